Source: an optimization exercise on an open RTL-to-GDS flow (aim: small area, a short achievable clock period and few clock cycles per item). Production flows keep margins and buffers that such runs may drop. Where RTL was checked, it was by simulation tests only, not by an equivalence proof against the original. Runs are listed by start time; runs that overlapped did not see each other's results, and the first one shown may already differ from the original design. Some runs may be left out. An edit can pass the tests and still lose a function that they never use. Only the layout flow was run in run 2; the RTL was not checked for function there.

<file path="design/flow/config.mk">
export PLATFORM = sky130hd
export DESIGN_NAME = sgd_top
export DESIGN_NICKNAME = sgd_top
export VERILOG_FILES = /design/flow/design.v
export SDC_FILE = /design/flow/constraint.sdc
export NUM_CORES = 4
export LEC_CHECK = 0
export CAP_MARGIN = 20
export CORE_MARGIN = 2
export CORE_UTILIZATION = 40
export SLEW_MARGIN = 20
</file>
<file path="design/flow/constraint.sdc">
create_clock -name core_clock -period 10.0 [get_ports {clk}]
set_input_delay 2.0000 -clock core_clock [delete_from_list [all_inputs] [get_ports {clk}]]
set_output_delay 2.0000 -clock core_clock [all_outputs]
set_load 0.01 [all_outputs]
</file>
<file path="design/flow/design.v">
`default_nettype none
package sgd_pkg;
    localparam int NUM_FEATURES  = 4;
    localparam int FEATURE_WIDTH = 8;
    localparam int MODEL_WIDTH   = 32;
    localparam int COUNT_WIDTH   = 16;
    typedef logic signed [FEATURE_WIDTH-1:0]              feature_t;
    typedef logic        [NUM_FEATURES*FEATURE_WIDTH-1:0] features_t;
    typedef logic signed [MODEL_WIDTH-1:0]                model_word_t;
    typedef logic        [NUM_FEATURES*MODEL_WIDTH-1:0]   model_vec_t;
    typedef logic        [COUNT_WIDTH-1:0]                count_t;
    typedef logic        [$clog2(MODEL_WIDTH)-1:0]        shift_t;
    typedef logic        [$clog2(NUM_FEATURES)-1:0]       index_t;
    typedef enum logic [2:0] {
        CTRL_IDLE,
        CTRL_RUN,
        CTRL_WAIT_UPDATE,
        CTRL_WRITE_BACK,
        CTRL_DONE
    } ctrl_state_t;
endpackage
`default_nettype wire
`timescale 1ns/100ps
`default_nettype none
module sgd_control (
    input  wire                  clk,
    input  wire                  rst_n,
    input  wire                  start,
    input  wire sgd_pkg::count_t mini_batch_size,
    input  wire sgd_pkg::count_t number_of_samples,
    input  wire sgd_pkg::count_t number_of_epochs,
    input  wire sgd_pkg::shift_t step_shift,
    input  wire                  sample_valid,
    input  wire                  update_done,
    input  wire                  wb_done,
    output logic                 sample_ready,
    output logic                 take,
    output logic                 batch_end,
    output sgd_pkg::shift_t      step_shift_q,
    output logic                 wb_start,
    output logic                 done
);
    sgd_pkg::ctrl_state_t state;
    sgd_pkg::count_t      mbs_q;
    sgd_pkg::count_t      nsamp_q;
    sgd_pkg::count_t      nepoch_q;
    sgd_pkg::count_t      batch_cnt;
    sgd_pkg::count_t      sample_cnt;
    sgd_pkg::count_t      epoch_cnt;
    logic                 epoch_end;
    logic                 final_q;
    assign sample_ready = (state == sgd_pkg::CTRL_RUN);
    assign take         = sample_valid & sample_ready;
    assign done         = (state == sgd_pkg::CTRL_DONE);
    assign epoch_end    = (sample_cnt == nsamp_q - 1'b1);
    assign batch_end    = (batch_cnt == mbs_q - 1'b1) | epoch_end;
    always_ff @(posedge clk) begin
        if ((state == sgd_pkg::CTRL_IDLE || state == sgd_pkg::CTRL_DONE) && start) begin
            mbs_q        <= mini_batch_size;
            nsamp_q      <= number_of_samples;
            nepoch_q     <= number_of_epochs;
            step_shift_q <= step_shift;
        end
    end
    always_ff @(posedge clk) begin
        if (!rst_n) begin
            state      <= sgd_pkg::CTRL_IDLE;
            batch_cnt  <= '0;
            sample_cnt <= '0;
            epoch_cnt  <= '0;
            final_q    <= 1'b0;
            wb_start   <= 1'b0;
        end else begin
            wb_start <= 1'b0;
            case (state)
                sgd_pkg::CTRL_IDLE, sgd_pkg::CTRL_DONE: begin
                    if (start) begin
                        state      <= sgd_pkg::CTRL_RUN;
                        batch_cnt  <= '0;
                        sample_cnt <= '0;
                        epoch_cnt  <= '0;
                        final_q    <= 1'b0;
                    end
                end
                sgd_pkg::CTRL_RUN: begin
                    if (take) begin
                        batch_cnt <= batch_end ? '0 : batch_cnt + 1'b1;
                        if (epoch_end) begin
                            sample_cnt <= '0;
                            epoch_cnt  <= epoch_cnt + 1'b1;
                        end else begin
                            sample_cnt <= sample_cnt + 1'b1;
                        end
                        if (batch_end) begin
                            state   <= sgd_pkg::CTRL_WAIT_UPDATE;
                            final_q <= epoch_end && (epoch_cnt == nepoch_q - 1'b1);
                        end
                    end
                end
                sgd_pkg::CTRL_WAIT_UPDATE: begin
                    if (update_done) begin
                        if (final_q) begin
                            state    <= sgd_pkg::CTRL_WRITE_BACK;
                            wb_start <= 1'b1;
                        end else begin
                            state <= sgd_pkg::CTRL_RUN;
                        end
                    end
                end
                sgd_pkg::CTRL_WRITE_BACK: begin
                    if (wb_done) begin
                        state <= sgd_pkg::CTRL_DONE;
                    end
                end
                default: begin
                    state <= sgd_pkg::CTRL_IDLE;
                end
            endcase
        end
    end
endmodule
`default_nettype wire
`timescale 1ns/100ps
`default_nettype none
module sgd_dot_product (
    input  wire                       clk,
    input  wire                       rst_n,
    input  wire                       take,
    input  wire sgd_pkg::features_t   sample_features,
    input  wire sgd_pkg::model_word_t sample_label,
    input  wire                       batch_end,
    input  wire sgd_pkg::model_vec_t  model_vec,
    output logic                      dp_valid,
    output sgd_pkg::model_word_t      dp_value,
    output sgd_pkg::features_t        dp_features,
    output sgd_pkg::model_word_t      dp_label,
    output logic                      dp_batch_end
);
    localparam int FW = sgd_pkg::FEATURE_WIDTH;
    localparam int MW = sgd_pkg::MODEL_WIDTH;
    logic                 s1_valid;
    sgd_pkg::model_word_t s1_prod [sgd_pkg::NUM_FEATURES];
    sgd_pkg::features_t   s1_features;
    sgd_pkg::model_word_t s1_label;
    logic                 s1_batch_end;
    sgd_pkg::model_word_t s1_sum;
    always_ff @(posedge clk) begin
        if (!rst_n) begin
            s1_valid <= 1'b0;
            dp_valid <= 1'b0;
        end else begin
            s1_valid <= take;
            dp_valid <= s1_valid;
        end
    end
    always_ff @(posedge clk) begin
        for (int i = 0; i < sgd_pkg::NUM_FEATURES; i++) begin
            s1_prod[i] <= sgd_pkg::model_word_t'(
                              {{(MW-FW){sample_features[i*FW+FW-1]}}, sample_features[i*FW +: FW]})
                          * sgd_pkg::model_word_t'(model_vec[i*MW +: MW]);
        end
        s1_features  <= sample_features;
        s1_label     <= sample_label;
        s1_batch_end <= batch_end;
    end
    always_comb begin
        s1_sum = '0;
        for (int i = 0; i < sgd_pkg::NUM_FEATURES; i++) begin
            s1_sum = s1_sum + s1_prod[i];
        end
    end
    always_ff @(posedge clk) begin
        dp_value     <= s1_sum;
        dp_features  <= s1_features;
        dp_label     <= s1_label;
        dp_batch_end <= s1_batch_end;
    end
endmodule
`default_nettype wire
`timescale 1ns/100ps
`default_nettype none
module sgd_gradient (
    input  wire                       clk,
    input  wire                       rst_n,
    input  wire                       start,
    input  wire                       dp_valid,
    input  wire sgd_pkg::model_word_t dp_value,
    input  wire sgd_pkg::features_t   dp_features,
    input  wire sgd_pkg::model_word_t dp_label,
    input  wire                       dp_batch_end,
    input  wire sgd_pkg::shift_t      step_shift_q,
    output logic                      grad_valid,
    output sgd_pkg::model_vec_t       grad_vec
);
    localparam int FW = sgd_pkg::FEATURE_WIDTH;
    localparam int MW = sgd_pkg::MODEL_WIDTH;
    sgd_pkg::model_word_t diff;
    logic                 l_valid;
    sgd_pkg::model_word_t l_loss;
    sgd_pkg::features_t   l_features;
    logic                 l_batch_end;
    sgd_pkg::model_word_t acc [sgd_pkg::NUM_FEATURES];
    sgd_pkg::model_word_t acc_next [sgd_pkg::NUM_FEATURES];
    assign diff = dp_value - dp_label;
    always_ff @(posedge clk) begin
        if (!rst_n) begin
            l_valid <= 1'b0;
        end else begin
            l_valid <= dp_valid;
        end
    end
    always_ff @(posedge clk) begin
        l_loss      <= diff >>> step_shift_q;
        l_features  <= dp_features;
        l_batch_end <= dp_batch_end;
    end
    always_comb begin
        for (int i = 0; i < sgd_pkg::NUM_FEATURES; i++) begin
            acc_next[i] = acc[i] + l_loss * sgd_pkg::model_word_t'(
                              {{(MW-FW){l_features[i*FW+FW-1]}}, l_features[i*FW +: FW]});
        end
    end
    always_ff @(posedge clk) begin
        if (!rst_n) begin
            grad_valid <= 1'b0;
        end else begin
            grad_valid <= l_valid & l_batch_end;
        end
    end
    always_ff @(posedge clk) begin
        for (int i = 0; i < sgd_pkg::NUM_FEATURES; i++) begin
            if (start) begin
                acc[i] <= '0;
            end else if (l_valid) begin
                acc[i] <= l_batch_end ? '0 : acc_next[i];
            end
        end
        if (l_valid && l_batch_end) begin
            for (int i = 0; i < sgd_pkg::NUM_FEATURES; i++) begin
                grad_vec[i*MW +: MW] <= acc_next[i];
            end
        end
    end
endmodule
`default_nettype wire
`timescale 1ns/100ps
`default_nettype none
module sgd_model (
    input  wire                       clk,
    input  wire                       rst_n,
    input  wire                       start,
    input  wire                       grad_valid,
    input  wire sgd_pkg::model_vec_t  grad_vec,
    input  wire sgd_pkg::index_t      rd_index,
    output sgd_pkg::model_vec_t       model_vec,
    output logic                      update_done,
    output sgd_pkg::model_word_t      rd_word
);
    localparam int MW = sgd_pkg::MODEL_WIDTH;
    sgd_pkg::model_word_t words [sgd_pkg::NUM_FEATURES];
    always_ff @(posedge clk) begin
        for (int i = 0; i < sgd_pkg::NUM_FEATURES; i++) begin
            if (start) begin
                words[i] <= '0;
            end else if (grad_valid) begin
                words[i] <= words[i] - sgd_pkg::model_word_t'(grad_vec[i*MW +: MW]);
            end
        end
    end
    always_ff @(posedge clk) begin
        if (!rst_n) begin
            update_done <= 1'b0;
        end else begin
            update_done <= grad_valid;
        end
    end
    always_comb begin
        for (int i = 0; i < sgd_pkg::NUM_FEATURES; i++) begin
            model_vec[i*MW +: MW] = words[i];
        end
    end
    assign rd_word = words[rd_index];
endmodule
`default_nettype wire
`timescale 1ns/100ps
`default_nettype none
module sgd_x_writeback (
    input  wire                       clk,
    input  wire                       rst_n,
    input  wire                       wb_start,
    input  wire sgd_pkg::model_word_t rd_word,
    input  wire                       x_out_ready,
    output sgd_pkg::index_t           rd_index,
    output sgd_pkg::model_word_t      x_out_data,
    output logic                      x_out_valid,
    output logic                      x_out_last,
    output logic                      wb_done
);
    localparam sgd_pkg::index_t LAST_INDEX = sgd_pkg::index_t'(sgd_pkg::NUM_FEATURES - 1);
    sgd_pkg::index_t idx;
    logic            xfer;
    logic            load;
    assign rd_index = idx;
    assign xfer     = x_out_valid & x_out_ready;
    assign load     = wb_start | (xfer & ~x_out_last);
    assign wb_done  = xfer & x_out_last;
    always_ff @(posedge clk) begin
        if (!rst_n) begin
            idx         <= '0;
            x_out_valid <= 1'b0;
            x_out_last  <= 1'b0;
        end else if (load) begin
            x_out_valid <= 1'b1;
            x_out_last  <= (idx == LAST_INDEX);
            idx         <= (idx == LAST_INDEX) ? '0 : idx + 1'b1;
        end else if (wb_done) begin
            x_out_valid <= 1'b0;
            x_out_last  <= 1'b0;
        end
    end
    always_ff @(posedge clk) begin
        if (load) begin
            x_out_data <= rd_word;
        end
    end
endmodule
`default_nettype wire
`timescale 1ns/100ps
`default_nettype none
module sgd_top (
    input  wire                       clk,
    input  wire                       rst_n,
    input  wire                       start,
    input  wire sgd_pkg::count_t      mini_batch_size,
    input  wire sgd_pkg::count_t      number_of_samples,
    input  wire sgd_pkg::count_t      number_of_epochs,
    input  wire sgd_pkg::shift_t      step_shift,
    input  wire sgd_pkg::features_t   sample_features,
    input  wire sgd_pkg::model_word_t sample_label,
    input  wire                       sample_valid,
    output wire                       sample_ready,
    output wire sgd_pkg::model_word_t x_out_data,
    output wire                       x_out_valid,
    input  wire                       x_out_ready,
    output wire                       x_out_last,
    output wire                       done
);
    logic                 take;
    logic                 batch_end;
    sgd_pkg::shift_t      step_shift_q;
    logic                 wb_start;
    logic                 wb_done;
    logic                 dp_valid;
    sgd_pkg::model_word_t dp_value;
    sgd_pkg::features_t   dp_features;
    sgd_pkg::model_word_t dp_label;
    logic                 dp_batch_end;
    logic                 grad_valid;
    sgd_pkg::model_vec_t  grad_vec;
    sgd_pkg::model_vec_t  model_vec;
    logic                 update_done;
    sgd_pkg::index_t      rd_index;
    sgd_pkg::model_word_t rd_word;
    sgd_control u_control (
        .clk               (clk),
        .rst_n             (rst_n),
        .start             (start),
        .mini_batch_size   (mini_batch_size),
        .number_of_samples (number_of_samples),
        .number_of_epochs  (number_of_epochs),
        .step_shift        (step_shift),
        .sample_valid      (sample_valid),
        .update_done       (update_done),
        .wb_done           (wb_done),
        .sample_ready      (sample_ready),
        .take              (take),
        .batch_end         (batch_end),
        .step_shift_q      (step_shift_q),
        .wb_start          (wb_start),
        .done              (done)
    );
    sgd_dot_product u_dot_product (
        .clk             (clk),
        .rst_n           (rst_n),
        .take            (take),
        .sample_features (sample_features),
        .sample_label    (sample_label),
        .batch_end       (batch_end),
        .model_vec       (model_vec),
        .dp_valid        (dp_valid),
        .dp_value        (dp_value),
        .dp_features     (dp_features),
        .dp_label        (dp_label),
        .dp_batch_end    (dp_batch_end)
    );
    sgd_gradient u_gradient (
        .clk          (clk),
        .rst_n        (rst_n),
        .start        (start),
        .dp_valid     (dp_valid),
        .dp_value     (dp_value),
        .dp_features  (dp_features),
        .dp_label     (dp_label),
        .dp_batch_end (dp_batch_end),
        .step_shift_q (step_shift_q),
        .grad_valid   (grad_valid),
        .grad_vec     (grad_vec)
    );
    sgd_model u_model (
        .clk         (clk),
        .rst_n       (rst_n),
        .start       (start),
        .grad_valid  (grad_valid),
        .grad_vec    (grad_vec),
        .rd_index    (rd_index),
        .model_vec   (model_vec),
        .update_done (update_done),
        .rd_word     (rd_word)
    );
    sgd_x_writeback u_x_writeback (
        .clk         (clk),
        .rst_n       (rst_n),
        .wb_start    (wb_start),
        .rd_word     (rd_word),
        .x_out_ready (x_out_ready),
        .rd_index    (rd_index),
        .x_out_data  (x_out_data),
        .x_out_valid (x_out_valid),
        .x_out_last  (x_out_last),
        .wb_done     (wb_done)
    );
endmodule
`default_nettype wire
</file>
<file path="design/flow/run.sh">
#!/bin/bash
# synth_recipe.tcl (not shown) runs the flow's synth.tcl, then flattens the netlist and writes it again
# the make line also repeats each setting of config.mk as NAME=value (left out here)
make -C /OpenROAD-flow-scripts/flow DESIGN_CONFIG=/design/flow/config.mk WORK_HOME=/design/flow/orfs CLKGATE_MAP_FILE= SYNTH_SCRIPT=/design/flow/synth_recipe.tcl finish
</file>
==> results of run 1 <==
cell usage after synthesis (13+ instances only):
cell type	instances
inv_1	1690
fa_1	1443
and2_1	1104
nand2_1	807
ha_1	728
dfxtp_1	673
nor2_1	608
clkbuf_1	438
a21oi_1	388
xnor2_1	387
edfxtp_1	213
o21ai_0	171
xor2_1	166
a21o_1	142
nand3_1	141
nor2b_1	140
nand2b_1	137
mux2i_1	132
nor3_1	109
a2bb2oi_1	97
o21a_1	82
a211oi_1	63
and3_1	56
a31oi_1	49
o21bai_1	40
a222oi_1	33
nand4_1	33
o211ai_1	32
or3_1	30
nor4_1	29
o31ai_1	25
buf_1	23
o31a_1	21
a211o_1	17
o22ai_1	15
o311ai_0	14
o2111ai_1	13
or2_2	13
cell type report:
cell class / count / area, sq um
Inverter: 1696 / 6370
Sequential cell: 886 / 19900
Clock buffer: 140 / 2960
Fill cell: 23700 / 139000
Clock inverter: 59 / 662
Tap cell: 3220 / 4030
Timing Repair Buffer: 286 / 2550
Antenna cell: 20 / 50.0
Multi-Input combinational cell: 7539 / 70900
registers in the layout (all words and copies together) (netlist names), 32 cells and up:
| signal | cells |
|---|---|
| u_dot_product.dp_label | 32 |
| u_dot_product.s1_label | 32 |
| u_dot_product.dp_value | 32 |
| u_dot_product.s1_features | 32 |
| u_gradient.l_loss | 32 |
| u_gradient.grad_vec | 128 |
| u_x_writeback.x_out_data | 32 |
| u_dot_product.s1_prod | 128 |
| u_gradient.acc | 128 |
| u_dot_product.dp_features | 32 |
| u_gradient.l_features | 32 |
| u_model.words | 128 |
cell families after synthesis:
| kind of cell | count (synthesis) | synth area share, % |
|---|---|---|
| and+or+nand+nor | 3290 | 17.1 |
| AOI/OAI and AO/OA | 1371 | 9.53 |
| adders and majority gates | 2171 | 38.4 |
| buffers and inverters | 2168 | 8.25 |
| DFF | 886 | 20.1 |
| muxes | 154 | 1.71 |
| xor gates and xnor gates | 553 | 4.90 |
metal layers:
layer | up-vias | part of all wire, % | routed length, um
met2 | 2245 | 45 | 137000
met3 | 515 | 5.9 | 18100
met1 | 37700 | 44 | 134000
li1 | 33600 | - | -
met5 | - | 0 | 0
met4 | 0 | 5.3 | 16300
critical path, delay by kind of cell:
kind	cells	cell delay, ns
and+or+nand+nor	3	0.33
xor gates and xnor gates	1	0.18
adders and majority gates	5	2.26
AOI/OAI and AO/OA	7	2.33
buffers and inverters	4	1.28
path summary, 6_finish.rpt:
path	cells past startpoint	endpoint	slack [ns]
worst min register to register	0	u_dot_product.dp_features[4]$_DFF_P_	0.29
worst max register to register	22	u_gradient.acc[0][30]$_SDFFE_PP0P_	2.68
worst min-delay path	0	u_dot_product.dp_features[4]$_DFF_P_	0.29
worst max-delay path	20	u_dot_product.s1_prod[0][31]$_DFF_P_	2.24
stage by stage:
stage,std cells,hold slack (ns),worst slack (ns),utilization [%],cell area (sq um)
floorplan,10600,0.310,2.78,-,98900
global placement,13600,0.310,1.44,42.2,104000
detailed placement,13600,0.312,1.51,42.2,104000
CTS,13800,0.285,2.33,43.7,107000
global route,13800,0.290,1.88,43.7,107000
finish,13800,0.290,2.24,43.7,107000
==> impl_metrics.ini, run 1 <==
[detailed_routing]
vias = 74100
wl_um = 305000
drtIter0Drc = 5568
first_pass_iters = 7
drc = 0
wl_per_cell_um = 22.1
antenna_left = 0
viasPerCell = 5.35

[clock_network]
htree_levels = 3
cts_buffer_depth = 3
cts.sinks = 886
post-cts-setup-buffers = 0
hold_buffers = 0
cts-root-buf = clkbuf_16
cts_made_buffers = 105
clk_latency_ns = 0.82
cts_resized = 0
clkSlewWorstSetupHoldPaths_ns = 0.07
cts_tree = built

[floorplan]
design.core.area_sq_um = 246000
initial_utilization_pct = 40.2
io_pins = 158
die_h_um = 501
dieArea_sq_um = 251000
fp-row-count = 182
die_w_um = 501

[placement]
port-buffer-count = 157
place_hpwl_um = 237000
gp_congestion = 0.967

[cells_and_area]
nets = 12800
syn_to_final_growth_pct = 8.58
layout_commonest_cell = inv_1
drive_gt1_share_pct = 3.94
layout_common_cells = inv_1 (1688), fa_1 (1443), and2_1 (1103), nand2_1 (807), ha_1 (727)

[global_route]
antenna_found_initial = 25
grt_pass1_vias = 77700
grt_max_degree = 149
gr-total-overflow = 0
met3_usage_pct = 3.58
grt_pass1_wl_um = 471000
track_usage_pct = 24.6
globalRouteMet1Util_pct = 33.1
grt.busiest_layer = met2
use_met2_pct = 38.8

[yosys]
ys_ff_latch = 886
yosys.area.top_type = fa_1
ys_seq_area_share_pct = 20.1
synth_top_area_share_pct = 29.2
synth_edf_count = 213
synthesis.area_sq_um = 98900
synth_warnings = 9
postSynthAreaPerCell_sq_um = 9.34
async_flop_share_pct = 0
synth_cell_type_count = 110
synth.area.top_cells = fa_1 (29%), dfxtp_1 (14%), ha_1 (9.2%)
ys.flop_type = dfxtp_1
syn_inst = 10600
synth.net_count = 12900

[critical_path]
cp-startpoint = sample_features[7]
arrival_ns = 8.40
rr_startpoint = u_gradient.l_loss[5]$_DFF_P_
cpMaxStageDelayCell = a2111oi_0
cpMostUsedCell = fa_1
setup.worst_path.end_class = register
critPathKind = in -> reg
path_cells = clkdlybuf4s50_1 > inv_1 > nor2_1 > fa_1 > fa_1 > fa_1 > inv_1 > fa_1 > inv_1 > ha_1 > o21a_1 > o21ai_0 > nor2_1 > a221oi_1 > a21oi_1 > a41oi_1 > nor3_1 > a2111oi_0 > a21oi_1 > xnor2_1
required_ns = 10.64
max_stage_delay_ns = 0.65
crit_path_start_kind = input pin
critPathMaxFanout = 15

[sta]
setup_viol = 0
tightest_slew_ns = 1.15
slew_viol_final = 0
final_hold_viol_count = 0
fin_crit_sh_pct = 77.6
clock_skew_ns = 0.105
fmax_mhz = 129
rsz0062_at_grt = no
max_slew_margin_pct = 23.4
min_period_ns = 7.76
fin_setup_tns_ns = 0

[worst_hold_path]
min_path_type = reg -> reg
hp-start = u_dot_product.s1_features[4]$_DFF_P_

[flow_run]
cap_viol_max_count = 0

[run_status]
outcome = complete, no violations
Testbench counts, summed over its fixed seeds: cycles 7,691, samples 3,865.
Power of run 1 is not shown: default switching activity piles up to over one toggle a cycle in this logic, so the estimate is an artifact.
--- run 2: outline of the changes from run 1 ---
design/flow/design.v: 433 -> 2818 lines; modules unchanged: 0
  sgd_control: edited, 97 -> 77 lines
  sgd_dot_product: edited, 54 -> 36 lines
  sgd_tree_dot: new, 1909 lines, shown in part
  sgd_gradient: edited, 63 -> 42 lines
  sgd_tree_upd: new, 529 lines
  sgd_model: edited, 36 -> 19 lines
  sgd_x_writeback: edited, 40 -> 33 lines
  sgd_top: edited, 103 -> 120 lines
  code outside the modules changed too, not shown
==> module sgd_control as of run 2 <==
module sgd_control (
    input  wire                  clk,
    input  wire                  rst_n,
    input  wire                  start,
    input  wire sgd_pkg::count_t mini_batch_size,
    input  wire sgd_pkg::count_t number_of_samples,
    input  wire sgd_pkg::count_t number_of_epochs,
    input  wire sgd_pkg::shift_t step_shift,
    input  wire                  sample_valid,
    input  wire                  wb_done,
    output logic                 start_acc,
    output logic                 sample_ready,
    output logic                 take,
    output logic                 batch_end,
    output logic                 run_end,
    output sgd_pkg::shift_t      step_shift_q,
    output logic                 done
);
    logic            busy;
    logic [1:0]      stall_q;
    sgd_pkg::count_t mbs_q;
    sgd_pkg::count_t nsamp_q;
    sgd_pkg::count_t bcnt;
    sgd_pkg::count_t scnt;
    sgd_pkg::count_t ecnt;
    logic            epoch_end;
    assign start_acc = start & ~busy;
    assign take      = sample_valid & sample_ready;
    assign epoch_end = (scnt == sgd_pkg::count_t'(1));
    assign batch_end = (bcnt == sgd_pkg::count_t'(1)) | epoch_end;
    assign run_end   = epoch_end & (ecnt == sgd_pkg::count_t'(1));
    always_ff @(posedge clk) begin
        if (start_acc) begin
            mbs_q        <= mini_batch_size;
            nsamp_q      <= number_of_samples;
            step_shift_q <= step_shift;
            bcnt         <= mini_batch_size;
            scnt         <= number_of_samples;
            ecnt         <= number_of_epochs;
        end else if (take) begin
            bcnt <= batch_end ? mbs_q : bcnt - 1'b1;
            scnt <= epoch_end ? nsamp_q : scnt - 1'b1;
            if (epoch_end) begin
                ecnt <= ecnt - 1'b1;
            end
        end
    end
    always_ff @(posedge clk) begin
        if (!rst_n) begin
            busy         <= 1'b0;
            done         <= 1'b0;
            sample_ready <= 1'b0;
            stall_q      <= '0;
        end else begin
            if (take & batch_end & ~run_end) begin
                stall_q <= 2'd2;
            end else if (stall_q != '0) begin
                stall_q <= stall_q - 1'b1;
            end
            if (start_acc) begin
                busy         <= 1'b1;
                done         <= 1'b0;
                sample_ready <= 1'b1;
            end else begin
                if (take) begin
                    sample_ready <= ~batch_end;
                end else if (stall_q == 2'd1) begin
                    sample_ready <= 1'b1;
                end
                if (wb_done) begin
                    busy <= 1'b0;
                    done <= 1'b1;
                end
            end
        end
    end
endmodule
==> module sgd_dot_product as of run 2 <==
module sgd_dot_product (
    input  wire                       clk,
    input  wire sgd_pkg::booth_vec_t  e,
    input  wire sgd_pkg::model_word_t b,
    input  wire sgd_pkg::model_vec_t  x,
    output sgd_pkg::model_word_t      dp_0,
    output sgd_pkg::model_word_t      dp_1
);
    localparam int MW = sgd_pkg::MODEL_WIDTH;
    localparam int NR = 4 * sgd_pkg::NUM_FEATURES + 2;
    logic [NR*MW-1:0]     rows;
    logic [2:0]           neg3;
    sgd_pkg::model_word_t sum_0;
    sgd_pkg::model_word_t sum_1;
    always_comb begin
        for (int j = 0; j < sgd_pkg::NUM_FEATURES; j++) begin
            for (int k = 0; k < 4; k++) begin
                rows[(4*j+k)*MW +: MW] = sgd_pkg::booth_row(e[3*(4*j+k) +: 3], x[MW*j +: MW], k, 1'b0);
            end
            for (int k = 1; k < 4; k++) begin
                rows[(4*j+k)*MW + 2*k-2] = e[3*(4*j+k-1) + 2];
            end
        end
        neg3 = 3'(e[3*3+2]) + 3'(e[3*7+2]) + 3'(e[3*11+2]) + 3'(e[3*15+2]);
        rows[16*MW +: MW] = ~b;
        rows[17*MW +: MW] = {23'd0, neg3, 6'd1};
    end
    sgd_tree_dot u_sum (
        .rows (rows),
        .sum  ({sum_1, sum_0})
    );
    always_ff @(posedge clk) begin
        dp_0 <= sum_0;
        dp_1 <= sum_1;
    end
endmodule
==> module sgd_tree_dot as of run 2, first 125 of 1909 lines <==
module sgd_tree_dot (
    input  wire [575:0] rows,
    output wire [63:0] sum
);
    wire n1;
    wire n2;
    wire n3;
    wire n4;
    wire n5;
    wire n6;
    wire n7;
    wire n8;
    wire n9;
    wire n10;
    wire n11;
    wire n12;
    wire n13;
    wire n14;
    wire n15;
    wire n16;
    wire n17;
    wire n18;
    wire n19;
    wire n20;
    wire n21;
    wire n22;
    wire n23;
    wire n24;
    wire n25;
    wire n26;
    wire n27;
    wire n28;
    wire n29;
    wire n30;
    wire n31;
    wire n32;
    wire n33;
    wire n34;
    wire n35;
    wire n36;
    wire n37;
    wire n38;
    wire n39;
    wire n40;
    wire n41;
    wire n42;
    wire n43;
    wire n44;
    wire n45;
    wire n46;
    wire n47;
    wire n48;
    wire n49;
    wire n50;
    wire n51;
    wire n52;
    wire n53;
    wire n54;
    wire n55;
    wire n56;
    wire n57;
    wire n58;
    wire n59;
    wire n60;
    wire n61;
    wire n62;
    wire n63;
    wire n64;
    wire n65;
    wire n66;
    wire n67;
    wire n68;
    wire n69;
    wire n70;
    wire n71;
    wire n72;
    wire n73;
    wire n74;
    wire n75;
    wire n76;
    wire n77;
    wire n78;
    wire n79;
    wire n80;
    wire n81;
    wire n82;
    wire n83;
    wire n84;
    wire n85;
    wire n86;
    wire n87;
    wire n88;
    wire n89;
    wire n90;
    wire n91;
    wire n92;
    wire n93;
    wire n94;
    wire n95;
    wire n96;
    wire n97;
    wire n98;
    wire n99;
    wire n100;
    wire n101;
    wire n102;
    wire n103;
    wire n104;
    wire n105;
    wire n106;
    wire n107;
    wire n108;
    wire n109;
    wire n110;
    wire n111;
    wire n112;
    wire n113;
    wire n114;
    wire n115;
    wire n116;
    wire n117;
    wire n118;
    wire n119;
    wire n120;
    wire n121;
==> module sgd_gradient as of run 2 <==
module sgd_gradient (
    input  wire                       clk,
    input  wire                       dp_valid,
    input  wire sgd_pkg::model_word_t dp_0,
    input  wire sgd_pkg::model_word_t dp_1,
    input  wire sgd_pkg::booth_vec_t  e,
    input  wire sgd_pkg::shift_t      step_shift_q,
    input  wire sgd_pkg::model_vec_t  w,
    output sgd_pkg::model_vec_t       w_next
);
    localparam int MW = sgd_pkg::MODEL_WIDTH;
    sgd_pkg::model_word_t dp_value;
    sgd_pkg::model_word_t loss;
    logic [2*MW-1:0]      ext;
    logic [6*MW-1:0]      rows [sgd_pkg::NUM_FEATURES];
    assign dp_value = dp_0 + dp_1;
    assign ext      = {{MW{dp_value[MW-1]}}, dp_value} >> step_shift_q;
    always_ff @(posedge clk) begin
        loss <= ext[MW-1:0] & {MW{dp_valid}};
    end
    always_comb begin
        for (int j = 0; j < sgd_pkg::NUM_FEATURES; j++) begin
            for (int k = 0; k < 4; k++) begin
                rows[j][k*MW +: MW] = sgd_pkg::booth_row(e[3*(4*j+k) +: 3], loss, k, 1'b1);
            end
            for (int k = 1; k < 4; k++) begin
                rows[j][k*MW + 2*k-2] = ~e[3*(4*j+k-1) + 2];
            end
            rows[j][4*MW +: MW] = {25'd0, ~e[3*(4*j+3) + 2], 6'd0};
            rows[j][5*MW +: MW] = w[MW*j +: MW];
        end
    end
    for (genvar j = 0; j < sgd_pkg::NUM_FEATURES; j++) begin : g_word
        sgd_pkg::model_word_t sum_s;
        sgd_pkg::model_word_t sum_c;
        sgd_tree_upd u_sum (
            .rows (rows[j]),
            .sum  ({sum_c, sum_s})
        );
        assign w_next[MW*j +: MW] = sum_s + sum_c;
    end
endmodule
==> module sgd_tree_upd as of run 2 <==
module sgd_tree_upd (
    input  wire [191:0] rows,
    output wire [63:0] sum
);
    wire n1;
    wire n2;
    wire n3;
    wire n4;
    wire n5;
    wire n6;
    wire n7;
    wire n8;
    wire n9;
    wire n10;
    wire n11;
    wire n12;
    wire n13;
    wire n14;
    wire n15;
    wire n16;
    wire n17;
    wire n18;
    wire n19;
    wire n20;
    wire n21;
    wire n22;
    wire n23;
    wire n24;
    wire n25;
    wire n26;
    wire n27;
    wire n28;
    wire n29;
    wire n30;
    wire n31;
    wire n32;
    wire n33;
    wire n34;
    wire n35;
    wire n36;
    wire n37;
    wire n38;
    wire n39;
    wire n40;
    wire n41;
    wire n42;
    wire n43;
    wire n44;
    wire n45;
    wire n46;
    wire n47;
    wire n48;
    wire n49;
    wire n50;
    wire n51;
    wire n52;
    wire n53;
    wire n54;
    wire n55;
    wire n56;
    wire n57;
    wire n58;
    wire n59;
    wire n60;
    wire n61;
    wire n62;
    wire n63;
    wire n64;
    wire n65;
    wire n66;
    wire n67;
    wire n68;
    wire n69;
    wire n70;
    wire n71;
    wire n72;
    wire n73;
    wire n74;
    wire n75;
    wire n76;
    wire n77;
    wire n78;
    wire n79;
    wire n80;
    wire n81;
    wire n82;
    wire n83;
    wire n84;
    wire n85;
    wire n86;
    wire n87;
    wire n88;
    wire n89;
    wire n90;
    wire n91;
    wire n92;
    wire n93;
    wire n94;
    wire n95;
    wire n96;
    wire n97;
    wire n98;
    wire n99;
    wire n100;
    wire n101;
    wire n102;
    wire n103;
    wire n104;
    wire n105;
    wire n106;
    wire n107;
    wire n108;
    wire n109;
    wire n110;
    wire n111;
    wire n112;
    wire n113;
    wire n114;
    wire n115;
    wire n116;
    wire n117;
    wire n118;
    wire n119;
    wire n120;
    wire n121;
    wire n122;
    wire n123;
    wire n124;
    wire n125;
    wire n126;
    wire n127;
    wire n128;
    wire n129;
    wire n130;
    wire n131;
    wire n132;
    wire n133;
    wire n134;
    wire n135;
    wire n136;
    wire n137;
    wire n138;
    wire n139;
    wire n140;
    wire n141;
    wire n142;
    wire n143;
    wire n144;
    wire n145;
    wire n146;
    wire n147;
    wire n148;
    wire n149;
    wire n150;
    wire n151;
    wire n152;
    wire n153;
    wire n154;
    wire n155;
    wire n156;
    wire n157;
    wire n158;
    wire n159;
    wire n160;
    wire n161;
    wire n162;
    wire n163;
    wire n164;
    wire n165;
    wire n166;
    wire n167;
    wire n168;
    wire n169;
    wire n170;
    wire n171;
    wire n172;
    wire n173;
    wire n174;
    wire n175;
    wire n176;
    wire n177;
    wire n178;
    wire n179;
    wire n180;
    wire n181;
    wire n182;
    wire n183;
    wire n184;
    wire n185;
    wire n186;
    wire n187;
    wire n188;
    wire n189;
    wire n190;
    wire n191;
    wire n192;
    wire n193;
    wire n194;
    wire n195;
    wire n196;
    wire n197;
    wire n198;
    wire n199;
    wire n200;
    wire n201;
    wire n202;
    wire n203;
    wire n204;
    wire n205;
    wire n206;
    wire n207;
    wire n208;
    wire n209;
    wire n210;
    wire n211;
    wire n212;
    wire n213;
    wire n214;
    wire n215;
    wire n216;
    wire n217;
    wire n218;
    wire n219;
    wire n220;
    wire n221;
    wire n222;
    wire n223;
    wire n224;
    wire n225;
    wire n226;
    wire n227;
    wire n228;
    wire n229;
    wire n230;
    wire n231;
    wire n232;
    assign n1 = rows[4] ^ rows[36];
    assign n2 = rows[4] & rows[36];
    assign n3 = rows[5] ^ rows[37];
    assign n4 = rows[5] & rows[37];
    assign n5 = rows[6] ^ rows[38] ^ rows[70];
    assign n6 = (rows[6] & rows[38]) | (rows[6] & rows[70]) | (rows[38] & rows[70]);
    assign n7 = rows[102] ^ rows[134];
    assign n8 = rows[102] & rows[134];
    assign n9 = rows[7] ^ rows[39] ^ rows[71];
    assign n10 = (rows[7] & rows[39]) | (rows[7] & rows[71]) | (rows[39] & rows[71]);
    assign n11 = rows[103] ^ rows[167];
    assign n12 = rows[103] & rows[167];
    assign n13 = rows[8] ^ rows[40] ^ rows[72];
    assign n14 = (rows[8] & rows[40]) | (rows[8] & rows[72]) | (rows[40] & rows[72]);
    assign n15 = rows[104] ^ rows[168];
    assign n16 = rows[104] & rows[168];
    assign n17 = rows[9] ^ rows[41] ^ rows[73];
    assign n18 = (rows[9] & rows[41]) | (rows[9] & rows[73]) | (rows[41] & rows[73]);
    assign n19 = rows[105] ^ rows[169];
    assign n20 = rows[105] & rows[169];
    assign n21 = rows[10] ^ rows[42] ^ rows[74];
    assign n22 = (rows[10] & rows[42]) | (rows[10] & rows[74]) | (rows[42] & rows[74]);
    assign n23 = rows[106] ^ rows[170];
    assign n24 = rows[106] & rows[170];
    assign n25 = rows[11] ^ rows[43] ^ rows[75];
    assign n26 = (rows[11] & rows[43]) | (rows[11] & rows[75]) | (rows[43] & rows[75]);
    assign n27 = rows[107] ^ rows[171];
    assign n28 = rows[107] & rows[171];
    assign n29 = rows[12] ^ rows[44] ^ rows[76];
    assign n30 = (rows[12] & rows[44]) | (rows[12] & rows[76]) | (rows[44] & rows[76]);
    assign n31 = rows[108] ^ rows[172];
    assign n32 = rows[108] & rows[172];
    assign n33 = rows[13] ^ rows[45] ^ rows[77];
    assign n34 = (rows[13] & rows[45]) | (rows[13] & rows[77]) | (rows[45] & rows[77]);
    assign n35 = rows[109] ^ rows[173];
    assign n36 = rows[109] & rows[173];
    assign n37 = rows[14] ^ rows[46] ^ rows[78];
    assign n38 = (rows[14] & rows[46]) | (rows[14] & rows[78]) | (rows[46] & rows[78]);
    assign n39 = rows[110] ^ rows[174];
    assign n40 = rows[110] & rows[174];
    assign n41 = rows[15] ^ rows[47] ^ rows[79];
    assign n42 = (rows[15] & rows[47]) | (rows[15] & rows[79]) | (rows[47] & rows[79]);
    assign n43 = rows[111] ^ rows[175];
    assign n44 = rows[111] & rows[175];
    assign n45 = rows[16] ^ rows[48] ^ rows[80];
    assign n46 = (rows[16] & rows[48]) | (rows[16] & rows[80]) | (rows[48] & rows[80]);
    assign n47 = rows[112] ^ rows[176];
    assign n48 = rows[112] & rows[176];
    assign n49 = rows[17] ^ rows[49] ^ rows[81];
    assign n50 = (rows[17] & rows[49]) | (rows[17] & rows[81]) | (rows[49] & rows[81]);
    assign n51 = rows[113] ^ rows[177];
    assign n52 = rows[113] & rows[177];
    assign n53 = rows[18] ^ rows[50] ^ rows[82];
    assign n54 = (rows[18] & rows[50]) | (rows[18] & rows[82]) | (rows[50] & rows[82]);
    assign n55 = rows[114] ^ rows[178];
    assign n56 = rows[114] & rows[178];
    assign n57 = rows[19] ^ rows[51] ^ rows[83];
    assign n58 = (rows[19] & rows[51]) | (rows[19] & rows[83]) | (rows[51] & rows[83]);
    assign n59 = rows[115] ^ rows[179];
    assign n60 = rows[115] & rows[179];
    assign n61 = rows[20] ^ rows[52] ^ rows[84];
    assign n62 = (rows[20] & rows[52]) | (rows[20] & rows[84]) | (rows[52] & rows[84]);
    assign n63 = rows[116] ^ rows[180];
    assign n64 = rows[116] & rows[180];
    assign n65 = rows[21] ^ rows[53] ^ rows[85];
    assign n66 = (rows[21] & rows[53]) | (rows[21] & rows[85]) | (rows[53] & rows[85]);
    assign n67 = rows[117] ^ rows[181];
    assign n68 = rows[117] & rows[181];
    assign n69 = rows[22] ^ rows[54] ^ rows[86];
    assign n70 = (rows[22] & rows[54]) | (rows[22] & rows[86]) | (rows[54] & rows[86]);
    assign n71 = rows[118] ^ rows[182];
    assign n72 = rows[118] & rows[182];
    assign n73 = rows[23] ^ rows[55] ^ rows[87];
    assign n74 = (rows[23] & rows[55]) | (rows[23] & rows[87]) | (rows[55] & rows[87]);
    assign n75 = rows[119] ^ rows[183];
    assign n76 = rows[119] & rows[183];
    assign n77 = rows[24] ^ rows[56] ^ rows[88];
    assign n78 = (rows[24] & rows[56]) | (rows[24] & rows[88]) | (rows[56] & rows[88]);
    assign n79 = rows[120] ^ rows[184];
    assign n80 = rows[120] & rows[184];
    assign n81 = rows[25] ^ rows[57] ^ rows[89];
    assign n82 = (rows[25] & rows[57]) | (rows[25] & rows[89]) | (rows[57] & rows[89]);
    assign n83 = rows[121] ^ rows[185];
    assign n84 = rows[121] & rows[185];
    assign n85 = rows[26] ^ rows[58] ^ rows[90];
    assign n86 = (rows[26] & rows[58]) | (rows[26] & rows[90]) | (rows[58] & rows[90]);
    assign n87 = rows[122] ^ rows[186];
    assign n88 = rows[122] & rows[186];
    assign n89 = rows[27] ^ rows[59] ^ rows[91];
    assign n90 = (rows[27] & rows[59]) | (rows[27] & rows[91]) | (rows[59] & rows[91]);
    assign n91 = rows[123] ^ rows[187];
    assign n92 = rows[123] & rows[187];
    assign n93 = rows[28] ^ rows[60] ^ rows[92];
    assign n94 = (rows[28] & rows[60]) | (rows[28] & rows[92]) | (rows[60] & rows[92]);
    assign n95 = rows[124] ^ rows[188];
    assign n96 = rows[124] & rows[188];
    assign n97 = rows[29] ^ rows[61] ^ rows[93];
    assign n98 = (rows[29] & rows[61]) | (rows[29] & rows[93]) | (rows[61] & rows[93]);
    assign n99 = rows[125] ^ rows[189];
    assign n100 = rows[125] & rows[189];
    assign n101 = rows[30] ^ rows[62] ^ rows[94];
    assign n102 = (rows[30] & rows[62]) | (rows[30] & rows[94]) | (rows[62] & rows[94]);
    assign n103 = rows[126] ^ rows[190];
    assign n104 = rows[126] & rows[190];
    assign n105 = rows[31] ^ rows[63] ^ rows[95];
    assign n107 = rows[127] ^ rows[191];
    assign n109 = rows[2] ^ rows[34];
    assign n110 = rows[2] & rows[34];
    assign n111 = rows[3] ^ rows[35];
    assign n112 = rows[3] & rows[35];
    assign n113 = rows[68] ^ rows[100] ^ rows[164];
    assign n114 = (rows[68] & rows[100]) | (rows[68] & rows[164]) | (rows[100] & rows[164]);
    assign n115 = rows[69] ^ rows[165] ^ n2;
    assign n116 = (rows[69] & rows[165]) | (rows[69] & n2) | (rows[165] & n2);
    assign n117 = rows[166] ^ n4 ^ n5;
    assign n118 = (rows[166] & n4) | (rows[166] & n5) | (n4 & n5);
    assign n119 = n6 ^ n8 ^ n9;
    assign n120 = (n6 & n8) | (n6 & n9) | (n8 & n9);
    assign n121 = n10 ^ n12 ^ n13;
    assign n122 = (n10 & n12) | (n10 & n13) | (n12 & n13);
    assign n123 = n14 ^ n16 ^ n17;
    assign n124 = (n14 & n16) | (n14 & n17) | (n16 & n17);
    assign n125 = n18 ^ n20 ^ n21;
    assign n126 = (n18 & n20) | (n18 & n21) | (n20 & n21);
    assign n127 = n22 ^ n24 ^ n25;
    assign n128 = (n22 & n24) | (n22 & n25) | (n24 & n25);
    assign n129 = n26 ^ n28 ^ n29;
    assign n130 = (n26 & n28) | (n26 & n29) | (n28 & n29);
    assign n131 = n30 ^ n32 ^ n33;
    assign n132 = (n30 & n32) | (n30 & n33) | (n32 & n33);
    assign n133 = n34 ^ n36 ^ n37;
    assign n134 = (n34 & n36) | (n34 & n37) | (n36 & n37);
    assign n135 = n38 ^ n40 ^ n41;
    assign n136 = (n38 & n40) | (n38 & n41) | (n40 & n41);
    assign n137 = n42 ^ n44 ^ n45;
    assign n138 = (n42 & n44) | (n42 & n45) | (n44 & n45);
    assign n139 = n46 ^ n48 ^ n49;
    assign n140 = (n46 & n48) | (n46 & n49) | (n48 & n49);
    assign n141 = n50 ^ n52 ^ n53;
    assign n142 = (n50 & n52) | (n50 & n53) | (n52 & n53);
    assign n143 = n54 ^ n56 ^ n57;
    assign n144 = (n54 & n56) | (n54 & n57) | (n56 & n57);
    assign n145 = n58 ^ n60 ^ n61;
    assign n146 = (n58 & n60) | (n58 & n61) | (n60 & n61);
    assign n147 = n62 ^ n64 ^ n65;
    assign n148 = (n62 & n64) | (n62 & n65) | (n64 & n65);
    assign n149 = n66 ^ n68 ^ n69;
    assign n150 = (n66 & n68) | (n66 & n69) | (n68 & n69);
    assign n151 = n70 ^ n72 ^ n73;
    assign n152 = (n70 & n72) | (n70 & n73) | (n72 & n73);
    assign n153 = n74 ^ n76 ^ n77;
    assign n154 = (n74 & n76) | (n74 & n77) | (n76 & n77);
    assign n155 = n78 ^ n80 ^ n81;
    assign n156 = (n78 & n80) | (n78 & n81) | (n80 & n81);
    assign n157 = n82 ^ n84 ^ n85;
    assign n158 = (n82 & n84) | (n82 & n85) | (n84 & n85);
    assign n159 = n86 ^ n88 ^ n89;
    assign n160 = (n86 & n88) | (n86 & n89) | (n88 & n89);
    assign n161 = n90 ^ n92 ^ n93;
    assign n162 = (n90 & n92) | (n90 & n93) | (n92 & n93);
    assign n163 = n94 ^ n96 ^ n97;
    assign n164 = (n94 & n96) | (n94 & n97) | (n96 & n97);
    assign n165 = n98 ^ n100 ^ n101;
    assign n166 = (n98 & n100) | (n98 & n101) | (n100 & n101);
    assign n167 = n102 ^ n104 ^ n105;
    assign n169 = rows[0] ^ rows[32];
    assign n170 = rows[0] & rows[32];
    assign n171 = rows[1] ^ rows[161];
    assign n172 = rows[1] & rows[161];
    assign n173 = rows[66] ^ rows[162] ^ n109;
    assign n174 = (rows[66] & rows[162]) | (rows[66] & n109) | (rows[162] & n109);
    assign n175 = rows[163] ^ n110 ^ n111;
    assign n176 = (rows[163] & n110) | (rows[163] & n111) | (n110 & n111);
    assign n177 = n1 ^ n112 ^ n113;
    assign n178 = (n1 & n112) | (n1 & n113) | (n112 & n113);
    assign n179 = n3 ^ n114 ^ n115;
    assign n180 = (n3 & n114) | (n3 & n115) | (n114 & n115);
    assign n181 = n7 ^ n116 ^ n117;
    assign n182 = (n7 & n116) | (n7 & n117) | (n116 & n117);
    assign n183 = n11 ^ n118 ^ n119;
    assign n184 = (n11 & n118) | (n11 & n119) | (n118 & n119);
    assign n185 = n15 ^ n120 ^ n121;
    assign n186 = (n15 & n120) | (n15 & n121) | (n120 & n121);
    assign n187 = n19 ^ n122 ^ n123;
    assign n188 = (n19 & n122) | (n19 & n123) | (n122 & n123);
    assign n189 = n23 ^ n124 ^ n125;
    assign n190 = (n23 & n124) | (n23 & n125) | (n124 & n125);
    assign n191 = n27 ^ n126 ^ n127;
    assign n192 = (n27 & n126) | (n27 & n127) | (n126 & n127);
    assign n193 = n31 ^ n128 ^ n129;
    assign n194 = (n31 & n128) | (n31 & n129) | (n128 & n129);
    assign n195 = n35 ^ n130 ^ n131;
    assign n196 = (n35 & n130) | (n35 & n131) | (n130 & n131);
    assign n197 = n39 ^ n132 ^ n133;
    assign n198 = (n39 & n132) | (n39 & n133) | (n132 & n133);
    assign n199 = n43 ^ n134 ^ n135;
    assign n200 = (n43 & n134) | (n43 & n135) | (n134 & n135);
    assign n201 = n47 ^ n136 ^ n137;
    assign n202 = (n47 & n136) | (n47 & n137) | (n136 & n137);
    assign n203 = n51 ^ n138 ^ n139;
    assign n204 = (n51 & n138) | (n51 & n139) | (n138 & n139);
    assign n205 = n55 ^ n140 ^ n141;
    assign n206 = (n55 & n140) | (n55 & n141) | (n140 & n141);
    assign n207 = n59 ^ n142 ^ n143;
    assign n208 = (n59 & n142) | (n59 & n143) | (n142 & n143);
    assign n209 = n63 ^ n144 ^ n145;
    assign n210 = (n63 & n144) | (n63 & n145) | (n144 & n145);
    assign n211 = n67 ^ n146 ^ n147;
    assign n212 = (n67 & n146) | (n67 & n147) | (n146 & n147);
    assign n213 = n71 ^ n148 ^ n149;
    assign n214 = (n71 & n148) | (n71 & n149) | (n148 & n149);
    assign n215 = n75 ^ n150 ^ n151;
    assign n216 = (n75 & n150) | (n75 & n151) | (n150 & n151);
    assign n217 = n79 ^ n152 ^ n153;
    assign n218 = (n79 & n152) | (n79 & n153) | (n152 & n153);
    assign n219 = n83 ^ n154 ^ n155;
    assign n220 = (n83 & n154) | (n83 & n155) | (n154 & n155);
    assign n221 = n87 ^ n156 ^ n157;
    assign n222 = (n87 & n156) | (n87 & n157) | (n156 & n157);
    assign n223 = n91 ^ n158 ^ n159;
    assign n224 = (n91 & n158) | (n91 & n159) | (n158 & n159);
    assign n225 = n95 ^ n160 ^ n161;
    assign n226 = (n95 & n160) | (n95 & n161) | (n160 & n161);
    assign n227 = n99 ^ n162 ^ n163;
    assign n228 = (n99 & n162) | (n99 & n163) | (n162 & n163);
    assign n229 = n103 ^ n164 ^ n165;
    assign n230 = (n103 & n164) | (n103 & n165) | (n164 & n165);
    assign n231 = n107 ^ n166 ^ n167;
    assign sum[0] = rows[160];
    assign sum[1] = n170;
    assign sum[2] = n172;
    assign sum[3] = n174;
    assign sum[4] = n176;
    assign sum[5] = n178;
    assign sum[6] = n180;
    assign sum[7] = n182;
    assign sum[8] = n184;
    assign sum[9] = n186;
    assign sum[10] = n188;
    assign sum[11] = n190;
    assign sum[12] = n192;
    assign sum[13] = n194;
    assign sum[14] = n196;
    assign sum[15] = n198;
    assign sum[16] = n200;
    assign sum[17] = n202;
    assign sum[18] = n204;
    assign sum[19] = n206;
    assign sum[20] = n208;
    assign sum[21] = n210;
    assign sum[22] = n212;
    assign sum[23] = n214;
    assign sum[24] = n216;
    assign sum[25] = n218;
    assign sum[26] = n220;
    assign sum[27] = n222;
    assign sum[28] = n224;
    assign sum[29] = n226;
    assign sum[30] = n228;
    assign sum[31] = n230;
    assign sum[32] = n169;
    assign sum[33] = n171;
    assign sum[34] = n173;
    assign sum[35] = n175;
    assign sum[36] = n177;
    assign sum[37] = n179;
    assign sum[38] = n181;
    assign sum[39] = n183;
    assign sum[40] = n185;
    assign sum[41] = n187;
    assign sum[42] = n189;
    assign sum[43] = n191;
    assign sum[44] = n193;
    assign sum[45] = n195;
    assign sum[46] = n197;
    assign sum[47] = n199;
    assign sum[48] = n201;
    assign sum[49] = n203;
    assign sum[50] = n205;
    assign sum[51] = n207;
    assign sum[52] = n209;
    assign sum[53] = n211;
    assign sum[54] = n213;
    assign sum[55] = n215;
    assign sum[56] = n217;
    assign sum[57] = n219;
    assign sum[58] = n221;
    assign sum[59] = n223;
    assign sum[60] = n225;
    assign sum[61] = n227;
    assign sum[62] = n229;
    assign sum[63] = n231;
endmodule
==> module sgd_model as of run 2 <==
module sgd_model (
    input  wire                       clk,
    input  wire                       clear,
    input  wire                       upd_batch_end,
    input  wire sgd_pkg::model_vec_t  w_next,
    output sgd_pkg::model_vec_t       x,
    output sgd_pkg::model_vec_t       w
);
    sgd_pkg::model_vec_t w_d;
    assign w_d = w_next & {$bits(w){~clear}};
    always_ff @(posedge clk) begin
        w <= w_d;
    end
    always_ff @(posedge clk) begin
        if (clear || upd_batch_end) begin
            x <= w_d;
        end
    end
endmodule
==> module sgd_x_writeback as of run 2 <==
module sgd_x_writeback (
    input  wire                       clk,
    input  wire                       rst_n,
    input  wire                       wb_start,
    input  wire sgd_pkg::model_vec_t  x,
    input  wire                       x_out_ready,
    output sgd_pkg::model_word_t      x_out_data,
    output logic                      x_out_valid,
    output logic                      x_out_last,
    output logic                      wb_done
);
    localparam int MW = sgd_pkg::MODEL_WIDTH;
    sgd_pkg::index_t idx;
    logic            xfer;
    assign xfer       = x_out_valid & x_out_ready;
    assign wb_done    = xfer & x_out_last;
    assign x_out_data = x[MW*idx +: MW];
    always_ff @(posedge clk) begin
        if (!rst_n) begin
            idx         <= '0;
            x_out_valid <= 1'b0;
            x_out_last  <= 1'b0;
        end else if (wb_start) begin
            idx         <= '0;
            x_out_valid <= 1'b1;
            x_out_last  <= 1'b0;
        end else if (xfer) begin
            idx         <= idx + 1'b1;
            x_out_valid <= ~x_out_last;
            x_out_last  <= (idx == 2'd2);
        end
    end
endmodule
==> module sgd_top as of run 2 <==
module sgd_top (
    input  wire                       clk,
    input  wire                       rst_n,
    input  wire                       start,
    input  wire sgd_pkg::count_t      mini_batch_size,
    input  wire sgd_pkg::count_t      number_of_samples,
    input  wire sgd_pkg::count_t      number_of_epochs,
    input  wire sgd_pkg::shift_t      step_shift,
    input  wire sgd_pkg::features_t   sample_features,
    input  wire sgd_pkg::model_word_t sample_label,
    input  wire                       sample_valid,
    output wire                       sample_ready,
    output wire sgd_pkg::model_word_t x_out_data,
    output wire                       x_out_valid,
    input  wire                       x_out_ready,
    output wire                       x_out_last,
    output wire                       done
);
    logic                 start_acc;
    logic                 start_q;
    logic                 take;
    logic                 batch_end;
    logic                 run_end;
    sgd_pkg::shift_t      step_shift_q;
    logic                 wb_done;
    logic                 v0, be0, last0;
    sgd_pkg::booth_vec_t  e0;
    sgd_pkg::model_word_t b0;
    logic                 v1, be1, last1;
    sgd_pkg::booth_vec_t  e1;
    sgd_pkg::model_word_t d1_0;
    sgd_pkg::model_word_t d1_1;
    logic                 v2, be2, last2;
    sgd_pkg::booth_vec_t  e2;
    sgd_pkg::model_vec_t  x;
    sgd_pkg::model_vec_t  w;
    sgd_pkg::model_vec_t  w_next;
    logic                 wb_start;
    sgd_control u_control (
        .clk               (clk),
        .rst_n             (rst_n),
        .start             (start),
        .mini_batch_size   (mini_batch_size),
        .number_of_samples (number_of_samples),
        .number_of_epochs  (number_of_epochs),
        .step_shift        (step_shift),
        .sample_valid      (sample_valid),
        .wb_done           (wb_done),
        .start_acc         (start_acc),
        .sample_ready      (sample_ready),
        .take              (take),
        .batch_end         (batch_end),
        .run_end           (run_end),
        .step_shift_q      (step_shift_q),
        .done              (done)
    );
    always_ff @(posedge clk) begin
        if (!rst_n) begin
            v0      <= 1'b0;
            v1      <= 1'b0;
            v2      <= 1'b0;
            start_q <= 1'b0;
        end else begin
            start_q <= start_acc;
            v0 <= take;
            v1 <= v0;
            v2 <= v1;
        end
    end
    always_ff @(posedge clk) begin
        e0    <= sgd_pkg::booth_enc_all(sample_features);
        b0    <= sample_label;
        be0   <= batch_end;
        last0 <= run_end;
        e1    <= e0;
        be1   <= be0;
        last1 <= last0;
        e2    <= e1;
        be2   <= be1;
        last2 <= last1;
    end
    sgd_dot_product u_dot_product (
        .clk      (clk),
        .e        (e0),
        .b        (b0),
        .x        (x),
        .dp_0     (d1_0),
        .dp_1     (d1_1)
    );
    sgd_gradient u_gradient (
        .clk          (clk),
        .dp_valid     (v1),
        .dp_0         (d1_0),
        .dp_1         (d1_1),
        .e            (e2),
        .step_shift_q (step_shift_q),
        .w            (w),
        .w_next       (w_next)
    );
    sgd_model u_model (
        .clk           (clk),
        .clear         (start_q),
        .upd_batch_end (v2 & be2),
        .w_next        (w_next),
        .x             (x),
        .w             (w)
    );
    assign wb_start = v2 & last2;
    sgd_x_writeback u_x_writeback (
        .clk         (clk),
        .rst_n       (rst_n),
        .wb_start    (wb_start),
        .x           (x),
        .x_out_ready (x_out_ready),
        .x_out_data  (x_out_data),
        .x_out_valid (x_out_valid),
        .x_out_last  (x_out_last),
        .wb_done     (wb_done)
    );
endmodule
--- a/design/flow/config.mk
+++ b/design/flow/config.mk
@@ -5,7 +5,9 @@
 export SDC_FILE = /design/flow/constraint.sdc
 export NUM_CORES = 4
 export LEC_CHECK = 0
+export ABC_AREA = 1
 export CAP_MARGIN = 20
 export CORE_MARGIN = 2
-export CORE_UTILIZATION = 40
+export CORE_UTILIZATION = 60
+export SETUP_SLACK_MARGIN = 5
 export SLEW_MARGIN = 20
==> impl_metrics.ini, run 2 <==
[floorplan]
design.core.area_sq_um = 109000
die_w_um = 336
die_h_um = 336
dieArea_sq_um = 113000
fp-row-count = 121
io_pins = 158
initial_utilization_pct = 60.6

[global_route]
antenna_found_initial = 18
grt.busiest_layer = met2
use_met2_pct = 61.4
met3_usage_pct = 15.3
gr-total-overflow = 0
grt_max_degree = 99
globalRouteMet1Util_pct = 54.9
grt_pass1_wl_um = 358000
grt_pass1_vias = 57500
track_usage_pct = 42.6

[cells_and_area]
drive_gt1_share_pct = 8.00
nFillCells = 9193
nets = 9029
layout_commonest_cell = inv_1
layout_common_cells = inv_1 (1517), xor2_1 (988), o22ai_1 (879), nand2_1 (777), fa_1 (733)
reg_top3 = u_model.w: 128 flops, u_model.x: 128 flops
syn_to_final_growth_pct = 11.2

[sta]
clock_skew_ns = 0.0489
tightest_slew_ns = 1.17
rsz0062_at_grt = yes
setup_viol = 0
final_hold_viol_count = 0
slew_viol_final = 0
fmax_mhz = 197
min_period_ns = 5.09
max_slew_margin_pct = 22.1
fin_setup_tns_ns = 0
fin_crit_sh_pct = 50.9

[clock_network]
hold_buffers = 0
cts-root-buf = clkbuf_16
htree_levels = 3
cts_tree = built
cts_made_buffers = 77
cts.sinks = 632
cts_buffer_depth = 3
clk_latency_ns = 0.71
clkSlewWorstSetupHoldPaths_ns = 0.06

[yosys]
ys_top_cells_by_count = inv_1 (1539), xor2_1 (992), o22ai_1 (895)
synthesis.area_sq_um = 66100
ys.flop_type = dfxtp_1
syn_inst = 7842
yosys.area.top_type = fa_1
synth_edf_count = 213
synth_warnings = 8
synth_cell_type_count = 58
async_flop_share_pct = 0
synth.net_count = 9009
yosysMostFrequentCell = inv_1
synth_top_area_share_pct = 22.2
synth.area.top_cells = fa_1 (22%), xor2_1 (13%), dfxtp_1 (13%)
postSynthAreaPerCell_sq_um = 8.42
ys_seq_area_share_pct = 22.4
ys_ff_latch = 632

[critical_path]
arrival_ns = 5.59
r2r_end = u_dot_product.dp_1[25]$_DFF_P_
crit_path_start_kind = register
setup.worst_path.end_class = register
r2r_slack_ns = 4.91
required_ns = 10.50
r2r_cells = 10
critPathMaxFanout = 8
rr_startpoint = u_model.x[17]$_DFFE_PP_
critPathKind = reg -> reg

[worst_hold_path]
min_path_type = reg -> reg
hp-start = e1[11]$_DFF_P_
min_path_cells = 0
hold_end = e2[11]$_DFF_P_

[detailed_routing]
drc = 0
viasPerCell = 6.26
wl_per_cell_um = 26.4
antenna_left = 0
drtIter0Drc = 7314
wl_um = 246000
first_pass_iters = 10
vias = 58500

[placement]
gp_congestion = 1.03
place_hpwl_um = 177000
port-buffer-count = 157

[flow_run]
cap_viol_max_count = 0

[run_status]
outcome = complete, no violations
[run 2: logic make-up (layout without fill, tap and decap cells)]
logic type	Yosys count	after routing	share of synthesized area [%]
buf+inv	2036	2120	11.6
compound gates	1598	1598	14.4
simple gates	1458	1458	9.17
xor+xnor	1054	1054	14.0
fa+ha+maj	1045	1045	28.1
flops	632	632	22.4
mux	19	19	0.320
other cells	0	7	0
[run 2: layout make-up]
type	instances	area, sq um	area share (%)
Clock buffer	95	2110	2.87
Timing Repair Buffer	339	3530	4.81
Sequential cell	632	14800	20.2
Tap cell	1414	1770	2.41
Clock inverter	48	539	0.734
Timing Repair inverter	9	62.6	0.0852
Multi-Input combinational cell	5174	44300	60.3
Antenna cell	7	17.5	0.0238
Inverter	1629	6280	8.55
[run 2: how the worst max path moves through the flow]
stage                                     from                              to  slack, ns  depth (start not counted)
finish                 u_model.x[17]$_DFFE_PP_  u_dot_product.dp_1[25]$_DFF_P_       4.91                         10
global route                    e2[37]$_DFF_P_        u_model.x[120]$_DFFE_PP_       4.89                         19
CTS                 u_gradient.loss[6]$_DFF_P_        u_model.x[120]$_DFFE_PP_       4.93                         22
detailed placement              e2[42]$_DFF_P_        u_model.x[120]$_DFFE_PP_       4.27                         21
global placement                e2[42]$_DFF_P_        u_model.x[120]$_DFFE_PP_       4.33                         21
floorplan                       e2[44]$_DFF_P_        u_model.x[120]$_DFFE_PP_       5.28                         20
[run 2: critical path: stages, from the launching register on]
cell	delay (ns)
edfxtp_1	0.71
inv_1	0.30
o22ai_1	0.27
xor2_1	0.30
fa_1	0.48
fa_1	0.52
fa_1	0.41
fa_1	0.41
fa_1	0.54
inv_1	0.05
fa_1	0.87
[run 2: routing by layer]
layer	up-vias	routed length, um
met2	4095	102000
met4	10	18400
met5	-	59
met1	28100	91200
li1	25300	-
met3	1005	35000
[run 2: repair_timing]
action                                  in CTS  in global routing
resized for setup                           89                258
pin swaps                                    0                 24
endpoints found under the setup margin     211                128
cloned                                       7                 10
setup buffers                               19                 59
[run 2: metrics by stage]
step / std cells / setup WS [ns] / instance area, sq um / utilization [%] / hold slack, ns
floorplan: 7842 / 5.28 / 66100 / - / 0.310
global placement: 9101 / 4.33 / 68600 / 62.9 / 0.310
detailed placement: 9101 / 4.27 / 68600 / 62.9 / 0.312
CTS: 9270 / 4.93 / 71700 / 65.8 / 0.316
global route: 9342 / 4.89 / 73500 / 67.4 / 0.334
finish: 9347 / 4.91 / 73500 / 67.4 / 0.315
Power of run 2 is left out for the same reason.
==> run 3, diff against run 2 <==
--- a/design/flow/design.v
+++ b/design/flow/design.v
@@ -67,7 +67,7 @@
     assign batch_end = (bcnt == sgd_pkg::count_t'(1)) | epoch_end;
     assign run_end   = epoch_end & (ecnt == sgd_pkg::count_t'(1));
     always_ff @(posedge clk) begin
-        if (start_acc) begin
+        if (!busy) begin
             mbs_q        <= mini_batch_size;
             nsamp_q      <= number_of_samples;
             step_shift_q <= step_shift;
@@ -2078,7 +2078,11 @@
     sgd_pkg::model_word_t loss;
     logic [2*MW-1:0]      ext;
     logic [6*MW-1:0]      rows [sgd_pkg::NUM_FEATURES];
-    assign dp_value = dp_0 + dp_1;
+    sgd_add #(.SKLANSKY(0)) u_dp_add (
+        .a (dp_0),
+        .b (dp_1),
+        .s (dp_value)
+    );
     assign ext      = {{MW{dp_value[MW-1]}}, dp_value} >> step_shift_q;
     always_ff @(posedge clk) begin
         loss <= ext[MW-1:0] & {MW{dp_valid}};
@@ -2102,8 +2106,50 @@
             .rows (rows[j]),
             .sum  ({sum_c, sum_s})
         );
-        assign w_next[MW*j +: MW] = sum_s + sum_c;
+        sgd_add #(.SKLANSKY(1)) u_add (
+            .a (sum_s),
+            .b (sum_c),
+            .s (w_next[MW*j +: MW])
+        );
+    end
+endmodule
+module sgd_add #(parameter int SKLANSKY = 1) (
+    input  wire [31:0] a,
+    input  wire [31:0] b,
+    output wire [31:0] s
+);
+    localparam int W  = 32;
+    localparam int LG = 5;
+    logic [W-1:0] g, p, p0;
+    always_comb begin
+        p0 = a ^ b;
+        g  = a & b;
+        p  = p0;
+        if (SKLANSKY) begin
+            for (int l = 0; l < LG; l++) begin
+                for (int i = 0; i < W; i++) begin
+                    if ((i >> l) % 2 == 1) begin
+                        g[i] = g[i] | (p[i] & g[((i >> l) << l) - 1]);
+                        p[i] = p[i] & p[((i >> l) << l) - 1];
+                    end
+                end
+            end
+        end else begin
+            for (int l = 0; l < LG; l++) begin
+                for (int i = (2 << l) - 1; i < W; i += (2 << l)) begin
+                    g[i] = g[i] | (p[i] & g[i - (1 << l)]);
+                    p[i] = p[i] & p[i - (1 << l)];
+                end
+            end
+            for (int l = LG - 2; l >= 0; l--) begin
+                for (int i = 3 * (1 << l) - 1; i < W; i += (2 << l)) begin
+                    g[i] = g[i] | (p[i] & g[i - (1 << l)]);
+                    p[i] = p[i] & p[i - (1 << l)];
+                end
+            end
+        end
     end
+    assign s = p0 ^ {g[W-2:0], 1'b0};
 endmodule
 module sgd_tree_upd (
     input  wire [191:0] rows,
@@ -2646,7 +2692,7 @@
     output sgd_pkg::model_vec_t       w
 );
     sgd_pkg::model_vec_t w_d;
-    assign w_d = w_next & {$bits(w){~clear}};
+    assign w_d = w_next & {(sgd_pkg::NUM_FEATURES*sgd_pkg::MODEL_WIDTH){~clear}};
     always_ff @(posedge clk) begin
         w <= w_d;
     end
--- a/design/flow/config.mk
+++ b/design/flow/config.mk
@@ -8,6 +8,6 @@
 export ABC_AREA = 1
 export CAP_MARGIN = 20
 export CORE_MARGIN = 2
-export CORE_UTILIZATION = 60
+export CORE_UTILIZATION = 45
 export SETUP_SLACK_MARGIN = 5
 export SLEW_MARGIN = 20
==> impl_metrics.ini, run 3 <==
[yosys]
syn_inst = 7093
ys.flop_type = dfxtp_1
postSynthAreaPerCell_sq_um = 8.89
ys_top_cells_by_count = inv_1 (1166), xor2_1 (934), o22ai_1 (880)
async_flop_share_pct = 0
yosys.area.top_type = fa_1
synth_warnings = 10
synth_edf_count = 213
synthesis.area_sq_um = 63100
ys_seq_area_share_pct = 23.4
synth_top_area_share_pct = 24.3
synth_cell_type_count = 59
yosysMostFrequentCell = inv_1
ys_ff_latch = 632
synth.net_count = 8285
synth.area.top_cells = fa_1 (24%), dfxtp_1 (13%), xor2_1 (13%)

[sta]
min_period_ns = 4.97
fin_setup_tns_ns = 0
setup_viol = 0
fmax_mhz = 201
rsz0062_at_grt = yes
fin_crit_sh_pct = 49.7
clock_skew_ns = 0.0515
final_hold_viol_count = 0
whs_ns = 0.319
slew_viol_final = 0
tightest_slew_ns = 1.15
max_slew_margin_pct = 22.7

[detailed_routing]
antenna_left = 1
wl_per_cell_um = 24.4
viasPerCell = 5.72
drtIter0Drc = 5315
first_pass_iters = 9
wl_um = 220000
drc = 0
vias = 51600

[floorplan]
dieArea_sq_um = 143000
design.core.area_sq_um = 139000
initial_utilization_pct = 45.3
die_w_um = 378
fp-row-count = 137
die_h_um = 378
io_pins = 158

[clock_network]
hold_buffers = 0
cts_made_buffers = 75
cts_tree = built
clk_latency_ns = 0.71
cts-root-buf = clkbuf_16
clkSlewWorstSetupHoldPaths_ns = 0.06
cts.sinks = 632
cts_buffer_depth = 3
htree_levels = 3

[critical_path]
required_ns = 10.60
critPathMaxFanout = 24
crit_path_start_kind = register
arrival_ns = 5.58
setup.worst_path.end_class = register
critPathKind = reg -> reg

[cells_and_area]
nets = 8267
drive_gt1_share_pct = 6.46
layout_common_cells = inv_1 (1149), xor2_1 (934), o22ai_1 (879), fa_1 (765), nand2_1 (734)
finalInstanceArea_sq_um = 69700
layout_commonest_cell = inv_1
syn_to_final_growth_pct = 10.4
final_core_util_pct = 50.0
reg_top3 = u_model.w: 128 flops, u_model.x: 128 flops

[run_status]
outcome = failed layout checks
so_faults = antenna violations

[placement]
place_hpwl_um = 162000
port-buffer-count = 157
placed_area_sq_um = 66000
gp_congestion = 0.984

[worst_hold_path]
min_path_type = reg -> reg

[flow_run]
cap_viol_max_count = 0

[global_route]
track_usage_pct = 30.4
antenna_found_initial = 10
grt_pass1_wl_um = 325000
grt_max_degree = 72
grt_pass1_vias = 50900
gr-total-overflow = 0
==> run 3: logic make-up after synthesis <==
| kind of cell | after synthesis | synth area share (%) |
|---|---|---|
| flops | 632 | 23.4 |
| mux | 30 | 0.510 |
| simple gates | 1261 | 8.27 |
| compound gates | 1461 | 13.8 |
| xor+xnor | 981 | 13.6 |
| buf+inv | 1658 | 10.1 |
| fa+ha+maj | 1070 | 30.3 |
==> run 3: worst max-delay path, cell delays in order (launching register included) <==
cell and delay (ns):
dfxtp_1 0.65, inv_1 0.58, o22ai_1 0.36, xor2_1 0.20, fa_1 0.44, inv_1 0.10
fa_1 0.45, fa_1 0.50, inv_1 0.05, fa_1 0.37, xnor2_1 0.23, nand3_1 0.18
nand2_1 0.10, nand2_1 0.05, nand2_1 0.11, inv_1 0.05, nand2_1 0.07, nand2_1 0.05
nand2_1 0.05, nand2_1 0.06, inv_1 0.05, nand3_1 0.06, nand2_1 0.07, inv_1 0.03
==> run 3: cell type report <==
type                            instances  area [sq um]
Fill cell                           13100         69700
Antenna cell                           12          30.0
Tap cell                             1876          2350
Clock buffer                           92          2020
Timing Repair Buffer                  294          2780
Timing Repair inverter                 11          82.6
Clock inverter                         47           711
Multi-Input combinational cell       4803         42100
Inverter                             1258          4840
Sequential cell                       632         14800
==> run 3: per-stage QoR <==
stage               setup slack, ns  instances
floorplan                      5.49       7093
global placement               4.73       8809
detailed placement             4.65       8810
CTS                            5.00       8972
global route                   4.89       9013
finish                         5.03       9025
==> run 3: final timing paths <==
path	from	to	slack, ns	cells after the start
min reg2reg	e1[5]$_DFF_P_	e2[5]$_DFF_P_	0.32	0
max reg2reg	e0[33]$_DFF_P_	u_dot_product.dp_1[31]$_DFF_P_	5.03	23
max	e0[33]$_DFF_P_	u_dot_product.dp_1[31]$_DFF_P_	5.03	23
min	e1[5]$_DFF_P_	e2[5]$_DFF_P_	0.32	0
==> run 3: metal layers <==
layer	vias up	track usage (%)	share of wire (%)
li1	23000	-	-
met1	25400	40.2	41
met2	2662	45.6	43
met3	531	8.37	11
met4	8	15.2	5.8
met5	-	0	0.027
==> run 3: timing repair <==
item,CTS,global route
gates cloned,8,3
resized for setup,38,62
setup buffers,15,37
setup endpoints to repair,161,166
hold endpoints to repair,0,0
Testbench counts for the RTL of run 3, summed over its fixed seeds: cycles 5,573, samples 3,865.
Power of run 3 is left out for the same reason.
==> run 4, diff against run 3 <==
==> design/flow/flow/run.sh (new file) <==
#!/bin/bash
# Own layout flow: the standard flow, with one netlist step between
# synthesis and floorplan, and a tighter setup target for the repairs.
#  1. standard synthesis (bash standard.sh synth), unchanged
#  2. flow/faopt.py re-chooses the polarity of each full adder (and xor/xnor)
#     so that fewer inverters are needed; registers are not touched
#  3. the rest of the standard flow, with the setup repair aiming at
#     SETUP_SLACK_MARGIN below (the clock and constraints are the standard flow's)
# Each tool's output goes to a log file of its own in this folder.
set -euo pipefail
MARGIN=${MARGIN:-5}
R=orfs/results/${FLOW_PLATFORM}/sgd_top/base

bash standard.sh synth > synth.log 2>&1
cp $R/1_2_yosys.v $R/1_2_yosys.std.v
python3 flow/faopt.py $R/1_2_yosys.std.v $R/1_2_yosys.opt.v > faopt.log 2>&1
cp $R/1_2_yosys.opt.v $R/1_2_yosys.v
touch $R/1_2_yosys.v
rm -f $R/1_synth.odb $R/1_synth.sdc
bash standard.sh synth > synth_odb.log 2>&1
bash standard.sh SETUP_SLACK_MARGIN=$MARGIN finish > finish.log 2>&1
==> design/flow/flow/faopt.py (new file) <==
#!/usr/bin/env python3
"""Full adders are self-dual: fa(~a, ~b, ~c) = ~fa(a, b, c) on both outputs.
Re-choose each full adder's polarity in a Yosys netlist so that fewer
inverters are needed, and rewrite the netlist. Usage: faopt.py in.v out.v"""
import re
import sys
import random
import os

INV_RE = re.compile(r'^sky130_fd_sc_hd__(clk)?inv_\d+$')
FA_RE = re.compile(r'^sky130_fd_sc_hd__fa_\d+$')
XOR_RE = re.compile(r'^sky130_fd_sc_hd__x(n?)or2_(\d+)$')
LIB = os.path.join(os.environ.get('FLOW_HOME', '/OpenROAD-flow-scripts/flow'),
                   'platforms/sky130hd/lib/sky130_fd_sc_hd__tt_025C_1v80.lib')


def output_pins():
    """cell name -> its output pins, from the liberty file"""
    outs = {}
    cell = None
    pin = None
    for line in open(LIB):
        m = re.match(r'\s*cell\s*\(\s*"?([\w]+)"?\s*\)', line)
        if m:
            cell = m.group(1)
            outs[cell] = set()
            continue
        m = re.match(r'\s*pin\s*\(\s*"?([\w]+)"?\s*\)', line)
        if m:
            pin = m.group(1)
            continue
        m = re.match(r'\s*direction\s*:\s*"?(\w+)"?', line)
        if m and cell and pin and m.group(1) == 'output':
            outs[cell].add(pin)
    return outs


OUTS = output_pins()


def main(src, dst):
    text = open(src).read()
    text = re.sub(r'\(\*.*?\*\)', '', text, flags=re.S)
    text = re.sub(r'/\*.*?\*/', '', text, flags=re.S)
    m = re.search(r'\bmodule\s+(\S+)\s*\((.*?)\);', text, re.S)
    body_start = m.end()
    end = text.rindex('endmodule')
    head, body, tail = text[:body_start], text[body_start:end], text[end:]
    # split the body into statements
    stmts = [s.strip() for s in body.split(';')]
    stmts = [s for s in stmts if s]
    cells = []   # [type, name, {pin: net}, idx]
    other = []   # statements kept as they are, with their index
    port_nets = set()
    for s in stmts:
        mm = re.match(r'^(\S+)\s+(\S+)\s*\((.*)\)$', s, re.S)
        if mm and mm.group(1).startswith('sky130_fd_sc_hd__'):
            pins = dict((p, n.strip()) for p, n in re.findall(r'\.(\w+)\(([^()]*)\)', mm.group(3)))
            cells.append([mm.group(1), mm.group(2), pins])
        else:
            other.append(s)
            if re.match(r'^(input|output|inout)\b', s):
                for n in re.findall(r'([\\\w$.\[\]]+)\s*$', s.split('\n')[-1]):
                    pass
    # nets named in non-cell statements (ports, assigns) are kept as they are
    fixed_text = '\n'.join(o for o in other if not re.match(r'^wire\b', o))
    fixed_names = set(re.findall(r'[\\]?[\w$.]+(?:\[\d+\])?', fixed_text))

    def fixed(net):
        base = re.sub(r'\[\d+\]$', '', net)
        return net in fixed_names or base in fixed_names

    driver = {}
    for c in cells:
        for p, n in c[2].items():
            if p in OUTS[c[0]]:
                driver[n] = c
    invs = [c for c in cells if INV_RE.match(c[0])]
    inv_out = {c[2]['Y']: c for c in invs}

    # root of a net through inverter chains: (root net, polarity)
    def root(n):
        pol = 0
        seen = 0
        while n in inv_out and not fixed(n) and seen < 10:
            n = inv_out[n][2]['A']
            pol ^= 1
            seen += 1
        return n, pol

    fas = [c for c in cells if FA_RE.match(c[0])]
    nfa = len(fas)
    fas += [c for c in cells if XOR_RE.match(c[0])]
    fa_idx = {id(c): i for i, c in enumerate(fas)}
    # removable inverters: output not fixed
    removable = [c for c in invs if not fixed(c[2]['Y'])]
    removable_ids = set(id(c) for c in removable)
    # consumers: (cell, pin) -> (root, polarity wanted in the original)
    uses = []
    for c in cells:
        if id(c) in removable_ids:
            continue
        for p, n in c[2].items():
            if p in OUTS[c[0]]:
                continue
            r, q = root(n)
            uses.append((c, p, r, q))
    # roots driven by an FA output
    def fa_of_root(r):
        d = driver.get(r)
        if d is not None and (FA_RE.match(d[0]) or XOR_RE.match(d[0])) and not fixed(r):
            return fa_idx[id(d)]
        return None

    by_root = {}
    for u in uses:
        by_root.setdefault(u[2], []).append(u)
    roots = list(by_root)
    root_fa = {r: fa_of_root(r) for r in roots}
    use_fa = []
    for (c, p, r, q) in uses:
        use_fa.append(fa_idx[id(c)] if FA_RE.match(c[0]) and p in ('A', 'B', 'CIN') else None)
    root_uses = {}
    for i, u in enumerate(uses):
        root_uses.setdefault(u[2], []).append(i)
    fa_roots = [set() for _ in fas]
    for r in roots:
        if root_fa[r] is not None:
            fa_roots[root_fa[r]].add(r)
    for i, u in enumerate(uses):
        if use_fa[i] is not None:
            fa_roots[use_fa[i]].add(u[2])

    flip = [0] * len(fas)

    def need_inv(r):
        pr = flip[root_fa[r]] if root_fa[r] is not None else 0
        for i in root_uses[r]:
            q = uses[i][3]
            g = flip[use_fa[i]] if use_fa[i] is not None else 0
            if q ^ g != pr:
                return 1
        return 0

    def cost_of(k):
        return sum(need_inv(r) for r in fa_roots[k])

    total0 = sum(need_inv(r) for r in roots)
    import math
    cur = [cost_of(k) for k in range(len(fas))]
    best = list(flip)
    total = sum(need_inv(r) for r in roots)
    best_total = total
    n = len(fas)
    steps = 400 * n
    for t in range(steps):
        temp = 2.0 * (1 - t / steps) + 0.01
        k = random.randrange(n)
        before = cost_of(k)
        flip[k] ^= 1
        after = cost_of(k)
        d = after - before
        if d <= 0 or random.random() < math.exp(-d / temp):
            total += d
            if total < best_total:
                best_total = total
                best = list(flip)
        else:
            flip[k] ^= 1
    flip[:] = best
    improved = True
    while improved:
        improved = False
        for k in range(n):
            before = cost_of(k)
            flip[k] ^= 1
            if cost_of(k) < before:
                improved = True
            else:
                flip[k] ^= 1
    total1 = sum(need_inv(r) for r in roots)
    sys.stderr.write(f"faopt: {len(fas)} full adders, {sum(flip)} flipped; "
                     f"inverters {len(invs)} -> {len(invs) - len(removable) + total1} "
                     f"(removable {len(removable)}, needed {total0} before, {total1} after)\n")

    for k in range(nfa, len(fas)):
        if flip[k]:
            c = fas[k]
            m = XOR_RE.match(c[0])
            c[0] = 'sky130_fd_sc_hd__x' + ('or2_' if m.group(1) else 'nor2_') + m.group(2)
            if 'X' in c[2]:
                c[2]['Y'] = c[2].pop('X')
            else:
                c[2]['X'] = c[2].pop('Y')
    # rewrite: one inverter per root that needs the other polarity
    spare = list(removable)
    inv_for = {}
    new_cells = []
    for r in roots:
        if need_inv(r):
            c = spare.pop() if spare else None
            if c is None:
                name = f"_faopt_inv_{len(inv_for)}_"
                c = ['sky130_fd_sc_hd__inv_1', name, {}]
                out = f"_faopt_n_{len(inv_for)}_"
            else:
                out = c[2]['Y']
            c[2] = {'A': r, 'Y': out}
            inv_for[r] = out
            new_cells.append(c)
    for i, (c, p, r, q) in enumerate(uses):
        g = flip[use_fa[i]] if use_fa[i] is not None else 0
        pr = flip[root_fa[r]] if root_fa[r] is not None else 0
        c[2][p] = r if (q ^ g) == pr else inv_for[r]
    kept = [c for c in cells if id(c) not in removable_ids] + new_cells
    # declare nets made here
    decl = ''.join(f"  wire {c[2]['Y']};\n" for c in new_cells if c[2]['Y'].startswith('_faopt_n_'))
    out = [head, '\n']
    for o in other:
        out.append('  ' + o + ' ;\n')
    out.append(decl)
    for c in kept:
        pins = ',\n'.join(f'    .{p}({n} )' for p, n in c[2].items())
        out.append(f'  {c[0]} {c[1]} (\n{pins}\n  );\n')
    out.append(tail)
    # every net read by a cell must still have a driver; if not, keep the input
    inputs = set()
    assigned = set()
    for o in other:
        m2 = re.match(r'^input\s+(?:\[[^\]]*\]\s*)?(\S+)', o)
        if m2:
            inputs.add(m2.group(1))
        m2 = re.match(r'^assign\s+(\S+)', o)
        if m2:
            assigned.add(re.sub(r'\[.*', '', m2.group(1)))
    driven = set()
    for c in kept:
        for p, n in c[2].items():
            if p in OUTS[c[0]]:
                driven.add(n)
    bad = []
    for c in kept:
        for p, n in c[2].items():
            if p in OUTS[c[0]] or re.match(r"^\d+'[bh]", n):
                continue
            base = re.sub(r'\[\d+\]$', '', n)
            if n not in driven and base not in inputs and base not in assigned and n not in assigned:
                bad.append(n)
    if bad:
        sys.stderr.write(f"faopt: {len(bad)} nets without a driver (e.g. {bad[:5]}); netlist left as it was\n")
        open(dst, 'w').write(open(src).read())
        return
    open(dst, 'w').write(''.join(out))


if __name__ == '__main__':
    random.seed(1)
    main(sys.argv[1], sys.argv[2])
==> design/flow/standard.sh (new file) <==
#!/bin/bash
# synth_recipe.tcl (not shown) runs the flow's synth.tcl, then flattens the netlist and writes it again
# the make line also repeats each setting of config.mk as NAME=value (left out here)
make -C /OpenROAD-flow-scripts/flow DESIGN_CONFIG=/design/flow/config.mk WORK_HOME=/design/flow/orfs CLKGATE_MAP_FILE= SYNTH_SCRIPT=/design/flow/synth_recipe.tcl "${@:-finish}"
removed: design/flow/run.sh
==> impl_metrics.ini, run 4 <==
[critical_path]
max_stage_delay_ns = 0.66
required_ns = 10.60
critPathMaxFanout = 23
cpMaxStageDelayCell = dfxtp_1
cp-startpoint = e0[30]$_DFF_P_
crit_path_start_kind = register
cpMostUsedCell = nand2_1
rr_startpoint = e0[30]$_DFF_P_
setup.worst_path.end_class = register
path_cells = inv_1 > buf_4 > o22ai_1 > xor2_1 > fa_1 > fa_1 > fa_1 > fa_1 > xnor2_1 > nand3_1 > nand2_1 > nand2_1 > nand2_1 > inv_1 > nand2_1 > nand2_1 > nand2_1 > nand2_1 > inv_1 > nand3_1 > nand2_1 > clkinv_1
arrival_ns = 5.62
critPathKind = reg -> reg

[cells_and_area]
nets = 7683
finalInstanceArea_sq_um = 67600
drive_gt1_share_pct = 7.00
final_core_util_pct = 50.5
syn_to_final_growth_pct = 11.2
multiInputGateArea_sq_um = 42200
layout_commonest_cell = o22ai_1
reg_top3 = u_model.w: 128 flops, u_model.x: 128 flops
nFillCells = 12400
layout_common_cells = o22ai_1 (877), fa_1 (765), nand2_1 (735), inv_1 (597), xnor2_1 (591)
regArea_sq_um = 14800

[detailed_routing]
dr_wl_met3_um = 25000
top_layer = met5
met2_length_um = 92300
viasPerCell = 6.01
vias = 50000
antenna_left = 0
first_pass_iters = 6
drtIter0Drc = 5563
drc = 0
wl_per_cell_um = 26.4
wl_um = 220000
wl_met1_um = 90800

[sta]
max_slew_margin_pct = 25.1
min_period_ns = 5.02
rsz0062_at_grt = yes
fin_crit_sh_pct = 50.2
slew_viol_final = 0
fmax_mhz = 199
tightest_slew_ns = 1.10
clock_skew_ns = 0.0498
final_hold_viol_count = 0
fin_setup_tns_ns = 0
setup_viol = 0
whs_ns = 0.322

[clock_network]
clk_latency_ns = 0.73
cts_tree = built
clkSlewWorstSetupHoldPaths_ns = 0.08
cts_made_buffers = 78
cts-root-buf = clkbuf_16
htree_levels = 3
hold_buffers = 0
cts_buffer_depth = 3
cts.sinks = 632

[floorplan]
die_w_um = 372
die_h_um = 372
fp-row-count = 134
dieArea_sq_um = 138000
io_pins = 158
initial_utilization_pct = 45.4
design.core.area_sq_um = 134000

[run_status]
outcome = complete, no violations

[yosys]
synth_warnings = 10
postSynthAreaPerCell_sq_um = 9.38
syn_inst = 6480
synth.net_count = 7672
synthesis.area_sq_um = 60800

[global_route]
grt_max_degree = 98
gr-total-overflow = 0
antenna_found_initial = 12
track_usage_pct = 31.6
grt_pass1_vias = 50000
grt_pass1_wl_um = 325000

[worst_hold_path]
min_path_type = reg -> reg
hp-start = e1[47]$_DFF_P_

[placement]
port-buffer-count = 157
gp_congestion = 0.996
placed_area_sq_um = 63800
place_hpwl_um = 161000

[flow_run]
cap_viol_max_count = 0
## run 4: path summary, 6_finish.rpt
kind | slack [ns] | cells past startpoint | end
setup / recovery | 4.98 | 22 | u_dot_product.dp_1[31]$_DFF_P_
hold / removal | 0.32 | 0 | e2[47]$_DFF_P_
setup reg to reg | 4.98 | 22 | u_dot_product.dp_1[31]$_DFF_P_
hold reg to reg | 0.32 | 0 | e2[47]$_DFF_P_
## run 4: area by class of cell
type,instances,area share [%]
flip-flops and latches,632,21.9
well taps,1768,3.27
inverters,645,3.74
clock inverters,42,0.596
diodes,2,0.00741
repair buffers,315,4.56
clock buffers,104,3.31
repair inverters,16,0.167
multi-input cells,4803,62.5
## run 4: routing by layer
metal	vias to the layer above	GRT usage (%)
met3	511	8.05
met5	-	0
met2	2865	45.6
met1	24800	44.0
li1	21800	-
met4	4	15.6
## run 4: worst max-delay path: cells and delay by family (launching register included)
kind | cells | cell delay [ns]
xor gates and xnor gates | 2 | 0.49
DFF | 1 | 0.66
buffers and inverters | 5 | 0.65
AOI/OAI and AO/OA | 1 | 0.30
adders and majority gates | 4 | 1.88
and+or+nand+nor | 10 | 0.91
## run 4: stage by stage
stage	setup WS, ns	instances
after floorplan	5.51	6480
after global placement	4.40	8116
after detailed placement	4.78	8119
after CTS	5.02	8281
after global routing	4.86	8325
final	4.98	8327
## run 4: what timing repair did
item / in CTS / in global routing
resized for setup: 61 / 76
setup buffers: 7 / 34
cloned: 9 / 7
setup endpoints to repair: 77 / 148
pin swaps: 1 / 2
Power of run 4 is left out for the same reason.
==> run 5, diff against run 4 <==
==> design/flow/run.sh (new file) <==
#!/bin/bash
# synth_recipe.tcl (not shown) runs the flow's synth.tcl, then flattens the netlist and writes it again
# the make line also repeats each setting of config.mk as NAME=value (left out here)
make -C /OpenROAD-flow-scripts/flow DESIGN_CONFIG=/design/flow/config.mk WORK_HOME=/design/flow/orfs CLKGATE_MAP_FILE= SYNTH_SCRIPT=/design/flow/synth_recipe.tcl finish
--- a/design/flow/config.mk
+++ b/design/flow/config.mk
@@ -8,6 +8,6 @@
 export ABC_AREA = 1
 export CAP_MARGIN = 20
 export CORE_MARGIN = 2
-export CORE_UTILIZATION = 45
+export CORE_UTILIZATION = 40
 export SETUP_SLACK_MARGIN = 5
 export SLEW_MARGIN = 20
removed: design/flow/flow/run.sh
removed: design/flow/flow/faopt.py
removed: design/flow/standard.sh
==> impl_metrics.ini, run 5 <==
[run_status]
outcome = complete, no violations

[critical_path]
critPathMaxFanout = 9
cp-startpoint = u_model.x[48]$_DFFE_PP_
r2r_end = u_model.x[12]$_DFFE_PP_
r2r_cells = 13
max_stage_delay_ns = 0.64
rr_startpoint = e2[1]$_DFF_P_
cp.depth = 5
setup.worst_path.end_class = output port
crit_family = buffers and inverters
path_buf_inv = 2
path_cells = clkinv_2 > o21ai_0 > a21oi_1 > a21oi_1 > clkdlybuf4s50_1
crit_path_start_kind = register
r2r_slack_ns = 5.03
cpMaxStageDelayCell = clkdlybuf4s50_1
arrival_ns = 2.97
critPathKind = reg -> out
cpMostUsedCell = a21oi_1
required_ns = 8.00

[placement]
port-buffer-count = 157
place_hpwl_um = 164000
place_ws_ns = 4.60
gp_congestion = 1.01

[clock_network]
cts_buffer_depth = 3
cts_tree = built
hold_buffers = 0
clkSlewWorstSetupHoldPaths_ns = 0.07
cts.sinks = 632
htree_levels = 3
clk_latency_ns = 0.71
cts_made_buffers = 79
cts-root-buf = clkbuf_16

[detailed_routing]
wl_per_cell_um = 24.2
drc = 0
first_pass_iters = 7
drtIter0Drc = 5462
wl_um = 222000
vias = 51500
antenna_left = 0
viasPerCell = 5.60

[yosys]
synth.net_count = 8285
ys_ff_latch = 632
postSynthAreaPerCell_sq_um = 8.89
synthesis.area_sq_um = 63100
synth.area.top_cells = fa_1 (24%), dfxtp_1 (13%), xor2_1 (13%)
synth_warnings = 10
yosysMostFrequentCell = inv_1
synth_edf_count = 213
syn_inst = 7093
synth_cell_type_count = 59
ys_seq_area_share_pct = 23.4
yosys.area.top_type = fa_1
ys_top_cells_by_count = inv_1 (1166), xor2_1 (934), o22ai_1 (880)
ys.flop_type = dfxtp_1
synth_top_area_share_pct = 24.3
async_flop_share_pct = 0

[worst_hold_path]
min_path_type = reg -> reg
hp-start = e1[10]$_DFF_P_
hold_end = e2[10]$_DFF_P_
min_path_cells = 0

[global_route]
grt_pass1_vias = 51700
gr-total-overflow = 0
grt_pass1_wl_um = 332000
antenna_found_initial = 12
track_usage_pct = 27.3
grt_max_degree = 89

[sta]
setup_viol = 0
fmax_mhz = 201
clock_skew_ns = 0.0437
slew_viol_final = 0
rsz0062_at_grt = yes
fin_setup_tns_ns = 0
final_hold_viol_count = 0
setup_ws_ns = 5.03
tightest_slew_ns = 1.09
max_slew_margin_pct = 25.3
min_period_ns = 4.97
fin_crit_sh_pct = 49.7

[floorplan]
initial_utilization_pct = 40.3
fp-row-count = 145
die_h_um = 401
die_w_um = 401
io_pins = 158
design.core.area_sq_um = 156000
dieArea_sq_um = 161000

[flow_run]
cap_viol_max_count = 0

[cells_and_area]
reg_top3 = u_model.w: 128 flops, u_model.x: 128 flops
drive_gt1_share_pct = 6.54
syn_to_final_growth_pct = 10.7
layout_commonest_cell = inv_1
layout_common_cells = inv_1 (1155), xor2_1 (934), o22ai_1 (879), fa_1 (765), nand2_1 (735)
nets = 8255
[run 5: layer usage]
layer	global-route usage (%)	wire, um
met5	0	86
met4	14.0	13400
met3	7.29	23500
met2	41.0	95500
met1	36.0	89800
[run 5: final cells by class]
type,instances,area [sq um]
well taps,2058,2570
repair inverters,9,67.6
clock inverters,50,532
flip-flops and latches,632,14800
inverters,1258,4810
repair buffers,280,2690
diodes,2,5.00
multi-input cells,4803,42100
clock buffers,98,2220
fillers,15100,86600
[run 5: how the worst max path moves through the flow]
stage / end
after floorplan: u_model.x[17]$_DFFE_PP_
after global placement: u_model.x[17]$_DFFE_PP_
after detailed placement: u_model.x[17]$_DFFE_PP_
after CTS: x_out_data[31]
after global routing: u_model.x[53]$_DFFE_PP_
final: x_out_data[16]
[run 5: repair_timing]
item	in CTS	in global routing
endpoints found under the setup margin	143	168
gates resized for setup	51	63
setup buffers	8	19
hold endpoints to repair	0	0
cloned	7	2
[run 5: per-stage QoR]
stage | instances | hold slack [ns] | util, % | area, sq um
after detailed placement | 9002 | 0.312 | 42.4 | 66300
after CTS | 9165 | 0.325 | 44.4 | 69400
after floorplan | 7093 | 0.310 | - | 63100
after global placement | 9001 | 0.311 | 42.4 | 66300
final | 9190 | 0.321 | 44.7 | 69800
after global routing | 9190 | 0.330 | 44.7 | 69800
[run 5: kinds of logic (layout without fill, tap and decap cells)]
logic type               after synthesis  count (layout)  share of synthesized area, %
AND/OR/NAND/NOR                     1261            1261                          8.27
buffers and inverters               1658            1695                          10.1
multiplexers                          30              30                         0.510
flip-flops                           632             632                          23.4
XOR/XNOR                             981             981                          13.6
adder cells (fa/ha/maj)             1070            1070                          30.3
AO/OA/AOI/OAI                       1461            1461                          13.8
other                                  0               2                             0
Power of run 5 is left out for the same reason.
==> run 6, diff against run 5 <==
==> design/flow/flow/run.sh (new file) <==
#!/bin/bash
# Own layout flow: the standard flow, with one netlist step between
# synthesis and floorplan, and a tighter setup target for the repairs.
#  1. standard synthesis (bash standard.sh synth), unchanged
#  2. flow/faopt.py re-chooses the polarity of each full adder (and xor/xnor)
#     so that fewer inverters are needed; registers are not touched
#  3. the rest of the standard flow, with the setup repair aiming at
#     SETUP_SLACK_MARGIN below (the clock and constraints are the standard flow's)
# Each tool's output goes to a log file of its own in this folder.
set -euo pipefail
MARGIN=${MARGIN:-5}
R=orfs/results/${FLOW_PLATFORM}/sgd_top/base

bash standard.sh synth > synth.log 2>&1
cp $R/1_2_yosys.v $R/1_2_yosys.std.v
python3 flow/faopt.py $R/1_2_yosys.std.v $R/1_2_yosys.opt.v > faopt.log 2>&1
cp $R/1_2_yosys.opt.v $R/1_2_yosys.v
touch $R/1_2_yosys.v
rm -f $R/1_synth.odb $R/1_synth.sdc
bash standard.sh synth > synth_odb.log 2>&1
bash standard.sh SETUP_SLACK_MARGIN=$MARGIN finish > finish.log 2>&1
==> design/flow/flow/faopt.py: back to that of run 4 <==
==> design/flow/standard.sh (new file) <==
#!/bin/bash
# synth_recipe.tcl (not shown) runs the flow's synth.tcl, then flattens the netlist and writes it again
# the make line also repeats each setting of config.mk as NAME=value (left out here)
make -C /OpenROAD-flow-scripts/flow DESIGN_CONFIG=/design/flow/config.mk WORK_HOME=/design/flow/orfs CLKGATE_MAP_FILE= SYNTH_SCRIPT=/design/flow/synth_recipe.tcl "${@:-finish}"
--- a/design/flow/config.mk
+++ b/design/flow/config.mk
@@ -8,6 +8,7 @@
 export ABC_AREA = 1
 export CAP_MARGIN = 20
 export CORE_MARGIN = 2
-export CORE_UTILIZATION = 40
+export CORE_UTILIZATION = 45
+export CTS_BUF_LIST = sky130_fd_sc_hd__clkbuf_4 sky130_fd_sc_hd__clkbuf_8
 export SETUP_SLACK_MARGIN = 5
 export SLEW_MARGIN = 20
removed: design/flow/run.sh
==> impl_metrics.ini, run 6 <==
[placement]
place_ws_ns = 4.78
place_hpwl_um = 161000
placed_area_sq_um = 63800
port-buffer-count = 157
gp_congestion = 0.996
place_inst = 8119

[clock_network]
cts_buffer_depth = 3
cts_tree = built
cts.sinks = 632
clkSlewWorstSetupHoldPaths_ns = 0.07
cts_made_buffers = 115
clk_latency_ns = 0.87
cts-root-buf = clkbuf_8
htree_levels = 3

[global_route]
gr-total-overflow = 0
grt_pass1_vias = 50200
antenna_found_initial = 13
grt_max_degree = 98
grt_pass1_wl_um = 325000
track_usage_pct = 31.6

[sta]
min_period_ns = 4.96
setup_viol = 0
tightest_slew_ns = 1.17
fmax_mhz = 202
slew_viol_final = 0
final_hold_viol_count = 0
fin_crit_sh_pct = 49.6
setup_ws_ns = 5.04
clock_skew_ns = 0.0633
max_slew_margin_pct = 20.2
fin_setup_tns_ns = 0
rsz0062_at_grt = yes

[cells_and_area]
finalInstanceArea_sq_um = 67500
drive_gt1_share_pct = 8.20
layout_commonest_cell = o22ai_1
nFillCells = 12400
nets = 7722
fin_cells = 8402
layout_common_cells = o22ai_1 (878), fa_1 (765), nand2_1 (735), inv_1 (595), xnor2_1 (591)
syn_to_final_growth_pct = 11.1
reg_top3 = u_model.w: 128 flops, u_model.x: 128 flops

[run_status]
outcome = complete, no violations

[flow_run]
cap_viol_max_count = 0

[floorplan]
io_pins = 158
die_w_um = 372
design.core.area_sq_um = 134000
fp-row-count = 134
dieArea_sq_um = 138000
die_h_um = 372
initial_utilization_pct = 45.4

[critical_path]
max_stage_delay_ns = 0.73
setup.worst_path.end_class = register
path_buf_inv = 1
crit_path_start_kind = register
critPathMaxFanout = 13
cpMostUsedCell = fa_1
path_cells = clkinvlp_2 > o22ai_1 > xor2_1 > fa_1 > fa_1 > fa_1 > fa_1 > fa_1 > fa_1
critPathKind = reg -> reg
crit_family = adder cells
required_ns = 10.72
cpMaxStageDelayCell = clkinvlp_2
arrival_ns = 5.68

[yosys]
postSynthAreaPerCell_sq_um = 9.38
synthesis.area_sq_um = 60800
synth_warnings = 10
synth.net_count = 7672
syn_inst = 6480

[detailed_routing]
met2_length_um = 91800
wl_per_cell_um = 26.2
first_pass_iters = 5
dr_wl_met3_um = 25400
drtIter0Drc = 5366
viasPerCell = 5.96
antenna_left = 0
wl_met1_um = 90600
drc = 0
top_layer = met5
wl_um = 220000
vias = 50100

[worst_hold_path]
min_path_type = reg -> reg
run 6: timing repair:
| item | in CTS | in global routing |
|---|---|---|
| hold buffers | 0 | 0 |
| setup buffers | 7 | 35 |
| pin swaps | 1 | 1 |
| endpoints found under the setup margin | 70 | 161 |
| cloned | 9 | 7 |
| resized for setup | 80 | 72 |
run 6: per-stage QoR:
step	hold WS, ns	utilization (%)
finish	0.319	50.5
global route	0.329	50.5
CTS	0.308	50.0
detailed placement	0.312	47.7
global placement	0.311	47.7
floorplan	0.310	-
run 6: final cells by class:
cell class / instances / area (sq um) / share of cell area [%]
timing repair buffer: 317 / 3040 / 4.50
inverter: 645 / 2530 / 3.75
tap: 1768 / 2210 / 3.28
clock buffer: 175 / 2170 / 3.21
sequential: 632 / 14800 / 21.9
timing repair inverter: 16 / 113 / 0.167
antenna: 3 / 7.51 / 0.0111
clock inverter: 43 / 440 / 0.652
multi-input combinational: 4803 / 42200 / 62.5
run 6: final timing paths:
kind	from	to	slack (ns)	depth (start not counted)
max	e0[31]$_DFF_P_	u_dot_product.dp_1[22]$_DFF_P_	5.04	9
min	e1[11]$_DFF_P_	e2[11]$_DFF_P_	0.32	0
max reg2reg	e0[31]$_DFF_P_	u_dot_product.dp_1[22]$_DFF_P_	5.04	9
min reg2reg	e1[11]$_DFF_P_	e2[11]$_DFF_P_	0.32	0
run 6: routing by layer:
layer / up-vias / global-route usage [%]
met5: - / 0
met4: 6 / 16.4
met3: 503 / 7.98
met2: 2889 / 45.2
met1: 24800 / 44.0
li1: 21900 / -
Power of run 6 is left out for the same reason.
==> run 7, diff against run 6 <==
--- a/design/flow/flow/run.sh
+++ b/design/flow/flow/run.sh
@@ -8,7 +8,7 @@
 #     SETUP_SLACK_MARGIN below (the clock and constraints are the standard flow's)
 # Each tool's output goes to a log file of its own in this folder.
 set -euo pipefail
-MARGIN=${MARGIN:-5}
+MARGIN=${MARGIN:-5.3}
 R=orfs/results/${FLOW_PLATFORM}/sgd_top/base
 
 bash standard.sh synth > synth.log 2>&1
==> impl_metrics.ini, run 7 <==
[critical_path]
critPathKind = reg -> out
cp-startpoint = u_model.x[54]$_DFFE_PP_
path_buf_inv = 4
cp.depth = 7
rr_startpoint = u_gradient.loss[8]$_DFF_P_
crit_family = buffers and inverters
r2r_cells = 17
path_cells = clkinvlp_4 > buf_4 > buf_4 > o21ai_0 > a21oi_1 > a21oi_2 > dlygate4sd2_1
critPathMaxFanout = 2
setup.worst_path.end_class = output port
cpMaxStageDelayCell = edfxtp_1
critPathCapture = x_out_data[22]
arrival_ns = 2.77
r2r_end = u_model.x[51]$_DFFE_PP_
required_ns = 8.00
crit_path_start_kind = register
cpMostUsedCell = buf_4
max_stage_delay_ns = 0.63
r2r_slack_ns = 5.39

[yosys]
syn_inst = 6480
synthesis.area_sq_um = 60800
synth_warnings = 10
postSynthAreaPerCell_sq_um = 9.38
synth.net_count = 7672

[clock_network]
cts_buffer_depth = 3
htree_levels = 3
clkSlewWorstSetupHoldPaths_ns = 0.06
cts_tree = built
cts_made_buffers = 115
hold_buffers = 0
cts-root-buf = clkbuf_8
cts.sinks = 632
clk_latency_ns = 0.87

[sta]
setup_viol = 0
final_hold_viol_count = 0
clock_skew_ns = 0.0636
fin_crit_sh_pct = 47.7
fmax_mhz = 210
tightest_slew_ns = 1.15
slew_viol_final = 0
max_slew_margin_pct = 21.7
rsz0062_at_grt = yes
fin_setup_tns_ns = 0
min_period_ns = 4.77

[global_route]
track_usage_pct = 32.2
grt_pass1_vias = 50900
grt_pass1_wl_um = 330000
grt_max_degree = 98
antenna_found_initial = 9
gr-total-overflow = 0

[cells_and_area]
layout_commonest_cell = o22ai_1
syn_to_final_growth_pct = 14.2
fin_cells = 8493
reg_top3 = u_model.w: 128 flops, u_model.x: 128 flops
layout_common_cells = o22ai_1 (857), fa_1 (761), nand2_1 (730), xnor2_1 (584), inv_1 (573)
drive_gt1_share_pct = 11.7
nets = 7814

[detailed_routing]
vias = 50800
drc = 0
wl_per_cell_um = 26.6
first_pass_iters = 6
viasPerCell = 5.98
wl_um = 226000
antenna_left = 0
drtIter0Drc = 5579

[placement]
place_hpwl_um = 161000
place_inst = 8119
port-buffer-count = 157
gp_congestion = 0.996

[run_status]
outcome = complete, no violations

[floorplan]
initial_utilization_pct = 45.4
design.core.area_sq_um = 134000
io_pins = 158
die_h_um = 372
fp-row-count = 134
dieArea_sq_um = 138000
die_w_um = 372

[flow_run]
cap_viol_max_count = 0

[worst_hold_path]
min_path_type = reg -> reg
## run 7: stage by stage
stage,instance area (sq um),hold WS (ns),utilization [%],worst slack (ns)
after floorplan,60800,0.310,-,5.51
after global placement,63800,0.311,47.7,4.40
after detailed placement,63800,0.312,47.7,4.78
after CTS,67800,0.308,50.7,5.29
after global routing,69400,0.329,51.9,5.20
final,69400,0.320,51.9,5.23
## run 7: how the worst min path moves through the flow
stage | cells after the start | from | slack [ns] | end
floorplan | 0 | be0$_DFF_P_ | 0.31 | be1$_DFF_P_
global placement | 0 | e1[38]$_DFF_P_ | 0.31 | e2[38]$_DFF_P_
detailed placement | 0 | e1[21]$_DFF_P_ | 0.31 | e2[21]$_DFF_P_
CTS | 0 | e1[16]$_DFF_P_ | 0.31 | e2[16]$_DFF_P_
global route | 0 | e1[14]$_DFF_P_ | 0.33 | e2[14]$_DFF_P_
finish | 0 | e1[11]$_DFF_P_ | 0.32 | e2[11]$_DFF_P_
## run 7: worst register-to-register path: stages (launching register included)
cell	delay (ns)
dfxtp_4	0.40
clkinvlp_4	0.15
buf_12	0.16
clkbuf_16	0.20
o22ai_1	0.20
xnor2_1	0.18
fa_2	0.49
fa_1	0.50
fa_1	0.42
ha_1	0.33
inv_1	0.08
nor3_4	0.26
nand3_1	0.16
nand2_4	0.20
nand3_1	0.14
nand3_1	0.09
nand2_1	0.06
nor2_2	0.34
## run 7: what timing repair did
action | 4_1_cts | 5_1_grt
setup endpoints to repair | 218 | 203
setup buffers | 64 | 57
pin swaps | 2 | 17
resized for setup | 198 | 252
cloned | 22 | 8
## run 7: routing by layer
metal | global-route usage (%) | share of wire [%]
met4 | 17.7 | 5.8
met2 | 46.1 | 42
met3 | 8.08 | 12
met1 | 44.3 | 41
met5 | 0 | 0.012
## run 7: final cells by class
class | instances | area, sq um
inverter | 645 | 2610
tap | 1768 | 2210
timing repair inverter | 24 | 178
clock inverter | 43 | 440
fill | 12300 | 64400
sequential | 632 | 14900
antenna | 2 | 5.00
clock buffer | 175 | 2170
multi-input combinational | 4803 | 42700
timing repair buffer | 401 | 4190
Power of run 7 is left out for the same reason.
==> run 8, diff against run 7 <==
--- a/design/flow/flow/run.sh
+++ b/design/flow/flow/run.sh
@@ -5,7 +5,8 @@
 #  2. flow/faopt.py re-chooses the polarity of each full adder (and xor/xnor)
 #     so that fewer inverters are needed; registers are not touched
 #  3. the rest of the standard flow, with the setup repair aiming at
-#     SETUP_SLACK_MARGIN below (the clock and constraints are the standard flow's)
+#     SETUP_SLACK_MARGIN below (the clock and constraints are the standard flow's), and
+#     every port buffered with buf_2 rather than the cell buffer_ports picks
 # Each tool's output goes to a log file of its own in this folder.
 set -euo pipefail
 MARGIN=${MARGIN:-5.3}
@@ -18,4 +19,4 @@
 touch $R/1_2_yosys.v
 rm -f $R/1_synth.odb $R/1_synth.sdc
 bash standard.sh synth > synth_odb.log 2>&1
-bash standard.sh SETUP_SLACK_MARGIN=$MARGIN finish > finish.log 2>&1
+bash standard.sh SETUP_SLACK_MARGIN=$MARGIN "BUFFER_PORTS_ARGS=-buffer_cell sky130_fd_sc_hd__buf_2" finish > finish.log 2>&1
==> impl_metrics.ini, run 8 <==
[run_status]
outcome = complete, no violations

[detailed_routing]
wl_um = 223000
antenna_left = 0
drtIter0Drc = 5689
drc = 0
wl_per_cell_um = 26.3
first_pass_iters = 8
viasPerCell = 5.99
vias = 50700

[yosys]
syn_inst = 6480
synth_warnings = 10
synth.net_count = 7672
postSynthAreaPerCell_sq_um = 9.38
synthesis.area_sq_um = 60800

[cells_and_area]
nFillCells = 12400
drive_gt1_share_pct = 13.3
reg_top3 = u_model.w: 128 flops, u_model.x: 128 flops
nets = 7791
layout_commonest_cell = o22ai_1
syn_to_final_growth_pct = 12.6
layout_common_cells = o22ai_1 (862), fa_1 (756), nand2_1 (728), inv_1 (591), xnor2_1 (583)

[global_route]
antenna_found_initial = 16
grt_pass1_vias = 50700
gr-total-overflow = 0
grt_pass1_wl_um = 327000
track_usage_pct = 31.9
grt_max_degree = 69

[sta]
fin_setup_tns_ns = 0
rsz0062_at_grt = yes
min_period_ns = 4.70
fmax_mhz = 213
max_slew_margin_pct = 27.5
final_hold_viol_count = 0
setup_viol = 0
slew_viol_final = 0
clock_skew_ns = 0.0672
fin_crit_sh_pct = 47.0
tightest_slew_ns = 1.09

[critical_path]
path_buf_inv = 3
crit_family = compound AO/OA/AOI/OAI gates
path_cells = clkinv_1 > clkbuf_8 > o21ai_0 > o22ai_2 > buf_2
arrival_ns = 2.70
required_ns = 8.00
cpMaxStageDelayCell = o22ai_2
cp.depth = 5
crit_path_start_kind = register
critPathKind = reg -> out
max_stage_delay_ns = 0.47
setup.worst_path.end_class = output port
r2r_cells = 21
critPathMaxFanout = 62

[clock_network]
htree_levels = 3
cts_buffer_depth = 3
cts.sinks = 632
clk_latency_ns = 0.88
cts-root-buf = clkbuf_8
cts_tree = built
cts_made_buffers = 111
hold_buffers = 0
clkSlewWorstSetupHoldPaths_ns = 0.06

[floorplan]
io_pins = 158
die_h_um = 372
dieArea_sq_um = 138000
design.core.area_sq_um = 134000
initial_utilization_pct = 45.4
fp-row-count = 134
die_w_um = 372

[worst_hold_path]
min_path_type = reg -> reg
min_path_cells = 0

[placement]
place_hpwl_um = 159000
gp_congestion = 0.982
port-buffer-count = 157

[flow_run]
cap_viol_max_count = 0
-- run 8: changes by cell type in the layout (fill, tap and decap cells not counted), sizes merged --
cell	delta
clkdlybuf4s50	-128
buf	+141
inv	+14
bufinv	+2
dlygate4sd2	-19
clkinvlp	-12
clkinv	-7
clkbuf	-9
clkdlybuf4s15	-5
diode	+3
dlymetal6s2s	-3
-- run 8: final timing paths --
| check | start | to | slack (ns) |
|---|---|---|---|
| worst max-delay path | u_x_writeback.idx[1]$_SDFFE_PP0P_ | x_out_data[31] | 5.30 |
| worst min-delay path | e1[25]$_DFF_P_ | e2[25]$_DFF_P_ | 0.32 |
| worst max register to register | e0[32]$_DFF_P_ | u_dot_product.dp_1[31]$_DFF_P_ | 5.36 |
| worst min register to register | e1[25]$_DFF_P_ | e2[25]$_DFF_P_ | 0.32 |
-- run 8: layout make-up --
type,instances,area [sq um],area share [%]
Multi-Input combinational cell,4803,42700,62.4
Clock inverter,43,495,0.724
Sequential cell,632,14800,21.7
Antenna cell,5,12.5,0.0183
Clock buffer,168,2090,3.05
Timing Repair inverter,21,158,0.230
Tap cell,1768,2210,3.23
Inverter,645,2570,3.75
Timing Repair Buffer,385,3350,4.90
-- run 8: worst register-to-register path: cells and delay by family (launching register included) --
| family | cells | cell delay [ns] |
|---|---|---|
| adder cells (fa/ha/maj) | 4 | 1.85 |
| buffers and inverters | 5 | 0.97 |
| AND/OR/NAND/NOR | 10 | 0.82 |
| XOR/XNOR | 2 | 0.55 |
| flip-flops | 1 | 0.33 |
-- run 8: repair_timing --
action / CTS / global route
setup buffers: 49 / 58
setup endpoints to repair: 224 / 209
resized for setup: 137 / 257
gates cloned: 20 / 5
pin swaps: 4 / 32
-- run 8: routing by layer --
layer / vias up / part of all wire (%) / track usage (%)
met5: - / 0.030 / 0
met3: 549 / 12 / 9.04
li1: 22100 / - / -
met1: 25300 / 41 / 43.6
met2: 2794 / 42 / 45.9
met4: 6 / 5.4 / 16.7
-- run 8: per-stage QoR --
step / setup WS [ns] / util (%) / cells / cell area (sq um) / hold slack (ns)
floorplan: 5.51 / - / 6480 / 60800 / 0.310
global placement: 4.69 / 47.1 / 8120 / 63000 / 0.311
detailed placement: 4.69 / 47.1 / 8121 / 63100 / 0.312
CTS: 5.27 / 50.0 / 8401 / 66900 / 0.321
global route: 5.16 / 51.1 / 8467 / 68400 / 0.325
finish: 5.30 / 51.1 / 8470 / 68400 / 0.323
Power of run 8 is left out for the same reason.
==> run 9, diff against run 8 <==
--- a/design/flow/flow/run.sh
+++ b/design/flow/flow/run.sh
@@ -9,7 +9,7 @@
 #     every port buffered with buf_2 rather than the cell buffer_ports picks
 # Each tool's output goes to a log file of its own in this folder.
 set -euo pipefail
-MARGIN=${MARGIN:-5.3}
+MARGIN=${MARGIN:-5.4}
 R=orfs/results/${FLOW_PLATFORM}/sgd_top/base
 
 bash standard.sh synth > synth.log 2>&1
==> impl_metrics.ini, run 9 <==
[run_status]
outcome = complete, no violations

[sta]
final_hold_viol_count = 0
setup_viol = 0
slew_viol_final = 0
tightest_slew_ns = 1.11
clock_skew_ns = 0.0786
fin_crit_sh_pct = 46.1
max_slew_margin_pct = 26.1
min_period_ns = 4.61
fin_setup_tns_ns = 0
rsz0062_at_grt = yes
fmax_mhz = 217

[yosys]
synth.net_count = 7672
postSynthAreaPerCell_sq_um = 9.38
syn_inst = 6480
synthesis.area_sq_um = 60800
synth_warnings = 10

[detailed_routing]
first_pass_iters = 8
antenna_left = 0
wl_um = 228000
drc = 0
viasPerCell = 6.03
drtIter0Drc = 6033
wl_per_cell_um = 26.7
vias = 51400

[clock_network]
htree_levels = 3
clkSlewWorstSetupHoldPaths_ns = 0.06
cts_tree = built
clk_latency_ns = 0.89
cts-root-buf = clkbuf_8
hold_buffers = 0
cts.sinks = 632
cts_buffer_depth = 3
cts_made_buffers = 111

[critical_path]
required_ns = 8.00
critPathKind = reg -> out
arrival_ns = 2.61
r2r_slack_ns = 5.41
setup.worst_path.end_class = output port
crit_path_start_kind = register
critPathMaxFanout = 4

[floorplan]
initial_utilization_pct = 45.4
die_w_um = 372
dieArea_sq_um = 138000
die_h_um = 372
design.core.area_sq_um = 134000
io_pins = 158
fp-row-count = 134

[cells_and_area]
drive_gt1_share_pct = 15.3
layout_common_cells = o22ai_1 (843), fa_1 (743), nand2_1 (727), xnor2_1 (581), inv_1 (568)
syn_to_final_growth_pct = 14.7
reg_top3 = u_model.w: 128 flops, u_model.x: 128 flops
final_core_util_pct = 52.1
nets = 7851
layout_commonest_cell = o22ai_1

[global_route]
grt_max_degree = 69
grt_pass1_wl_um = 329000
grt_pass1_vias = 50900
track_usage_pct = 32.1
gr-total-overflow = 0
antenna_found_initial = 20

[placement]
port-buffer-count = 157
place_hpwl_um = 159000
gp_congestion = 0.982

[flow_run]
cap_viol_max_count = 0

[worst_hold_path]
min_path_type = reg -> reg
run 9: worst max-delay path: stages (launching register included):
cell	delay [ns]
edfxtp_1	0.63
clkinvlp_4	0.37
buf_4	0.23
o21ai_0	0.15
a21oi_1	0.06
a21oi_1	0.17
buf_2	0.16
run 9: per-layer routing:
layer  GRT usage (%)  wire length, um
met1            43.3            90800
met2            46.1            96000
met3            9.72            28000
met4            17.4            13200
met5               0               38
run 9: what timing repair did:
action                     in CTS  in global routing
setup endpoints to repair     264                226
resized for setup             184                369
cloned                         23                 12
setup buffers                  70                 88
pin swaps                       5                 54
run 9: layout make-up:
| class | count | area [sq um] |
|---|---|---|
| Multi-Input combinational cell | 4803 | 43100 |
| Sequential cell | 632 | 14900 |
| Timing Repair Buffer | 442 | 4120 |
| Clock inverter | 43 | 495 |
| Clock buffer | 168 | 2090 |
| Tap cell | 1768 | 2210 |
| Timing Repair inverter | 24 | 180 |
| Fill cell | 12300 | 64100 |
| Antenna cell | 3 | 7.51 |
| Inverter | 645 | 2640 |
run 9: metrics by stage:
stage | setup WS [ns] | std cells | cell area, sq um | hold WS (ns)
global placement | 4.69 | 8120 | 63000 | 0.311
floorplan | 5.51 | 6480 | 60800 | 0.310
detailed placement | 4.69 | 8121 | 63100 | 0.312
finish | 5.39 | 8528 | 69700 | 0.311
CTS | 5.31 | 8425 | 67200 | 0.321
global route | 5.34 | 8526 | 69700 | 0.325
run 9: path summary, 6_finish.rpt:
path | cells past startpoint | startpoint | end
hold reg to reg | 0 | e1[25]$_DFF_P_ | e2[25]$_DFF_P_
hold / removal | 0 | e1[25]$_DFF_P_ | e2[25]$_DFF_P_
setup reg to reg | 10 | u_model.x[54]$_DFFE_PP_ | u_dot_product.dp_1[27]$_DFF_P_
setup / recovery | 6 | u_model.x[54]$_DFFE_PP_ | x_out_data[22]
Power of run 9 is left out for the same reason.
==> run 10, diff against run 9 <==
--- a/design/flow/design.v
+++ b/design/flow/design.v
@@ -121,7 +121,8 @@
     input  wire sgd_pkg::model_word_t b,
     input  wire sgd_pkg::model_vec_t  x,
     output sgd_pkg::model_word_t      dp_0,
-    output sgd_pkg::model_word_t      dp_1
+    output sgd_pkg::model_word_t      dp_1,
+    output sgd_pkg::model_word_t      dp_2
 );
     localparam int MW = sgd_pkg::MODEL_WIDTH;
     localparam int NR = 4 * sgd_pkg::NUM_FEATURES + 2;
@@ -129,6 +130,7 @@
     logic [2:0]           neg3;
     sgd_pkg::model_word_t sum_0;
     sgd_pkg::model_word_t sum_1;
+    sgd_pkg::model_word_t sum_2;
     always_comb begin
         for (int j = 0; j < sgd_pkg::NUM_FEATURES; j++) begin
             for (int k = 0; k < 4; k++) begin
@@ -144,16 +146,17 @@
     end
     sgd_tree_dot u_sum (
         .rows (rows),
-        .sum  ({sum_1, sum_0})
+        .sum  ({sum_2, sum_1, sum_0})
     );
     always_ff @(posedge clk) begin
         dp_0 <= sum_0;
         dp_1 <= sum_1;
+        dp_2 <= sum_2;
     end
 endmodule
 module sgd_tree_dot (
     input  wire [575:0] rows,
-    output wire [63:0] sum
+    output wire [95:0] sum
 );
     wire n1;
     wire n2;
@@ -1019,70 +1022,6 @@
     wire n862;
     wire n863;
     wire n864;
-    wire n865;
-    wire n866;
-    wire n867;
-    wire n868;
-    wire n869;
-    wire n870;
-    wire n871;
-    wire n872;
-    wire n873;
-    wire n874;
-    wire n875;
-    wire n876;
-    wire n877;
-    wire n878;
-    wire n879;
-    wire n880;
-    wire n881;
-    wire n882;
-    wire n883;
-    wire n884;
-    wire n885;
-    wire n886;
-    wire n887;
-    wire n888;
-    wire n889;
-    wire n890;
-    wire n891;
-    wire n892;
-    wire n893;
-    wire n894;
-    wire n895;
-    wire n896;
-    wire n897;
-    wire n898;
-    wire n899;
-    wire n900;
-    wire n901;
-    wire n902;
-    wire n903;
-    wire n904;
-    wire n905;
-    wire n906;
-    wire n907;
-    wire n908;
-    wire n909;
-    wire n910;
-    wire n911;
-    wire n912;
-    wire n913;
-    wire n914;
-    wire n915;
-    wire n916;
-    wire n917;
-    wire n918;
-    wire n919;
-    wire n920;
-    wire n921;
-    wire n922;
-    wire n923;
-    wire n924;
-    wire n925;
-    wire n926;
-    wire n927;
-    wire n928;
     assign n1 = rows[4] ^ rows[36] ^ rows[68];
     assign n2 = (rows[4] & rows[36]) | (rows[4] & rows[68]) | (rows[36] & rows[68]);
     assign n3 = rows[100] ^ rows[132] ^ rows[164];
@@ -1932,133 +1871,102 @@
     assign n861 = n790 ^ n792 ^ n793;
     assign n862 = (n790 & n792) | (n790 & n793) | (n792 & n793);
     assign n863 = n794 ^ n796 ^ n797;
-    assign n865 = n493 ^ n675;
-    assign n866 = n493 & n675;
-    assign n867 = n679 ^ n802 ^ n803;
-    assign n868 = (n679 & n802) | (n679 & n803) | (n802 & n803);
-    assign n869 = n683 ^ n804 ^ n805;
-    assign n870 = (n683 & n804) | (n683 & n805) | (n804 & n805);
-    assign n871 = n687 ^ n806 ^ n807;
-    assign n872 = (n687 & n806) | (n687 & n807) | (n806 & n807);
-    assign n873 = n691 ^ n808 ^ n809;
-    assign n874 = (n691 & n808) | (n691 & n809) | (n808 & n809);
-    assign n875 = n695 ^ n810 ^ n811;
-    assign n876 = (n695 & n810) | (n695 & n811) | (n810 & n811);
-    assign n877 = n699 ^ n812 ^ n813;
-    assign n878 = (n699 & n812) | (n699 & n813) | (n812 & n813);
-    assign n879 = n703 ^ n814 ^ n815;
-    assign n880 = (n703 & n814) | (n703 & n815) | (n814 & n815);
-    assign n881 = n707 ^ n816 ^ n817;
-    assign n882 = (n707 & n816) | (n707 & n817) | (n816 & n817);
-    assign n883 = n711 ^ n818 ^ n819;
-    assign n884 = (n711 & n818) | (n711 & n819) | (n818 & n819);
-    assign n885 = n715 ^ n820 ^ n821;
-    assign n886 = (n715 & n820) | (n715 & n821) | (n820 & n821);
-    assign n887 = n719 ^ n822 ^ n823;
-    assign n888 = (n719 & n822) | (n719 & n823) | (n822 & n823);
-    assign n889 = n723 ^ n824 ^ n825;
-    assign n890 = (n723 & n824) | (n723 & n825) | (n824 & n825);
-    assign n891 = n727 ^ n826 ^ n827;
-    assign n892 = (n727 & n826) | (n727 & n827) | (n826 & n827);
-    assign n893 = n731 ^ n828 ^ n829;
-    assign n894 = (n731 & n828) | (n731 & n829) | (n828 & n829);
-    assign n895 = n735 ^ n830 ^ n831;
-    assign n896 = (n735 & n830) | (n735 & n831) | (n830 & n831);
-    assign n897 = n739 ^ n832 ^ n833;
-    assign n898 = (n739 & n832) | (n739 & n833) | (n832 & n833);
-    assign n899 = n743 ^ n834 ^ n835;
-    assign n900 = (n743 & n834) | (n743 & n835) | (n834 & n835);
-    assign n901 = n747 ^ n836 ^ n837;
-    assign n902 = (n747 & n836) | (n747 & n837) | (n836 & n837);
-    assign n903 = n751 ^ n838 ^ n839;
-    assign n904 = (n751 & n838) | (n751 & n839) | (n838 & n839);
-    assign n905 = n755 ^ n840 ^ n841;
-    assign n906 = (n755 & n840) | (n755 & n841) | (n840 & n841);
-    assign n907 = n759 ^ n842 ^ n843;
-    assign n908 = (n759 & n842) | (n759 & n843) | (n842 & n843);
-    assign n909 = n763 ^ n844 ^ n845;
-    assign n910 = (n763 & n844) | (n763 & n845) | (n844 & n845);
-    assign n911 = n767 ^ n846 ^ n847;
-    assign n912 = (n767 & n846) | (n767 & n847) | (n846 & n847);
-    assign n913 = n771 ^ n848 ^ n849;
-    assign n914 = (n771 & n848) | (n771 & n849) | (n848 & n849);
-    assign n915 = n775 ^ n850 ^ n851;
-    assign n916 = (n775 & n850) | (n775 & n851) | (n850 & n851);
-    assign n917 = n779 ^ n852 ^ n853;
-    assign n918 = (n779 & n852) | (n779 & n853) | (n852 & n853);
-    assign n919 = n783 ^ n854 ^ n855;
-    assign n920 = (n783 & n854) | (n783 & n855) | (n854 & n855);
-    assign n921 = n787 ^ n856 ^ n857;
-    assign n922 = (n787 & n856) | (n787 & n857) | (n856 & n857);
-    assign n923 = n791 ^ n858 ^ n859;
-    assign n924 = (n791 & n858) | (n791 & n859) | (n858 & n859);
-    assign n925 = n795 ^ n860 ^ n861;
-    assign n926 = (n795 & n860) | (n795 & n861) | (n860 & n861);
-    assign n927 = n799 ^ n862 ^ n863;
-    assign sum[0] = n801;
-    assign sum[1] = n866;
-    assign sum[2] = n868;
-    assign sum[3] = n870;
-    assign sum[4] = n872;
-    assign sum[5] = n874;
-    assign sum[6] = n876;
-    assign sum[7] = n878;
-    assign sum[8] = n880;
-    assign sum[9] = n882;
-    assign sum[10] = n884;
-    assign sum[11] = n886;
-    assign sum[12] = n888;
-    assign sum[13] = n890;
-    assign sum[14] = n892;
-    assign sum[15] = n894;
-    assign sum[16] = n896;
-    assign sum[17] = n898;
-    assign sum[18] = n900;
-    assign sum[19] = n902;
-    assign sum[20] = n904;
-    assign sum[21] = n906;
-    assign sum[22] = n908;
-    assign sum[23] = n910;
-    assign sum[24] = n912;
-    assign sum[25] = n914;
-    assign sum[26] = n916;
-    assign sum[27] = n918;
-    assign sum[28] = n920;
-    assign sum[29] = n922;
-    assign sum[30] = n924;
-    assign sum[31] = n926;
-    assign sum[32] = n865;
-    assign sum[33] = n867;
-    assign sum[34] = n869;
-    assign sum[35] = n871;
-    assign sum[36] = n873;
-    assign sum[37] = n875;
-    assign sum[38] = n877;
-    assign sum[39] = n879;
-    assign sum[40] = n881;
-    assign sum[41] = n883;
-    assign sum[42] = n885;
-    assign sum[43] = n887;
-    assign sum[44] = n889;
-    assign sum[45] = n891;
-    assign sum[46] = n893;
-    assign sum[47] = n895;
-    assign sum[48] = n897;
-    assign sum[49] = n899;
-    assign sum[50] = n901;
-    assign sum[51] = n903;
-    assign sum[52] = n905;
-    assign sum[53] = n907;
-    assign sum[54] = n909;
-    assign sum[55] = n911;
-    assign sum[56] = n913;
-    assign sum[57] = n915;
-    assign sum[58] = n917;
-    assign sum[59] = n919;
-    assign sum[60] = n921;
-    assign sum[61] = n923;
-    assign sum[62] = n925;
-    assign sum[63] = n927;
+    assign sum[0] = n493;
+    assign sum[1] = n679;
+    assign sum[2] = n683;
+    assign sum[3] = n687;
+    assign sum[4] = n691;
+    assign sum[5] = n695;
+    assign sum[6] = n699;
+    assign sum[7] = n703;
+    assign sum[8] = n707;
+    assign sum[9] = n711;
+    assign sum[10] = n715;
+    assign sum[11] = n719;
+    assign sum[12] = n723;
+    assign sum[13] = n727;
+    assign sum[14] = n731;
+    assign sum[15] = n735;
+    assign sum[16] = n739;
+    assign sum[17] = n743;
+    assign sum[18] = n747;
+    assign sum[19] = n751;
+    assign sum[20] = n755;
+    assign sum[21] = n759;
+    assign sum[22] = n763;
+    assign sum[23] = n767;
+    assign sum[24] = n771;
+    assign sum[25] = n775;
+    assign sum[26] = n779;
+    assign sum[27] = n783;
+    assign sum[28] = n787;
+    assign sum[29] = n791;
+    assign sum[30] = n795;
+    assign sum[31] = n799;
+    assign sum[32] = n675;
+    assign sum[33] = n802;
+    assign sum[34] = n804;
+    assign sum[35] = n806;
+    assign sum[36] = n808;
+    assign sum[37] = n810;
+    assign sum[38] = n812;
+    assign sum[39] = n814;
+    assign sum[40] = n816;
+    assign sum[41] = n818;
+    assign sum[42] = n820;
+    assign sum[43] = n822;
+    assign sum[44] = n824;
+    assign sum[45] = n826;
+    assign sum[46] = n828;
+    assign sum[47] = n830;
+    assign sum[48] = n832;
+    assign sum[49] = n834;
+    assign sum[50] = n836;
+    assign sum[51] = n838;
+    assign sum[52] = n840;
+    assign sum[53] = n842;
+    assign sum[54] = n844;
+    assign sum[55] = n846;
+    assign sum[56] = n848;
+    assign sum[57] = n850;
+    assign sum[58] = n852;
+    assign sum[59] = n854;
+    assign sum[60] = n856;
+    assign sum[61] = n858;
+    assign sum[62] = n860;
+    assign sum[63] = n862;
+    assign sum[64] = n801;
+    assign sum[65] = n803;
+    assign sum[66] = n805;
+    assign sum[67] = n807;
+    assign sum[68] = n809;
+    assign sum[69] = n811;
+    assign sum[70] = n813;
+    assign sum[71] = n815;
+    assign sum[72] = n817;
+    assign sum[73] = n819;
+    assign sum[74] = n821;
+    assign sum[75] = n823;
+    assign sum[76] = n825;
+    assign sum[77] = n827;
+    assign sum[78] = n829;
+    assign sum[79] = n831;
+    assign sum[80] = n833;
+    assign sum[81] = n835;
+    assign sum[82] = n837;
+    assign sum[83] = n839;
+    assign sum[84] = n841;
+    assign sum[85] = n843;
+    assign sum[86] = n845;
+    assign sum[87] = n847;
+    assign sum[88] = n849;
+    assign sum[89] = n851;
+    assign sum[90] = n853;
+    assign sum[91] = n855;
+    assign sum[92] = n857;
+    assign sum[93] = n859;
+    assign sum[94] = n861;
+    assign sum[95] = n863;
 endmodule
 `default_nettype wire
 `timescale 1ns/100ps
@@ -2068,19 +1976,24 @@
     input  wire                       dp_valid,
     input  wire sgd_pkg::model_word_t dp_0,
     input  wire sgd_pkg::model_word_t dp_1,
+    input  wire sgd_pkg::model_word_t dp_2,
     input  wire sgd_pkg::booth_vec_t  e,
     input  wire sgd_pkg::shift_t      step_shift_q,
     input  wire sgd_pkg::model_vec_t  w,
     output sgd_pkg::model_vec_t       w_next
 );
     localparam int MW = sgd_pkg::MODEL_WIDTH;
+    sgd_pkg::model_word_t dp_s;
+    sgd_pkg::model_word_t dp_c;
     sgd_pkg::model_word_t dp_value;
     sgd_pkg::model_word_t loss;
     logic [2*MW-1:0]      ext;
     logic [6*MW-1:0]      rows [sgd_pkg::NUM_FEATURES];
+    assign dp_s = dp_0 ^ dp_1 ^ dp_2;
+    assign dp_c = {((dp_0 & dp_1) | (dp_0 & dp_2) | (dp_1 & dp_2)), 1'b0};
     sgd_add #(.SKLANSKY(0)) u_dp_add (
-        .a (dp_0),
-        .b (dp_1),
+        .a (dp_s),
+        .b (dp_c),
         .s (dp_value)
     );
     assign ext      = {{MW{dp_value[MW-1]}}, dp_value} >> step_shift_q;
@@ -2773,6 +2686,7 @@
     sgd_pkg::booth_vec_t  e1;
     sgd_pkg::model_word_t d1_0;
     sgd_pkg::model_word_t d1_1;
+    sgd_pkg::model_word_t d1_2;
     logic                 v2, be2, last2;
     sgd_pkg::booth_vec_t  e2;
     sgd_pkg::model_vec_t  x;
@@ -2828,13 +2742,15 @@
         .b        (b0),
         .x        (x),
         .dp_0     (d1_0),
-        .dp_1     (d1_1)
+        .dp_1     (d1_1),
+        .dp_2     (d1_2)
     );
     sgd_gradient u_gradient (
         .clk          (clk),
         .dp_valid     (v1),
         .dp_0         (d1_0),
         .dp_1         (d1_1),
+        .dp_2         (d1_2),
         .e            (e2),
         .step_shift_q (step_shift_q),
         .w            (w),
==> impl_metrics.ini, run 10 <==
[clock_network]
cts.sinks = 664
clkSlewWorstSetupHoldPaths_ns = 0.07
htree_levels = 3
cts_tree = built
clk_latency_ns = 0.90
hold_buffers = 0
cts_buffer_depth = 3
cts-root-buf = clkbuf_8
cts_made_buffers = 119

[sta]
clock_skew_ns = 0.0838
min_period_ns = 4.69
fin_crit_sh_pct = 46.9
fin_setup_tns_ns = 0
max_slew_margin_pct = 22.0
setup_viol = 0
rsz0062_at_grt = yes
tightest_slew_ns = 1.17
final_hold_viol_count = 0
slew_viol_final = 0
fmax_mhz = 213
setup_ws_ns = 5.31

[yosys]
synth.net_count = 7727
postSynthAreaPerCell_sq_um = 9.42
syn_inst = 6536
synth_warnings = 10
synthesis.area_sq_um = 61600

[detailed_routing]
wl_per_cell_um = 26.5
vias = 51800
first_pass_iters = 8
drc = 0
antenna_left = 0
wl_um = 228000
viasPerCell = 6.01
drtIter0Drc = 6446

[critical_path]
required_ns = 10.74
r2r_cells = 8
r2r_slack_ns = 5.31
rr_startpoint = e0[0]$_DFF_P_
setup.worst_path.end_class = register
critPathKind = reg -> reg
arrival_ns = 5.43
critPathMaxFanout = 15
r2r_end = u_dot_product.dp_2[7]$_DFF_P_
crit_path_start_kind = register

[global_route]
grt_pass1_vias = 51200
track_usage_pct = 31.6
grt_pass1_wl_um = 330000
antenna_found_initial = 22
gr-total-overflow = 0
grt_max_degree = 98

[cells_and_area]
layout_commonest_cell = o22ai_1
reg_top3 = u_model.w: 128 flops, u_model.x: 128 flops
nets = 7912
finalInstanceArea_sq_um = 70100
syn_to_final_growth_pct = 13.8
layout_common_cells = o22ai_1 (844), fa_1 (759), nand2_1 (683), inv_1 (552), xnor2_1 (499)
drive_gt1_share_pct = 15.0

[worst_hold_path]
min_path_type = reg -> reg
hold_end = e2[1]$_DFF_P_
hp-start = e1[1]$_DFF_P_
min_path_cells = 0

[placement]
placed_area_sq_um = 63600
place_hpwl_um = 163000
place_ws_ns = 4.51
gp_congestion = 1.02
port-buffer-count = 157

[floorplan]
design.core.area_sq_um = 136000
die_w_um = 374
die_h_um = 374
initial_utilization_pct = 45.4
io_pins = 158
dieArea_sq_um = 140000
fp-row-count = 135

[run_status]
outcome = complete, no violations

[flow_run]
cap_viol_max_count = 0
==> run 10: area by class of cell <==
cell class | count | area [sq um]
Multi-Input combinational cell | 4832 | 43100
Inverter | 645 | 2650
Timing Repair Buffer | 424 | 3440
Timing Repair inverter | 35 | 260
Fill cell | 12500 | 65500
Clock buffer | 172 | 2180
Antenna cell | 9 | 22.5
Tap cell | 1781 | 2230
Sequential cell | 664 | 15600
Clock inverter | 52 | 679
==> run 10: how the worst max path moves through the flow <==
stage                                     from                       endpoint  cells after the start
floorplan                       e2[40]$_DFF_P_       u_model.x[113]$_DFFE_PP_                     19
global placement                 e2[5]$_DFF_P_        u_model.x[16]$_DFFE_PP_                     13
detailed placement              e2[38]$_DFF_P_       u_model.x[113]$_DFFE_PP_                     16
CTS                 u_gradient.loss[9]$_DFF_P_        u_model.x[16]$_DFFE_PP_                     15
global route        u_gradient.loss[9]$_DFF_P_        u_model.x[17]$_DFFE_PP_                     17
finish                           e0[0]$_DFF_P_  u_dot_product.dp_2[7]$_DFF_P_                      8
==> run 10: through the flow <==
stage	hold slack [ns]	utilization (%)	cells
6_report	0.316	51.7	8614
3_3_place_gp	0.310	46.9	8159
5_1_grt	0.317	51.7	8608
2_1_floorplan	0.310	-	6536
3_5_place_dp	0.312	46.9	8159
4_1_cts	0.317	50.3	8523
==> run 10: worst max-delay path, cell delays in order, from the launching register on <==
cell and delay, ns:
dfxtp_1 0.88, clkinvlp_4 0.69, o22ai_1 0.34, xnor2_1 0.13
fa_1 0.48, fa_1 0.63, fa_1 0.45, fa_1 0.41
fa_1 0.49
==> run 10: what timing repair did <==
| item | 4_1_cts | 5_1_grt |
|---|---|---|
| cloned | 30 | 9 |
| pin swaps | 1 | 38 |
| resized for setup | 188 | 260 |
| setup buffers | 110 | 70 |
| endpoints found under the setup margin | 286 | 249 |
| hold endpoints to repair | 0 | 0 |
==> run 10: per-layer routing <==
layer  vias to the layer above  share of wire, %  global-route usage [%]
li1                      22400                 -                       -
met1                     25400                40                    41.9
met2                      3266                41                    45.2
met3                       697                14                    12.0
met4                        34               5.4                    14.9
met5                         -              0.11                       0
Testbench counts for the RTL of run 10, summed over its fixed seeds: cycles 5,573, samples 3,865.
Power of run 10 is left out for the same reason.
==> run 11, diff against run 10 <==
==> design/flow/design.v: back to that of run 3 <==
--- a/design/flow/config.mk
+++ b/design/flow/config.mk
@@ -10,5 +10,6 @@
 export CORE_MARGIN = 2
 export CORE_UTILIZATION = 45
 export CTS_BUF_LIST = sky130_fd_sc_hd__clkbuf_4 sky130_fd_sc_hd__clkbuf_8
+export PLACE_DENSITY = 0.7
 export SETUP_SLACK_MARGIN = 5
 export SLEW_MARGIN = 20
==> impl_metrics.ini, run 11 <==
[cells_and_area]
nFillCells = 11800
reg_top3 = u_model.w: 128 flops, u_model.x: 128 flops
layout_commonest_cell = o22ai_1
layout_common_cells = o22ai_1 (843), fa_1 (753), nand2_1 (727), xnor2_1 (581), inv_1 (559)
syn_to_final_growth_pct = 14.7
drive_gt1_share_pct = 15.8
nets = 7876

[clock_network]
cts_tree = built
cts_buffer_depth = 3
htree_levels = 3
clkSlewWorstSetupHoldPaths_ns = 0.07
cts_made_buffers = 112
clk_latency_ns = 0.86
cts.sinks = 632
cts-root-buf = clkbuf_8

[critical_path]
cpMaxStageDelayCell = fa_1
path_cells = inv_1 > buf_8 > o22ai_1 > xnor2_1 > fa_1 > fa_1 > fa_1 > ha_4 > a21oi_4 > clkinv_1 > a31oi_1 > o21ai_0 > a21oi_1 > nand2_2 > fa_2 > inv_1 > xor2_1 > nor2_1
crit_family = adder cells
cp-startpoint = u_gradient.loss[10]$_DFF_P_
cpMostUsedCell = fa_1
required_ns = 10.57
r2r_slack_ns = 5.29
r2r_cells = 18
setup.worst_path.end_class = register
path_buf_inv = 4
critPathMaxFanout = 32
max_stage_delay_ns = 0.60
rr_startpoint = u_gradient.loss[10]$_DFF_P_
r2r_end = u_model.x[17]$_DFFE_PP_
crit_path_start_kind = register
arrival_ns = 5.28
critPathKind = reg -> reg

[floorplan]
design.core.area_sq_um = 134000
dieArea_sq_um = 138000
die_h_um = 372
die_w_um = 372
fp-row-count = 134
initial_utilization_pct = 45.4
io_pins = 158

[detailed_routing]
antenna_left = 0
viasPerCell = 6.19
vias = 53000
drtIter0Drc = 6945
wl_per_cell_um = 26.7
first_pass_iters = 8
drc = 0
wl_um = 228000

[worst_hold_path]
hp-start = e1[43]$_DFF_P_
min_path_type = reg -> reg
min_path_cells = 0
hold_end = e2[43]$_DFF_P_

[sta]
setup_ws_ns = 5.29
fin_crit_sh_pct = 47.1
fmax_mhz = 212
rsz0062_at_grt = yes
whs_ns = 0.292
setup_viol = 0
slew_viol_final = 0
min_period_ns = 4.71
max_slew_margin_pct = 25.7
final_hold_viol_count = 0
clock_skew_ns = 0.0938
fin_setup_tns_ns = 0
tightest_slew_ns = 1.11

[global_route]
use_met2_pct = 44.2
gr-total-overflow = 0
globalRouteMet1Util_pct = 41.2
grt_max_degree = 98
grt_pass1_wl_um = 323000
grt_pass1_vias = 51500
track_usage_pct = 31.3
antenna_found_initial = 9
grt.busiest_layer = met2
met3_usage_pct = 10.5

[yosys]
synthesis.area_sq_um = 60800
synth_warnings = 10
postSynthAreaPerCell_sq_um = 9.38
synth.net_count = 7672
syn_inst = 6480

[run_status]
outcome = complete, no violations

[flow_run]
cap_viol_max_count = 0

[placement]
place_ws_ns = 4.76
place_hpwl_um = 155000
gp_congestion = 1.02
port-buffer-count = 157
run 11: cell types whose count changed in the layout (fill, tap and decap cells not counted), moves of 13 or more:
cell / delta
dfxtp_2: +26
dfxtp_1: -45
nor2_1: -30
buf_6: +18
xnor2_1: +82
a21oi_1: -14
nand2_1: +44
xor2_1: -104
dfxtp_4: -13
buf_12: +26
o21ai_0: -39
run 11: worst max-delay path by stage:
stage	slack, ns	to	cells past startpoint
after floorplan	5.51	u_model.x[17]$_DFFE_PP_	19
after global placement	4.81	u_model.x[17]$_DFFE_PP_	16
after detailed placement	4.76	u_model.x[59]$_DFFE_PP_	15
after CTS	5.31	u_dot_product.dp_1[31]$_DFF_P_	21
after global routing	5.15	u_model.x[17]$_DFFE_PP_	18
final	5.29	u_model.x[17]$_DFFE_PP_	18
run 11: cell type report:
cell class	instances	area, sq um	share of cell area [%]
clock buffers	153	1970	2.83
clock inverters	55	572	0.820
diodes	8	20.0	0.0287
repair buffers	454	4080	5.85
multi-input cells	4803	43100	61.8
flip-flops and latches	632	14900	21.4
inverters	645	2640	3.79
well taps	1768	2210	3.17
repair inverters	36	268	0.384
run 11: what timing repair did:
item / 4_1_cts / 5_1_grt
gates cloned: 28 / 16
pin swaps: 4 / 48
endpoints found under the setup margin: 269 / 214
setup buffers: 81 / 108
gates resized for setup: 183 / 336
hold buffers: 0 / 0
run 11: metrics by stage:
step	cells	util, %	instance area, sq um
final	8554	52.1	69700
after global placement	8104	47.0	62900
after global routing	8548	52.1	69700
after CTS	8421	50.2	67100
after detailed placement	8104	47.0	62900
after floorplan	6480	-	60800
run 11: worst register-to-register path, cell delays in order (launching register included):
cell	delay [ns]
dfxtp_1	0.36
inv_1	0.14
buf_8	0.28
o22ai_1	0.23
xnor2_1	0.20
fa_1	0.47
fa_1	0.48
fa_1	0.60
ha_4	0.23
a21oi_4	0.14
clkinv_1	0.11
a31oi_1	0.17
o21ai_0	0.11
a21oi_1	0.17
nand2_2	0.17
fa_2	0.37
inv_1	0.07
xor2_1	0.15
nor2_1	0.08
run 11: layer usage:
| layer | vias up | routed length (um) |
|---|---|---|
| li1 | 22200 | - |
| met1 | 25700 | 83800 |
| met2 | 3999 | 93600 |
| met3 | 992 | 33400 |
| met4 | 4 | 17500 |
| met5 | - | 23 |
Testbench counts for the RTL of run 11, summed over its fixed seeds: cycles 5,573, samples 3,865.
Power of run 11 is left out for the same reason.
==> run 12, diff against run 11 <==
--- a/design/flow/config.mk
+++ b/design/flow/config.mk
@@ -8,8 +8,7 @@
 export ABC_AREA = 1
 export CAP_MARGIN = 20
 export CORE_MARGIN = 2
-export CORE_UTILIZATION = 45
+export CORE_UTILIZATION = 55
 export CTS_BUF_LIST = sky130_fd_sc_hd__clkbuf_4 sky130_fd_sc_hd__clkbuf_8
-export PLACE_DENSITY = 0.7
 export SETUP_SLACK_MARGIN = 5
 export SLEW_MARGIN = 20
==> impl_metrics.ini, run 12 <==
[detailed_routing]
first_pass_iters = 8
drtIter0Drc = 5543
wl_per_cell_um = 28.0
antenna_left = 0
drc = 0
vias = 51500
viasPerCell = 6.23
wl_um = 231000

[sta]
slew_viol_final = 0
fin_setup_tns_ns = 0
clock_skew_ns = 0.0970
fmax_mhz = 214
rsz0062_at_grt = yes
final_hold_viol_count = 0
tightest_slew_ns = 1.06
max_slew_margin_pct = 29.5
min_period_ns = 4.67
fin_crit_sh_pct = 46.7
setup_viol = 0

[clock_network]
cts_made_buffers = 115
clkSlewWorstSetupHoldPaths_ns = 0.08
cts_tree = built
htree_levels = 3
clk_latency_ns = 0.86
cts.sinks = 632
cts_buffer_depth = 3
cts-root-buf = clkbuf_8

[placement]
place_hpwl_um = 159000
gp_congestion = 0.985
port-buffer-count = 157

[critical_path]
crit_family = adder cells
crit_path_start_kind = register
max_stage_delay_ns = 0.60
required_ns = 10.74
cpMostUsedCell = nand2_1
setup.worst_path.end_class = register
cpMaxStageDelayCell = fa_1
critPathMaxFanout = 25
critPathKind = reg -> reg
arrival_ns = 5.40
path_cells = buf_8 > inv_1 > xnor2_1 > fa_1 > fa_1 > fa_1 > fa_1 > xnor2_1 > nand3_1 > nand2_1 > nand2_1 > nand2_1 > inv_1 > nand2_1 > nand2_1 > nand2_1 > nand2_1 > inv_1 > nand3_1 > nand2_1 > clkinv_1
path_buf_inv = 5

[cells_and_area]
layout_common_cells = o22ai_1 (844), fa_1 (741), nand2_1 (725), xnor2_1 (581), inv_1 (563)
reg_top3 = u_model.w: 128 flops, u_model.x: 128 flops
regArea_sq_um = 14900
multiInputGateArea_sq_um = 43000
nets = 7874
nFillCells = 9249
syn_to_final_growth_pct = 14.0
layout_commonest_cell = o22ai_1
drive_gt1_share_pct = 15.6

[floorplan]
initial_utilization_pct = 55.7
die_h_um = 336
io_pins = 158
fp-row-count = 121
dieArea_sq_um = 113000
die_w_um = 336
design.core.area_sq_um = 109000

[run_status]
outcome = complete, no violations

[yosys]
synth_warnings = 10
syn_inst = 6480
synthesis.area_sq_um = 60800
postSynthAreaPerCell_sq_um = 9.38
synth.net_count = 7672

[flow_run]
cap_viol_max_count = 0

[global_route]
grt_pass1_wl_um = 333000
track_usage_pct = 39.9
grt_max_degree = 97
grt_pass1_vias = 51200
antenna_found_initial = 7
gr-total-overflow = 0

[worst_hold_path]
min_path_type = reg -> reg
==> run 12: metrics by stage <==
stage,hold slack (ns),cells,instance area [sq um],utilization [%],worst slack (ns)
final,0.309,8264,69300,63.5,5.33
after global routing,0.321,8260,69300,63.5,5.21
after global placement,0.310,7825,62600,57.4,4.89
after floorplan,0.310,6480,60800,-,5.51
after CTS,0.315,8167,66900,61.3,5.36
after detailed placement,0.312,7825,62600,57.4,4.84
==> run 12: worst register-to-register path, cell delays in order, from the launching register on <==
cell and delay [ns]:
dfxtp_1 0.42, buf_8 0.30, inv_1 0.39, xnor2_1 0.22, fa_1 0.49, fa_1 0.60, fa_1 0.44, fa_1 0.38
xnor2_1 0.25, nand3_1 0.18, nand2_1 0.11, nand2_1 0.05, nand2_1 0.11, inv_1 0.05, nand2_1 0.07, nand2_1 0.05
nand2_1 0.05, nand2_1 0.08, inv_1 0.07, nand3_1 0.06, nand2_1 0.11, clkinv_1 0.08
==> run 12: final timing paths <==
| kind | start | to | slack (ns) | cells past startpoint |
|---|---|---|---|---|
| min | e1[31]$_DFF_P_ | e2[31]$_DFF_P_ | 0.31 | 0 |
| max reg2reg | e0[35]$_DFF_P_ | u_dot_product.dp_1[31]$_DFF_P_ | 5.33 | 21 |
| min reg2reg | e1[31]$_DFF_P_ | e2[31]$_DFF_P_ | 0.31 | 0 |
| max | e0[35]$_DFF_P_ | u_dot_product.dp_1[31]$_DFF_P_ | 5.33 | 21 |
==> run 12: what timing repair did <==
item	CTS	global route
resized for setup	141	342
setup buffers	96	79
gates cloned	28	13
setup endpoints to repair	228	234
hold buffers	0	0
pin swaps	7	54
==> run 12: area by class of cell <==
cell class / instances / share of cell area [%]
clock buffers: 160 / 2.95
repair buffers: 454 / 5.74
clock inverters: 58 / 0.962
well taps: 1476 / 2.66
multi-input cells: 4803 / 62.1
repair inverters: 31 / 0.336
diodes: 5 / 0.0181
flip-flops and latches: 632 / 21.5
inverters: 645 / 3.80
==> run 12: per-layer routing <==
| metal | GRT usage [%] | wire length [um] | vias to the layer above |
|---|---|---|---|
| met5 | 0 | 51 | - |
| met4 | 23.0 | 16100 | 8 |
| li1 | - | - | 22200 |
| met3 | 12.9 | 28800 | 747 |
| met1 | 53.6 | 91400 | 25300 |
| met2 | 56.5 | 94800 | 3162 |
Power of run 12 is left out for the same reason.

-- afterwards: timing with drivers on the ports --
The results above use ideal ports. As a check the final layouts listed here were re-extracted and re-timed, cells and wires unchanged. Step 1 sets driving cells, clkbuf_16 on the clock port and buf_2 on the other inputs (assumed; they add their load-dependent delay and slew). Step 2 times the ports against the registers' clock, not the clock port: input delays grow and output delays shrink by t, the midpoint of the rising clock arrivals with the driver on. Three values: no drivers, after step 1, after step 2; two values: the first two.
| run | t (ns) | slack for setup (ns) | worst setup path at the end |
|---|---|---|---|
| run 1 | 0.852 | 2.244 / 2.233 / 1.381 | input to register |
| run 2 | 0.768 | 4.912 / 4.912 / 4.912 | register to register |
| run 3 | 0.768 | 5.026 / 4.960 / 5.026 | register to register |
| run 4 | 0.782 | 4.977 / 4.949 / 4.977 | register to register |
| run 5 | 0.773 | 5.027 / 4.946 / 5.030 | register to register |
| run 6 | 0.908 | 5.042 / 5.026 / 5.042 | register to register |
| run 7 | 0.910 | 5.235 / 5.163 / 5.388 | register to register |
| run 8 | 0.917 | 5.304 / 5.232 / 5.358 | register to register |
| run 9 | 0.926 | 5.388 / 5.315 / 5.409 | register to register |
| run 10 | 0.936 | 5.309 / 5.309 / 5.309 | register to register |
| run 11 | 0.886 | 5.287 / 5.287 / 5.287 | register to register |
| run 12 | 0.881 | 5.334 / 5.334 / 5.334 | register to register |
The setup slack of run 1, which loses most, moves by -0.011 ns with the drivers and by -0.863 ns with both steps.
